This design comes from an exercise in tuning for small area, a short achievable clock period and few clock cycles on the open sky130 flow, not from production work. The RTL was checked by simulation tests, not by an equivalence proof against the original design. Order is by start time. A run may have started before the one above it ended, and the first run may already hold edits. Not every run is shown, and edits may drop behaviour that the tests do not exercise.

### flow/config.mk
export PLATFORM = sky130hd
export DESIGN_NAME = lms_weight_top
export DESIGN_NICKNAME = lms_weight_top
export VERILOG_FILES = /design/flow/design.v
export SDC_FILE = /design/flow/constraint.sdc
export NUM_CORES = 4
export LEC_CHECK = 0
export CAP_MARGIN = 20
export CORE_MARGIN = 2
export CORE_UTILIZATION = 25
export SLEW_MARGIN = 20
### flow/constraint.sdc
create_clock -name core_clock -period 10.0 [get_ports {clk}]
set_input_delay 2.0000 -clock core_clock [delete_from_list [all_inputs] [get_ports {clk}]]
set_output_delay 2.0000 -clock core_clock [all_outputs]
set_load 0.01 [all_outputs]
### flow/design.v
package lms_pkg;
    typedef logic signed [14-1:0] sample_t;
    typedef logic signed [16-1:0] weight_t;
    typedef logic signed [29-1:0] prod_t;
    typedef logic [5-1:0] tap_t;
    typedef enum logic [1:0] {
        UPD_IDLE  = 2'd0,
        UPD_MUL   = 2'd1,
        UPD_DIV   = 2'd2,
        UPD_WRITE = 2'd3
    } upd_state_t;
endpackage
`timescale 1ns/1ps
module lms_req_fifo (
    input  logic                     clk,
    input  logic                     rstn,
    input  logic                     push,
    input  lms_pkg::tap_t            push_tap,
    input  lms_pkg::sample_t         push_err,
    input  lms_pkg::sample_t         push_ref,
    input  logic [32-1:0]  push_power,
    input  logic                     fifo_pop,
    output logic                     fifo_valid,
    output lms_pkg::tap_t            head_tap,
    output lms_pkg::sample_t         head_err,
    output lms_pkg::sample_t         head_ref,
    output logic [32-1:0]  head_power,
    output logic                     credit_return
);
    localparam int DEPTH = 2;
    localparam int PTR_W = (DEPTH > 1) ? $clog2(DEPTH) : 1;
    localparam int CNT_W = $clog2(DEPTH + 1);
    lms_pkg::tap_t            tap_q   [DEPTH];
    lms_pkg::sample_t         err_q   [DEPTH];
    lms_pkg::sample_t         ref_q   [DEPTH];
    logic [32-1:0]  power_q [DEPTH];
    logic [PTR_W-1:0] wr_ptr;
    logic [PTR_W-1:0] rd_ptr;
    logic [CNT_W-1:0] count;
    logic             do_push;
    logic             do_pop;
    assign fifo_valid = (count != '0);
    assign do_pop     = fifo_pop && fifo_valid;
    assign do_push    = push && ((count != CNT_W'(DEPTH)) || do_pop);
    assign credit_return = do_pop;
    assign head_tap   = tap_q[rd_ptr];
    assign head_err   = err_q[rd_ptr];
    assign head_ref   = ref_q[rd_ptr];
    assign head_power = power_q[rd_ptr];
    always_ff @(posedge clk or negedge rstn)
    begin
        if (!rstn)
        begin
            wr_ptr <= '0;
            rd_ptr <= '0;
            count  <= '0;
        end
        else
        begin
            if (do_push)
                wr_ptr <= (wr_ptr == PTR_W'(DEPTH - 1)) ? '0 : wr_ptr + 1'b1;
            if (do_pop)
                rd_ptr <= (rd_ptr == PTR_W'(DEPTH - 1)) ? '0 : rd_ptr + 1'b1;
            case ({do_push, do_pop})
                2'b10:   count <= count + 1'b1;
                2'b01:   count <= count - 1'b1;
                default: count <= count;
            endcase
        end
    end
    always_ff @(posedge clk)
    begin
        if (do_push)
        begin
            tap_q[wr_ptr]   <= push_tap;
            err_q[wr_ptr]   <= push_err;
            ref_q[wr_ptr]   <= push_ref;
            power_q[wr_ptr] <= push_power;
        end
    end
endmodule
`timescale 1ns/1ps
module lms_step_divider (
    input  logic                    clk,
    input  logic                    rstn,
    input  logic                    div_start,
    input  logic [29-1:0]  dividend_mag,
    input  logic [29-1:0]  divisor_mag,
    input  logic                    neg,
    output logic                    div_done,
    output lms_pkg::prod_t          quotient
);
    localparam int W     = 29;
    localparam int CNT_W = $clog2(W);
    logic             busy;
    logic [CNT_W-1:0] bit_cnt;
    logic             last_bit;
    logic [W-1:0] rem;
    logic [W-1:0] q;
    logic [W-1:0] dvs;
    logic         neg_r;
    logic [W:0]   rem_shift;
    logic [W:0]   rem_diff;
    logic         fits;
    logic [W-1:0] rem_next;
    logic [W-1:0] q_next;
    assign rem_shift = {rem, q[W-1]};
    assign rem_diff  = rem_shift - {1'b0, dvs};
    assign fits      = (rem_shift >= {1'b0, dvs});
    assign rem_next  = fits ? rem_diff[W-1:0] : rem_shift[W-1:0];
    assign q_next    = {q[W-2:0], fits};
    assign last_bit = busy && (bit_cnt == CNT_W'(W - 1));
    always_ff @(posedge clk or negedge rstn)
    begin
        if (!rstn)
        begin
            busy     <= 1'b0;
            bit_cnt  <= '0;
            div_done <= 1'b0;
        end
        else
        begin
            div_done <= 1'b0;
            if (div_start)
            begin
                busy    <= 1'b1;
                bit_cnt <= '0;
            end
            else if (last_bit)
            begin
                busy     <= 1'b0;
                div_done <= 1'b1;
            end
            else if (busy)
                bit_cnt <= bit_cnt + 1'b1;
        end
    end
    always_ff @(posedge clk)
    begin
        if (div_start)
        begin
            rem   <= '0;
            q     <= dividend_mag;
            dvs   <= divisor_mag;
            neg_r <= neg;
        end
        else if (busy)
        begin
            rem <= rem_next;
            q   <= q_next;
            if (last_bit)
            begin
                if (dvs == '0)
                    quotient <= '0;
                else
                    quotient <= neg_r ? -lms_pkg::prod_t'(q_next) : lms_pkg::prod_t'(q_next);
            end
        end
    end
endmodule
`timescale 1ns/1ps
module lms_weight_bank (
    input  logic              clk,
    input  logic              rstn,
    input  logic              wr_en,
    input  lms_pkg::tap_t     wr_tap,
    input  lms_pkg::weight_t  wr_data,
    input  lms_pkg::tap_t     cur_tap,
    input  lms_pkg::tap_t     rd_tap,
    output lms_pkg::weight_t  cur_weight,
    output lms_pkg::weight_t  rd_weight
);
    lms_pkg::weight_t weights [32];
    assign cur_weight = weights[cur_tap];
    always_ff @(posedge clk or negedge rstn)
    begin
        if (!rstn)
        begin
            for (int i = 0; i < 32; i++)
                weights[i] <= '0;
        end
        else if (wr_en)
            weights[wr_tap] <= wr_data;
    end
    always_ff @(posedge clk or negedge rstn)
    begin
        if (!rstn)
            rd_weight <= '0;
        else
            rd_weight <= weights[rd_tap];
    end
endmodule
`timescale 1ns/1ps
module lms_update_ctrl (
    input  logic                     clk,
    input  logic                     rstn,
    input  logic                     fifo_valid,
    input  lms_pkg::tap_t            head_tap,
    input  lms_pkg::sample_t         head_err,
    input  lms_pkg::sample_t         head_ref,
    input  logic [32-1:0]  head_power,
    input  lms_pkg::weight_t         cur_weight,
    input  logic                     div_done,
    input  lms_pkg::prod_t           quotient,
    output logic                     fifo_pop,
    output lms_pkg::tap_t            cur_tap,
    output logic                     div_start,
    output logic [29-1:0]   dividend_mag,
    output logic [29-1:0]   divisor_mag,
    output logic                     neg,
    output logic                     wr_en,
    output lms_pkg::tap_t            wr_tap,
    output lms_pkg::weight_t         wr_data,
    output logic                     upd_done,
    output lms_pkg::tap_t            upd_tap
);
    lms_pkg::upd_state_t state;
    lms_pkg::upd_state_t state_nxt;
    lms_pkg::tap_t    tap_r;
    lms_pkg::prod_t   prod_r;
    lms_pkg::prod_t   dvs_r;
    lms_pkg::weight_t old_w_r;
    logic signed [32-1:0] power_shr;
    assign power_shr = $signed(head_power) >>> 5;
    assign fifo_pop = (state == lms_pkg::UPD_IDLE) && fifo_valid;
    always_comb
    begin
        state_nxt = state;
        case (state)
            lms_pkg::UPD_IDLE:
                if (fifo_valid)
                    state_nxt = lms_pkg::UPD_MUL;
            lms_pkg::UPD_MUL:
                state_nxt = lms_pkg::UPD_DIV;
            lms_pkg::UPD_DIV:
                if (div_done)
                    state_nxt = lms_pkg::UPD_WRITE;
            lms_pkg::UPD_WRITE:
                state_nxt = lms_pkg::UPD_IDLE;
            default:
                state_nxt = lms_pkg::UPD_IDLE;
        endcase
    end
    always_ff @(posedge clk or negedge rstn)
    begin
        if (!rstn)
            state <= lms_pkg::UPD_IDLE;
        else
            state <= state_nxt;
    end
    always_ff @(posedge clk)
    begin
        if (fifo_pop)
        begin
            tap_r  <= head_tap;
            prod_r <= lms_pkg::prod_t'(head_err) * lms_pkg::prod_t'(head_ref);
            dvs_r  <= power_shr[29-1:0];
        end
        if (state == lms_pkg::UPD_MUL)
            old_w_r <= cur_weight;
    end
    assign cur_tap = tap_r;
    assign div_start    = (state == lms_pkg::UPD_MUL);
    assign dividend_mag = prod_r[29-1] ? -prod_r : prod_r;
    assign divisor_mag  = dvs_r[29-1] ? -dvs_r : dvs_r;
    assign neg          = prod_r[29-1] ^ dvs_r[29-1];
    assign wr_en    = (state == lms_pkg::UPD_WRITE);
    assign wr_tap   = tap_r;
    assign wr_data  = old_w_r + quotient[16-1:0];
    assign upd_done = (state == lms_pkg::UPD_WRITE);
    assign upd_tap  = tap_r;
endmodule
`timescale 1ns/1ps
module lms_weight_top (
    input  logic                     clk,
    input  logic                     rstn,
    input  logic                     req_valid,
    input  lms_pkg::tap_t            req_tap,
    input  lms_pkg::sample_t         req_err,
    input  lms_pkg::sample_t         req_ref,
    input  logic [32-1:0]  req_power,
    input  lms_pkg::tap_t            rd_tap,
    output logic                     credit_return,
    output logic                     upd_done,
    output lms_pkg::tap_t            upd_tap,
    output lms_pkg::weight_t         rd_weight
);
    logic                     fifo_valid;
    logic                     fifo_pop;
    lms_pkg::tap_t            head_tap;
    lms_pkg::sample_t         head_err;
    lms_pkg::sample_t         head_ref;
    logic [32-1:0]  head_power;
    logic                     div_start;
    logic [29-1:0]   dividend_mag;
    logic [29-1:0]   divisor_mag;
    logic                     neg;
    logic                     div_done;
    lms_pkg::prod_t           quotient;
    lms_pkg::tap_t            cur_tap;
    lms_pkg::weight_t         cur_weight;
    logic                     wr_en;
    lms_pkg::tap_t            wr_tap;
    lms_pkg::weight_t         wr_data;
    lms_req_fifo fifo_i (
        .clk           (clk),
        .rstn          (rstn),
        .push          (req_valid),
        .push_tap      (req_tap),
        .push_err      (req_err),
        .push_ref      (req_ref),
        .push_power    (req_power),
        .fifo_pop      (fifo_pop),
        .fifo_valid    (fifo_valid),
        .head_tap      (head_tap),
        .head_err      (head_err),
        .head_ref      (head_ref),
        .head_power    (head_power),
        .credit_return (credit_return)
    );
    lms_update_ctrl ctrl_i (
        .clk          (clk),
        .rstn         (rstn),
        .fifo_valid   (fifo_valid),
        .head_tap     (head_tap),
        .head_err     (head_err),
        .head_ref     (head_ref),
        .head_power   (head_power),
        .cur_weight   (cur_weight),
        .div_done     (div_done),
        .quotient     (quotient),
        .fifo_pop     (fifo_pop),
        .cur_tap      (cur_tap),
        .div_start    (div_start),
        .dividend_mag (dividend_mag),
        .divisor_mag  (divisor_mag),
        .neg          (neg),
        .wr_en        (wr_en),
        .wr_tap       (wr_tap),
        .wr_data      (wr_data),
        .upd_done     (upd_done),
        .upd_tap      (upd_tap)
    );
    lms_step_divider div_i (
        .clk          (clk),
        .rstn         (rstn),
        .div_start    (div_start),
        .dividend_mag (dividend_mag),
        .divisor_mag  (divisor_mag),
        .neg          (neg),
        .div_done     (div_done),
        .quotient     (quotient)
    );
    lms_weight_bank bank_i (
        .clk        (clk),
        .rstn       (rstn),
        .wr_en      (wr_en),
        .wr_tap     (wr_tap),
        .wr_data    (wr_data),
        .cur_tap    (cur_tap),
        .rd_tap     (rd_tap),
        .cur_weight (cur_weight),
        .rd_weight  (rd_weight)
    );
endmodule
### flow/run.sh
#!/bin/bash
# synth_recipe.tcl (not shown) runs the flow's synth.tcl, then flattens the netlist and writes it again
# the make line also repeats each setting of config.mk as NAME=value (left out here)
make -C /OpenROAD-flow-scripts/flow DESIGN_CONFIG=/design/flow/config.mk WORK_HOME=/design/flow/orfs CLKGATE_MAP_FILE= SYNTH_SCRIPT=/design/flow/synth_recipe.tcl finish
==> summary.md, run 1 <==
| Metric | Value |
|---|---|
| Post-synthesis mux area share | `0.03835` |
| Critical path fanouts, max | `52` |
| DRT iter0 DRCs | `5479` |
| Total CTS buffers | `87` |
| WL/cell | `23.89 µm` |
| Nature of the critical path endpoint | `flop` |
| Vias in the first global route | `36350` |
| Synth area leaders | `dfrtp_1 (29%), edfxtp_1 (17%), fa_1 (8.4%), nand2_1 (5.1%), o21ai_0 (4.9%)` |
| Initial core utilization | `0.2519` |
| Slew HR | `0.1362` |
| First-pass GRT wire length | `245300 µm` |
| FMAX | `129.2 MHz` |
| Total gr overflow | `0` |
| Place WS | `2.290 ns` |
| Root buf cell | `clkbuf_16` |
| Number of gates resized after CTS | `0` |
| CP Launch Type | `flop` |
| Adder-cell share of the synthesized area | `0.1166` |
| Placed cell area | `50890 µm²` |
| EDFF count, synth | `271` |
| Clock buffer depth | `3` |
| Area taken by multi-input logic gates | `22970 µm²` |
| Critical path required time | `10.39 ns` |
| Result of the run | `complete, no violations` |
| Largest family of logic cells by synthesized area | `compound AO/OA/AOI/OAI gates` |
| Post-synth top cells | `nand2_1 (632), dfrtp_1 (541), o21ai_0 (461), nor2_1 (311), inv_1 (280)` |
| Die height | `436.7 µm` |
| Complex-gate fraction of the synthesized area | `0.1868` |
| Max stage delay on crit path | `0.95 ns` |
| IO buf count | `90` |
| Netlist cell types | `79` |
| YS warnings | `5` |
| Synthesis-to-finish area growth | `15.36%` |
| Mapped Cells | `4516` |
| Min cycle time layout | `7.739 ns` |
| H-tree levels | `3` |
| Nets | `4876` |
| Final setup TNS | `0 ns` |
| Max-Cap Viols | `0` |
| Via count | `37730` |
| Core area | `185800 µm²` |
| Filler cell count | `19250` |
| Initial antenna violation count | `3` |
| Top_reg_cell synth | `dfrtp_1` |
| CP max stage cell | `mux2i_1` |
| Sequential fraction of the synthesis area | `0.4754` |
| Clock latency (worst-skew pair) | `0.73 ns` |
| Crit share post-route | `0.7739` |
| Area of the die | `190700 µm²` |
| Worst path cell trace | `mux2i_1 > nor2_1 > fa_1 > inv_1 > fa_1 > inv_1 > fa_1 > fa_1 > fa_1 > inv_1 > fa_1 > inv_1 > ha_1 > and3_1 > a221o_1 > a21oi_1 > nor2b_1 > a31oi_1 > a31oi_1 > a21oi_1 > o311ai_0` |
| Worst reg2reg startpoint | `fifo_i.rd_ptr` |
| # rows | `158` |
| Drc violations | `0` |
| DIE WIDTH | `436.7 µm` |
| Critical path buffer and inverter count | `4` |
| Area leader, netlist | `dfrtp_1` |
| CTS clk-pin slew, worst paths | `0.06 ns` |
| Seq cells post-synth | `841` |
| Fin. max-slew vios | `0` |
| Worst min-delay path category | `flop to flop` |
| Share of cells above drive strength 1 | `0.1071` |
| Setup violators final | `0` |
| Arrival time worst endpoint | `8.13 ns` |
| Sequential cell area | `22260 µm²` |
| Hold Path Origin | `div_i.rem[2]` |
| Mapped cell area | `46810 µm²` |
| Yosys top cell area share | `0.2892` |
| IO Count | `96` |
| Post-CTS setup buffer count | `0` |
| Xor/xnor cell area share of the yosys netlist | `0.02432` |
| Delay-heaviest family, CP | `adder cells` |
| CTS tree | `done` |
| CP Class | `flop to flop` |
| Count leader, synth | `nand2_1` |
| RSZ-0062 raised after global routing | `no` |
| Finished Cell Area | `54010 µm²` |
| Most frequent CP cell | `fa_1` |
| Hold-fix buffers, CTS | `0` |
| Pin count of the biggest net entering global routing | `159` |
| Final ANT Viol Nets | `0` |
| Simple-Gate Fraction of Synth Area | `0.1126` |
| Tightest Pin Transition | `1.293 ns` |
| Total GRT Usage | `0.1721` |
| Post-synthesis area per instance | `10.37 µm²` |
| Post-detail-place hpwl | `98680 µm` |
| Fin. Hold Viols | `0` |
| TritonCTS Sinks | `841` |
| DR pass1 iterations | `7` |
| FFs w/ async S/R, synth | `0.6433` |
| Clock Skew | `0.05948 ns` |
| GP Congestion | `0.9212` |
| Routed wire length | `168200 µm` |
| Vias per cell | `5.360` |
| Worst Setup SP | `fifo_i.rd_ptr` |
| Fin worst setup slack | `2.261 ns` |
[cell type report]
cell class / instances / area share
sequential: 841 / 0.4122
antenna: 3 / 0.0001390
inverter: 281 / 0.01953
multi-input combinational: 3107 / 0.4253
timing repair buffer: 167 / 0.02801
clock inverter: 39 / 0.01029
clock buffer: 122 / 0.04708
tap: 2480 / 0.05745
[sequential cells by signal, summed over array words and instances (netlist names), 27 cells and up]
register        count
div_i.q            29
ctrl_i.dvs_r       27
fifo_i.power_q     54
ctrl_i.prod_r      28
fifo_i.err_q       28
div_i.rem          29
bank_i.weights    512
div_i.dvs          29
fifo_i.ref_q       28
[placed cells by master (no fill, tap or decap), types with 123 or more instances in the layout]
| cell type | n |
|---|---|
| a221oi_1 | 177 |
| a22o_1 | 176 |
| a22oi_1 | 129 |
| dfrtp_1 | 539 |
| edfxtp_1 | 271 |
| fa_1 | 197 |
| inv_1 | 279 |
| mux2_2 | 123 |
| nand2_1 | 602 |
| nor2_1 | 246 |
| o21ai_0 | 461 |
[path summary, 6_finish.rpt]
path	endpoint	cells past startpoint	slack [ns]
min in group asynchronous	bank_i.weights[20][10]	1	1.31
max in group asynchronous	bank_i.weights[25][2]	3	6.44
setup / recovery	ctrl_i.prod_r[25]	21	2.26
hold / removal	div_i.rem[3]	2	0.48
hold reg to reg	div_i.rem[3]	2	0.48
setup reg to reg	ctrl_i.prod_r[25]	21	2.26
[metal layers]
layer | track usage | part of all wire | vias to the layer above
met3 | 0.07421 | 0.14 | 775
li1 | - | - | 16140
met4 | 0.08337 | 0.063 | 4
met1 | 0.2181 | 0.39 | 18330
met5 | 0 | 0.00027 | -
met2 | 0.2494 | 0.41 | 2483
[worst min-delay path: stages (launching register included)]
cell,delay (ns)
dfxtp_1,0.32
nand2_1,0.06
a311oi_1,0.07
[metrics by stage]
stage          hold slack (ns)  instances  utilization
2_1_floorplan           0.4634       4517            -
3_3_place_gp            0.4835       6876       0.2739
3_5_place_dp            0.4883       6876       0.2739
4_1_cts                 0.4809       7037       0.2905
5_1_grt                 0.5056       7037       0.2906
6_report                0.4797       7040       0.2906
[cells by family (layout without fill, tap and decap cells)]
kind of cell               Yosys count  after routing
adders and majority gates          318            318
muxes                              164            164
DFF                                841            841
AOI/OAI and AO/OA                 1273           1273
buffers and inverters              569            609
xor gates and xnor gates           130            130
other                                1              5
and+or+nand+nor                   1220           1220
Testbench counts, summed over its fixed seeds: cycles 105,608.
Power of run 1 is not shown: default switching activity piles up to over one toggle a cycle in this logic, so the estimate is an artifact.
==> inputs of run 2 (changes only) <==
==> flow/design.v (replaced) <==
package lms_pkg;
    typedef logic signed [14-1:0] sample_t;
    typedef logic signed [16-1:0] weight_t;
    typedef logic signed [29-1:0] prod_t;
    typedef logic [5-1:0] tap_t;
    typedef enum logic [1:0] {
        UPD_IDLE  = 2'd0,
        UPD_MUL   = 2'd1,
        UPD_DIV   = 2'd2,
        UPD_WRITE = 2'd3
    } upd_state_t;
endpackage
`timescale 1ns/1ps
module lms_req_fifo (
    input  logic                     clk,
    input  logic                     rstn,
    input  logic                     push,
    input  lms_pkg::tap_t            push_tap,
    input  lms_pkg::sample_t         push_err,
    input  lms_pkg::sample_t         push_ref,
    input  logic [26:0]              push_nrm,
    input  logic                     pop,
    output logic                     head_valid,
    output logic [1:0]               count,
    output lms_pkg::tap_t            head_tap,
    output lms_pkg::sample_t         head_err,
    output lms_pkg::sample_t         head_ref,
    output logic [26:0]              head_nrm
);
    logic          v0, v1;
    lms_pkg::tap_t    tap1;
    lms_pkg::sample_t err1, ref1;
    logic [26:0]      nrm1;
    assign head_valid = v0;
    assign count      = {v0 & v1, v0 ^ v1};
    logic ld0, ld1, sel1;
    assign sel1 = v1;
    assign ld0  = pop ? (v1 | push) : (!v0 & push);
    assign ld1  = pop ? (v1 & push) : (v0 & !v1 & push);
    always_ff @(posedge clk or negedge rstn)
    begin
        if (!rstn)
        begin
            v0 <= 1'b0;
            v1 <= 1'b0;
        end
        else
        begin
            if (pop)
            begin
                v0 <= v1 | push;
                v1 <= v1 & push;
            end
            else if (!v0)
                v0 <= push;
            else if (!v1)
                v1 <= push;
        end
    end
    always_ff @(posedge clk)
    begin
        if (ld0)
        begin
            head_tap <= (pop && sel1) ? tap1 : push_tap;
            head_err <= (pop && sel1) ? err1 : push_err;
            head_ref <= (pop && sel1) ? ref1 : push_ref;
            head_nrm <= (pop && sel1) ? nrm1 : push_nrm;
        end
        if (ld1)
        begin
            tap1 <= push_tap;
            err1 <= push_err;
            ref1 <= push_ref;
            nrm1 <= push_nrm;
        end
    end
endmodule
`timescale 1ns/1ps
module lms_step_divider (
    input  logic                    clk,
    input  logic                    rstn,
    input  logic                    load,
    input  logic [26:0]             ld_a,
    input  logic [28:0]             ld_b,
    input  logic [3:0]              ld_cnt,
    input  logic                    ld_neg,
    input  logic                    res_ok,
    output logic                    free,
    output logic                    res_valid,
    output lms_pkg::weight_t        res_q,
    output logic                    res_neg
);
    logic        busy;
    logic        fin;
    logic [3:0]  cnt;
    logic [26:0] r;
    logic [28:0] b;
    logic [15:0] q;
    logic        neg;
    logic [29:0] t1, t2;
    logic        ge1, ge2;
    logic [26:0] r1, r2;
    logic [28:0] b1;
    logic [15:0] q_next;
    logic        last;
    assign t1  = {3'b0, r} - {1'b0, b};
    assign ge1 = !t1[29];
    assign r1  = ge1 ? t1[26:0] : r;
    assign b1  = b >> 1;
    assign t2  = {3'b0, r1} - {1'b0, b1};
    assign ge2 = !t2[29];
    assign r2  = ge2 ? t2[26:0] : r1;
    assign q_next = {q[13:0], ge1, ge2};
    assign last      = busy && (cnt == 4'd1);
    assign res_valid = last || fin;
    assign res_q     = fin ? q : q_next;
    assign res_neg   = neg;
    assign free      = !(busy || fin) || (res_valid && res_ok);
    always_ff @(posedge clk or negedge rstn)
    begin
        if (!rstn)
        begin
            busy <= 1'b0;
            fin  <= 1'b0;
        end
        else if (load)
        begin
            busy <= 1'b1;
            fin  <= 1'b0;
        end
        else if (last)
        begin
            busy <= 1'b0;
            fin  <= !res_ok;
        end
        else if (fin && res_ok)
            fin <= 1'b0;
    end
    always_ff @(posedge clk)
    begin
        if (load)
        begin
            cnt <= ld_cnt;
            r   <= ld_a;
            b   <= ld_b;
            q   <= '0;
            neg <= ld_neg;
        end
        else if (busy)
        begin
            cnt <= cnt - 1'b1;
            r   <= r2;
            b   <= b >> 2;
            q   <= q_next;
        end
    end
endmodule
`timescale 1ns/1ps
module lms_weight_bank (
    input  logic              clk,
    input  logic              rstn,
    input  logic              wr_en,
    input  lms_pkg::tap_t     wr_tap,
    input  lms_pkg::weight_t  wr_data,
    input  lms_pkg::tap_t     cur_tap,
    input  lms_pkg::tap_t     rd_tap,
    output lms_pkg::weight_t  cur_weight,
    output lms_pkg::weight_t  rd_weight
);
    lms_pkg::weight_t     weights [32];
    logic [32-1:0] vld;
    assign cur_weight = vld[cur_tap] ? weights[cur_tap] : '0;
    always_ff @(posedge clk or negedge rstn)
    begin
        if (!rstn)
            vld <= '0;
        else if (wr_en)
            vld[wr_tap] <= 1'b1;
    end
    always_ff @(posedge clk)
    begin
        if (wr_en)
            weights[wr_tap] <= wr_data;
    end
    always_ff @(posedge clk)
    begin
        rd_weight <= vld[rd_tap] ? weights[rd_tap] : '0;
    end
endmodule
`timescale 1ns/1ps
module lms_update_ctrl #(
    parameter int CQ_N = 3
) (
    input  logic                     clk,
    input  logic                     rstn,
    input  logic                     req_valid,
    input  logic                     s_valid,
    input  logic [1:0]               s_count,
    input  lms_pkg::tap_t            s_tap,
    input  lms_pkg::sample_t         s_err,
    input  lms_pkg::sample_t         s_ref,
    input  logic [26:0]              s_nrm,
    output logic                     s_pop,
    output logic                     credit_return,
    output logic                     d_load,
    output logic [26:0]              d_a,
    output logic [28:0]              d_b,
    output logic [3:0]               d_cnt,
    output logic                     d_neg,
    input  logic                     d_free,
    input  logic                     d_res_valid,
    input  lms_pkg::weight_t         d_res_q,
    input  logic                     d_res_neg,
    output logic                     d_res_ok,
    input  lms_pkg::weight_t         cur_weight,
    output lms_pkg::tap_t            cur_tap,
    output logic                     wr_en,
    output lms_pkg::tap_t            wr_tap,
    output lms_pkg::weight_t         wr_data,
    output logic                     upd_done,
    output lms_pkg::tap_t            upd_tap
);
    function automatic logic [3:0] blen14(input logic [13:0] x);
        blen14 = '0;
        for (int i = 0; i < 14; i++)
            if (x[i]) blen14 = i + 1;
    endfunction
    function automatic logic [4:0] blen27(input logic [26:0] x);
        blen27 = '0;
        for (int i = 0; i < 27; i++)
            if (x[i]) blen27 = i + 1;
    endfunction
    logic [13:0] ea, fa;
    logic [26:0] na;
    logic [27:0] prod;
    logic [3:0]  le, lf;
    logic [4:0]  ln;
    logic [5:0]  lsum;
    logic [5:0]  kk;
    logic [3:0]  cyc;
    logic        p_zero;
    logic [28:0] p_b;
    assign ea   = s_err[13] ? -s_err : s_err;
    assign fa   = s_ref[13] ? -s_ref : s_ref;
    assign na   = s_nrm[26] ? -s_nrm : s_nrm;
    assign prod = ea * fa;
    assign le   = blen14(ea);
    assign lf   = blen14(fa);
    assign ln   = blen27(na);
    assign lsum = {2'b0, le} + {2'b0, lf};
    assign kk   = lsum + 6'd2 - {1'b0, ln};
    assign cyc  = kk[4:1];
    assign p_zero = (le == 4'd0) || (lf == 4'd0) || (ln == 5'd0) || ({1'b0, ln} > lsum);
    assign p_b  = {1'b0, na, 1'b0} << {cyc - 4'd1, 1'b0};
    logic          m_valid;
    logic          m_zero;
    lms_pkg::tap_t m_tap;
    logic          m_neg;
    logic [26:0]   m_a;
    logic [28:0]   m_b;
    logic [3:0]    m_cyc;
    logic pop;
    logic cq_space;
    assign s_pop = s_valid && (!m_valid || pop);
    always_ff @(posedge clk or negedge rstn)
    begin
        if (!rstn)
            m_valid <= 1'b0;
        else if (s_pop)
            m_valid <= 1'b1;
        else if (pop)
            m_valid <= 1'b0;
    end
    always_ff @(posedge clk)
    begin
        if (s_pop)
        begin
            m_zero <= p_zero;
            m_tap  <= s_tap;
            m_neg  <= s_err[13] ^ s_ref[13] ^ s_nrm[26];
            m_a    <= prod[26:0];
            m_b    <= p_b;
            m_cyc  <= cyc;
        end
    end
    assign pop    = m_valid && cq_space && (m_zero || d_free);
    assign d_load = pop && !m_zero;
    assign d_a    = m_a;
    assign d_b    = m_b;
    assign d_cnt  = m_cyc;
    assign d_neg  = m_neg;
    logic [1:0] owed;
    logic [2:0] held;
    assign held = {1'b0, s_count} + {2'b0, m_valid} - {2'b0, pop};
    assign credit_return = (owed != 2'd0) && (held <= {1'b0, owed});
    always_ff @(posedge clk or negedge rstn)
    begin
        if (!rstn)
            owed <= '0;
        else
            owed <= owed + {1'b0, req_valid} - {1'b0, credit_return};
    end
    logic             rr_valid;
    lms_pkg::weight_t rr_q;
    logic             rr_neg;
    logic [CQ_N-1:0]     cq_v;
    logic [CQ_N-1:0]     cq_div;
    logic [CQ_N-1:0][4:0] cq_tap;
    logic                cq_pop;
    assign upd_done = cq_v[0] && (!cq_div[0] || rr_valid);
    assign upd_tap  = cq_tap[0];
    assign cq_pop   = upd_done;
    assign cq_space = !cq_v[CQ_N-1] || cq_pop;
    logic [CQ_N-1:0] cq_nv;    
    logic [CQ_N-1:0] cq_pv;    
    logic [CQ_N-1:0] cq_ins;   
    always_comb
    begin
        for (int i = 0; i < CQ_N; i++)
        begin
            cq_nv[i]  = cq_pop ? ((i + 1 < CQ_N) ? cq_v[(i + 1 < CQ_N) ? i + 1 : i] : 1'b0) : cq_v[i];
            cq_pv[i]  = (i == 0) ? 1'b1 : (cq_pop ? cq_v[i] : cq_v[(i > 0) ? i - 1 : 0]);
            cq_ins[i] = pop && cq_pv[i] && !cq_nv[i];
        end
    end
    always_ff @(posedge clk or negedge rstn)
    begin
        if (!rstn)
            cq_v <= '0;
        else
            cq_v <= cq_nv | cq_ins;
    end
    always_ff @(posedge clk)
    begin
        for (int i = 0; i < CQ_N; i++)
        begin
            if (cq_ins[i])
            begin
                cq_tap[i] <= m_tap;
                cq_div[i] <= !m_zero;
            end
            else if (cq_pop)
            begin
                cq_tap[i] <= cq_tap[(i + 1 < CQ_N) ? i + 1 : i];
                cq_div[i] <= cq_div[(i + 1 < CQ_N) ? i + 1 : i];
            end
        end
    end
    logic rr_take;
    assign rr_take  = upd_done && cq_div[0];
    assign d_res_ok = !rr_valid || rr_take;
    always_ff @(posedge clk or negedge rstn)
    begin
        if (!rstn)
            rr_valid <= 1'b0;
        else if (d_res_valid && d_res_ok)
            rr_valid <= 1'b1;
        else if (rr_take)
            rr_valid <= 1'b0;
    end
    always_ff @(posedge clk)
    begin
        if (d_res_valid && d_res_ok)
        begin
            rr_q   <= d_res_q;
            rr_neg <= d_res_neg;
        end
    end
    assign cur_tap = cq_tap[0];
    assign wr_en   = rr_take;
    assign wr_tap  = cq_tap[0];
    assign wr_data = cur_weight + (rr_q ^ {16{rr_neg}}) + {15'd0, rr_neg};
endmodule
`timescale 1ns/1ps
module lms_weight_top (
    input  logic                     clk,
    input  logic                     rstn,
    input  logic                     req_valid,
    input  lms_pkg::tap_t            req_tap,
    input  lms_pkg::sample_t         req_err,
    input  lms_pkg::sample_t         req_ref,
    input  logic [32-1:0]  req_power,
    input  lms_pkg::tap_t            rd_tap,
    output logic                     credit_return,
    output logic                     upd_done,
    output lms_pkg::tap_t            upd_tap,
    output lms_pkg::weight_t         rd_weight
);
    logic                     s_valid;
    logic                     s_pop;
    logic [1:0]               s_count;
    lms_pkg::tap_t            s_tap;
    lms_pkg::sample_t         s_err;
    lms_pkg::sample_t         s_ref;
    logic [26:0]              s_nrm;
    logic                     d_load;
    logic [26:0]              d_a;
    logic [28:0]              d_b;
    logic [3:0]               d_cnt;
    logic                     d_neg;
    logic                     d_free;
    logic                     d_res_valid;
    lms_pkg::weight_t         d_res_q;
    logic                     d_res_neg;
    logic                     d_res_ok;
    lms_pkg::tap_t            cur_tap;
    lms_pkg::weight_t         cur_weight;
    logic                     wr_en;
    lms_pkg::tap_t            wr_tap;
    lms_pkg::weight_t         wr_data;
    lms_req_fifo fifo_i (
        .clk        (clk),
        .rstn       (rstn),
        .push       (req_valid),
        .push_tap   (req_tap),
        .push_err   (req_err),
        .push_ref   (req_ref),
        .push_nrm   (req_power[32-1:5]),
        .pop        (s_pop),
        .head_valid (s_valid),
        .count      (s_count),
        .head_tap   (s_tap),
        .head_err   (s_err),
        .head_ref   (s_ref),
        .head_nrm   (s_nrm)
    );
    lms_update_ctrl ctrl_i (
        .clk           (clk),
        .rstn          (rstn),
        .req_valid     (req_valid),
        .s_valid       (s_valid),
        .s_count       (s_count),
        .s_tap         (s_tap),
        .s_err         (s_err),
        .s_ref         (s_ref),
        .s_nrm         (s_nrm),
        .s_pop         (s_pop),
        .credit_return (credit_return),
        .d_load        (d_load),
        .d_a           (d_a),
        .d_b           (d_b),
        .d_cnt         (d_cnt),
        .d_neg         (d_neg),
        .d_free        (d_free),
        .d_res_valid   (d_res_valid),
        .d_res_q       (d_res_q),
        .d_res_neg     (d_res_neg),
        .d_res_ok      (d_res_ok),
        .cur_weight    (cur_weight),
        .cur_tap       (cur_tap),
        .wr_en         (wr_en),
        .wr_tap        (wr_tap),
        .wr_data       (wr_data),
        .upd_done      (upd_done),
        .upd_tap       (upd_tap)
    );
    lms_step_divider div_i (
        .clk       (clk),
        .rstn      (rstn),
        .load      (d_load),
        .ld_a      (d_a),
        .ld_b      (d_b),
        .ld_cnt    (d_cnt),
        .ld_neg    (d_neg),
        .res_ok    (d_res_ok),
        .free      (d_free),
        .res_valid (d_res_valid),
        .res_q     (d_res_q),
        .res_neg   (d_res_neg)
    );
    lms_weight_bank bank_i (
        .clk        (clk),
        .rstn       (rstn),
        .wr_en      (wr_en),
        .wr_tap     (wr_tap),
        .wr_data    (wr_data),
        .cur_tap    (cur_tap),
        .rd_tap     (rd_tap),
        .cur_weight (cur_weight),
        .rd_weight  (rd_weight)
    );
endmodule
==> summary.md, run 2 <==
| Metric | Value |
|---|---|
| First-pass GRT wire length | `194200 µm (-21%)` |
| Clock buffer depth | `3 (unchanged)` |
| Top_reg_cell synth | `edfxtp_1` |
| Regs by FF count | `bank_i.weights (512), bank_i.vld (32), div_i.b (29)` |
| Largest Register | `bank_i.weights` |
| Sequential fraction of the synthesis area | `0.5081 (+0.03269)` |
| Tightest Pin Transition | `1.169 ns (-0.1240 ns)` |
| Worst reg2reg path depth | `27 (+29%)` |
| Fin. max-slew vios | `0 (unchanged)` |
| IO Count | `96 (unchanged)` |
| R2R setup slack | `1.70 ns (-0.56 ns)` |
| Max FFs per register | `512 (unchanged)` |
| Root buf cell | `clkbuf_16` |
| RSZ-0062 raised after global routing | `no` |
| Result of the run | `complete, no violations` |
| DR top layer | `met4` |
| Min cycle time layout | `8.299 ns (+0.5603 ns)` |
| CTS clk-pin slew, worst paths | `0.06 ns (about the same)` |
| Post-CTS setup buffer count | `0 (unchanged)` |
| Die height | `453.5 µm (+3.8%)` |
| Finished Cell Area | `57870 µm² (+7.2%)` |
| EDFF count, synth | `794 (+190%)` |
| WL/cell | `19.78 µm (-17%)` |
| Setup violators final | `0 (unchanged)` |
| GP Congestion | `0.8903 (-3.4%)` |
| Drc violations | `0 (unchanged)` |
| Total GRT Usage | `0.1231 (-0.04900)` |
| Clock latency (worst-skew pair) | `0.73 ns (about the same)` |
| Synthesis-to-finish area growth | `14.60%` |
| TritonCTS Sinks | `874 (+3.9%)` |
| Max-Cap Viols | `0 (unchanged)` |
| Nature of the critical path endpoint | `flop` |
| CTS tree | `done` |
| Crit Reg-Reg Endpoint | `ctrl_i.m_a[26]` |
| H-tree levels | `3 (unchanged)` |
| Most frequent CP cell | `fa_1` |
| Post-synth top cells | `edfxtp_1 (794), mux4_2 (326), nor2_1 (304), nand2_1 (278), inv_1 (246)` |
| # rows | `164 (+3.8%)` |
| Clock Skew | `0.05627 ns (-0.003202 ns)` |
| Sequential cell area | `25670 µm² (+15%)` |
| Non-Filler Instances | `6450 (-8.4%)` |
| Fin. Hold Viols | `0 (unchanged)` |
| IO buf count | `90 (unchanged)` |
| Netlist cell types | `93 (+18%)` |
| DR pass1 iterations | `5 (-2)` |
| Vias in the first global route | `31730 (-13%)` |
| Worst reg2reg startpoint | `fifo_i.head_err[0]` |
| Hold-fix buffers, CTS | `0 (unchanged)` |
| Fin worst setup slack | `1.701 ns (-0.5603 ns)` |
| Seq cells post-synth | `874 (+3.9%)` |
| Nets | `4128 (-15%)` |
| M1 WL | `52510 µm (-20%)` |
| Critical path fanouts, max | `13 (-75%)` |
| Mapped Cells | `3635 (-20%)` |
| Share of cells above drive strength 1 | `0.1964 (+0.08933)` |
| Core area | `200300 µm² (+7.8%)` |
| Initial core utilization | `0.2522 (about the same)` |
| Area taken by multi-input logic gates | `23530 µm² (+2.4%)` |
| YS warnings | `4 (-1)` |
| Number of gates resized after CTS | `0 (unchanged)` |
| Placed cell count | `6285 (-8.6%)` |
| Final ANT Viol Nets | `0 (unchanged)` |
| Arrival time worst endpoint | `8.74 ns (+0.61 ns)` |
| Via count | `30780 (-18%)` |
| FFs w/ async S/R, synth | `0.04920 (-0.5941)` |
| Delay-heaviest family, CP | `adder cells` |
| Area of the die | `205600 µm² (+7.8%)` |
| Most frequent cells in the layout | `edfxtp_1 (794), mux4_2 (326), nand2_1 (277)` |
| Routed wire length | `127600 µm (-24%)` |
| Initial antenna violation count | `4 (+1)` |
| CP Class | `flop to flop` |
| Filler cell count | `20230 (+5.1%)` |
| Placed cell area | `54970 µm² (+8.0%)` |
| Met2 Routed Length | `63880 µm (-7.6%)` |
| Final setup TNS | `0 ns (unchanged)` |
| Critical path buffer and inverter count | `4 (unchanged)` |
| CP Launch Type | `flop` |
| Worst min-delay path category | `flop to flop` |
| DIE WIDTH | `453.5 µm (+3.8%)` |
| Hold Path Origin | `div_i.neg` |
| Crit share post-route | `0.8299 (+0.05603)` |
| Post-synthesis area per instance | `13.89 µm² (+34%)` |
| Hold path depth | `0 (-2)` |
| DR WL met3 | `7213 µm (-69%)` |
| Max stage delay on crit path | `0.60 ns (-0.35 ns)` |
| Synth area leaders | `edfxtp_1 (47%), mux4_2 (15%), fa_1 (5.8%), ha_1 (4.7%), nor2_1 (2.3%)` |
| Pin count of the biggest net entering global routing | `88 (-45%)` |
| Yosys top cell area share | `0.4721 (+0.1829)` |
| Commonest non-fill, non-tap cell in the layout | `edfxtp_1` |
| Total CTS buffers | `87 (unchanged)` |
| Hold Path Sink | `ctrl_i.rr_neg` |
| CP max stage cell | `o41ai_1` |
| Count leader, synth | `edfxtp_1` |
| Critical path required time | `10.44 ns (+0.05 ns)` |
| Post-detail-place hpwl | `84100 µm (-15%)` |
| DRT iter0 DRCs | `2376 (-57%)` |
| Area leader, netlist | `edfxtp_1` |
| Total gr overflow | `0 (unchanged)` |
| Vias per cell | `4.772 (-11%)` |
| Place WS | `1.662 ns (-0.6278 ns)` |
| FMAX | `120.5 MHz (-6.8%)` |
| Mapped cell area | `50500 µm² (+7.9%)` |
| Slew HR | `0.2183 (+0.08206)` |
run 2: how the worst max path moves through the flow:
stage,startpoint,to,slack (ns),depth (start not counted)
global route,fifo_i.head_err[0],ctrl_i.m_a[23],1.10,26
CTS,fifo_i.head_err[0],ctrl_i.m_a[26],1.68,27
global placement,fifo_i.head_err[0],ctrl_i.m_a[26],1.54,27
detailed placement,fifo_i.head_err[0],ctrl_i.m_a[26],1.66,27
finish,fifo_i.head_err[0],ctrl_i.m_a[26],1.70,27
floorplan,fifo_i.head_err[0],ctrl_i.m_a[26],2.55,29
run 2: cells by family (layout without fill, tap and decap cells):
group / after synthesis / count (layout) / synth area share
other: 0 / 1 / 0
multiplexers: 521 / 521 / 0.1862
XOR/XNOR: 184 / 184 / 0.03280
buffers and inverters: 427 / 585 / 0.03288
AND/OR/NAND/NOR: 779 / 779 / 0.06836
AO/OA/AOI/OAI: 514 / 514 / 0.06670
flip-flops: 874 / 874 / 0.5081
adder cells (fa/ha/maj): 336 / 336 / 0.1050
run 2: worst reg2reg max path, cell delays in order (launching register included):
cell	delay [ns]
edfxtp_1	0.53
inv_1	0.44
ha_1	0.25
nand2b_1	0.14
o41ai_1	0.60
xnor2_2	0.36
nand2_1	0.18
fa_1	0.58
inv_1	0.05
fa_1	0.39
fa_1	0.55
inv_1	0.06
fa_1	0.49
fa_1	0.49
inv_1	0.05
fa_1	0.44
ha_1	0.35
a21o_1	0.17
a21oi_1	0.19
nor3b_1	0.44
o211ai_1	0.22
a31oi_1	0.31
o31ai_1	0.14
o21a_1	0.19
o21ai_0	0.14
nand2b_1	0.07
a21oi_1	0.17
xnor2_1	0.08
run 2: per-stage QoR:
step	util	hold WS, ns
floorplan	-	0.4003
global placement	0.2742	0.4034
detailed placement	0.2745	0.4080
CTS	0.2889	0.4230
global route	0.2890	0.4272
finish	0.2890	0.4211
run 2: final cells by class:
type	instances	share of cell area
antenna	1	0.00004324
clock buffer	111	0.03969
clock inverter	52	0.01003
inverter	249	0.01615
multi-input combinational	2334	0.4066
sequential	874	0.4435
tap	2656	0.05742
timing repair buffer	173	0.02651
run 2: metal layers:
layer  track usage  up-vias
met5             0        -
met4       0.04044        0
met3       0.01923      217
met2        0.2131      950
met1        0.1563    15800
li1              -    13810
Testbench counts for the RTL of run 2, summed over its fixed seeds: cycles 5,062.
Power of run 2 is left out for the same reason.
==> inputs of run 3 (changes only) <==
--- a/flow/design.v
+++ b/flow/design.v
@@ -98,18 +98,42 @@
     logic [15:0] q;
     logic        neg;
-    logic [29:0] t1, t2;
-    logic        ge1, ge2;
-    logic [26:0] r1, r2;
-    logic [28:0] b1;
+    logic [29:0] h1, h2, h3;
+    logic [30:0] d1, d2, d3;
+    logic        ge1, ge2, ge3;
+    logic [26:0] r_next;
     logic [15:0] q_next;
     logic        last;
-    assign t1  = {3'b0, r} - {1'b0, b};
-    assign ge1 = !t1[29];
-    assign r1  = ge1 ? t1[26:0] : r;
-    assign b1  = b >> 1;
-    assign t2  = {3'b0, r1} - {1'b0, b1};
-    assign ge2 = !t2[29];
-    assign r2  = ge2 ? t2[26:0] : r1;
-    assign q_next = {q[13:0], ge1, ge2};
+    assign h1 = {2'b0, b[28:1]};
+    assign h2 = {1'b0, b};
+    assign h3 = {1'b0, b} + {2'b0, b[28:1]};
+    assign d1 = {4'b0, r} - {1'b0, h1};
+    assign d2 = {4'b0, r} - {1'b0, h2};
+    assign d3 = {4'b0, r} - {1'b0, h3};
+    assign ge1 = !d1[30];
+    assign ge2 = !d2[30];
+    assign ge3 = !d3[30];
+    always_comb
+    begin
+        if (ge3)
+        begin
+            r_next = d3[26:0];
+            q_next = {q[13:0], 2'd3};
+        end
+        else if (ge2)
+        begin
+            r_next = d2[26:0];
+            q_next = {q[13:0], 2'd2};
+        end
+        else if (ge1)
+        begin
+            r_next = d1[26:0];
+            q_next = {q[13:0], 2'd1};
+        end
+        else
+        begin
+            r_next = r;
+            q_next = {q[13:0], 2'd0};
+        end
+    end
     assign last      = busy && (cnt == 4'd1);
     assign res_valid = last || fin;
@@ -150,5 +174,5 @@
         begin
             cnt <= cnt - 1'b1;
-            r   <= r2;
+            r   <= r_next;
             b   <= b >> 2;
             q   <= q_next;
@@ -190,5 +214,5 @@
 `timescale 1ns/1ps
 module lms_update_ctrl #(
-    parameter int CQ_N = 3
+    parameter int CQ_N = 6
 ) (
     input  logic                     clk,
@@ -233,5 +257,4 @@
     logic [13:0] ea, fa;
     logic [26:0] na;
-    logic [27:0] prod;
     logic [3:0]  le, lf;
     logic [4:0]  ln;
@@ -239,10 +262,15 @@
     logic [5:0]  kk;
     logic [3:0]  cyc;
-    logic        p_zero;
-    logic [28:0] p_b;
+    logic        zero;
     assign ea   = s_err[13] ? -s_err : s_err;
     assign fa   = s_ref[13] ? -s_ref : s_ref;
     assign na   = s_nrm[26] ? -s_nrm : s_nrm;
-    assign prod = ea * fa;
+    logic [27:0] mul_s, mul_c;
+    lms_mul14 mul_i (
+        .a (s_err),
+        .b (s_ref),
+        .s (mul_s),
+        .c (mul_c)
+    );
     assign le   = blen14(ea);
     assign lf   = blen14(fa);
@@ -251,47 +279,90 @@
     assign kk   = lsum + 6'd2 - {1'b0, ln};
     assign cyc  = kk[4:1];
-    assign p_zero = (le == 4'd0) || (lf == 4'd0) || (ln == 5'd0) || ({1'b0, ln} > lsum);
-    assign p_b  = {1'b0, na, 1'b0} << {cyc - 4'd1, 1'b0};
-    logic          m_valid;
-    logic          m_zero;
-    lms_pkg::tap_t m_tap;
-    logic          m_neg;
-    logic [26:0]   m_a;
-    logic [28:0]   m_b;
-    logic [3:0]    m_cyc;
-    logic pop;
+    assign zero = (le == 4'd0) || (lf == 4'd0) || (ln == 5'd0) || ({1'b0, ln} > lsum);
+    logic               p_valid;
+    logic               p_zero;
+    lms_pkg::tap_t      p_tap;
+    logic               p_neg;
+    logic               p_psgn;
+    logic [27:0]        p_ps;
+    logic [27:0]        p_pc;
+    logic [26:0]        p_na;
+    logic [3:0]         p_cyc;
+    logic p_go;
     logic cq_space;
-    assign s_pop = s_valid && (!m_valid || pop);
+    assign s_pop = s_valid && (!p_valid || p_go);
     always_ff @(posedge clk or negedge rstn)
     begin
         if (!rstn)
-            m_valid <= 1'b0;
+            p_valid <= 1'b0;
         else if (s_pop)
+            p_valid <= 1'b1;
+        else if (p_go)
+            p_valid <= 1'b0;
+    end
+    always_ff @(posedge clk)
+    begin
+        if (s_pop)
+        begin
+            p_zero <= zero;
+            p_tap  <= s_tap;
+            p_neg  <= s_err[13] ^ s_ref[13] ^ s_nrm[26];
+            p_psgn <= s_err[13] ^ s_ref[13];
+            p_ps   <= mul_s;
+            p_pc   <= mul_c;
+            p_na   <= na;
+            p_cyc  <= cyc;
+        end
+    end
+    logic [27:0] cs_x, cs_y, cs_z, cs_s, cs_c;
+    logic [27:0] p_mag;
+    logic [26:0] p_a;
+    logic [28:0] p_b;
+    assign cs_x  = p_ps ^ {28{p_psgn}};
+    assign cs_y  = p_pc ^ {28{p_psgn}};
+    assign cs_z  = {26'd0, p_psgn, 1'b0};
+    assign cs_s  = cs_x ^ cs_y ^ cs_z;
+    assign cs_c  = {(cs_x[26:0] & cs_y[26:0]) | (cs_x[26:0] & cs_z[26:0]) | (cs_y[26:0] & cs_z[26:0]), 1'b0};
+    assign p_mag = cs_s + cs_c;
+    assign p_a   = p_mag[26:0];
+    assign p_b = {1'b0, p_na, 1'b0} << {p_cyc - 4'd1, 1'b0};
+    logic        m_valid;
+    logic [26:0] m_a;
+    logic [28:0] m_b;
+    logic [3:0]  m_cyc;
+    logic        m_neg;
+    logic ld_m, ld_p, p_to_m;
+    assign ld_m   = d_free && m_valid;
+    assign ld_p   = d_free && !m_valid && p_valid && !p_zero && cq_space;
+    assign p_go   = p_valid && cq_space && (p_zero || !m_valid || d_free);
+    assign p_to_m = p_go && !p_zero && !ld_p;
+    always_ff @(posedge clk or negedge rstn)
+    begin
+        if (!rstn)
+            m_valid <= 1'b0;
+        else if (p_to_m)
             m_valid <= 1'b1;
-        else if (pop)
+        else if (ld_m)
             m_valid <= 1'b0;
     end
     always_ff @(posedge clk)
     begin
-        if (s_pop)
+        if (p_to_m)
         begin
-            m_zero <= p_zero;
-            m_tap  <= s_tap;
-            m_neg  <= s_err[13] ^ s_ref[13] ^ s_nrm[26];
-            m_a    <= prod[26:0];
-            m_b    <= p_b;
-            m_cyc  <= cyc;
+            m_a   <= p_a;
+            m_b   <= p_b;
+            m_cyc <= p_cyc;
+            m_neg <= p_neg;
         end
     end
-    assign pop    = m_valid && cq_space && (m_zero || d_free);
-    assign d_load = pop && !m_zero;
-    assign d_a    = m_a;
-    assign d_b    = m_b;
-    assign d_cnt  = m_cyc;
-    assign d_neg  = m_neg;
+    assign d_load = ld_m || ld_p;
+    assign d_a    = m_valid ? m_a   : p_a;
+    assign d_b    = m_valid ? m_b   : p_b;
+    assign d_cnt  = m_valid ? m_cyc : p_cyc;
+    assign d_neg  = m_valid ? m_neg : p_neg;
     logic [1:0] owed;
-    logic [2:0] held;
-    assign held = {1'b0, s_count} + {2'b0, m_valid} - {2'b0, pop};
-    assign credit_return = (owed != 2'd0) && (held <= {1'b0, owed});
+    logic [1:0] held;
+    assign held = s_count + {1'b0, p_valid} - {1'b0, p_go};
+    assign credit_return = (owed != 2'd0) && (held <= owed);
     always_ff @(posedge clk or negedge rstn)
     begin
@@ -301,12 +372,14 @@
             owed <= owed + {1'b0, req_valid} - {1'b0, credit_return};
     end
-    logic             rr_valid;
-    lms_pkg::weight_t rr_q;
-    logic             rr_neg;
-    logic [CQ_N-1:0]     cq_v;
-    logic [CQ_N-1:0]     cq_div;
+    logic [1:0]       rr_v;
+    logic [1:0][15:0] rr_q;
+    logic [1:0]       rr_neg;
+    logic             rr_take;
+    logic             rr_put;
+    logic [CQ_N-1:0]      cq_v;
+    logic [CQ_N-1:0]      cq_div;
     logic [CQ_N-1:0][4:0] cq_tap;
-    logic                cq_pop;
-    assign upd_done = cq_v[0] && (!cq_div[0] || rr_valid);
+    logic                 cq_pop;
+    assign upd_done = cq_v[0] && (!cq_div[0] || rr_v[0]);
     assign upd_tap  = cq_tap[0];
     assign cq_pop   = upd_done;
@@ -321,5 +394,5 @@
             cq_nv[i]  = cq_pop ? ((i + 1 < CQ_N) ? cq_v[(i + 1 < CQ_N) ? i + 1 : i] : 1'b0) : cq_v[i];
             cq_pv[i]  = (i == 0) ? 1'b1 : (cq_pop ? cq_v[i] : cq_v[(i > 0) ? i - 1 : 0]);
-            cq_ins[i] = pop && cq_pv[i] && !cq_nv[i];
+            cq_ins[i] = p_go && cq_pv[i] && !cq_nv[i];
         end
     end
@@ -337,6 +410,6 @@
             if (cq_ins[i])
             begin
-                cq_tap[i] <= m_tap;
-                cq_div[i] <= !m_zero;
+                cq_tap[i] <= p_tap;
+                cq_div[i] <= !p_zero;
             end
             else if (cq_pop)
@@ -347,28 +420,570 @@
         end
     end
-    logic rr_take;
     assign rr_take  = upd_done && cq_div[0];
-    assign d_res_ok = !rr_valid || rr_take;
+    assign d_res_ok = !rr_v[1] || rr_take;
+    assign rr_put   = d_res_valid && d_res_ok;
     always_ff @(posedge clk or negedge rstn)
     begin
         if (!rstn)
-            rr_valid <= 1'b0;
-        else if (d_res_valid && d_res_ok)
-            rr_valid <= 1'b1;
-        else if (rr_take)
-            rr_valid <= 1'b0;
+            rr_v <= '0;
+        else
+        begin
+            case ({rr_put, rr_take})
+                2'b10:   rr_v <= {rr_v[0], 1'b1};
+                2'b01:   rr_v <= {1'b0, rr_v[1]};
+                default: rr_v <= rr_v;
+            endcase
+        end
     end
     always_ff @(posedge clk)
     begin
-        if (d_res_valid && d_res_ok)
+        if (rr_take)
         begin
-            rr_q   <= d_res_q;
-            rr_neg <= d_res_neg;
+            rr_q[0]   <= rr_v[1] ? rr_q[1] : d_res_q;
+            rr_neg[0] <= rr_v[1] ? rr_neg[1] : d_res_neg;
         end
+        else if (rr_put && !rr_v[0])
+        begin
+            rr_q[0]   <= d_res_q;
+            rr_neg[0] <= d_res_neg;
+        end
+        if (rr_put && (rr_take ? rr_v[1] : rr_v[0]))
+        begin
+            rr_q[1]   <= d_res_q;
+            rr_neg[1] <= d_res_neg;
+        end
+    end
+    lms_pkg::tap_t    next_tap;
+    lms_pkg::weight_t cw;
+    assign next_tap = cq_pop ? cq_tap[1] : cq_tap[0];
+    assign cur_tap  = next_tap;
+    always_ff @(posedge clk)
+    begin
+        if (wr_en && (wr_tap == next_tap))
+            cw <= wr_data;
+        else
+            cw <= cur_weight;
     end
-    assign cur_tap = cq_tap[0];
     assign wr_en   = rr_take;
     assign wr_tap  = cq_tap[0];
-    assign wr_data = cur_weight + (rr_q ^ {16{rr_neg}}) + {15'd0, rr_neg};
+    assign wr_data = cw + (rr_q[0] ^ {16{rr_neg[0]}}) + {15'd0, rr_neg[0]};
+endmodule
+module lms_mul14 (
+    input  logic [13:0] a,
+    input  logic [13:0] b,
+    output logic [27:0] s,
+    output logic [27:0] c
+);
+    logic t1, t2, t3, t4, t5, t6, t7, t8, t9, t10, t11, t12, t13, t14, t15, t16, t17, t18, t19, t20, t21, t22, t23, t24, t25, t26, t27, t28, t29, t30, t31, t32, t33, t34, t35, t36, t37, t38, t39, t40, t41, t42, t43, t44, t45, t46, t47, t48, t49, t50, t51, t52, t53, t54, t55, t56, t57, t58, t59, t60, t61, t62, t63, t64, t65, t66, t67, t68, t69, t70, t71, t72, t73, t74, t75, t76, t77, t78, t79, t80, t81, t82, t83, t84, t85, t86, t87, t88, t89, t90, t91, t92, t93, t94, t95, t96, t97, t98, t99, t100, t101, t102, t103, t104, t105, t106, t107, t108, t109, t110, t111, t112, t113, t114, t115, t116, t117, t118, t119, t120, t121, t122, t123, t124, t125, t126, t127, t128, t129, t130, t131, t132, t133, t134, t135, t136, t137, t138, t139, t140, t141, t142, t143, t144, t145, t146, t147, t148, t149, t150, t151, t152, t153, t154, t155, t156, t157, t158, t159, t160, t161, t162, t163, t164, t165, t166, t167, t168, t169, t170, t171, t172, t173, t174, t175, t176, t177, t178, t179, t180, t181, t182, t183, t184, t185, t186, t187, t188, t189, t190, t191, t192, t193, t194, t195, t196, t197, t198, t199, t200, t201, t202, t203, t204, t205, t206, t207, t208, t209, t210, t211, t212, t213, t214, t215, t216, t217, t218, t219, t220, t221, t222, t223, t224, t225, t226, t227, t228, t229, t230, t231, t232, t233, t234, t235, t236, t237, t238, t239, t240, t241, t242, t243, t244, t245, t246, t247, t248, t249, t250, t251, t252, t253, t254, t255, t256, t257, t258, t259, t260, t261, t262, t263, t264, t265, t266, t267, t268, t269, t270, t271, t272, t273, t274, t275, t276, t277, t278, t279, t280, t281, t282, t283, t284, t285, t286, t287, t288, t289, t290, t291, t292, t293, t294, t295, t296, t297, t298, t299, t300, t301, t302, t303, t304, t305, t306, t307, t308, t309, t310, t311, t312, t313, t314, t315, t316, t317, t318, t319, t320, t321, t322, t323, t324, t325, t326, t327, t328, t329, t330, t331, t332, t333, t334, t335, t336, t337, t338, t339, t340, t341, t342, t343, t344, t345, t346, t347, t348, t349, t350, t351, t352, t353, t354, t355, t356, t357, t358, t359, t360, t361, t362, t363, t364, t365, t366, t367, t368, t369, t370, t371, t372, t373, t374, t375, t376, t377, t378, t379, t380, t381, t382, t383, t384, t385, t386, t387, t388, t389, t390, t391, t392, t393, t394, t395, t396, t397, t398, t399, t400, t401, t402, t403, t404, t405, t406, t407, t408, t409, t410, t411, t412, t413, t414, t415, t416, t417, t418, t419, t420, t421, t422, t423, t424, t425, t426, t427, t428, t429, t430, t431, t432, t433, t434, t435, t436, t437, t438, t439, t440, t441, t442, t443, t444, t445, t446, t447, t448, t449, t450, t451, t452, t453, t454, t455, t456, t457, t458, t459, t460, t461, t462, t463, t464, t465, t466, t467, t468, t469, t470, t471, t472, t473, t474, t475, t476, t477, t478, t479, t480, t481, t482, t483, t484, t485, t486, t487, t488, t489, t490, t491, t492, t493, t494, t495, t496, t497, t498, t499, t500, t501, t502, t503, t504, t505, t506, t507, t508;
+    assign t1 = (a[0] & b[0]);
+    assign t2 = (a[0] & b[1]);
+    assign t3 = (a[1] & b[0]);
+    assign t4 = (a[0] & b[2]);
+    assign t5 = (a[1] & b[1]);
+    assign t6 = (a[2] & b[0]);
+    assign t7 = (a[0] & b[3]);
+    assign t8 = (a[1] & b[2]);
+    assign t9 = (a[2] & b[1]);
+    assign t10 = (a[3] & b[0]);
+    assign t11 = (a[0] & b[4]);
+    assign t12 = (a[1] & b[3]);
+    assign t13 = (a[2] & b[2]);
+    assign t14 = (a[3] & b[1]);
+    assign t15 = (a[4] & b[0]);
+    assign t16 = (a[0] & b[5]);
+    assign t17 = (a[1] & b[4]);
+    assign t18 = (a[2] & b[3]);
+    assign t19 = (a[3] & b[2]);
+    assign t20 = (a[4] & b[1]);
+    assign t21 = (a[5] & b[0]);
+    assign t22 = (a[0] & b[6]);
+    assign t23 = (a[1] & b[5]);
+    assign t24 = (a[2] & b[4]);
+    assign t25 = (a[3] & b[3]);
+    assign t26 = (a[4] & b[2]);
+    assign t27 = (a[5] & b[1]);
+    assign t28 = (a[6] & b[0]);
+    assign t29 = (a[0] & b[7]);
+    assign t30 = (a[1] & b[6]);
+    assign t31 = (a[2] & b[5]);
+    assign t32 = (a[3] & b[4]);
+    assign t33 = (a[4] & b[3]);
+    assign t34 = (a[5] & b[2]);
+    assign t35 = (a[6] & b[1]);
+    assign t36 = (a[7] & b[0]);
+    assign t37 = (a[0] & b[8]);
+    assign t38 = (a[1] & b[7]);
+    assign t39 = (a[2] & b[6]);
+    assign t40 = (a[3] & b[5]);
+    assign t41 = (a[4] & b[4]);
+    assign t42 = (a[5] & b[3]);
+    assign t43 = (a[6] & b[2]);
+    assign t44 = (a[7] & b[1]);
+    assign t45 = (a[8] & b[0]);
+    assign t46 = (a[0] & b[9]);
+    assign t47 = (a[1] & b[8]);
+    assign t48 = (a[2] & b[7]);
+    assign t49 = (a[3] & b[6]);
+    assign t50 = (a[4] & b[5]);
+    assign t51 = (a[5] & b[4]);
+    assign t52 = (a[6] & b[3]);
+    assign t53 = (a[7] & b[2]);
+    assign t54 = (a[8] & b[1]);
+    assign t55 = (a[9] & b[0]);
+    assign t56 = (a[0] & b[10]);
+    assign t57 = (a[1] & b[9]);
+    assign t58 = (a[2] & b[8]);
+    assign t59 = (a[3] & b[7]);
+    assign t60 = (a[4] & b[6]);
+    assign t61 = (a[5] & b[5]);
+    assign t62 = (a[6] & b[4]);
+    assign t63 = (a[7] & b[3]);
+    assign t64 = (a[8] & b[2]);
+    assign t65 = (a[9] & b[1]);
+    assign t66 = (a[10] & b[0]);
+    assign t67 = (a[0] & b[11]);
+    assign t68 = (a[1] & b[10]);
+    assign t69 = (a[2] & b[9]);
+    assign t70 = (a[3] & b[8]);
+    assign t71 = (a[4] & b[7]);
+    assign t72 = (a[5] & b[6]);
+    assign t73 = (a[6] & b[5]);
+    assign t74 = (a[7] & b[4]);
+    assign t75 = (a[8] & b[3]);
+    assign t76 = (a[9] & b[2]);
+    assign t77 = (a[10] & b[1]);
+    assign t78 = (a[11] & b[0]);
+    assign t79 = (a[0] & b[12]);
+    assign t80 = (a[1] & b[11]);
+    assign t81 = (a[2] & b[10]);
+    assign t82 = (a[3] & b[9]);
+    assign t83 = (a[4] & b[8]);
+    assign t84 = (a[5] & b[7]);
+    assign t85 = (a[6] & b[6]);
+    assign t86 = (a[7] & b[5]);
+    assign t87 = (a[8] & b[4]);
+    assign t88 = (a[9] & b[3]);
+    assign t89 = (a[10] & b[2]);
+    assign t90 = (a[11] & b[1]);
+    assign t91 = (a[12] & b[0]);
+    assign t92 = ~(a[0] & b[13]);
+    assign t93 = (a[1] & b[12]);
+    assign t94 = (a[2] & b[11]);
+    assign t95 = (a[3] & b[10]);
+    assign t96 = (a[4] & b[9]);
+    assign t97 = (a[5] & b[8]);
+    assign t98 = (a[6] & b[7]);
+    assign t99 = (a[7] & b[6]);
+    assign t100 = (a[8] & b[5]);
+    assign t101 = (a[9] & b[4]);
+    assign t102 = (a[10] & b[3]);
+    assign t103 = (a[11] & b[2]);
+    assign t104 = (a[12] & b[1]);
+    assign t105 = ~(a[13] & b[0]);
+    assign t106 = ~(a[1] & b[13]);
+    assign t107 = (a[2] & b[12]);
+    assign t108 = (a[3] & b[11]);
+    assign t109 = (a[4] & b[10]);
+    assign t110 = (a[5] & b[9]);
+    assign t111 = (a[6] & b[8]);
+    assign t112 = (a[7] & b[7]);
+    assign t113 = (a[8] & b[6]);
+    assign t114 = (a[9] & b[5]);
+    assign t115 = (a[10] & b[4]);
+    assign t116 = (a[11] & b[3]);
+    assign t117 = (a[12] & b[2]);
+    assign t118 = ~(a[13] & b[1]);
+    assign t119 = ~(a[2] & b[13]);
+    assign t120 = (a[3] & b[12]);
+    assign t121 = (a[4] & b[11]);
+    assign t122 = (a[5] & b[10]);
+    assign t123 = (a[6] & b[9]);
+    assign t124 = (a[7] & b[8]);
+    assign t125 = (a[8] & b[7]);
+    assign t126 = (a[9] & b[6]);
+    assign t127 = (a[10] & b[5]);
+    assign t128 = (a[11] & b[4]);
+    assign t129 = (a[12] & b[3]);
+    assign t130 = ~(a[13] & b[2]);
+    assign t131 = ~(a[3] & b[13]);
+    assign t132 = (a[4] & b[12]);
+    assign t133 = (a[5] & b[11]);
+    assign t134 = (a[6] & b[10]);
+    assign t135 = (a[7] & b[9]);
+    assign t136 = (a[8] & b[8]);
+    assign t137 = (a[9] & b[7]);
+    assign t138 = (a[10] & b[6]);
+    assign t139 = (a[11] & b[5]);
+    assign t140 = (a[12] & b[4]);
+    assign t141 = ~(a[13] & b[3]);
+    assign t142 = ~(a[4] & b[13]);
+    assign t143 = (a[5] & b[12]);
+    assign t144 = (a[6] & b[11]);
+    assign t145 = (a[7] & b[10]);
+    assign t146 = (a[8] & b[9]);
+    assign t147 = (a[9] & b[8]);
+    assign t148 = (a[10] & b[7]);
+    assign t149 = (a[11] & b[6]);
+    assign t150 = (a[12] & b[5]);
+    assign t151 = ~(a[13] & b[4]);
+    assign t152 = ~(a[5] & b[13]);
+    assign t153 = (a[6] & b[12]);
+    assign t154 = (a[7] & b[11]);
+    assign t155 = (a[8] & b[10]);
+    assign t156 = (a[9] & b[9]);
+    assign t157 = (a[10] & b[8]);
+    assign t158 = (a[11] & b[7]);
+    assign t159 = (a[12] & b[6]);
+    assign t160 = ~(a[13] & b[5]);
+    assign t161 = ~(a[6] & b[13]);
+    assign t162 = (a[7] & b[12]);
+    assign t163 = (a[8] & b[11]);
+    assign t164 = (a[9] & b[10]);
+    assign t165 = (a[10] & b[9]);
+    assign t166 = (a[11] & b[8]);
+    assign t167 = (a[12] & b[7]);
+    assign t168 = ~(a[13] & b[6]);
+    assign t169 = ~(a[7] & b[13]);
+    assign t170 = (a[8] & b[12]);
+    assign t171 = (a[9] & b[11]);
+    assign t172 = (a[10] & b[10]);
+    assign t173 = (a[11] & b[9]);
+    assign t174 = (a[12] & b[8]);
+    assign t175 = ~(a[13] & b[7]);
+    assign t176 = ~(a[8] & b[13]);
+    assign t177 = (a[9] & b[12]);
+    assign t178 = (a[10] & b[11]);
+    assign t179 = (a[11] & b[10]);
+    assign t180 = (a[12] & b[9]);
+    assign t181 = ~(a[13] & b[8]);
+    assign t182 = ~(a[9] & b[13]);
+    assign t183 = (a[10] & b[12]);
+    assign t184 = (a[11] & b[11]);
+    assign t185 = (a[12] & b[10]);
+    assign t186 = ~(a[13] & b[9]);
+    assign t187 = ~(a[10] & b[13]);
+    assign t188 = (a[11] & b[12]);
+    assign t189 = (a[12] & b[11]);
+    assign t190 = ~(a[13] & b[10]);
+    assign t191 = ~(a[11] & b[13]);
+    assign t192 = (a[12] & b[12]);
+    assign t193 = ~(a[13] & b[11]);
+    assign t194 = ~(a[12] & b[13]);
+    assign t195 = ~(a[13] & b[12]);
+    assign t196 = (a[13] & b[13]);
+    assign t197 = t92 ^ t93;
+    assign t198 = t92 & t93;
+    assign t199 = t106 ^ t107 ^ t108;
+    assign t200 = (t106 & t107) | (t106 & t108) | (t107 & t108);
+    assign t201 = t46 ^ t47;
+    assign t202 = t46 & t47;
+    assign t203 = t56 ^ t57 ^ t58;
+    assign t204 = (t56 & t57) | (t56 & t58) | (t57 & t58);
+    assign t205 = t59 ^ t60;
+    assign t206 = t59 & t60;
+    assign t207 = t67 ^ t68 ^ t69;
+    assign t208 = (t67 & t68) | (t67 & t69) | (t68 & t69);
+    assign t209 = t70 ^ t71 ^ t72;
+    assign t210 = (t70 & t71) | (t70 & t72) | (t71 & t72);
+    assign t211 = t73 ^ t74;
+    assign t212 = t73 & t74;
+    assign t213 = t79 ^ t80 ^ t81;
+    assign t214 = (t79 & t80) | (t79 & t81) | (t80 & t81);
+    assign t215 = t82 ^ t83 ^ t84;
+    assign t216 = (t82 & t83) | (t82 & t84) | (t83 & t84);
+    assign t217 = t85 ^ t86 ^ t87;
+    assign t218 = (t85 & t86) | (t85 & t87) | (t86 & t87);
+    assign t219 = t88 ^ t89;
+    assign t220 = t88 & t89;
+    assign t221 = t197 ^ t94 ^ t95;
+    assign t222 = (t197 & t94) | (t197 & t95) | (t94 & t95);
+    assign t223 = t96 ^ t97 ^ t98;
+    assign t224 = (t96 & t97) | (t96 & t98) | (t97 & t98);
+    assign t225 = t99 ^ t100 ^ t101;
+    assign t226 = (t99 & t100) | (t99 & t101) | (t100 & t101);
+    assign t227 = t102 ^ t103 ^ t104;
+    assign t228 = (t102 & t103) | (t102 & t104) | (t103 & t104);
+    assign t229 = t199 ^ t109 ^ t110;
+    assign t230 = (t199 & t109) | (t199 & t110) | (t109 & t110);
+    assign t231 = t111 ^ t112 ^ t113;
+    assign t232 = (t111 & t112) | (t111 & t113) | (t112 & t113);
+    assign t233 = t114 ^ t115 ^ t116;
+    assign t234 = (t114 & t115) | (t114 & t116) | (t115 & t116);
+    assign t235 = t117 ^ t118 ^ 1'b1;
+    assign t236 = (t117 & t118) | (t117 & 1'b1) | (t118 & 1'b1);
+    assign t237 = t119 ^ t120 ^ t121;
+    assign t238 = (t119 & t120) | (t119 & t121) | (t120 & t121);
+    assign t239 = t122 ^ t123 ^ t124;
+    assign t240 = (t122 & t123) | (t122 & t124) | (t123 & t124);
+    assign t241 = t125 ^ t126 ^ t127;
+    assign t242 = (t125 & t126) | (t125 & t127) | (t126 & t127);
+    assign t243 = t128 ^ t129 ^ t130;
+    assign t244 = (t128 & t129) | (t128 & t130) | (t129 & t130);
+    assign t245 = t131 ^ t132 ^ t133;
+    assign t246 = (t131 & t132) | (t131 & t133) | (t132 & t133);
+    assign t247 = t134 ^ t135 ^ t136;
+    assign t248 = (t134 & t135) | (t134 & t136) | (t135 & t136);
+    assign t249 = t137 ^ t138 ^ t139;
+    assign t250 = (t137 & t138) | (t137 & t139) | (t138 & t139);
+    assign t251 = t142 ^ t143 ^ t144;
+    assign t252 = (t142 & t143) | (t142 & t144) | (t143 & t144);
+    assign t253 = t145 ^ t146 ^ t147;
+    assign t254 = (t145 & t146) | (t145 & t147) | (t146 & t147);
+    assign t255 = t152 ^ t153 ^ t154;
+    assign t256 = (t152 & t153) | (t152 & t154) | (t153 & t154);
+    assign t257 = t22 ^ t23;
+    assign t258 = t22 & t23;
+    assign t259 = t29 ^ t30 ^ t31;
+    assign t260 = (t29 & t30) | (t29 & t31) | (t30 & t31);
+    assign t261 = t32 ^ t33;
+    assign t262 = t32 & t33;
+    assign t263 = t37 ^ t38 ^ t39;
+    assign t264 = (t37 & t38) | (t37 & t39) | (t38 & t39);
+    assign t265 = t40 ^ t41 ^ t42;
+    assign t266 = (t40 & t41) | (t40 & t42) | (t41 & t42);
+    assign t267 = t43 ^ t44;
+    assign t268 = t43 & t44;
+    assign t269 = t201 ^ t48 ^ t49;
+    assign t270 = (t201 & t48) | (t201 & t49) | (t48 & t49);
+    assign t271 = t50 ^ t51 ^ t52;
+    assign t272 = (t50 & t51) | (t50 & t52) | (t51 & t52);
+    assign t273 = t53 ^ t54 ^ t55;
+    assign t274 = (t53 & t54) | (t53 & t55) | (t54 & t55);
+    assign t275 = t203 ^ t205 ^ t61;
+    assign t276 = (t203 & t205) | (t203 & t61) | (t205 & t61);
+    assign t277 = t62 ^ t63 ^ t64;
+    assign t278 = (t62 & t63) | (t62 & t64) | (t63 & t64);
+    assign t279 = t65 ^ t66 ^ t202;
+    assign t280 = (t65 & t66) | (t65 & t202) | (t66 & t202);
+    assign t281 = t207 ^ t209 ^ t211;
+    assign t282 = (t207 & t209) | (t207 & t211) | (t209 & t211);
+    assign t283 = t75 ^ t76 ^ t77;
+    assign t284 = (t75 & t76) | (t75 & t77) | (t76 & t77);
+    assign t285 = t78 ^ t204 ^ t206;
+    assign t286 = (t78 & t204) | (t78 & t206) | (t204 & t206);
+    assign t287 = t213 ^ t215 ^ t217;
+    assign t288 = (t213 & t215) | (t213 & t217) | (t215 & t217);
+    assign t289 = t219 ^ t90 ^ t91;
+    assign t290 = (t219 & t90) | (t219 & t91) | (t90 & t91);
+    assign t291 = t208 ^ t210 ^ t212;
+    assign t292 = (t208 & t210) | (t208 & t212) | (t210 & t212);
+    assign t293 = t221 ^ t223 ^ t225;
+    assign t294 = (t221 & t223) | (t221 & t225) | (t223 & t225);
+    assign t295 = t227 ^ t105 ^ t214;
+    assign t296 = (t227 & t105) | (t227 & t214) | (t105 & t214);
+    assign t297 = t216 ^ t218 ^ t220;
+    assign t298 = (t216 & t218) | (t216 & t220) | (t218 & t220);
+    assign t299 = t229 ^ t231 ^ t233;
+    assign t300 = (t229 & t231) | (t229 & t233) | (t231 & t233);
+    assign t301 = t235 ^ t198 ^ t222;
+    assign t302 = (t235 & t198) | (t235 & t222) | (t198 & t222);
+    assign t303 = t224 ^ t226 ^ t228;
+    assign t304 = (t224 & t226) | (t224 & t228) | (t226 & t228);
+    assign t305 = t237 ^ t239 ^ t241;
+    assign t306 = (t237 & t239) | (t237 & t241) | (t239 & t241);
+    assign t307 = t243 ^ t200 ^ t230;
+    assign t308 = (t243 & t200) | (t243 & t230) | (t200 & t230);
+    assign t309 = t232 ^ t234 ^ t236;
+    assign t310 = (t232 & t234) | (t232 & t236) | (t234 & t236);
+    assign t311 = t245 ^ t247 ^ t249;
+    assign t312 = (t245 & t247) | (t245 & t249) | (t247 & t249);
+    assign t313 = t140 ^ t141 ^ t238;
+    assign t314 = (t140 & t141) | (t140 & t238) | (t141 & t238);
+    assign t315 = t240 ^ t242 ^ t244;
+    assign t316 = (t240 & t242) | (t240 & t244) | (t242 & t244);
+    assign t317 = t251 ^ t253 ^ t148;
+    assign t318 = (t251 & t253) | (t251 & t148) | (t253 & t148);
+    assign t319 = t149 ^ t150 ^ t151;
+    assign t320 = (t149 & t150) | (t149 & t151) | (t150 & t151);
+    assign t321 = t246 ^ t248 ^ t250;
+    assign t322 = (t246 & t248) | (t246 & t250) | (t248 & t250);
+    assign t323 = t255 ^ t155 ^ t156;
+    assign t324 = (t255 & t155) | (t255 & t156) | (t155 & t156);
+    assign t325 = t157 ^ t158 ^ t159;
+    assign t326 = (t157 & t158) | (t157 & t159) | (t158 & t159);
+    assign t327 = t160 ^ t252 ^ t254;
+    assign t328 = (t160 & t252) | (t160 & t254) | (t252 & t254);
+    assign t329 = t161 ^ t162 ^ t163;
+    assign t330 = (t161 & t162) | (t161 & t163) | (t162 & t163);
+    assign t331 = t164 ^ t165 ^ t166;
+    assign t332 = (t164 & t165) | (t164 & t166) | (t165 & t166);
+    assign t333 = t167 ^ t168 ^ t256;
+    assign t334 = (t167 & t168) | (t167 & t256) | (t168 & t256);
+    assign t335 = t169 ^ t170 ^ t171;
+    assign t336 = (t169 & t170) | (t169 & t171) | (t170 & t171);
+    assign t337 = t172 ^ t173 ^ t174;
+    assign t338 = (t172 & t173) | (t172 & t174) | (t173 & t174);
+    assign t339 = t176 ^ t177 ^ t178;
+    assign t340 = (t176 & t177) | (t176 & t178) | (t177 & t178);
+    assign t341 = t11 ^ t12;
+    assign t342 = t11 & t12;
+    assign t343 = t16 ^ t17 ^ t18;
+    assign t344 = (t16 & t17) | (t16 & t18) | (t17 & t18);
+    assign t345 = t19 ^ t20;
+    assign t346 = t19 & t20;
+    assign t347 = t257 ^ t24 ^ t25;
+    assign t348 = (t257 & t24) | (t257 & t25) | (t24 & t25);
+    assign t349 = t26 ^ t27 ^ t28;
+    assign t350 = (t26 & t27) | (t26 & t28) | (t27 & t28);
+    assign t351 = t259 ^ t261 ^ t34;
+    assign t352 = (t259 & t261) | (t259 & t34) | (t261 & t34);
+    assign t353 = t35 ^ t36 ^ t258;
+    assign t354 = (t35 & t36) | (t35 & t258) | (t36 & t258);
+    assign t355 = t263 ^ t265 ^ t267;
+    assign t356 = (t263 & t265) | (t263 & t267) | (t265 & t267);
+    assign t357 = t45 ^ t260 ^ t262;
+    assign t358 = (t45 & t260) | (t45 & t262) | (t260 & t262);
+    assign t359 = t269 ^ t271 ^ t273;
+    assign t360 = (t269 & t271) | (t269 & t273) | (t271 & t273);
+    assign t361 = t264 ^ t266 ^ t268;
+    assign t362 = (t264 & t266) | (t264 & t268) | (t266 & t268);
+    assign t363 = t275 ^ t277 ^ t279;
+    assign t364 = (t275 & t277) | (t275 & t279) | (t277 & t279);
+    assign t365 = t270 ^ t272 ^ t274;
+    assign t366 = (t270 & t272) | (t270 & t274) | (t272 & t274);
+    assign t367 = t281 ^ t283 ^ t285;
+    assign t368 = (t281 & t283) | (t281 & t285) | (t283 & t285);
+    assign t369 = t276 ^ t278 ^ t280;
+    assign t370 = (t276 & t278) | (t276 & t280) | (t278 & t280);
+    assign t371 = t287 ^ t289 ^ t291;
+    assign t372 = (t287 & t289) | (t287 & t291) | (t289 & t291);
+    assign t373 = t282 ^ t284 ^ t286;
+    assign t374 = (t282 & t284) | (t282 & t286) | (t284 & t286);
+    assign t375 = t293 ^ t295 ^ t297;
+    assign t376 = (t293 & t295) | (t293 & t297) | (t295 & t297);
+    assign t377 = t288 ^ t290 ^ t292;
+    assign t378 = (t288 & t290) | (t288 & t292) | (t290 & t292);
+    assign t379 = t299 ^ t301 ^ t303;
+    assign t380 = (t299 & t301) | (t299 & t303) | (t301 & t303);
+    assign t381 = t294 ^ t296 ^ t298;
+    assign t382 = (t294 & t296) | (t294 & t298) | (t296 & t298);
+    assign t383 = t305 ^ t307 ^ t309;
+    assign t384 = (t305 & t307) | (t305 & t309) | (t307 & t309);
+    assign t385 = t300 ^ t302 ^ t304;
+    assign t386 = (t300 & t302) | (t300 & t304) | (t302 & t304);
+    assign t387 = t311 ^ t313 ^ t315;
+    assign t388 = (t311 & t313) | (t311 & t315) | (t313 & t315);
+    assign t389 = t306 ^ t308 ^ t310;
+    assign t390 = (t306 & t308) | (t306 & t310) | (t308 & t310);
+    assign t391 = t317 ^ t319 ^ t321;
+    assign t392 = (t317 & t319) | (t317 & t321) | (t319 & t321);
+    assign t393 = t312 ^ t314 ^ t316;
+    assign t394 = (t312 & t314) | (t312 & t316) | (t314 & t316);
+    assign t395 = t323 ^ t325 ^ t327;
+    assign t396 = (t323 & t325) | (t323 & t327) | (t325 & t327);
+    assign t397 = t318 ^ t320 ^ t322;
+    assign t398 = (t318 & t320) | (t318 & t322) | (t320 & t322);
+    assign t399 = t329 ^ t331 ^ t333;
+    assign t400 = (t329 & t331) | (t329 & t333) | (t331 & t333);
+    assign t401 = t324 ^ t326 ^ t328;
+    assign t402 = (t324 & t326) | (t324 & t328) | (t326 & t328);
+    assign t403 = t335 ^ t337 ^ t175;
+    assign t404 = (t335 & t337) | (t335 & t175) | (t337 & t175);
+    assign t405 = t330 ^ t332 ^ t334;
+    assign t406 = (t330 & t332) | (t330 & t334) | (t332 & t334);
+    assign t407 = t339 ^ t179 ^ t180;
+    assign t408 = (t339 & t179) | (t339 & t180) | (t179 & t180);
+    assign t409 = t181 ^ t336 ^ t338;
+    assign t410 = (t181 & t336) | (t181 & t338) | (t336 & t338);
+    assign t411 = t182 ^ t183 ^ t184;
+    assign t412 = (t182 & t183) | (t182 & t184) | (t183 & t184);
+    assign t413 = t185 ^ t186 ^ t340;
+    assign t414 = (t185 & t186) | (t185 & t340) | (t186 & t340);
+    assign t415 = t187 ^ t188 ^ t189;
+    assign t416 = (t187 & t188) | (t187 & t189) | (t188 & t189);
+    assign t417 = t7 ^ t8;
+    assign t418 = t7 & t8;
+    assign t419 = t341 ^ t13 ^ t14;
+    assign t420 = (t341 & t13) | (t341 & t14) | (t13 & t14);
+    assign t421 = t343 ^ t345 ^ t21;
+    assign t422 = (t343 & t345) | (t343 & t21) | (t345 & t21);
+    assign t423 = t347 ^ t349 ^ t344;
+    assign t424 = (t347 & t349) | (t347 & t344) | (t349 & t344);
+    assign t425 = t351 ^ t353 ^ t348;
+    assign t426 = (t351 & t353) | (t351 & t348) | (t353 & t348);
+    assign t427 = t355 ^ t357 ^ t352;
+    assign t428 = (t355 & t357) | (t355 & t352) | (t357 & t352);
+    assign t429 = t359 ^ t361 ^ t356;
+    assign t430 = (t359 & t361) | (t359 & t356) | (t361 & t356);
+    assign t431 = t363 ^ t365 ^ t360;
+    assign t432 = (t363 & t365) | (t363 & t360) | (t365 & t360);
+    assign t433 = t367 ^ t369 ^ t364;
+    assign t434 = (t367 & t369) | (t367 & t364) | (t369 & t364);
+    assign t435 = t371 ^ t373 ^ t368;
+    assign t436 = (t371 & t373) | (t371 & t368) | (t373 & t368);
+    assign t437 = t375 ^ t377 ^ t372;
+    assign t438 = (t375 & t377) | (t375 & t372) | (t377 & t372);
+    assign t439 = t379 ^ t381 ^ t376;
+    assign t440 = (t379 & t381) | (t379 & t376) | (t381 & t376);
+    assign t441 = t383 ^ t385 ^ t380;
+    assign t442 = (t383 & t385) | (t383 & t380) | (t385 & t380);
+    assign t443 = t387 ^ t389 ^ t384;
+    assign t444 = (t387 & t389) | (t387 & t384) | (t389 & t384);
+    assign t445 = t391 ^ t393 ^ t388;
+    assign t446 = (t391 & t393) | (t391 & t388) | (t393 & t388);
+    assign t447 = t395 ^ t397 ^ t392;
+    assign t448 = (t395 & t397) | (t395 & t392) | (t397 & t392);
+    assign t449 = t399 ^ t401 ^ t396;
+    assign t450 = (t399 & t401) | (t399 & t396) | (t401 & t396);
+    assign t451 = t403 ^ t405 ^ t400;
+    assign t452 = (t403 & t405) | (t403 & t400) | (t405 & t400);
+    assign t453 = t407 ^ t409 ^ t404;
+    assign t454 = (t407 & t409) | (t407 & t404) | (t409 & t404);
+    assign t455 = t411 ^ t413 ^ t408;
+    assign t456 = (t411 & t413) | (t411 & t408) | (t413 & t408);
+    assign t457 = t415 ^ t190 ^ t412;
+    assign t458 = (t415 & t190) | (t415 & t412) | (t190 & t412);
+    assign t459 = t191 ^ t192 ^ t193;
+    assign t460 = (t191 & t192) | (t191 & t193) | (t192 & t193);
+    assign t461 = t4 ^ t5;
+    assign t462 = t4 & t5;
+    assign t463 = t417 ^ t9 ^ t10;
+    assign t464 = (t417 & t9) | (t417 & t10) | (t9 & t10);
+    assign t465 = t419 ^ t15 ^ t418;
+    assign t466 = (t419 & t15) | (t419 & t418) | (t15 & t418);
+    assign t467 = t421 ^ t342 ^ t420;
+    assign t468 = (t421 & t342) | (t421 & t420) | (t342 & t420);
+    assign t469 = t423 ^ t346 ^ t422;
+    assign t470 = (t423 & t346) | (t423 & t422) | (t346 & t422);
+    assign t471 = t425 ^ t350 ^ t424;
+    assign t472 = (t425 & t350) | (t425 & t424) | (t350 & t424);
+    assign t473 = t427 ^ t354 ^ t426;
+    assign t474 = (t427 & t354) | (t427 & t426) | (t354 & t426);
+    assign t475 = t429 ^ t358 ^ t428;
+    assign t476 = (t429 & t358) | (t429 & t428) | (t358 & t428);
+    assign t477 = t431 ^ t362 ^ t430;
+    assign t478 = (t431 & t362) | (t431 & t430) | (t362 & t430);
+    assign t479 = t433 ^ t366 ^ t432;
+    assign t480 = (t433 & t366) | (t433 & t432) | (t366 & t432);
+    assign t481 = t435 ^ t370 ^ t434;
+    assign t482 = (t435 & t370) | (t435 & t434) | (t370 & t434);
+    assign t483 = t437 ^ t374 ^ t436;
+    assign t484 = (t437 & t374) | (t437 & t436) | (t374 & t436);
+    assign t485 = t439 ^ t378 ^ t438;
+    assign t486 = (t439 & t378) | (t439 & t438) | (t378 & t438);
+    assign t487 = t441 ^ t382 ^ t440;
+    assign t488 = (t441 & t382) | (t441 & t440) | (t382 & t440);
+    assign t489 = t443 ^ t386 ^ t442;
+    assign t490 = (t443 & t386) | (t443 & t442) | (t386 & t442);
+    assign t491 = t445 ^ t390 ^ t444;
+    assign t492 = (t445 & t390) | (t445 & t444) | (t390 & t444);
+    assign t493 = t447 ^ t394 ^ t446;
+    assign t494 = (t447 & t394) | (t447 & t446) | (t394 & t446);
+    assign t495 = t449 ^ t398 ^ t448;
+    assign t496 = (t449 & t398) | (t449 & t448) | (t398 & t448);
+    assign t497 = t451 ^ t402 ^ t450;
+    assign t498 = (t451 & t402) | (t451 & t450) | (t402 & t450);
+    assign t499 = t453 ^ t406 ^ t452;
+    assign t500 = (t453 & t406) | (t453 & t452) | (t406 & t452);
+    assign t501 = t455 ^ t410 ^ t454;
+    assign t502 = (t455 & t410) | (t455 & t454) | (t410 & t454);
+    assign t503 = t457 ^ t414 ^ t456;
+    assign t504 = (t457 & t414) | (t457 & t456) | (t414 & t456);
+    assign t505 = t459 ^ t416 ^ t458;
+    assign t506 = (t459 & t416) | (t459 & t458) | (t416 & t458);
+    assign t507 = t194 ^ t195 ^ t460;
+    assign t508 = (t194 & t195) | (t194 & t460) | (t195 & t460);
+    assign s = {1'b1, t196, t507, t505, t503, t501, t499, t497, t495, t493, t491, t489, t487, t485, t483, t481, t479, t477, t475, t473, t471, t469, t467, t465, t463, t461, t2, t1};
+    assign c = {1'b0, t508, t506, t504, t502, t500, t498, t496, t494, t492, t490, t488, t486, t484, t482, t480, t478, t476, t474, t472, t470, t468, t466, t464, t462, t6, t3, 1'b0};
 endmodule
 `timescale 1ns/1ps
--- a/flow/config.mk
+++ b/flow/config.mk
@@ -8,4 +8,5 @@
 export CAP_MARGIN = 20
 export CORE_MARGIN = 2
-export CORE_UTILIZATION = 25
+export CORE_UTILIZATION = 40
+export SETUP_SLACK_MARGIN = 5
 export SLEW_MARGIN = 20
==> summary.md, run 3 <==
| Metric | Value |
|---|---|
| Nature of the critical path endpoint | `output pin` |
| Area leader, netlist | `edfxtp_1` |
| Most frequent cells in the layout | `edfxtp_1 (910), nand2_1 (810), nand3_1 (306)` |
| CP Launch Type | `flop` |
| Placed cell area | `62850 µm² (+14%)` |
| DRT iter0 DRCs | `3188 (+34%)` |
| Finished Cell Area | `67280 µm² (+16%)` |
| Post-synthesis area per instance | `11.66 µm² (-16%)` |
| Initial core utilization | `0.4032 (+0.1510)` |
| Setup violators final | `0 (unchanged)` |
| Mapped Cells | `5113 (+41%)` |
| Fin. Hold Viols | `0 (unchanged)` |
| Sequential cell area | `29590 µm² (+15%)` |
| Fin. max-slew vios | `0 (unchanged)` |
| Crit share post-route | `0.5599 (-0.2701)` |
| Critical path fanouts, max | `2 (-11)` |
| GP Congestion | `0.8115 (-8.9%)` |
| Complex-gate fraction of the synthesized area | `0.09376 (+0.02707)` |
| Via count | `40430 (+31%)` |
| CTS tree | `done` |
| # rows | `141 (-14%)` |
| Result of the run | `complete, no violations` |
| Clock buffer depth | `3 (unchanged)` |
| Post-synthesis mux area share | `0.1064 (-0.07980)` |
| Max FFs per register | `512 (unchanged)` |
| FMAX | `178.6 MHz (+48%)` |
| Vias in the first global route | `40590 (+28%)` |
| Commonest non-fill, non-tap cell in the layout | `edfxtp_1` |
| CP Class | `flop to output pin` |
| Nets | `5594 (+36%)` |
| Post-detail-place hpwl | `96870 µm (+15%)` |
| IO Count | `96 (unchanged)` |
| Most frequent CP cell | `ha_4` |
| Seq cells post-synth | `1011 (+16%)` |
| Initial antenna violation count | `2 (-2)` |
| Pin count of the biggest net entering global routing | `168 (+91%)` |
| Tightest Pin Transition | `1.153 ns (-0.01590 ns)` |
| Filler cell count | `13340 (-34%)` |
| Netlist cell types | `96 (+3.2%)` |
| DIE WIDTH | `390.0 µm (-14%)` |
| Largest family of logic cells by synthesized area | `simple AND/OR/NAND/NOR gates` |
| Simple-Gate Fraction of Synth Area | `0.1336 (+0.06527)` |
| Worst min-delay path category | `flop to flop` |
| H-tree levels | `3 (unchanged)` |
| Min cycle time layout | `5.599 ns (-2.701 ns)` |
| Placed cell count | `6918 (+10%)` |
| Synthesis-to-finish area growth | `12.86%` |
| CTS clk-pin slew, worst paths | `0.06 ns (about the same)` |
| RSZ-0062 raised after global routing | `yes` |
| Diode count | `0 (-1)` |
| Total gr overflow | `0 (unchanged)` |
| Vias per cell | `5.637 (+18%)` |
| Area taken by multi-input logic gates | `28640 µm² (+22%)` |
| DR pass1 iterations | `6 (+1)` |
| Mapped cell area | `59610 µm² (+18%)` |
| First-pass GRT wire length | `237900 µm (+22%)` |
| Post-synth top cells | `edfxtp_1 (910), nand2_1 (813), nand3_1 (307), nor2_1 (246), inv_1 (242)` |
| Root buf cell | `clkbuf_16` |
| Worst path cell trace | `ha_4 > a31oi_4 > nand2b_4 > o21a_4 > nand2_4 > o21bai_4 > buf_6 > inv_4 > ha_4 > inv_2 > ha_4 > xnor2_2 > xnor2_1 > ha_1 > buf_4 > a21oi_2 > a21oi_2 > buf_2` |
| Total GRT Usage | `0.2011 (+0.07803)` |
| Slew HR | `0.2315 (+0.01324)` |
| Regs by FF count | `bank_i.weights (512), bank_i.vld (32), ctrl_i.rr_q (32)` |
| Hold-fix buffers, CTS | `0 (unchanged)` |
| Critical path required time | `8.00 ns (-2.44 ns)` |
| Share of cells above drive strength 1 | `0.1496 (-0.04685)` |
| Arrival time worst endpoint | `3.60 ns (-5.14 ns)` |
| IO buf count | `90 (unchanged)` |
| Largest Register | `bank_i.weights` |
| Adder-cell share of the synthesized area | `0.1002 (-0.004703)` |
| CP max stage cell | `edfxtp_1` |
| Count leader, synth | `edfxtp_1` |
| Die height | `390.0 µm (-14%)` |
| Max-Cap Viols | `0 (unchanged)` |
| Sequential fraction of the synthesis area | `0.4964 (-0.01173)` |
| Yosys top cell area share | `0.4584 (-0.01371)` |
| Drc violations | `0 (unchanged)` |
| Clock Skew | `0.06392 ns (+0.007644 ns)` |
| EDFF count, synth | `910 (+15%)` |
| TritonCTS Sinks | `1011 (+16%)` |
| Non-Filler Instances | `7172 (+11%)` |
| Xor/xnor cell area share of the yosys netlist | `0.03360 (+0.0008017)` |
| Core area | `147800 µm² (-26%)` |
| Final setup TNS | `0 ns (unchanged)` |
| Area of the die | `152100 µm² (-26%)` |
| FFs w/ async S/R, synth | `0.04748 (-0.001721)` |
| YS warnings | `4 (unchanged)` |
| Total CTS buffers | `109 (+25%)` |
| WL/cell | `21.53 µm (+8.8%)` |
| Routed wire length | `154400 µm (+21%)` |
| Top_reg_cell synth | `edfxtp_1` |
| Synth area leaders | `edfxtp_1 (46%), mux4_2 (6.6%), fa_1 (5.9%), nand2_1 (5.1%), ha_1 (4.1%)` |
| Max stage delay on crit path | `0.44 ns (-0.16 ns)` |
| Clock latency (worst-skew pair) | `0.77 ns (+0.04 ns)` |
| Final ANT Viol Nets | `0 (unchanged)` |
[run 3: logic make-up (layout without fill, tap and decap cells)]
kind of cell	after synthesis	in the layout
mux	397	397
fa+ha+maj	372	372
flops	1011	1011
buf+inv	549	678
xor+xnor	227	227
compound gates	807	807
simple gates	1750	1750
[run 3: final cells by class]
cell class / instances / share of cell area
repair buffers: 228 / 0.02959
clock inverters: 62 / 0.01101
well taps: 1930 / 0.03589
clock buffers: 142 / 0.04404
multi-input cells: 3553 / 0.4257
flip-flops and latches: 1011 / 0.4399
inverters: 246 / 0.01393
[run 3: layer usage]
metal / vias up / wire length (µm) / global-route usage
met4: 0 / 4328 / 0.05904
met1: 20050 / 65240 / 0.2689
li1: 18750 / - / -
met2: 1352 / 75060 / 0.3395
met5: - / 0 / 0
met3: 281 / 9771 / 0.02894
[run 3: repair_timing]
action / CTS / global route
pin swaps: 15 / 22
resized for setup: 41 / 31
gates cloned: 0 / 0
endpoints found under the setup margin: 7 / 53
setup buffers: 16 / 33
[run 3: worst max-delay path: cells and delay by family (launching register included)]
| family | cells | cell delay (ns) |
|---|---|---|
| xor gates and xnor gates | 2 | 0.25 |
| buffers and inverters | 5 | 0.47 |
| DFF | 1 | 0.44 |
| and+or+nand+nor | 2 | 0.22 |
| adders and majority gates | 4 | 0.90 |
| AOI/OAI and AO/OA | 5 | 0.62 |
[run 3: final timing paths]
path / slack (ns) / endpoint / start / cells after the start
worst min-delay path: 0.42 / ctrl_i.p_tap[4] / fifo_i.head_tap[4] / 0
max in group asynchronous: 8.11 / div_i.fin / rstn / 2
worst min register to register: 0.42 / ctrl_i.p_tap[4] / fifo_i.head_tap[4] / 0
worst max register to register: 5.17 / ctrl_i.p_zero / fifo_i.head_ref[1] / 21
worst max-delay path: 4.40 / credit_return / div_i.cnt[0] / 18
min in group asynchronous: 1.35 / bank_i.vld[25] / rstn / 2
[run 3: per-stage QoR]
stage | hold slack [ns] | setup slack (ns) | util
floorplan | 0.4003 | 5.008 | -
global placement | 0.4036 | 3.933 | 0.4250
detailed placement | 0.4045 | 3.945 | 0.4251
CTS | 0.4190 | 4.229 | 0.4521
global route | 0.4385 | 4.197 | 0.4551
finish | 0.4175 | 4.401 | 0.4551
Testbench counts for the RTL of run 3, summed over its fixed seeds: cycles 4,479.
Power of run 3 is left out for the same reason.
==> inputs of run 4 (changes only) <==
--- a/flow/config.mk
+++ b/flow/config.mk
@@ -9,4 +9,3 @@
 export CORE_MARGIN = 2
 export CORE_UTILIZATION = 40
-export SETUP_SLACK_MARGIN = 5
 export SLEW_MARGIN = 20
==> summary.md, run 4 <==
| Metric | Value |
|---|---|
| Post-synthesis area per instance | `11.66 µm² (unchanged)` |
| Nature of the critical path endpoint | `output pin` |
| Complex-gate fraction of the synthesized area | `0.09376 (unchanged)` |
| Commonest non-fill, non-tap cell in the layout | `edfxtp_1` |
| DRT iter0 DRCs | `3393 (+6.4%)` |
| Area of the die | `152100 µm² (unchanged)` |
| CTS clk-pin slew, worst paths | `0.06 ns (about the same)` |
| Max-Cap Viols | `0 (unchanged)` |
| Arrival time worst endpoint | `4.75 ns (+1.15 ns)` |
| Mapped cell area | `59610 µm² (unchanged)` |
| Post-CTS setup buffer count | `0 (-16)` |
| Largest family of logic cells by synthesized area | `simple AND/OR/NAND/NOR gates` |
| FFs w/ async S/R, synth | `0.04748 (unchanged)` |
| Result of the run | `complete, no violations` |
| Clock Skew | `0.07489 ns (+0.01098 ns)` |
| YS warnings | `4 (unchanged)` |
| Post-detail-place hpwl | `96640 µm (-0.23%)` |
| Pin count of the biggest net entering global routing | `169 (+0.60%)` |
| Worst reg2reg startpoint | `fifo_i.head_ref[1]` |
| Core area | `147800 µm² (unchanged)` |
| Final ANT Viol Nets | `0 (unchanged)` |
| Final setup TNS | `0 ns (unchanged)` |
| Worst min-delay path category | `flop to flop` |
| Seq cells post-synth | `1011 (unchanged)` |
| CP Launch Type | `flop` |
| Vias in the first global route | `40050 (-1.3%)` |
| CTS tree | `done` |
| Share of cells above drive strength 1 | `0.1343 (-0.01523)` |
| Clock latency (worst-skew pair) | `0.77 ns (about the same)` |
| WL/cell | `21.17 µm (-1.7%)` |
| Mapped Cells | `5113 (unchanged)` |
| Max FFs per register | `512 (unchanged)` |
| Vias per cell | `5.628 (-0.15%)` |
| Post-synth top cells | `edfxtp_1 (910), nand2_1 (813), nand3_1 (307), nor2_1 (246), inv_1 (242)` |
| Crit share post-route | `0.6750 (+0.1151)` |
| Hold Path Origin | `fifo_i.head_tap[3]` |
| Netlist cell types | `96 (unchanged)` |
| Setup violators final | `0 (unchanged)` |
| Total GRT Usage | `0.1977 (-0.003389)` |
| Post-synthesis mux area share | `0.1064 (unchanged)` |
| GP Congestion | `0.8437 (+4.0%)` |
| Slew HR | `0.3033 (+0.07174)` |
| Critical path required time | `8.00 ns (about the same)` |
| Hold Path Sink | `ctrl_i.p_tap[3]` |
| Via count | `40110 (-0.79%)` |
| Regs by FF count | `bank_i.weights (512), bank_i.vld (32), ctrl_i.rr_q (32)` |
| Area leader, netlist | `edfxtp_1` |
| Fin. max-slew vios | `0 (unchanged)` |
| IO Count | `96 (unchanged)` |
| Area taken by multi-input logic gates | `28330 µm² (-1.1%)` |
| Routed wire length | `150800 µm (-2.3%)` |
| Initial core utilization | `0.4032 (unchanged)` |
| Total CTS buffers | `110 (+0.92%)` |
| Sequential cell area | `29590 µm² (about the same)` |
| Largest Register | `bank_i.weights` |
| R2R setup slack | `4.36 ns (-0.81 ns)` |
| IO buf count | `90 (unchanged)` |
| Adder-cell share of the synthesized area | `0.1002 (unchanged)` |
| Crit Reg-Reg Endpoint | `ctrl_i.p_cyc[3]` |
| Min cycle time layout | `6.750 ns (+1.151 ns)` |
| First-pass GRT wire length | `234500 µm (-1.4%)` |
| Worst Setup SP | `div_i.fin` |
| Synthesis-to-finish area growth | `12.04%` |
| Root buf cell | `clkbuf_16` |
| Worst reg2reg path depth | `21 (unchanged)` |
| Clock buffer depth | `3 (unchanged)` |
| Drc violations | `0 (unchanged)` |
| Xor/xnor cell area share of the yosys netlist | `0.03360 (unchanged)` |
| Yosys top cell area share | `0.4584 (unchanged)` |
| Die height | `390.0 µm (unchanged)` |
| Initial antenna violation count | `0 (-2)` |
| DIE WIDTH | `390.0 µm (unchanged)` |
| EDFF count, synth | `910 (unchanged)` |
| Synth area leaders | `edfxtp_1 (46%), mux4_2 (6.6%), fa_1 (5.9%), nand2_1 (5.1%), ha_1 (4.1%)` |
| Diode count | `0 (unchanged)` |
| H-tree levels | `3 (unchanged)` |
| RSZ-0062 raised after global routing | `no` |
| Sequential fraction of the synthesis area | `0.4964 (unchanged)` |
| TritonCTS Sinks | `1011 (unchanged)` |
| Hold-fix buffers, CTS | `0 (unchanged)` |
| Fin. Hold Viols | `0 (unchanged)` |
| Tightest Pin Transition | `1.045 ns (-0.1076 ns)` |
| DR pass1 iterations | `6 (unchanged)` |
| Simple-Gate Fraction of Synth Area | `0.1336 (unchanged)` |
| Most frequent cells in the layout | `edfxtp_1 (910), nand2_1 (812), nand3_1 (307)` |
| Top_reg_cell synth | `edfxtp_1` |
| Number of gates resized after CTS | `0 (-100%)` |
| Count leader, synth | `edfxtp_1` |
| Nets | `5546 (-0.86%)` |
| Hold path depth | `0 (unchanged)` |
| # rows | `141 (unchanged)` |
| CP Class | `flop to output pin` |
| Total gr overflow | `0 (unchanged)` |
| Critical path fanouts, max | `18 (+16)` |
| FMAX | `148.1 MHz (-17%)` |
| Filler cell count | `13400 (+0.46%)` |
## run 4: cell counts after synthesis
Identical to the previous run, type by type.
## run 4: worst max path at each step
| stage | to | slack (ns) | cells past startpoint |
|---|---|---|---|
| after floorplan | ctrl_i.m_a[0] | 4.12 | 6 |
| after global placement | credit_return | 3.86 | 17 |
| after detailed placement | credit_return | 3.97 | 17 |
| after CTS | credit_return | 3.16 | 17 |
| after global routing | credit_return | 2.81 | 17 |
| final | credit_return | 3.25 | 17 |
## run 4: final cells by class
| cell class | instances | share of cell area |
|---|---|---|
| Clock buffer | 145 | 0.04573 |
| Inverter | 246 | 0.01386 |
| Clock inverter | 62 | 0.01306 |
| Multi-Input combinational cell | 3553 | 0.4242 |
| Sequential cell | 1011 | 0.4431 |
| Timing Repair Buffer | 179 | 0.02392 |
| Tap cell | 1930 | 0.03616 |
## run 4: layer usage
layer,share of wire,vias up,track usage
met5,0,-,0
met4,0.030,0,0.06529
met3,0.064,252,0.02661
met2,0.48,1327,0.3292
met1,0.43,19850,0.2667
li1,-,18680,-
## run 4: logic make-up (layout without fill, tap and decap cells)
logic type	count (synthesis)	after routing
simple gates	1750	1750
compound gates	807	807
buf+inv	549	632
mux	397	397
fa+ha+maj	372	372
xor+xnor	227	227
flops	1011	1011
## run 4: through the flow
stage | area, µm² | hold WS, ns | std cells | utilization | setup WS [ns]
final | 66780 | 0.4166 | 7126 | 0.4517 | 3.250
after global routing | 66780 | 0.4297 | 7126 | 0.4517 | 2.809
after CTS | 66780 | 0.4207 | 7126 | 0.4517 | 3.164
after detailed placement | 62860 | 0.4066 | 6919 | 0.4252 | 3.973
after global placement | 62850 | 0.4030 | 6919 | 0.4251 | 3.858
after floorplan | 59610 | 0.4003 | 5113 | - | 4.123
## run 4: critical path: stages, from the launching register on
cell,delay (ns)
dfrtp_1,0.65
a31oi_1,0.40
nand2b_1,0.23
o21a_1,0.19
nand2_1,0.08
o21bai_1,0.15
buf_4,0.24
inv_1,0.11
ha_1,0.28
inv_1,0.04
ha_1,0.17
xnor2_1,0.18
xnor2_1,0.14
ha_1,0.26
a21oi_1,0.13
a21oi_1,0.05
a21oi_1,0.18
clkdlybuf4s50_1,0.57
Power of run 4 is left out for the same reason.
==> inputs of run 5 (changes only) <==
--- a/flow/design.v
+++ b/flow/design.v
@@ -12,30 +12,21 @@
 endpackage
 `timescale 1ns/1ps
-module lms_req_fifo (
-    input  logic                     clk,
-    input  logic                     rstn,
-    input  logic                     push,
-    input  lms_pkg::tap_t            push_tap,
-    input  lms_pkg::sample_t         push_err,
-    input  lms_pkg::sample_t         push_ref,
-    input  logic [26:0]              push_nrm,
-    input  logic                     pop,
-    output logic                     head_valid,
-    output logic [1:0]               count,
-    output lms_pkg::tap_t            head_tap,
-    output lms_pkg::sample_t         head_err,
-    output lms_pkg::sample_t         head_ref,
-    output logic [26:0]              head_nrm
+module lms_req_fifo #(
+    parameter int DW = 63
+) (
+    input  logic          clk,
+    input  logic          rstn,
+    input  logic          push,
+    input  logic [DW-1:0] push_data,
+    input  logic          pop,
+    output logic          head_valid,
+    output logic [DW-1:0] head_data
 );
     logic          v0, v1;
-    lms_pkg::tap_t    tap1;
-    lms_pkg::sample_t err1, ref1;
-    logic [26:0]      nrm1;
+    logic [DW-1:0] data1;
+    logic          ld0, ld1;
     assign head_valid = v0;
-    assign count      = {v0 & v1, v0 ^ v1};
-    logic ld0, ld1, sel1;
-    assign sel1 = v1;
-    assign ld0  = pop ? (v1 | push) : (!v0 & push);
-    assign ld1  = pop ? (v1 & push) : (v0 & !v1 & push);
+    assign ld0 = pop ? (v1 | push) : (!v0 & push);
+    assign ld1 = pop ? (v1 & push) : (v0 & !v1 & push);
     always_ff @(posedge clk or negedge rstn)
     begin
@@ -61,17 +52,7 @@
     begin
         if (ld0)
-        begin
-            head_tap <= (pop && sel1) ? tap1 : push_tap;
-            head_err <= (pop && sel1) ? err1 : push_err;
-            head_ref <= (pop && sel1) ? ref1 : push_ref;
-            head_nrm <= (pop && sel1) ? nrm1 : push_nrm;
-        end
+            head_data <= (pop && v1) ? data1 : push_data;
         if (ld1)
-        begin
-            tap1 <= push_tap;
-            err1 <= push_err;
-            ref1 <= push_ref;
-            nrm1 <= push_nrm;
-        end
+            data1 <= push_data;
     end
 endmodule
@@ -89,5 +70,7 @@
     output logic                    res_valid,
     output lms_pkg::weight_t        res_q,
-    output logic                    res_neg
+    output logic                    res_neg,
+    output logic                    idle_nx,
+    output logic                    last_nx
 );
     logic        busy;
@@ -136,9 +119,31 @@
         end
     end
-    assign last      = busy && (cnt == 4'd1);
+    logic last_r;
+    assign last      = busy && last_r;
     assign res_valid = last || fin;
     assign res_q     = fin ? q : q_next;
     assign res_neg   = neg;
     assign free      = !(busy || fin) || (res_valid && res_ok);
+    logic busy_nx, fin_nx, last_r_nx;
+    always_comb
+    begin
+        busy_nx = busy;
+        fin_nx  = fin;
+        if (load)
+        begin
+            busy_nx = 1'b1;
+            fin_nx  = 1'b0;
+        end
+        else if (last)
+        begin
+            busy_nx = 1'b0;
+            fin_nx  = !res_ok;
+        end
+        else if (fin && res_ok)
+            fin_nx = 1'b0;
+        last_r_nx = load ? (ld_cnt == 4'd1) : (cnt == 4'd2);
+    end
+    assign idle_nx = !busy_nx && !fin_nx;
+    assign last_nx = busy_nx && last_r_nx;
     always_ff @(posedge clk or negedge rstn)
     begin
@@ -148,16 +153,25 @@
             fin  <= 1'b0;
         end
-        else if (load)
+        else
         begin
-            busy <= 1'b1;
-            fin  <= 1'b0;
+            busy <= busy_nx;
+            fin  <= fin_nx;
         end
-        else if (last)
+    end
+    always_ff @(posedge clk)
+    begin
+        last_r <= last_r_nx;
+        if (load)
         begin
-            busy <= 1'b0;
-            fin  <= !res_ok;
+            cnt    <= ld_cnt;
+            r      <= ld_a;
+            b      <= ld_b;
+        end
+        else
+        begin
+            cnt    <= cnt - 1'b1;
+            r      <= r_next;
+            b      <= b >> 2;
         end
-        else if (fin && res_ok)
-            fin <= 1'b0;
     end
     always_ff @(posedge clk)
@@ -165,17 +179,9 @@
         if (load)
         begin
-            cnt <= ld_cnt;
-            r   <= ld_a;
-            b   <= ld_b;
             q   <= '0;
             neg <= ld_neg;
         end
         else if (busy)
-        begin
-            cnt <= cnt - 1'b1;
-            r   <= r_next;
-            b   <= b >> 2;
             q   <= q_next;
-        end
     end
 endmodule
@@ -220,9 +226,11 @@
     input  logic                     req_valid,
     input  logic                     s_valid,
-    input  logic [1:0]               s_count,
     input  lms_pkg::tap_t            s_tap,
-    input  lms_pkg::sample_t         s_err,
-    input  lms_pkg::sample_t         s_ref,
-    input  logic [26:0]              s_nrm,
+    input  logic                     s_es,
+    input  logic [13:0]              s_ea,
+    input  logic                     s_fs,
+    input  logic [13:0]              s_fa,
+    input  logic                     s_ns,
+    input  logic [26:0]              s_na,
     output logic                     s_pop,
     output logic                     credit_return,
@@ -237,4 +245,6 @@
     input  logic                     d_res_neg,
     output logic                     d_res_ok,
+    input  logic                     d_idle_nx,
+    input  logic                     d_last_nx,
     input  lms_pkg::weight_t         cur_weight,
     output lms_pkg::tap_t            cur_tap,
@@ -255,6 +265,4 @@
             if (x[i]) blen27 = i + 1;
     endfunction
-    logic [13:0] ea, fa;
-    logic [26:0] na;
     logic [3:0]  le, lf;
     logic [4:0]  ln;
@@ -263,17 +271,14 @@
     logic [3:0]  cyc;
     logic        zero;
-    assign ea   = s_err[13] ? -s_err : s_err;
-    assign fa   = s_ref[13] ? -s_ref : s_ref;
-    assign na   = s_nrm[26] ? -s_nrm : s_nrm;
     logic [27:0] mul_s, mul_c;
-    lms_mul14 mul_i (
-        .a (s_err),
-        .b (s_ref),
+    lms_umul14 mul_i (
+        .a (s_ea),
+        .b (s_fa),
         .s (mul_s),
         .c (mul_c)
     );
-    assign le   = blen14(ea);
-    assign lf   = blen14(fa);
-    assign ln   = blen27(na);
+    assign le   = blen14(s_ea);
+    assign lf   = blen14(s_fa);
+    assign ln   = blen27(s_na);
     assign lsum = {2'b0, le} + {2'b0, lf};
     assign kk   = lsum + 6'd2 - {1'b0, ln};
@@ -284,5 +289,4 @@
     lms_pkg::tap_t      p_tap;
     logic               p_neg;
-    logic               p_psgn;
     logic [27:0]        p_ps;
     logic [27:0]        p_pc;
@@ -292,12 +296,11 @@
     logic cq_space;
     assign s_pop = s_valid && (!p_valid || p_go);
+    assign p_valid_nx = s_pop || (p_valid && !p_go);
     always_ff @(posedge clk or negedge rstn)
     begin
         if (!rstn)
             p_valid <= 1'b0;
-        else if (s_pop)
-            p_valid <= 1'b1;
-        else if (p_go)
-            p_valid <= 1'b0;
+        else
+            p_valid <= p_valid_nx;
     end
     always_ff @(posedge clk)
@@ -307,24 +310,17 @@
             p_zero <= zero;
             p_tap  <= s_tap;
-            p_neg  <= s_err[13] ^ s_ref[13] ^ s_nrm[26];
-            p_psgn <= s_err[13] ^ s_ref[13];
+            p_neg  <= s_es ^ s_fs ^ s_ns;
             p_ps   <= mul_s;
             p_pc   <= mul_c;
-            p_na   <= na;
+            p_na   <= s_na;
             p_cyc  <= cyc;
         end
     end
-    logic [27:0] cs_x, cs_y, cs_z, cs_s, cs_c;
     logic [27:0] p_mag;
     logic [26:0] p_a;
     logic [28:0] p_b;
-    assign cs_x  = p_ps ^ {28{p_psgn}};
-    assign cs_y  = p_pc ^ {28{p_psgn}};
-    assign cs_z  = {26'd0, p_psgn, 1'b0};
-    assign cs_s  = cs_x ^ cs_y ^ cs_z;
-    assign cs_c  = {(cs_x[26:0] & cs_y[26:0]) | (cs_x[26:0] & cs_z[26:0]) | (cs_y[26:0] & cs_z[26:0]), 1'b0};
-    assign p_mag = cs_s + cs_c;
+    assign p_mag = p_ps + p_pc;
     assign p_a   = p_mag[26:0];
-    assign p_b = {1'b0, p_na, 1'b0} << {p_cyc - 4'd1, 1'b0};
+    assign p_b   = {1'b0, p_na, 1'b0} << {p_cyc - 4'd1, 1'b0};
     logic        m_valid;
     logic [26:0] m_a;
@@ -337,12 +333,11 @@
     assign p_go   = p_valid && cq_space && (p_zero || !m_valid || d_free);
     assign p_to_m = p_go && !p_zero && !ld_p;
+    assign m_valid_nx = p_to_m || (m_valid && !ld_m);
     always_ff @(posedge clk or negedge rstn)
     begin
         if (!rstn)
             m_valid <= 1'b0;
-        else if (p_to_m)
-            m_valid <= 1'b1;
-        else if (ld_m)
-            m_valid <= 1'b0;
+        else
+            m_valid <= m_valid_nx;
     end
     always_ff @(posedge clk)
@@ -361,14 +356,32 @@
     assign d_cnt  = m_valid ? m_cyc : p_cyc;
     assign d_neg  = m_valid ? m_neg : p_neg;
-    logic [1:0] owed;
-    logic [1:0] held;
-    assign held = s_count + {1'b0, p_valid} - {1'b0, p_go};
-    assign credit_return = (owed != 2'd0) && (held <= owed);
+    logic [1:0] owed;      
+    logic [1:0] held;      
+    logic [1:0] owed_nx;
+    logic [1:0] held_nx;
+    logic       pf_nx;
+    logic       cr_nx;
+    logic       p_valid_nx;
+    logic       m_valid_nx;
+    logic [CQ_N-1:0] cq_v_nx;
+    logic [1:0] rr_v_nx;
+    assign owed_nx = owed + {1'b0, req_valid} - {1'b0, credit_return};
+    assign held_nx = held + {1'b0, req_valid} - {1'b0, p_go};
+    assign pf_nx   = p_valid_nx && !cq_v_nx[CQ_N-1] && (!m_valid_nx || d_idle_nx || (d_last_nx && !rr_v_nx[1]));
+    assign cr_nx   = (owed_nx != 2'd0) && ((held_nx <= owed_nx) || (pf_nx && (held_nx == owed_nx + 2'd1)));
     always_ff @(posedge clk or negedge rstn)
     begin
         if (!rstn)
-            owed <= '0;
+        begin
+            owed          <= '0;
+            held          <= '0;
+            credit_return <= 1'b0;
+        end
         else
-            owed <= owed + {1'b0, req_valid} - {1'b0, credit_return};
+        begin
+            owed          <= owed_nx;
+            held          <= held_nx;
+            credit_return <= cr_nx;
+        end
     end
     logic [1:0]       rr_v;
@@ -381,5 +394,5 @@
     logic [CQ_N-1:0][4:0] cq_tap;
     logic                 cq_pop;
-    assign upd_done = cq_v[0] && (!cq_div[0] || rr_v[0]);
+    logic cq_div0_nx;
     assign upd_tap  = cq_tap[0];
     assign cq_pop   = upd_done;
@@ -397,10 +410,18 @@
         end
     end
+    assign cq_v_nx    = cq_nv | cq_ins;
+    assign cq_div0_nx = cq_ins[0] ? !p_zero : (cq_pop ? cq_div[(CQ_N > 1) ? 1 : 0] : cq_div[0]);
     always_ff @(posedge clk or negedge rstn)
     begin
         if (!rstn)
-            cq_v <= '0;
+        begin
+            cq_v     <= '0;
+            upd_done <= 1'b0;
+        end
         else
-            cq_v <= cq_nv | cq_ins;
+        begin
+            cq_v     <= cq_v_nx;
+            upd_done <= cq_v_nx[0] && (!cq_div0_nx || rr_v_nx[0]);
+        end
     end
     always_ff @(posedge clk)
@@ -423,4 +444,12 @@
     assign d_res_ok = !rr_v[1] || rr_take;
     assign rr_put   = d_res_valid && d_res_ok;
+    always_comb
+    begin
+        case ({rr_put, rr_take})
+            2'b10:   rr_v_nx = {rr_v[0], 1'b1};
+            2'b01:   rr_v_nx = {1'b0, rr_v[1]};
+            default: rr_v_nx = rr_v;
+        endcase
+    end
     always_ff @(posedge clk or negedge rstn)
     begin
@@ -428,11 +457,5 @@
             rr_v <= '0;
         else
-        begin
-            case ({rr_put, rr_take})
-                2'b10:   rr_v <= {rr_v[0], 1'b1};
-                2'b01:   rr_v <= {1'b0, rr_v[1]};
-                default: rr_v <= rr_v;
-            endcase
-        end
+            rr_v <= rr_v_nx;
     end
     always_ff @(posedge clk)
@@ -469,5 +492,5 @@
     assign wr_data = cw + (rr_q[0] ^ {16{rr_neg[0]}}) + {15'd0, rr_neg[0]};
 endmodule
-module lms_mul14 (
+module lms_umul14 (
     input  logic [13:0] a,
     input  logic [13:0] b,
@@ -567,5 +590,5 @@
     assign t90 = (a[11] & b[1]);
     assign t91 = (a[12] & b[0]);
-    assign t92 = ~(a[0] & b[13]);
+    assign t92 = (a[0] & b[13]);
     assign t93 = (a[1] & b[12]);
     assign t94 = (a[2] & b[11]);
@@ -580,6 +603,6 @@
     assign t103 = (a[11] & b[2]);
     assign t104 = (a[12] & b[1]);
-    assign t105 = ~(a[13] & b[0]);
-    assign t106 = ~(a[1] & b[13]);
+    assign t105 = (a[13] & b[0]);
+    assign t106 = (a[1] & b[13]);
     assign t107 = (a[2] & b[12]);
     assign t108 = (a[3] & b[11]);
@@ -593,6 +616,6 @@
     assign t116 = (a[11] & b[3]);
     assign t117 = (a[12] & b[2]);
-    assign t118 = ~(a[13] & b[1]);
-    assign t119 = ~(a[2] & b[13]);
+    assign t118 = (a[13] & b[1]);
+    assign t119 = (a[2] & b[13]);
     assign t120 = (a[3] & b[12]);
     assign t121 = (a[4] & b[11]);
@@ -605,6 +628,6 @@
     assign t128 = (a[11] & b[4]);
     assign t129 = (a[12] & b[3]);
-    assign t130 = ~(a[13] & b[2]);
-    assign t131 = ~(a[3] & b[13]);
+    assign t130 = (a[13] & b[2]);
+    assign t131 = (a[3] & b[13]);
     assign t132 = (a[4] & b[12]);
     assign t133 = (a[5] & b[11]);
@@ -616,6 +639,6 @@
     assign t139 = (a[11] & b[5]);
     assign t140 = (a[12] & b[4]);
-    assign t141 = ~(a[13] & b[3]);
-    assign t142 = ~(a[4] & b[13]);
+    assign t141 = (a[13] & b[3]);
+    assign t142 = (a[4] & b[13]);
     assign t143 = (a[5] & b[12]);
     assign t144 = (a[6] & b[11]);
@@ -626,6 +649,6 @@
     assign t149 = (a[11] & b[6]);
     assign t150 = (a[12] & b[5]);
-    assign t151 = ~(a[13] & b[4]);
-    assign t152 = ~(a[5] & b[13]);
+    assign t151 = (a[13] & b[4]);
+    assign t152 = (a[5] & b[13]);
     assign t153 = (a[6] & b[12]);
     assign t154 = (a[7] & b[11]);
@@ -635,6 +658,6 @@
     assign t158 = (a[11] & b[7]);
     assign t159 = (a[12] & b[6]);
-    assign t160 = ~(a[13] & b[5]);
-    assign t161 = ~(a[6] & b[13]);
+    assign t160 = (a[13] & b[5]);
+    assign t161 = (a[6] & b[13]);
     assign t162 = (a[7] & b[12]);
     assign t163 = (a[8] & b[11]);
@@ -643,6 +666,6 @@
     assign t166 = (a[11] & b[8]);
     assign t167 = (a[12] & b[7]);
-    assign t168 = ~(a[13] & b[6]);
-    assign t169 = ~(a[7] & b[13]);
+    assign t168 = (a[13] & b[6]);
+    assign t169 = (a[7] & b[13]);
     assign t170 = (a[8] & b[12]);
     assign t171 = (a[9] & b[11]);
@@ -650,30 +673,30 @@
     assign t173 = (a[11] & b[9]);
     assign t174 = (a[12] & b[8]);
-    assign t175 = ~(a[13] & b[7]);
-    assign t176 = ~(a[8] & b[13]);
+    assign t175 = (a[13] & b[7]);
+    assign t176 = (a[8] & b[13]);
     assign t177 = (a[9] & b[12]);
     assign t178 = (a[10] & b[11]);
     assign t179 = (a[11] & b[10]);
     assign t180 = (a[12] & b[9]);
-    assign t181 = ~(a[13] & b[8]);
-    assign t182 = ~(a[9] & b[13]);
+    assign t181 = (a[13] & b[8]);
+    assign t182 = (a[9] & b[13]);
     assign t183 = (a[10] & b[12]);
     assign t184 = (a[11] & b[11]);
     assign t185 = (a[12] & b[10]);
-    assign t186 = ~(a[13] & b[9]);
-    assign t187 = ~(a[10] & b[13]);
+    assign t186 = (a[13] & b[9]);
+    assign t187 = (a[10] & b[13]);
     assign t188 = (a[11] & b[12]);
     assign t189 = (a[12] & b[11]);
-    assign t190 = ~(a[13] & b[10]);
-    assign t191 = ~(a[11] & b[13]);
+    assign t190 = (a[13] & b[10]);
+    assign t191 = (a[11] & b[13]);
     assign t192 = (a[12] & b[12]);
-    assign t193 = ~(a[13] & b[11]);
-    assign t194 = ~(a[12] & b[13]);
-    assign t195 = ~(a[13] & b[12]);
+    assign t193 = (a[13] & b[11]);
+    assign t194 = (a[12] & b[13]);
+    assign t195 = (a[13] & b[12]);
     assign t196 = (a[13] & b[13]);
     assign t197 = t92 ^ t93;
     assign t198 = t92 & t93;
-    assign t199 = t106 ^ t107 ^ t108;
-    assign t200 = (t106 & t107) | (t106 & t108) | (t107 & t108);
+    assign t199 = t106 ^ t107;
+    assign t200 = t106 & t107;
     assign t201 = t46 ^ t47;
     assign t202 = t46 & t47;
@@ -704,12 +727,12 @@
     assign t227 = t102 ^ t103 ^ t104;
     assign t228 = (t102 & t103) | (t102 & t104) | (t103 & t104);
-    assign t229 = t199 ^ t109 ^ t110;
-    assign t230 = (t199 & t109) | (t199 & t110) | (t109 & t110);
-    assign t231 = t111 ^ t112 ^ t113;
-    assign t232 = (t111 & t112) | (t111 & t113) | (t112 & t113);
-    assign t233 = t114 ^ t115 ^ t116;
-    assign t234 = (t114 & t115) | (t114 & t116) | (t115 & t116);
-    assign t235 = t117 ^ t118 ^ 1'b1;
-    assign t236 = (t117 & t118) | (t117 & 1'b1) | (t118 & 1'b1);
+    assign t229 = t199 ^ t108 ^ t109;
+    assign t230 = (t199 & t108) | (t199 & t109) | (t108 & t109);
+    assign t231 = t110 ^ t111 ^ t112;
+    assign t232 = (t110 & t111) | (t110 & t112) | (t111 & t112);
+    assign t233 = t113 ^ t114 ^ t115;
+    assign t234 = (t113 & t114) | (t113 & t115) | (t114 & t115);
+    assign t235 = t116 ^ t117 ^ t118;
+    assign t236 = (t116 & t117) | (t116 & t118) | (t117 & t118);
     assign t237 = t119 ^ t120 ^ t121;
     assign t238 = (t119 & t120) | (t119 & t121) | (t120 & t121);
@@ -984,5 +1007,5 @@
     assign t507 = t194 ^ t195 ^ t460;
     assign t508 = (t194 & t195) | (t194 & t460) | (t195 & t460);
-    assign s = {1'b1, t196, t507, t505, t503, t501, t499, t497, t495, t493, t491, t489, t487, t485, t483, t481, t479, t477, t475, t473, t471, t469, t467, t465, t463, t461, t2, t1};
+    assign s = {1'b0, t196, t507, t505, t503, t501, t499, t497, t495, t493, t491, t489, t487, t485, t483, t481, t479, t477, t475, t473, t471, t469, t467, t465, t463, t461, t2, t1};
     assign c = {1'b0, t508, t506, t504, t502, t500, t498, t496, t494, t492, t490, t488, t486, t484, t482, t480, t478, t476, t474, t472, t470, t468, t466, t464, t462, t6, t3, 1'b0};
 endmodule
@@ -1004,9 +1027,14 @@
     logic                     s_valid;
     logic                     s_pop;
-    logic [1:0]               s_count;
-    lms_pkg::tap_t            s_tap;
-    lms_pkg::sample_t         s_err;
-    lms_pkg::sample_t         s_ref;
-    logic [26:0]              s_nrm;
+    logic [62:0]              push_data;
+    logic [62:0]              s_data;
+    logic [13:0]              req_ea, req_fa;
+    logic [26:0]              req_na;
+    logic [26:0]              req_nrm;
+    assign req_nrm   = req_power[32-1:5];
+    assign req_ea    = req_err[13] ? -req_err : req_err;
+    assign req_fa    = req_ref[13] ? -req_ref : req_ref;
+    assign req_na    = req_nrm[26] ? -req_nrm : req_nrm;
+    assign push_data = {req_tap, req_err[13], req_ea, req_ref[13], req_fa, req_nrm[26], req_na};
     logic                     d_load;
     logic [26:0]              d_a;
@@ -1019,4 +1047,6 @@
     logic                     d_res_neg;
     logic                     d_res_ok;
+    logic                     d_idle_nx;
+    logic                     d_last_nx;
     lms_pkg::tap_t            cur_tap;
     lms_pkg::weight_t         cur_weight;
@@ -1024,19 +1054,12 @@
     lms_pkg::tap_t            wr_tap;
     lms_pkg::weight_t         wr_data;
-    lms_req_fifo fifo_i (
+    lms_req_fifo #(.DW(63)) fifo_i (
         .clk        (clk),
         .rstn       (rstn),
         .push       (req_valid),
-        .push_tap   (req_tap),
-        .push_err   (req_err),
-        .push_ref   (req_ref),
-        .push_nrm   (req_power[32-1:5]),
+        .push_data  (push_data),
         .pop        (s_pop),
         .head_valid (s_valid),
-        .count      (s_count),
-        .head_tap   (s_tap),
-        .head_err   (s_err),
-        .head_ref   (s_ref),
-        .head_nrm   (s_nrm)
+        .head_data  (s_data)
     );
     lms_update_ctrl ctrl_i (
@@ -1045,9 +1068,11 @@
         .req_valid     (req_valid),
         .s_valid       (s_valid),
-        .s_count       (s_count),
-        .s_tap         (s_tap),
-        .s_err         (s_err),
-        .s_ref         (s_ref),
-        .s_nrm         (s_nrm),
+        .s_tap         (s_data[62:58]),
+        .s_es          (s_data[57]),
+        .s_ea          (s_data[56:43]),
+        .s_fs          (s_data[42]),
+        .s_fa          (s_data[41:28]),
+        .s_ns          (s_data[27]),
+        .s_na          (s_data[26:0]),
         .s_pop         (s_pop),
         .credit_return (credit_return),
@@ -1062,4 +1087,6 @@
         .d_res_neg     (d_res_neg),
         .d_res_ok      (d_res_ok),
+        .d_idle_nx     (d_idle_nx),
+        .d_last_nx     (d_last_nx),
         .cur_weight    (cur_weight),
         .cur_tap       (cur_tap),
@@ -1082,5 +1109,7 @@
         .res_valid (d_res_valid),
         .res_q     (d_res_q),
-        .res_neg   (d_res_neg)
+        .res_neg   (d_res_neg),
+        .idle_nx   (d_idle_nx),
+        .last_nx   (d_last_nx)
     );
     lms_weight_bank bank_i (
--- a/flow/config.mk
+++ b/flow/config.mk
@@ -9,3 +9,4 @@
 export CORE_MARGIN = 2
 export CORE_UTILIZATION = 40
+export SETUP_SLACK_MARGIN = 5
 export SLEW_MARGIN = 20
==> summary.md, run 5 <==
| Metric | Value |
|---|---|
| Netlist cell types | `95 (-1.0%)` |
| H-tree levels | `3 (unchanged)` |
| Vias in the first global route | `36820 (-8.1%)` |
| Slew HR | `0.3230 (+0.01968)` |
| Area of the die | `147600 µm² (-3.0%)` |
| Simple-Gate Fraction of Synth Area | `0.1014 (-0.03224)` |
| Max FFs per register | `512 (unchanged)` |
| Min cycle time layout | `4.600 ns (-2.150 ns)` |
| Critical path required time | `10.34 ns (+2.34 ns)` |
| WL/cell | `22.15 µm (+4.6%)` |
| FMAX | `217.4 MHz (+47%)` |
| Arrival time worst endpoint | `4.94 ns (+0.19 ns)` |
| Final setup TNS | `0 ns (unchanged)` |
| Share of cells above drive strength 1 | `0.1652 (+0.03087)` |
| First-pass GRT wire length | `220800 µm (-5.8%)` |
| R2R setup slack | `5.40 ns (+1.04 ns)` |
| Total gr overflow | `0 (unchanged)` |
| Post-CTS setup buffer count | `0 (unchanged)` |
| Post-detail-place hpwl | `92900 µm (-3.9%)` |
| Sequential fraction of the synthesis area | `0.5106 (+0.01426)` |
| Die height | `384.2 µm (-1.5%)` |
| Vias per cell | `5.621 (-0.12%)` |
| Tightest Pin Transition | `1.016 ns (-0.02952 ns)` |
| DIE WIDTH | `384.2 µm (-1.5%)` |
| Area leader, netlist | `edfxtp_1` |
| Mapped cell area | `57810 µm² (-3.0%)` |
| Pin count of the biggest net entering global routing | `101 (-40%)` |
| Crit Reg-Reg Endpoint | `ctrl_i.p_na[18]` |
| Setup violators final | `0 (unchanged)` |
| Largest family of logic cells by synthesized area | `multiplexers` |
| Clock latency (worst-skew pair) | `0.79 ns (+0.02 ns)` |
| Most frequent cells in the layout | `edfxtp_1 (881), nand2_1 (399), nor2_1 (341)` |
| DRT iter0 DRCs | `3004 (-11%)` |
| Diode count | `0 (unchanged)` |
| Complex-gate fraction of the synthesized area | `0.07969 (-0.01407)` |
| Hold-fix buffers, CTS | `0 (unchanged)` |
| Fin. Hold Viols | `0 (unchanged)` |
| CP Launch Type | `flop` |
| Worst min-delay path category | `flop to flop` |
| IO Count | `96 (unchanged)` |
| Placed cell area | `61080 µm² (-2.8%)` |
| Post-synthesis area per instance | `13.08 µm² (+12%)` |
| Core area | `143500 µm² (-2.9%)` |
| Hold Path Sink | `ctrl_i.p_tap[2]` |
| Seq cells post-synth | `1021 (+0.99%)` |
| Worst reg2reg path depth | `8 (-62%)` |
| Clock Skew | `0.1240 ns (+0.04910 ns)` |
| Nature of the critical path endpoint | `flop` |
| Fin. max-slew vios | `0 (unchanged)` |
| CP Class | `flop to flop` |
| # rows | `139 (-1.4%)` |
| Synthesis-to-finish area growth | `12.17%` |
| IO buf count | `90 (unchanged)` |
| Max-Cap Viols | `0 (unchanged)` |
| Crit share post-route | `0.4600 (-0.2150)` |
| RSZ-0062 raised after global routing | `no` |
| Mapped Cells | `4419 (-14%)` |
| Hold Path Origin | `fifo_i.head_data[60]` |
| CTS tree | `done` |
| Worst reg2reg startpoint | `ctrl_i.upd_done` |
| EDFF count, synth | `881 (-3.2%)` |
| CTS clk-pin slew, worst paths | `0.06 ns (about the same)` |
| Synth area leaders | `edfxtp_1 (46%), mux4_2 (12%), fa_1 (6.1%), ha_1 (3.7%), dfxtp_1 (3.0%)` |
| Top_reg_cell synth | `edfxtp_1` |
| TritonCTS Sinks | `1021 (+0.99%)` |
| Total GRT Usage | `0.1940 (-0.003649)` |
| Drc violations | `0 (unchanged)` |
| Routed wire length | `143400 µm (-4.9%)` |
| Result of the run | `complete, no violations` |
| Initial core utilization | `0.4029 (about the same)` |
| Largest Register | `bank_i.weights` |
| Yosys top cell area share | `0.4576 (-0.0007765)` |
| FFs w/ async S/R, synth | `0.05093 (+0.003453)` |
| Root buf cell | `clkbuf_16` |
| Critical path fanouts, max | `74 (+56)` |
| GP Congestion | `0.8407 (-0.36%)` |
| Count leader, synth | `edfxtp_1` |
| Filler cell count | `12870 (-3.9%)` |
| Total CTS buffers | `108 (-1.8%)` |
| Regs by FF count | `bank_i.weights (512), fifo_i.data1 (63), fifo_i.head_data (63)` |
| Hold path depth | `0 (unchanged)` |
| Via count | `36390 (-9.3%)` |
| DR pass1 iterations | `5 (-1)` |
| Post-synth top cells | `edfxtp_1 (881), nand2_1 (399), nor2_1 (374), mux4_2 (313), inv_1 (231)` |
| Xor/xnor cell area share of the yosys netlist | `0.02651 (-0.007091)` |
| Number of gates resized after CTS | `0 (unchanged)` |
| Adder-cell share of the synthesized area | `0.09835 (-0.001897)` |
| Nets | `4897 (-12%)` |
| Initial antenna violation count | `0 (unchanged)` |
| YS warnings | `4 (unchanged)` |
| Finished Cell Area | `64840 µm² (-2.9%)` |
| Final ANT Viol Nets | `0 (unchanged)` |
| Clock buffer depth | `3 (unchanged)` |
| Commonest non-fill, non-tap cell in the layout | `edfxtp_1` |
| Post-synthesis mux area share | `0.1507 (+0.04431)` |
## run 5: cell types whose count changed after synthesis, moves of 44 or more
cell and delta:
a21oi_1 -44, nand2_1 -414, a311oi_1 -75, mux2_2 -64
clkbuf_1 -57, nand3_1 -236, nor2_1 +128, mux4_2 +137
xor2_1 -71
## run 5: how the worst max path moves through the flow
stage	startpoint	to	slack, ns	depth (start not counted)
after floorplan	ctrl_i.upd_done	ctrl_i.p_cyc[0]	5.52	8
after global placement	rd_tap[0]	bank_i.rd_weight[0]	4.40	6
after detailed placement	rd_tap[0]	bank_i.rd_weight[7]	4.32	6
after CTS	ctrl_i.upd_done	ctrl_i.p_pc[11]	5.12	8
after global routing	ctrl_i.upd_done	ctrl_i.credit_return	5.04	15
final	ctrl_i.upd_done	ctrl_i.p_na[18]	5.40	8
## run 5: worst max-delay path, stage by stage (launching register included)
cell and delay (ns):
dfrtp_2 0.92, nand2_1 0.36, and2_1 0.29, o22ai_1 0.65
nor3_1 0.11, or2_2 0.42, and2_1 0.29, nor2_4 0.50
buf_6 0.56
## run 5: metal layers
metal  track usage  vias to the layer above  share of wire
met4       0.05381                        0          0.024
met2        0.3178                     1163           0.48
met1        0.2689                    18410           0.43
met5             0                        -              0
met3       0.02930                      206          0.064
li1              -                    16610              -
## run 5: cell families after synthesis
group	count (synthesis)
simple gates	1257
compound gates	683
buf+inv	464
mux	470
xor+xnor	175
flops	1021
fa+ha+maj	349
## run 5: metrics by stage
| stage | utilization | hold slack [ns] | worst slack, ns | std cells |
|---|---|---|---|---|
| 5_1_grt | 0.4519 | 0.4234 | 5.038 | 6473 |
| 4_1_cts | 0.4519 | 0.4204 | 5.124 | 6473 |
| 3_5_place_dp | 0.4257 | 0.4062 | 4.324 | 6269 |
| 2_1_floorplan | - | 0.4003 | 5.521 | 4419 |
| 6_report | 0.4519 | 0.4184 | 5.400 | 6473 |
| 3_3_place_gp | 0.4255 | 0.4032 | 4.404 | 6269 |
## run 5: area by class of cell
type / instances / area, µm² / area share
clock buffers: 135 / 2887 / 0.04451
clock inverters: 69 / 870.8 / 0.01343
inverters: 235 / 882.1 / 0.01360
multi-input cells: 2934 / 26740 / 0.4124
flip-flops and latches: 1021 / 29520 / 0.4553
well taps: 1903 / 2381 / 0.03672
repair buffers: 176 / 1558 / 0.02402
Testbench counts for the RTL of run 5, summed over its fixed seeds: cycles 4,548.
Power of run 5 is left out for the same reason.
==> inputs of run 6 (changes only) <==
--- a/flow/config.mk
+++ b/flow/config.mk
@@ -8,5 +8,5 @@
 export CAP_MARGIN = 20
 export CORE_MARGIN = 2
-export CORE_UTILIZATION = 40
+export CORE_UTILIZATION = 55
 export SETUP_SLACK_MARGIN = 5
 export SLEW_MARGIN = 20
==> summary.md, run 6 <==
| Metric | Value |
|---|---|
| Area taken by multi-input logic gates | `26850 µm² (+0.40%)` |
| FFs w/ async S/R, synth | `0.05093 (unchanged)` |
| Hold-fix buffers, CTS | `0 (unchanged)` |
| Sequential cell area | `29520 µm² (about the same)` |
| Worst path cell trace | `buf_4 > nand2_1 > and2_1 > o22ai_1 > nor3_1 > or2_2 > and2_1 > nor2_4 > buf_4` |
| Max-Cap Viols | `0 (unchanged)` |
| Complex-gate fraction of the synthesized area | `0.07969 (unchanged)` |
| Commonest non-fill, non-tap cell in the layout | `edfxtp_1` |
| CTS tree | `done` |
| Root buf cell | `clkbuf_16` |
| WL/cell | `24.60 µm (+11%)` |
| First-pass GRT wire length | `224900 µm (+1.8%)` |
| Finished Core Util | `0.6181 (+0.1661)` |
| Total gr overflow | `0 (unchanged)` |
| Max stage delay on crit path | `0.79 ns (-0.13 ns)` |
| Total CTS buffers | `108 (unchanged)` |
| Sequential fraction of the synthesis area | `0.5106 (unchanged)` |
| Count leader, synth | `edfxtp_1` |
| IO Count | `96 (unchanged)` |
| TritonCTS Sinks | `1021 (unchanged)` |
| Clock Skew | `0.04260 ns (-0.08139 ns)` |
| Top_reg_cell synth | `edfxtp_1` |
| GP Congestion | `0.8486 (+0.94%)` |
| Delay-heaviest family, CP | `simple AND/OR/NAND/NOR gates` |
| YS warnings | `4 (unchanged)` |
| IO buf count | `90 (unchanged)` |
| Initial core utilization | `0.5562 (+0.1533)` |
| Crit share post-route | `0.4722 (+0.01213)` |
| Arrival time worst endpoint | `5.03 ns (+0.09 ns)` |
| Worst min-delay path category | `flop to flop` |
| Grt met1 use | `0.4266 (+0.1577)` |
| DR pass1 iterations | `5 (unchanged)` |
| Die height | `328.2 µm (-15%)` |
| Hold path depth | `0 (unchanged)` |
| Vias in the first global route | `36620 (-0.53%)` |
| Routed wire length | `146000 µm (+1.8%)` |
| Drc violations | `0 (unchanged)` |
| CP max stage cell | `buf_4` |
| Share of cells above drive strength 1 | `0.1649 (-0.0003341)` |
| FMAX | `211.8 MHz (-2.6%)` |
| Post-CTS setup buffer count | `0 (unchanged)` |
| Critical path fanouts, max | `73 (-1.4%)` |
| Setup violators final | `0 (unchanged)` |
| Area leader, netlist | `edfxtp_1` |
| Diode count | `0 (unchanged)` |
| CTS clk-pin slew, worst paths | `0.06 ns (about the same)` |
| EDFF count, synth | `881 (unchanged)` |
| Filler cell count | `8095 (-37%)` |
| Regs by FF count | `bank_i.weights (512), fifo_i.data1 (63), fifo_i.head_data (63)` |
| Met3 GRT Util | `0.04988 (+0.02057)` |
| Fin. max-slew vios | `0 (unchanged)` |
| Adder-cell share of the synthesized area | `0.09835 (unchanged)` |
| CP Class | `flop to flop` |
| Post-synthesis area per instance | `13.08 µm² (unchanged)` |
| Largest family of logic cells by synthesized area | `multiplexers` |
| Met2 track demand over resource | `0.4059 (+0.08812)` |
| Mapped Cells | `4419 (unchanged)` |
| DIE WIDTH | `328.2 µm (-15%)` |
| Result of the run | `complete, no violations` |
| Nets | `4883 (-0.29%)` |
| Vias per cell | `6.199 (+10%)` |
| Number of gates resized after CTS | `0 (unchanged)` |
| Mapped cell area | `57810 µm² (unchanged)` |
| Xor/xnor cell area share of the yosys netlist | `0.02651 (unchanged)` |
| Largest Register | `bank_i.weights` |
| Critical path buffer and inverter count | `2 (+1)` |
| Most frequent cells in the layout | `edfxtp_1 (881), nand2_1 (399), nor2_1 (341)` |
| Netlist cell types | `95 (unchanged)` |
| Seq cells post-synth | `1021 (unchanged)` |
| Initial antenna violation count | `0 (unchanged)` |
| Core area | `103900 µm² (-28%)` |
| DRT iter0 DRCs | `3817 (+27%)` |
| Min cycle time layout | `4.722 ns (+0.1213 ns)` |
| Critical path depth | `9 (+1)` |
| Area of the die | `107700 µm² (-27%)` |
| Total GRT Usage | `0.2758 (+0.08178)` |
| Simple-Gate Fraction of Synth Area | `0.1014 (unchanged)` |
| Final setup TNS | `0 ns (unchanged)` |
| Worst reg2reg path depth | `9 (+1)` |
| H-tree levels | `3 (unchanged)` |
| Post-detail-place hpwl | `94210 µm (+1.4%)` |
| Clock latency (worst-skew pair) | `0.72 ns (-0.07 ns)` |
| Nature of the critical path endpoint | `flop` |
| Fin. Hold Viols | `0 (unchanged)` |
| Post-synth top cells | `edfxtp_1 (881), nand2_1 (399), nor2_1 (374), mux4_2 (313), inv_1 (231)` |
| Yosys top cell area share | `0.4576 (unchanged)` |
| Max FFs per register | `512 (unchanged)` |
| Via count | `36790 (+1.1%)` |
| Pin count of the biggest net entering global routing | `129 (+28%)` |
| Post-synthesis mux area share | `0.1507 (unchanged)` |
| Critical path required time | `10.31 ns (-0.03 ns)` |
| Synthesis-to-finish area growth | `11.13%` |
| RSZ-0062 raised after global routing | `no` |
| Slew HR | `0.2804 (-0.04255)` |
| Clock buffer depth | `3 (unchanged)` |
| Final ANT Viol Nets | `0 (unchanged)` |
| CP Launch Type | `flop` |
| Synth area leaders | `edfxtp_1 (46%), mux4_2 (12%), fa_1 (6.1%), ha_1 (3.7%), dfxtp_1 (3.0%)` |
| # rows | `118 (-15%)` |
| Hold_ws | `0.4129 ns (-0.005565 ns)` |
| Most used routing layer | `met1` |
| Tightest Pin Transition | `1.079 ns (+0.06382 ns)` |
[run 6: worst register-to-register path: stages (launching register included)]
cell and delay [ns]:
dfrtp_2 0.34, buf_4 0.41, nand2_1 0.33, and2_1 0.29, o22ai_1 0.68, nor3_1 0.15, or2_2 0.43, and2_1 0.28
nor2_4 0.53, buf_4 0.80
[run 6: worst paths after layout]
path,slack (ns),from,endpoint
min reg2reg,0.41,fifo_i.head_data[60],ctrl_i.p_tap[2]
min in group asynchronous,1.40,rstn,bank_i.vld[5]
min,0.41,fifo_i.head_data[60],ctrl_i.p_tap[2]
max reg2reg,5.28,ctrl_i.upd_done,ctrl_i.p_na[4]
max in group asynchronous,8.08,rstn,ctrl_i.upd_done
max,5.28,ctrl_i.upd_done,ctrl_i.p_na[4]
[run 6: logic make-up (layout without fill, tap and decap cells)]
group,after synthesis,count (layout)
buffers and inverters,464,600
multiplexers,470,470
XOR/XNOR,175,175
AO/OA/AOI/OAI,683,683
adder cells (fa/ha/maj),349,349
flip-flops,1021,1021
AND/OR/NAND/NOR,1257,1257
[run 6: cell type report]
cell class	count	area share
multi-input cells	2934	0.4180
repair buffers	162	0.02249
inverters	235	0.01373
well taps	1380	0.02688
flip-flops and latches	1021	0.4595
clock buffers	127	0.04478
clock inverters	76	0.01463
[run 6: through the flow]
stage,cell area (µm²),instances,worst slack [ns]
detailed placement,60390,5732,4.744
CTS,64210,5935,5.268
floorplan,57820,4419,5.521
global placement,60360,5732,4.752
finish,64240,5935,5.278
global route,64240,5935,5.023
[run 6: per-layer routing]
layer,routed length (µm),up-vias,share of wire
met5,0,-,0
met4,3147,0,0.022
met3,11820,203,0.081
met2,64760,1370,0.44
met1,66280,18630,0.45
li1,-,16590,-
Power of run 6 is left out for the same reason.
==> inputs of run 7 (changes only) <==
--- a/flow/design.v
+++ b/flow/design.v
@@ -72,5 +72,6 @@
     output logic                    res_neg,
     output logic                    idle_nx,
-    output logic                    last_nx
+    output logic                    last_nx,
+    output logic                    resv_nx
 );
     logic        busy;
@@ -146,4 +147,5 @@
     assign idle_nx = !busy_nx && !fin_nx;
     assign last_nx = busy_nx && last_r_nx;
+    assign resv_nx = last_nx || fin_nx;
     always_ff @(posedge clk or negedge rstn)
     begin
@@ -213,8 +215,13 @@
             weights[wr_tap] <= wr_data;
     end
+    logic [3:0][15:0] rd_part;
+    logic [1:0]       rd_hi;
     always_ff @(posedge clk)
     begin
-        rd_weight <= vld[rd_tap] ? weights[rd_tap] : '0;
+        for (int j = 0; j < 4; j++)
+            rd_part[j] <= vld[{j[1:0], rd_tap[2:0]}] ? weights[{j[1:0], rd_tap[2:0]}] : '0;
+        rd_hi <= rd_tap[4:3];
     end
+    assign rd_weight = rd_part[rd_hi];
 endmodule
 `timescale 1ns/1ps
@@ -240,5 +247,4 @@
     output logic [3:0]               d_cnt,
     output logic                     d_neg,
-    input  logic                     d_free,
     input  logic                     d_res_valid,
     input  lms_pkg::weight_t         d_res_q,
@@ -247,4 +253,5 @@
     input  logic                     d_idle_nx,
     input  logic                     d_last_nx,
+    input  logic                     d_resv_nx,
     input  lms_pkg::weight_t         cur_weight,
     output lms_pkg::tap_t            cur_tap,
@@ -294,4 +301,10 @@
     logic [3:0]         p_cyc;
     logic p_go;
+    logic d_free;
+    logic p_go_nx;
+    logic d_free_nx;
+    logic p_zero_nx;
+    logic upd_done_nx;
+    logic res_ok_nx;
     logic cq_space;
     assign s_pop = s_valid && (!p_valid || p_go);
@@ -331,5 +344,4 @@
     assign ld_m   = d_free && m_valid;
     assign ld_p   = d_free && !m_valid && p_valid && !p_zero && cq_space;
-    assign p_go   = p_valid && cq_space && (p_zero || !m_valid || d_free);
     assign p_to_m = p_go && !p_zero && !ld_p;
     assign m_valid_nx = p_to_m || (m_valid && !ld_m);
@@ -368,5 +380,5 @@
     assign owed_nx = owed + {1'b0, req_valid} - {1'b0, credit_return};
     assign held_nx = held + {1'b0, req_valid} - {1'b0, p_go};
-    assign pf_nx   = p_valid_nx && !cq_v_nx[CQ_N-1] && (!m_valid_nx || d_idle_nx || (d_last_nx && !rr_v_nx[1]));
+    assign pf_nx   = p_go_nx;
     assign cr_nx   = (owed_nx != 2'd0) && ((held_nx <= owed_nx) || (pf_nx && (held_nx == owed_nx + 2'd1)));
     always_ff @(posedge clk or negedge rstn)
@@ -411,4 +423,23 @@
     end
     assign cq_v_nx    = cq_nv | cq_ins;
+    assign upd_done_nx = cq_v_nx[0] && (!cq_div0_nx || rr_v_nx[0]);
+    assign res_ok_nx   = !rr_v_nx[1] || (upd_done_nx && cq_div0_nx);
+    assign d_free_nx   = d_idle_nx || (d_resv_nx && res_ok_nx);
+    assign p_zero_nx   = s_pop ? zero : p_zero;
+    assign p_go_nx     = p_valid_nx && (!cq_v_nx[CQ_N-1] || upd_done_nx) &&
+                         (p_zero_nx || !m_valid_nx || d_free_nx);
+    always_ff @(posedge clk or negedge rstn)
+    begin
+        if (!rstn)
+        begin
+            p_go   <= 1'b0;
+            d_free <= 1'b1;
+        end
+        else
+        begin
+            p_go   <= p_go_nx;
+            d_free <= d_free_nx;
+        end
+    end
     assign cq_div0_nx = cq_ins[0] ? !p_zero : (cq_pop ? cq_div[(CQ_N > 1) ? 1 : 0] : cq_div[0]);
     always_ff @(posedge clk or negedge rstn)
@@ -422,5 +453,5 @@
         begin
             cq_v     <= cq_v_nx;
-            upd_done <= cq_v_nx[0] && (!cq_div0_nx || rr_v_nx[0]);
+            upd_done <= upd_done_nx;
         end
     end
@@ -1049,4 +1080,5 @@
     logic                     d_idle_nx;
     logic                     d_last_nx;
+    logic                     d_resv_nx;
     lms_pkg::tap_t            cur_tap;
     lms_pkg::weight_t         cur_weight;
@@ -1082,5 +1114,4 @@
         .d_cnt         (d_cnt),
         .d_neg         (d_neg),
-        .d_free        (d_free),
         .d_res_valid   (d_res_valid),
         .d_res_q       (d_res_q),
@@ -1089,4 +1120,5 @@
         .d_idle_nx     (d_idle_nx),
         .d_last_nx     (d_last_nx),
+        .d_resv_nx     (d_resv_nx),
         .cur_weight    (cur_weight),
         .cur_tap       (cur_tap),
@@ -1106,10 +1138,11 @@
         .ld_neg    (d_neg),
         .res_ok    (d_res_ok),
-        .free      (d_free),
+        .free      (),
         .res_valid (d_res_valid),
         .res_q     (d_res_q),
         .res_neg   (d_res_neg),
         .idle_nx   (d_idle_nx),
-        .last_nx   (d_last_nx)
+        .last_nx   (d_last_nx),
+        .resv_nx   (d_resv_nx)
     );
     lms_weight_bank bank_i (
--- a/flow/config.mk
+++ b/flow/config.mk
@@ -8,5 +8,5 @@
 export CAP_MARGIN = 20
 export CORE_MARGIN = 2
-export CORE_UTILIZATION = 55
+export CORE_UTILIZATION = 40
 export SETUP_SLACK_MARGIN = 5
 export SLEW_MARGIN = 20
==> summary.md, run 7 <==
| Metric | Value |
|---|---|
| Synth area leaders | `edfxtp_1 (44%), mux4_2 (6.0%), fa_1 (5.9%), nand2_1 (4.9%), dfxtp_1 (4.7%)` |
| Worst reg2reg path depth | `17 (+8)` |
| Core area | `147800 µm² (+42%)` |
| Critical path fanouts, max | `16 (-78%)` |
| Via count | `39630 (+7.7%)` |
| Vias in the first global route | `39750 (+8.6%)` |
| CTS clk-pin slew, worst paths | `0.06 ns (about the same)` |
| IO Count | `96 (unchanged)` |
| Count leader, synth | `edfxtp_1` |
| FMAX | `205.5 MHz (-3.0%)` |
| Total CTS buffers | `114 (+5.6%)` |
| Synthesis-to-finish area growth | `12.34%` |
| FFs w/ async S/R, synth | `0.05033 (-0.0006043)` |
| Critical path required time | `8.00 ns (-2.31 ns)` |
| Worst min-delay path category | `flop to flop` |
| Finished Core Util | `0.4529 (-0.1652)` |
| Number of gates resized after CTS | `0 (unchanged)` |
| Most frequent cells in the layout | `edfxtp_1 (880), nand2_1 (779), nand3_1 (286)` |
| Sequential fraction of the synthesis area | `0.5127 (+0.002115)` |
| Hold-fix buffers, CTS | `0 (unchanged)` |
| Hold path depth | `0 (unchanged)` |
| Hold Path Origin | `fifo_i.head_data[60]` |
| Mapped cell area | `59600 µm² (+3.1%)` |
| Slew HR | `0.2273 (-0.05309)` |
| CP max stage cell | `dfxtp_1` |
| Post-synthesis area per instance | `11.73 µm² (-10%)` |
| Vias per cell | `5.548 (-11%)` |
| YS warnings | `4 (unchanged)` |
| Worst reg2reg startpoint | `fifo_i.head_data[50]` |
| CP Class | `flop to output pin` |
| CTS tree | `done` |
| # rows | `141 (+19%)` |
| Result of the run | `complete, no violations` |
| Post-detail-place hpwl | `98200 µm (+4.2%)` |
| Filler cell count | `13450 (+66%)` |
| GP Congestion | `0.8505 (+0.22%)` |
| Total gr overflow | `0 (unchanged)` |
| R2R setup slack | `5.26 ns (-0.02 ns)` |
| Initial core utilization | `0.4032 (-0.1530)` |
| Max-Cap Viols | `0 (unchanged)` |
| TritonCTS Sinks | `1073 (+5.1%)` |
| Delay-heaviest family, CP | `flip-flops` |
| Mapped Cells | `5080 (+15%)` |
| Nets | `5533 (+13%)` |
| Clock buffer depth | `3 (unchanged)` |
| Clock Skew | `0.1179 ns (+0.07533 ns)` |
| Fin worst setup slack | `5.133 ns (-0.1451 ns)` |
| Area leader, netlist | `edfxtp_1` |
| Min cycle time layout | `4.867 ns (+0.1451 ns)` |
| H-tree levels | `3 (unchanged)` |
| DR pass1 iterations | `5 (unchanged)` |
| Routed wire length | `152000 µm (+4.1%)` |
| Fin. Hold Viols | `0 (unchanged)` |
| Commonest non-fill, non-tap cell in the layout | `edfxtp_1` |
| Seq cells post-synth | `1073 (+5.1%)` |
| Crit share post-route | `0.4867 (+0.01450)` |
| Max stage delay on crit path | `1.04 ns (+0.25 ns)` |
| Worst path cell trace | `mux4_2 > clkdlybuf4s50_1` |
| Max FFs per register | `512 (unchanged)` |
| Fin. max-slew vios | `0 (unchanged)` |
| IO buf count | `90 (unchanged)` |
| Non-Filler Instances | `7143 (+20%)` |
| Final setup TNS | `0 ns (unchanged)` |
| Tightest Pin Transition | `1.135 ns (+0.05538 ns)` |
| Area of the die | `152100 µm² (+41%)` |
| Clock latency (worst-skew pair) | `0.78 ns (+0.06 ns)` |
| Diode count | `0 (unchanged)` |
| WL/cell | `21.29 µm (-13%)` |
| Netlist cell types | `103 (+8.4%)` |
| Hold Path Sink | `ctrl_i.p_tap[2]` |
| RSZ-0062 raised after global routing | `no` |
| Share of cells above drive strength 1 | `0.1260 (-0.03884)` |
| Final ANT Viol Nets | `0 (unchanged)` |
| Yosys top cell area share | `0.4434 (-0.01428)` |
| DRT iter0 DRCs | `3252 (-15%)` |
| Pin count of the biggest net entering global routing | `151 (+17%)` |
| Place WS | `4.795 ns (+0.05056 ns)` |
| EDFF count, synth | `880 (-0.11%)` |
| Drc violations | `0 (unchanged)` |
| Placed cell count | `6904 (+20%)` |
| Arrival time worst endpoint | `2.87 ns (-2.16 ns)` |
| Crit Reg-Reg Endpoint | `ctrl_i.credit_return` |
| Critical path buffer and inverter count | `1 (-1)` |
| First-pass GRT wire length | `234000 µm (+4.1%)` |
| Setup violators final | `0 (unchanged)` |
| Total GRT Usage | `0.1985 (-0.07734)` |
| Initial antenna violation count | `1 (+1)` |
| Top_reg_cell synth | `edfxtp_1` |
| Largest Register | `bank_i.weights` |
| Nature of the critical path endpoint | `output pin` |
| DIE WIDTH | `390.0 µm (+19%)` |
| CP Launch Type | `flop` |
| Root buf cell | `clkbuf_16` |
| Regs by FF count | `bank_i.weights (512), bank_i.rd_part (64)` |
| Post-synth top cells | `edfxtp_1 (880), nand2_1 (780), nor2_1 (304), nand3_1 (286), inv_1 (241)` |
| Die height | `390.0 µm (+19%)` |
==> run 7: how the worst max path moves through the flow <==
| stage | start | to | slack (ns) | cells after the start |
|---|---|---|---|---|
| after CTS | fifo_i.head_data[32] | ctrl_i.credit_return | 5.01 | 20 |
| after global placement | fifo_i.head_data[44] | ctrl_i.credit_return | 4.77 | 21 |
| final | bank_i.rd_hi[1] | rd_weight[1] | 5.13 | 2 |
| after global routing | fifo_i.head_data[34] | ctrl_i.credit_return | 5.06 | 18 |
| after floorplan | div_i.r[1] | div_i.r[0] | 5.40 | 10 |
| after detailed placement | fifo_i.head_data[44] | ctrl_i.credit_return | 4.79 | 21 |
==> run 7: per-layer routing <==
layer  vias up  global-route usage  part of all wire
li1      18530                   -                 -
met1     19500              0.2673              0.42
met2      1315              0.3272              0.47
met3       288             0.03306             0.073
met4         0             0.06381             0.029
met5         -                   0                 0
==> run 7: worst reg2reg max path: cells and delay by family, from the launching register on <==
kind                       cells  cell delay [ns]
AOI/OAI and AO/OA             10             2.32
adders and majority gates      3             1.12
buffers and inverters          1             0.06
DFF                            1             0.84
and+or+nand+nor                3             0.31
==> run 7: cells by family after synthesis <==
family | Yosys count | synth area share
AO/OA/AOI/OAI | 763 | 0.08890
flip-flops | 1073 | 0.5127
AND/OR/NAND/NOR | 1774 | 0.1354
XOR/XNOR | 184 | 0.02704
multiplexers | 414 | 0.1053
adder cells (fa/ha/maj) | 348 | 0.09522
buffers and inverters | 524 | 0.03539
==> run 7: final cells by class <==
| type | instances | area [µm²] | share of cell area |
|---|---|---|---|
| clock buffers | 150 | 3108 | 0.04642 |
| repair buffers | 196 | 1733 | 0.02588 |
| clock inverters | 67 | 872.1 | 0.01302 |
| inverters | 244 | 915.9 | 0.01368 |
| flip-flops and latches | 1073 | 30560 | 0.4565 |
| well taps | 1930 | 2415 | 0.03607 |
| multi-input cells | 3483 | 27350 | 0.4085 |
==> run 7: what timing repair did <==
action | in CTS | in global routing
endpoints found under the hold margin | 0 | 0
endpoints found under the setup margin | 2 | 2
setup buffers | 9 | 13
==> run 7: stage by stage <==
step / hold WS, ns / area (µm²)
2_1_floorplan: 0.4003 / 59610
3_3_place_gp: 0.4085 / 62800
3_5_place_dp: 0.4221 / 62800
4_1_cts: 0.4372 / 66850
5_1_grt: 0.4452 / 66960
6_report: 0.4344 / 66960
Testbench counts for the RTL of run 7, summed over its fixed seeds: cycles 4,479.
Power of run 7 is left out for the same reason.
==> inputs of run 8 (changes only) <==
--- a/flow/design.v
+++ b/flow/design.v
@@ -215,13 +215,8 @@
             weights[wr_tap] <= wr_data;
     end
-    logic [3:0][15:0] rd_part;
-    logic [1:0]       rd_hi;
     always_ff @(posedge clk)
     begin
-        for (int j = 0; j < 4; j++)
-            rd_part[j] <= vld[{j[1:0], rd_tap[2:0]}] ? weights[{j[1:0], rd_tap[2:0]}] : '0;
-        rd_hi <= rd_tap[4:3];
+        rd_weight <= vld[rd_tap] ? weights[rd_tap] : '0;
     end
-    assign rd_weight = rd_part[rd_hi];
 endmodule
 `timescale 1ns/1ps
@@ -510,5 +505,14 @@
     lms_pkg::tap_t    next_tap;
     lms_pkg::weight_t cw;
-    assign next_tap = cq_pop ? cq_tap[1] : cq_tap[0];
+    logic [1:0][4:0] cq_tap_nx;
+    always_comb
+    begin
+        for (int i = 0; i < 2; i++)
+            cq_tap_nx[i] = cq_ins[i] ? p_tap : (cq_pop ? cq_tap[i + 1] : cq_tap[i]);
+    end
+    always_ff @(posedge clk)
+    begin
+        next_tap <= upd_done_nx ? cq_tap_nx[1] : cq_tap_nx[0];
+    end
     assign cur_tap  = next_tap;
     always_ff @(posedge clk)
==> summary.md, run 8 <==
| Metric | Value |
|---|---|
| YS warnings | `4 (unchanged)` |
| Hold path depth | `0 (unchanged)` |
| Critical path required time | `10.64 ns (+2.64 ns)` |
| # rows | `139 (-1.4%)` |
| Worst min-delay path category | `flop to flop` |
| RSZ-0062 raised after global routing | `yes` |
| Clock Skew | `0.08340 ns (-0.03453 ns)` |
| Tightest Pin Transition | `1.052 ns (-0.08275 ns)` |
| Vias in the first global route | `35330 (-11%)` |
| Initial antenna violation count | `0 (-1)` |
| Sequential cell area | `29620 µm² (-3.1%)` |
| Mapped cell area | `57420 µm² (-3.7%)` |
| DR pass1 iterations | `5 (unchanged)` |
| Fin. Hold Viols | `0 (unchanged)` |
| Min cycle time layout | `4.889 ns (+0.02204 ns)` |
| GP Congestion | `0.8386 (-1.4%)` |
| Result of the run | `complete, no violations` |
| Mapped Cells | `4109 (-19%)` |
| Area leader, netlist | `edfxtp_1` |
| Regs by FF count | `bank_i.weights (512), fifo_i.data1 (63), fifo_i.head_data (63)` |
| Fin worst setup slack | `5.111 ns (-0.02204 ns)` |
| Crit share post-route | `0.4889 (+0.002204)` |
| Max-Cap Viols | `0 (unchanged)` |
| Synth area leaders | `edfxtp_1 (46%), mux4_2 (14%), fa_1 (6.1%), ha_1 (3.7%), dfxtp_1 (3.5%)` |
| Clock latency (worst-skew pair) | `0.76 ns (-0.02 ns)` |
| Final setup TNS | `0 ns (unchanged)` |
| Diode count | `0 (unchanged)` |
| DIE WIDTH | `382.9 µm (-1.8%)` |
| CP Launch Type | `flop` |
| Nature of the critical path endpoint | `flop` |
| Post-synthesis area per instance | `13.97 µm² (+19%)` |
| Non-Filler Instances | `6199 (-13%)` |
| Most frequent cells in the layout | `edfxtp_1 (875), mux4_2 (346), inv_1 (234)` |
| Area of the die | `146600 µm² (-3.6%)` |
| Total gr overflow | `0 (unchanged)` |
| H-tree levels | `3 (unchanged)` |
| Drc violations | `0 (unchanged)` |
| Setup violators final | `0 (unchanged)` |
| Clock buffer depth | `3 (unchanged)` |
| Seq cells post-synth | `1028 (-4.2%)` |
| Via count | `34400 (-13%)` |
| Pin count of the biggest net entering global routing | `88 (-42%)` |
| Largest Register | `bank_i.weights` |
| IO buf count | `90 (unchanged)` |
| Netlist cell types | `90 (-13%)` |
| EDFF count, synth | `875 (-0.57%)` |
| FMAX | `204.6 MHz (-0.45%)` |
| Max FFs per register | `512 (unchanged)` |
| Commonest non-fill, non-tap cell in the layout | `edfxtp_1` |
| IO Count | `96 (unchanged)` |
| Initial core utilization | `0.4016 (-0.001520)` |
| Worst reg2reg path depth | `21 (+4)` |
| Fin. max-slew vios | `0 (unchanged)` |
| CTS clk-pin slew, worst paths | `0.06 ns (about the same)` |
| Count leader, synth | `edfxtp_1` |
| Routed wire length | `135200 µm (-11%)` |
| Final ANT Viol Nets | `0 (unchanged)` |
| Nets | `4621 (-16%)` |
| Arrival time worst endpoint | `5.53 ns (+2.66 ns)` |
| Place WS | `4.849 ns (+0.05456 ns)` |
| Area taken by multi-input logic gates | `26390 µm² (-3.5%)` |
| Slew HR | `0.2987 (+0.07133)` |
| DRT iter0 DRCs | `2633 (-19%)` |
| Filler cell count | `12730 (-5.4%)` |
| Die height | `382.9 µm (-1.8%)` |
| Root buf cell | `clkbuf_16` |
| Yosys top cell area share | `0.4576 (+0.01425)` |
| Share of cells above drive strength 1 | `0.1895 (+0.06345)` |
| Critical path fanouts, max | `16 (unchanged)` |
| Placed cell count | `5984 (-13%)` |
| Synthesis-to-finish area growth | `12.71%` |
| CTS tree | `done` |
| Total CTS buffers | `111 (-2.6%)` |
| WL/cell | `21.81 µm (+2.5%)` |
| Core area | `143000 µm² (-3.3%)` |
| First-pass GRT wire length | `210100 µm (-10%)` |
| Sequential fraction of the synthesis area | `0.5157 (+0.002947)` |
| Post-detail-place hpwl | `87860 µm (-11%)` |
| Vias per cell | `5.549 (about the same)` |
| Finished Core Util | `0.4527 (about the same)` |
| CP Class | `flop to flop` |
| FFs w/ async S/R, synth | `0.05253 (+0.002203)` |
| TritonCTS Sinks | `1028 (-4.2%)` |
| Top_reg_cell synth | `edfxtp_1` |
| Post-synth top cells | `edfxtp_1 (875), mux4_2 (346), nor2_1 (266), inv_1 (235), nand2_1 (222)` |
| Total GRT Usage | `0.1858 (-0.01271)` |
run 8: cell count changes after synthesis, moves of 28 or more:
cell,previous run,this run
a311oi_1,101,1
and3_1,51,9
dfxtp_1,139,99
mux2i_1,144,116
mux4_2,158,346
nand2_1,780,222
nand3_1,286,39
nor2_1,304,266
run 8: timing repair:
| item | CTS | global route |
|---|---|---|
| hold buffers | 0 | 0 |
| gates resized for setup | 1 | 1 |
| setup buffers | 0 | 6 |
| endpoints found under the setup margin | 2 | 7 |
run 8: path summary, 6_finish.rpt:
check / start / to / slack, ns
hold reg to reg: fifo_i.head_data[59] / ctrl_i.p_tap[1] / 0.42
setup / recovery: fifo_i.head_data[29] / ctrl_i.credit_return / 5.11
min in group asynchronous: rstn / bank_i.vld[21] / 1.39
max in group asynchronous: rstn / ctrl_i.m_valid / 8.02
setup reg to reg: fifo_i.head_data[29] / ctrl_i.credit_return / 5.11
hold / removal: fifo_i.head_data[59] / ctrl_i.p_tap[1] / 0.42
run 8: logic make-up after synthesis:
group | after synthesis | synth area share
compound gates | 638 | 0.07337
xor+xnor | 187 | 0.02852
fa+ha+maj | 348 | 0.09885
buf+inv | 440 | 0.03020
flops | 1028 | 0.5157
mux | 570 | 0.1771
simple gates | 898 | 0.07625
run 8: metal layers:
metal | vias to the layer above | global-route usage | part of all wire | wire (µm)
met3 | 202 | 0.02642 | 0.058 | 7828
met5 | - | 0 | 0 | 0
met2 | 980 | 0.3018 | 0.48 | 64560
li1 | 15720 | - | - | -
met4 | 0 | 0.05585 | 0.025 | 3380
met1 | 17500 | 0.2594 | 0.44 | 59450
run 8: critical path: stages, from the launching register on:
cell and delay, ns:
edfxtp_1 0.72, nand2b_1 0.18, a21oi_1 0.08, o21bai_1 0.15
a21oi_1 0.08, o21ai_0 0.26, a21oi_1 0.11, ha_1 0.25
fa_1 0.60, inv_1 0.08, ha_1 0.29, inv_1 0.11
o21bai_1 0.08, a21o_1 0.17, a21oi_1 0.13, nor2b_1 0.06
o22ai_1 0.26, o2111ai_1 0.29, o22a_1 0.30, nor3b_1 0.34
or4_1 0.18, a21oi_1 0.06
run 8: cell type report:
type                            instances  share of cell area
Clock inverter                         71             0.01442
Tap cell                             1903             0.03679
Multi-Input combinational cell       2641              0.4078
Inverter                              238             0.01380
Sequential cell                      1028              0.4577
Clock buffer                          138             0.04526
Timing Repair Buffer                  180             0.02423
run 8: stage by stage:
stage | hold slack [ns] | area [µm²]
3_3_place_gp | 0.4060 | 60780
6_report | 0.4236 | 64720
4_1_cts | 0.4237 | 64670
5_1_grt | 0.4406 | 64720
2_1_floorplan | 0.4003 | 57420
3_5_place_dp | 0.4098 | 60800
Testbench counts for the RTL of run 8, summed over its fixed seeds: cycles 4,479.
Power of run 8 is left out for the same reason.
==> inputs of run 9 (changes only) <==
==> flow/flow/run.sh (new file) <==
#!/bin/bash
set -euo pipefail
sed 's/SETUP_SLACK_MARGIN=[0-9.]*/SETUP_SLACK_MARGIN=6.2/' standard.sh > standard_margin.sh
grep -q 'SETUP_SLACK_MARGIN=6.2' standard_margin.sh
bash standard_margin.sh > standard_run.log 2>&1
==> flow/standard.sh (new file) <==
#!/bin/bash
# synth_recipe.tcl (not shown) runs the flow's synth.tcl, then flattens the netlist and writes it again
# the make line also repeats each setting of config.mk as NAME=value (left out here)
make -C /OpenROAD-flow-scripts/flow DESIGN_CONFIG=/design/flow/config.mk WORK_HOME=/design/flow/orfs CLKGATE_MAP_FILE= SYNTH_SCRIPT=/design/flow/synth_recipe.tcl "${@:-finish}"
removed: flow/run.sh
==> summary.md, run 9 <==
| Metric | Value |
|---|---|
| Hold-fix buffers, CTS | `0 (unchanged)` |
| EDFF count, synth | `875 (unchanged)` |
| Critical path fanouts, max | `2 (-14)` |
| Area taken by multi-input logic gates | `27390 µm² (+3.8%)` |
| Synthesis-to-finish area growth | `17.46%` |
| Filler cell count | `12490 (-1.8%)` |
| Finished Cell Area | `67440 µm² (+4.2%)` |
| Regs by FF count | `bank_i.weights (512), fifo_i.data1 (63), fifo_i.head_data (63)` |
| TritonCTS Sinks | `1028 (unchanged)` |
| Share of cells above drive strength 1 | `0.2610 (+0.07156)` |
| H-tree levels | `3 (unchanged)` |
| Complex-gate fraction of the synthesized area | `0.07337 (unchanged)` |
| Fin. max-slew vios | `0 (unchanged)` |
| Final setup TNS | `0 ns (unchanged)` |
| Clock buffer depth | `3 (unchanged)` |
| Max FFs per register | `512 (unchanged)` |
| Core area | `143000 µm² (unchanged)` |
| Min cycle time layout | `4.031 ns (-0.8580 ns)` |
| Post-detail-place hpwl | `87660 µm (-0.23%)` |
| Drc violations | `0 (unchanged)` |
| Placed cell area | `60870 µm² (+0.12%)` |
| Post-synth top cells | `edfxtp_1 (875), mux4_2 (346), nor2_1 (266), inv_1 (235), nand2_1 (222)` |
| RSZ-0062 raised after global routing | `yes` |
| Root buf cell | `clkbuf_16` |
| Initial core utilization | `0.4016 (unchanged)` |
| Mapped Cells | `4109 (unchanged)` |
| Netlist cell types | `90 (unchanged)` |
| Simple-Gate Fraction of Synth Area | `0.07625 (unchanged)` |
| Max-Cap Viols | `0 (unchanged)` |
| Sequential cell area | `29640 µm² (about the same)` |
| DIE WIDTH | `382.9 µm (unchanged)` |
| Vias per cell | `5.559 (+0.19%)` |
| Post-synthesis area per instance | `13.97 µm² (unchanged)` |
| Adder-cell share of the synthesized area | `0.09885 (unchanged)` |
| Worst min-delay path category | `flop to flop` |
| DR pass1 iterations | `6 (+1)` |
| Sequential fraction of the synthesis area | `0.5157 (unchanged)` |
| Die height | `382.9 µm (unchanged)` |
| Nets | `4766 (+3.1%)` |
| Critical path required time | `10.65 ns (about the same)` |
| Top_reg_cell synth | `edfxtp_1` |
| Via count | `35260 (+2.5%)` |
| Synth area leaders | `edfxtp_1 (46%), mux4_2 (14%), fa_1 (6.1%), ha_1 (3.7%), dfxtp_1 (3.5%)` |
| DRT iter0 DRCs | `2926 (+11%)` |
| Clock Skew | `0.08480 ns (+0.001404 ns)` |
| YS warnings | `4 (unchanged)` |
| Fin. Hold Viols | `0 (unchanged)` |
| Area of the die | `146600 µm² (unchanged)` |
| FFs w/ async S/R, synth | `0.05253 (unchanged)` |
| Xor/xnor cell area share of the yosys netlist | `0.02852 (unchanged)` |
| IO buf count | `90 (unchanged)` |
| Non-Filler Instances | `6343 (+2.3%)` |
| GP Congestion | `0.8409 (+0.27%)` |
| Count leader, synth | `edfxtp_1` |
| Total gr overflow | `0 (unchanged)` |
| Nature of the critical path endpoint | `flop` |
| WL/cell | `22.19 µm (+1.7%)` |
| Seq cells post-synth | `1028 (unchanged)` |
| Mapped cell area | `57420 µm² (unchanged)` |
| Crit share post-route | `0.4031 (-0.08580)` |
| First-pass GRT wire length | `213000 µm (+1.4%)` |
| Diode count | `0 (unchanged)` |
| Initial antenna violation count | `0 (unchanged)` |
| IO Count | `96 (unchanged)` |
| Hold_ws | `0.4306 ns (+0.007031 ns)` |
| Clock latency (worst-skew pair) | `0.78 ns (+0.02 ns)` |
| Result of the run | `complete, no violations` |
| CTS tree | `done` |
| Total CTS buffers | `109 (-1.8%)` |
| Final ANT Viol Nets | `0 (unchanged)` |
| # rows | `139 (unchanged)` |
| Area leader, netlist | `edfxtp_1` |
| Largest family of logic cells by synthesized area | `multiplexers` |
| Placed cell count | `5975 (-0.15%)` |
| CTS clk-pin slew, worst paths | `0.06 ns (about the same)` |
| Commonest non-fill, non-tap cell in the layout | `edfxtp_1` |
| CP Launch Type | `flop` |
| Setup violators final | `0 (unchanged)` |
| FMAX | `248.1 MHz (+21%)` |
| Largest Register | `bank_i.weights` |
| Vias in the first global route | `35730 (+1.1%)` |
| Post-synthesis mux area share | `0.1771 (unchanged)` |
| Slew HR | `0.3387 (+0.04005)` |
| Tightest Pin Transition | `0.9888 ns (-0.06317 ns)` |
| Routed wire length | `140700 µm (+4.1%)` |
| Arrival time worst endpoint | `4.68 ns (-0.85 ns)` |
| Total GRT Usage | `0.1888 (+0.003047)` |
| CP Class | `flop to flop` |
| Pin count of the biggest net entering global routing | `66 (-25%)` |
| Most frequent cells in the layout | `edfxtp_1 (875), mux4_2 (346), nor2_1 (225)` |
| Yosys top cell area share | `0.4576 (unchanged)` |
[run 9: cell types whose count changed in the layout (fill, tap and decap cells not counted), moves of 15 or more]
cell,delta
buf_4,+81
inv_2,+34
fa_2,+17
inv_1,-35
ha_1,-15
buf_6,+23
o21ai_0,-20
buf_12,+22
clkdlybuf4s50_1,-17
fa_1,-17
[run 9: metal layers]
layer,vias up,track usage,wire length [µm]
met5,-,0,0
met4,0,0.05964,4151
met3,247,0.02682,8330
met2,1103,0.3051,66980
met1,17900,0.2639,61280
li1,16010,-,-
[run 9: cell type report]
cell class / instances / share of cell area
Clock inverter: 68 / 0.01336
Multi-Input combinational cell: 2643 / 0.4061
Timing Repair Buffer: 325 / 0.04827
Sequential cell: 1028 / 0.4395
Inverter: 238 / 0.01330
Clock buffer: 138 / 0.04417
Tap cell: 1903 / 0.03530
[run 9: timing repair]
| action | in CTS | in global routing |
|---|---|---|
| cloned | 4 | 7 |
| setup endpoints to repair | 256 | 156 |
| pin swaps | 65 | 103 |
| resized for setup | 137 | 199 |
| setup buffers | 94 | 57 |
[run 9: final timing paths]
path	startpoint	to	slack, ns	depth (start not counted)
worst min register to register	fifo_i.head_data[59]	ctrl_i.p_tap[1]	0.43	0
max in group asynchronous	rstn	div_i.busy	8.02	2
worst max register to register	fifo_i.head_data[44]	ctrl_i.credit_return	5.97	21
min in group asynchronous	rstn	bank_i.vld[21]	1.40	2
worst max-delay path	fifo_i.head_data[44]	ctrl_i.credit_return	5.97	21
worst min-delay path	fifo_i.head_data[59]	ctrl_i.p_tap[1]	0.43	0
[run 9: kinds of logic (layout without fill, tap and decap cells)]
family	Yosys count	after routing
AO/OA/AOI/OAI	638	638
buffers and inverters	440	769
XOR/XNOR	187	187
flip-flops	1028	1028
multiplexers	570	570
AND/OR/NAND/NOR	898	900
adder cells (fa/ha/maj)	348	348
[run 9: critical path, cell delays in order, from the launching register on]
cell and delay, ns:
edfxtp_1 0.41, nand2b_4 0.16, a21oi_2 0.13, o21bai_1 0.10
a21oi_1 0.15, o21bai_1 0.12, a221oi_2 0.29, ha_2 0.24
fa_1 0.42, inv_2 0.10, ha_4 0.13, inv_2 0.03
o21bai_1 0.12, a21o_1 0.14, a21oi_2 0.05, nor2b_1 0.13
o22ai_2 0.10, o2111ai_2 0.15, o22a_1 0.24, nor3b_4 0.07
or4_4 0.53, a21oi_2 0.15
[run 9: stage by stage]
step | setup slack (ns) | util
3_3_place_gp | 4.674 | 0.4257
2_1_floorplan | 5.780 | -
5_1_grt | 5.771 | 0.4718
3_5_place_dp | 4.729 | 0.4258
6_report | 5.969 | 0.4718
4_1_cts | 5.995 | 0.4622
Power of run 9 is left out for the same reason.
==> inputs of run 10 (changes only) <==
--- a/flow/design.v
+++ b/flow/design.v
@@ -295,4 +295,6 @@
     logic [26:0]        p_na;
     logic [3:0]         p_cyc;
+    logic [4:0]         p_top;    
+    logic               p_odd;    
     logic p_go;
     logic d_free;
@@ -323,4 +325,6 @@
             p_na   <= s_na;
             p_cyc  <= cyc;
+            p_top  <= lsum[4:0] - 5'd1;
+            p_odd  <= !kk[0];
         end
     end
@@ -331,4 +335,6 @@
     assign p_a   = p_mag[26:0];
     assign p_b   = {1'b0, p_na, 1'b0} << {p_cyc - 4'd1, 1'b0};
+    logic p_trim;
+    assign p_trim = p_odd && (p_cyc != 4'd1) && !p_mag[p_top];
     logic        m_valid;
     logic [26:0] m_a;
@@ -353,6 +359,6 @@
         begin
             m_a   <= p_a;
-            m_b   <= p_b;
-            m_cyc <= p_cyc;
+            m_b   <= p_trim ? (p_b >> 2) : p_b;
+            m_cyc <= p_trim ? (p_cyc - 4'd1) : p_cyc;
             m_neg <= p_neg;
         end
==> flow/flow/run.sh (replaced) <==
#!/bin/bash
set -euo pipefail
sed 's/SETUP_SLACK_MARGIN=[0-9.]*/SETUP_SLACK_MARGIN=6.5/' standard.sh > standard_margin.sh
grep -q 'SETUP_SLACK_MARGIN=6.5' standard_margin.sh
bash standard_margin.sh > standard_run.log 2>&1
==> summary.md, run 10 <==
| Metric | Value |
|---|---|
| Result of the run | `complete, no violations` |
| Clock buffer depth | `3 (unchanged)` |
| IO buf count | `90 (unchanged)` |
| Post-synth top cells | `edfxtp_1 (882), nor2_1 (423), mux4_2 (342), nand2_1 (277), inv_1 (257)` |
| Mapped Cells | `4407 (+7.3%)` |
| Final ANT Viol Nets | `0 (unchanged)` |
| CP Launch Type | `flop` |
| Die height | `386.6 µm (+0.98%)` |
| Max FFs per register | `512 (unchanged)` |
| Share of cells above drive strength 1 | `0.2754 (+0.01437)` |
| CP Class | `flop to flop` |
| Critical path fanouts, max | `3 (+1)` |
| FFs w/ async S/R, synth | `0.05217 (-0.0003553)` |
| Yosys top cell area share | `0.4523 (-0.005357)` |
| Pin count of the biggest net entering global routing | `77 (+17%)` |
| EDFF count, synth | `882 (+0.80%)` |
| YS warnings | `4 (unchanged)` |
| Final setup TNS | `0 ns (unchanged)` |
| IO Count | `96 (unchanged)` |
| Nature of the critical path endpoint | `flop` |
| Vias per cell | `5.610 (+0.91%)` |
| Via count | `37810 (+7.2%)` |
| Fin. Hold Viols | `0 (unchanged)` |
| Slew HR | `0.2951 (-0.04363)` |
| First-pass GRT wire length | `229700 µm (+7.9%)` |
| FMAX | `238.5 MHz (-3.9%)` |
| Worst reg2reg startpoint | `fifo_i.head_data[44]` |
| DR pass1 iterations | `5 (-1)` |
| Hold path depth | `0 (unchanged)` |
| Hold Path Origin | `fifo_i.head_data[60]` |
| Post-synthesis area per instance | `13.29 µm² (-4.9%)` |
| H-tree levels | `3 (unchanged)` |
| Area leader, netlist | `edfxtp_1` |
| CTS clk-pin slew, worst paths | `0.06 ns (about the same)` |
| Arrival time worst endpoint | `4.68 ns (about the same)` |
| Root buf cell | `clkbuf_16` |
| Area of the die | `149500 µm² (+2.0%)` |
| Initial core utilization | `0.4023 (+0.0006773)` |
| Routed wire length | `150700 µm (+7.1%)` |
| Max-Cap Viols | `0 (unchanged)` |
| Tightest Pin Transition | `1.057 ns (+0.06854 ns)` |
| Synth area leaders | `edfxtp_1 (45%), mux4_2 (13%), fa_1 (6.0%), ha_1 (3.7%), dfxtp_1 (3.4%)` |
| Seq cells post-synth | `1035 (+0.68%)` |
| Mapped cell area | `58560 µm² (+2.0%)` |
| Sequential fraction of the synthesis area | `0.5092 (-0.006492)` |
| DIE WIDTH | `386.6 µm (+0.98%)` |
| Total CTS buffers | `110 (+0.92%)` |
| R2R setup slack | `5.81 ns (-0.16 ns)` |
| Nets | `5152 (+8.1%)` |
| Worst reg2reg path depth | `14 (-33%)` |
| Clock latency (worst-skew pair) | `0.76 ns (-0.02 ns)` |
| Netlist cell types | `97 (+7.8%)` |
| Min cycle time layout | `4.193 ns (+0.1628 ns)` |
| TritonCTS Sinks | `1035 (+0.68%)` |
| Synthesis-to-finish area growth | `19.83%` |
| Most frequent cells in the layout | `edfxtp_1 (882), nor2_1 (384), mux4_2 (342)` |
| Setup violators final | `0 (unchanged)` |
| Worst min-delay path category | `flop to flop` |
| CTS tree | `done` |
| Critical path required time | `10.49 ns (-0.16 ns)` |
| Fin. max-slew vios | `0 (unchanged)` |
| Hold-fix buffers, CTS | `0 (unchanged)` |
| Regs by FF count | `bank_i.weights (512), fifo_i.data1 (63), fifo_i.head_data (63)` |
| Crit share post-route | `0.4193 (+0.01628)` |
| Clock Skew | `0.05799 ns (-0.02681 ns)` |
| Total GRT Usage | `0.1984 (+0.009533)` |
| DRT iter0 DRCs | `3387 (+16%)` |
| Filler cell count | `12420 (-0.55%)` |
| Crit Reg-Reg Endpoint | `ctrl_i.p_ps[13]` |
| Placed cell count | `6269 (+4.9%)` |
| GP Congestion | `0.8496 (+1.0%)` |
| Initial antenna violation count | `0 (unchanged)` |
| Drc violations | `0 (unchanged)` |
| Non-Filler Instances | `6739 (+6.2%)` |
| Total gr overflow | `0 (unchanged)` |
| Hold Path Sink | `ctrl_i.p_tap[2]` |
| WL/cell | `22.37 µm (+0.81%)` |
| Top_reg_cell synth | `edfxtp_1` |
| Count leader, synth | `edfxtp_1` |
| Diode count | `0 (unchanged)` |
| Post-detail-place hpwl | `91630 µm (+4.5%)` |
| Core area | `145600 µm² (+1.8%)` |
| Vias in the first global route | `38390 (+7.4%)` |
| Largest Register | `bank_i.weights` |
| RSZ-0062 raised after global routing | `yes` |
| Commonest non-fill, non-tap cell in the layout | `edfxtp_1` |
| # rows | `140 (+0.72%)` |
==> run 10: logic make-up after synthesis <==
| logic type | count (synthesis) | share of synthesized area |
|---|---|---|
| buf+inv | 483 | 0.03173 |
| compound gates | 724 | 0.08251 |
| flops | 1035 | 0.5092 |
| simple gates | 1106 | 0.08777 |
| mux | 521 | 0.1633 |
| fa+ha+maj | 351 | 0.09755 |
| xor+xnor | 187 | 0.02797 |
==> run 10: how the worst max path moves through the flow <==
stage	start	end	slack [ns]
global placement	rd_tap[0]	bank_i.rd_weight[4]	4.98
CTS	fifo_i.head_data[45]	ctrl_i.credit_return	5.89
detailed placement	rd_tap[0]	bank_i.rd_weight[3]	4.99
floorplan	fifo_i.head_data[40]	ctrl_i.p_ps[13]	6.07
finish	fifo_i.head_data[44]	ctrl_i.p_ps[13]	5.81
global route	fifo_i.head_data[30]	ctrl_i.credit_return	5.56
==> run 10: area by class of cell <==
type	count	area, µm²	share of cell area
flip-flops and latches	1035	29860	0.4255
multi-input cells	2895	29020	0.4136
repair buffers	425	4255	0.06064
clock buffers	149	2962	0.04220
well taps	1917	2399	0.03418
inverters	260	1001	0.01426
clock inverters	57	668.1	0.009521
repair inverters	1	5.005	0.00007132
==> run 10: per-layer routing <==
layer / global-route usage / share of wire
met1: 0.2732 / 0.43
met2: 0.3264 / 0.48
met3: 0.02472 / 0.056
met4: 0.06553 / 0.029
met5: 0 / 0
==> run 10: per-stage QoR <==
stage / util / setup slack [ns] / cell area (µm²) / hold slack (ns)
final: 0.4821 / 5.807 / 70170 / 0.4180
after global routing: 0.4821 / 5.557 / 70170 / 0.4233
after CTS: 0.4733 / 5.889 / 68890 / 0.4203
after detailed placement: 0.4269 / 4.993 / 62140 / 0.4065
after global placement: 0.4269 / 4.984 / 62140 / 0.4030
after floorplan: - / 6.071 / 59300 / 0.4003
==> run 10: what timing repair did <==
item / in CTS / in global routing
resized for setup: 372 / 188
pin swaps: 145 / 159
setup endpoints to repair: 455 / 320
cloned: 14 / 4
setup buffers: 185 / 61
==> run 10: worst max-delay path: stages (launching register included) <==
cell	delay, ns
edfxtp_1	0.46
buf_4	0.18
buf_6	0.11
buf_6	0.10
and2_4	0.15
ha_4	0.25
inv_2	0.03
fa_1	0.52
inv_2	0.05
fa_2	0.53
inv_2	0.04
fa_1	0.52
inv_2	0.04
fa_2	0.53
fa_2	0.44
Testbench counts for the RTL of run 10, summed over its fixed seeds: cycles 4,328.
Power of run 10 is left out for the same reason.
==> inputs of run 11 (changes only) <==
==> flow/flow/run.sh (replaced) <==
#!/bin/bash
set -euo pipefail
sed 's/SETUP_SLACK_MARGIN=[0-9.]*/SETUP_SLACK_MARGIN=7.0/' standard.sh > standard_margin.sh
grep -q 'SETUP_SLACK_MARGIN=7.0' standard_margin.sh
bash standard_margin.sh > standard_run.log 2>&1
==> summary.md, run 11 <==
| Metric | Value |
|---|---|
| Result of the run | `complete, no violations` |
| DIE WIDTH | `386.6 µm (unchanged)` |
| Seq cells post-synth | `1035 (unchanged)` |
| Worst Setup SP | `fifo_i.head_data[44]` |
| Fin. Hold Viols | `0 (unchanged)` |
| Drc violations | `0 (unchanged)` |
| Nature of the critical path endpoint | `flop` |
| Total GRT Usage | `0.2108 (+0.01247)` |
| Max-Cap Viols | `0 (unchanged)` |
| Synthesis-to-finish area growth | `24.51%` |
| Max stage delay on crit path | `0.46 ns (-0.07 ns)` |
| Count leader, synth | `edfxtp_1` |
| Tightest Pin Transition | `1.051 ns (-0.006478 ns)` |
| Worst min-delay path category | `flop to flop` |
| Max FFs per register | `512 (unchanged)` |
| Arrival time worst endpoint | `4.75 ns (+0.07 ns)` |
| GP Congestion | `0.8112 (-4.5%)` |
| Total CTS buffers | `111 (+0.91%)` |
| Mapped cell area | `58560 µm² (unchanged)` |
| FMAX | `243.7 MHz (+2.2%)` |
| Fin worst setup slack | `5.897 ns (+0.09018 ns)` |
| Post-synthesis area per instance | `13.29 µm² (unchanged)` |
| EDFF count, synth | `882 (unchanged)` |
| Yosys top cell area share | `0.4523 (unchanged)` |
| Crit share post-route | `0.4103 (-0.009018)` |
| Root buf cell | `clkbuf_16` |
| Initial antenna violation count | `0 (unchanged)` |
| Sequential fraction of the synthesis area | `0.5092 (unchanged)` |
| Final setup TNS | `0 ns (unchanged)` |
| Share of cells above drive strength 1 | `0.3224 (+0.04701)` |
| DRT iter0 DRCs | `3296 (-2.7%)` |
| Total gr overflow | `0 (unchanged)` |
| CTS clk-pin slew, worst paths | `0.06 ns (about the same)` |
| CP Launch Type | `flop` |
| Vias in the first global route | `39140 (+2.0%)` |
| Place WS | `4.975 ns (-0.01796 ns)` |
| Via count | `38920 (+2.9%)` |
| Routed wire length | `161100 µm (+6.9%)` |
| Largest Register | `bank_i.weights` |
| Synth area leaders | `edfxtp_1 (45%), mux4_2 (13%), fa_1 (6.0%), ha_1 (3.7%), dfxtp_1 (3.4%)` |
| Final ANT Viol Nets | `0 (unchanged)` |
| DR pass1 iterations | `5 (unchanged)` |
| Initial core utilization | `0.4023 (unchanged)` |
| Clock buffer depth | `3 (unchanged)` |
| Regs by FF count | `bank_i.weights (512), fifo_i.data1 (63), fifo_i.head_data (63)` |
| Worst path cell trace | `buf_6 > buf_4 > nor2_4 > nor3_2 > nor3_1 > nor3_1 > nor3_1 > o31ai_2 > buf_4 > fa_2 > a21o_1 > a21oi_1 > ha_1 > and3_1 > a31oi_1 > nor2_1 > o41ai_1 > a311o_2 > o2111ai_2 > a211oi_1` |
| Min cycle time layout | `4.103 ns (-0.09018 ns)` |
| Top_reg_cell synth | `edfxtp_1` |
| Setup violators final | `0 (unchanged)` |
| IO Count | `96 (unchanged)` |
| First-pass GRT wire length | `241900 µm (+5.3%)` |
| Commonest non-fill, non-tap cell in the layout | `edfxtp_1` |
| Diode count | `0 (unchanged)` |
| Mapped Cells | `4407 (unchanged)` |
| Area of the die | `149500 µm² (unchanged)` |
| CP max stage cell | `edfxtp_1` |
| Core area | `145600 µm² (unchanged)` |
| Fin. max-slew vios | `0 (unchanged)` |
| Critical path required time | `10.65 ns (+0.16 ns)` |
| Delay-heaviest family, CP | `compound AO/OA/AOI/OAI gates` |
| Critical path fanouts, max | `3 (unchanged)` |
| H-tree levels | `3 (unchanged)` |
| # rows | `140 (unchanged)` |
| Clock Skew | `0.09913 ns (+0.04114 ns)` |
| Pin count of the biggest net entering global routing | `77 (unchanged)` |
| FFs w/ async S/R, synth | `0.05217 (unchanged)` |
| CTS tree | `done` |
| Post-synth top cells | `edfxtp_1 (882), nor2_1 (423), mux4_2 (342), nand2_1 (277), inv_1 (257)` |
| Die height | `386.6 µm (unchanged)` |
| WL/cell | `23.57 µm (+5.4%)` |
| Worst reg2reg startpoint | `fifo_i.head_data[44]` |
| IO buf count | `90 (unchanged)` |
| Hold Path Origin | `fifo_i.head_data[61]` |
| Area leader, netlist | `edfxtp_1` |
| Nets | `5243 (+1.8%)` |
| Slew HR | `0.2959 (+0.0008710)` |
| Most frequent CP cell | `nor3_1` |
| CP Class | `flop to flop` |
| TritonCTS Sinks | `1035 (unchanged)` |
| RSZ-0062 raised after global routing | `yes` |
| YS warnings | `4 (unchanged)` |
| Critical path buffer and inverter count | `3 (-4)` |
| Most frequent cells in the layout | `edfxtp_1 (882), nor2_1 (374), mux4_2 (342)` |
| Vias per cell | `5.695 (+1.5%)` |
| Clock latency (worst-skew pair) | `0.78 ns (+0.02 ns)` |
| Netlist cell types | `97 (unchanged)` |
| Post-detail-place hpwl | `92160 µm (+0.57%)` |
run 11: cell counts after synthesis:
Identical to the previous run, type by type.
run 11: cells by family (layout without fill, tap and decap cells):
family	after synthesis	in the layout	share of synthesized area
mux	521	521	0.1633
simple gates	1106	1109	0.08777
buf+inv	483	976	0.03173
xor+xnor	187	197	0.02797
compound gates	724	727	0.08251
fa+ha+maj	351	351	0.09755
flops	1035	1035	0.5092
run 11: what timing repair did:
item / 4_1_cts / 5_1_grt
resized for setup: 610 / 215
hold endpoints to repair: 0 / 0
hold buffers: 0 / 0
setup buffers: 250 / 58
gates cloned: 44 / 11
endpoints found under the setup margin: 740 / 634
pin swaps: 191 / 132
run 11: worst paths after layout:
kind	cells past startpoint	end	slack (ns)
max	20	ctrl_i.credit_return	5.90
min	0	ctrl_i.p_tap[3]	0.42
max reg2reg	20	ctrl_i.credit_return	5.90
min reg2reg	0	ctrl_i.p_tap[3]	0.42
max in group asynchronous	2	div_i.fin	8.01
min in group asynchronous	2	ctrl_i.credit_return	1.38
run 11: per-stage QoR:
step	hold slack, ns	area [µm²]	utilization	std cells
6_report	0.4177	72920	0.5009	6833
5_1_grt	0.4278	72920	0.5009	6833
4_1_cts	0.4216	71240	0.4894	6764
3_5_place_dp	0.4071	62570	0.4299	6260
3_3_place_gp	0.4025	62550	0.4297	6260
2_1_floorplan	0.4003	59920	-	4407
run 11: cell type report:
cell class | instances | area, µm²
clock buffers | 157 | 3162
clock inverters | 53 | 628.1
fillers | 12320 | 72650
inverters | 260 | 997.2
multi-input cells | 2905 | 30010
flip-flops and latches | 1035 | 29880
well taps | 1917 | 2399
repair buffers | 505 | 5832
repair inverters | 1 | 5.005
run 11: layer usage:
metal / vias to the layer above / wire [µm] / GRT usage
li1: 17370 / - / -
met3: 280 / 10230 / 0.02707
met1: 19940 / 68250 / 0.2915
met4: 0 / 4610 / 0.06160
met2: 1331 / 77980 / 0.3487
met5: - / 0 / 0
Power of run 11 is left out for the same reason.
==> inputs of run 12 (changes only) <==
==> flow/flow/run.sh (replaced) <==
#!/bin/bash
set -euo pipefail
sed 's/SETUP_SLACK_MARGIN=[0-9.]*/SETUP_SLACK_MARGIN=6.2/' standard.sh > standard_margin.sh
grep -q 'SETUP_SLACK_MARGIN=6.2' standard_margin.sh
bash standard_margin.sh > standard_run.log 2>&1
==> summary.md, run 12 <==
| Metric | Value |
|---|---|
| Result of the run | `complete, no violations` |
| Nature of the critical path endpoint | `flop` |
| Slew HR | `0.2910 (-0.004941)` |
| Die height | `386.6 µm (unchanged)` |
| Diode count | `0 (unchanged)` |
| Core area | `145600 µm² (unchanged)` |
| FFs w/ async S/R, synth | `0.05217 (unchanged)` |
| Netlist cell types | `97 (unchanged)` |
| IO buf count | `90 (unchanged)` |
| Tightest Pin Transition | `1.060 ns (+0.008988 ns)` |
| Hold Path Sink | `ctrl_i.p_tap[3]` |
| Most frequent cells in the layout | `edfxtp_1 (882), nor2_1 (386), mux4_2 (342)` |
| Initial core utilization | `0.4023 (unchanged)` |
| RSZ-0062 raised after global routing | `yes` |
| Fin. max-slew vios | `0 (unchanged)` |
| FMAX | `244.4 MHz (+0.29%)` |
| Top_reg_cell synth | `edfxtp_1` |
| Count leader, synth | `edfxtp_1` |
| Worst reg2reg path depth | `13 (-35%)` |
| Worst min-delay path category | `flop to flop` |
| CP Class | `flop to flop` |
| Clock Skew | `0.08780 ns (-0.01133 ns)` |
| EDFF count, synth | `882 (unchanged)` |
| DIE WIDTH | `386.6 µm (unchanged)` |
| Nets | `5085 (-3.0%)` |
| Critical path fanouts, max | `2 (-1)` |
| Vias per cell | `5.609 (-1.5%)` |
| Hold path depth | `0 (unchanged)` |
| H-tree levels | `3 (unchanged)` |
| Area leader, netlist | `edfxtp_1` |
| Total GRT Usage | `0.1932 (-0.01767)` |
| Via count | `37430 (-3.8%)` |
| Mapped cell area | `58560 µm² (unchanged)` |
| Fin. Hold Viols | `0 (unchanged)` |
| Post-synthesis area per instance | `13.29 µm² (unchanged)` |
| Crit share post-route | `0.4091 (-0.001204)` |
| IO Count | `96 (unchanged)` |
| Max-Cap Viols | `0 (unchanged)` |
| Min cycle time layout | `4.091 ns (-0.01204 ns)` |
| GP Congestion | `0.8237 (+1.5%)` |
| Regs by FF count | `bank_i.weights (512), fifo_i.data1 (63), fifo_i.head_data (63)` |
| Post-detail-place hpwl | `92730 µm (+0.63%)` |
| DRT iter0 DRCs | `3020 (-8.4%)` |
| Hold Path Origin | `fifo_i.head_data[61]` |
| Yosys top cell area share | `0.4523 (unchanged)` |
| Commonest non-fill, non-tap cell in the layout | `edfxtp_1` |
| Final setup TNS | `0 ns (unchanged)` |
| Synthesis-to-finish area growth | `17.25%` |
| First-pass GRT wire length | `225000 µm (-7.0%)` |
| Filler cell count | `12620 (+2.4%)` |
| Max FFs per register | `512 (unchanged)` |
| # rows | `140 (unchanged)` |
| CTS tree | `done` |
| R2R setup slack | `5.91 ns (about the same)` |
| Arrival time worst endpoint | `4.53 ns (-0.22 ns)` |
| Initial antenna violation count | `1 (+1)` |
| Crit Reg-Reg Endpoint | `ctrl_i.p_ps[13]` |
| Post-synth top cells | `edfxtp_1 (882), nor2_1 (423), mux4_2 (342), nand2_1 (277), inv_1 (257)` |
| WL/cell | `22.03 µm (-6.6%)` |
| Pin count of the biggest net entering global routing | `78 (+1.3%)` |
| Seq cells post-synth | `1035 (unchanged)` |
| YS warnings | `4 (unchanged)` |
| Critical path required time | `10.43 ns (-0.22 ns)` |
| Sequential fraction of the synthesis area | `0.5092 (unchanged)` |
| Final ANT Viol Nets | `0 (unchanged)` |
| Largest Register | `bank_i.weights` |
| Share of cells above drive strength 1 | `0.2405 (-0.08188)` |
| Synth area leaders | `edfxtp_1 (45%), mux4_2 (13%), fa_1 (6.0%), ha_1 (3.7%), dfxtp_1 (3.4%)` |
| Routed wire length | `147000 µm (-8.7%)` |
| Total CTS buffers | `110 (-0.90%)` |
| Clock latency (worst-skew pair) | `0.75 ns (-0.03 ns)` |
| Root buf cell | `clkbuf_16` |
| Area of the die | `149500 µm² (unchanged)` |
| Drc violations | `0 (unchanged)` |
| TritonCTS Sinks | `1035 (unchanged)` |
| DR pass1 iterations | `5 (unchanged)` |
| Mapped Cells | `4407 (unchanged)` |
| Worst reg2reg startpoint | `fifo_i.head_data[43]` |
| Clock buffer depth | `3 (unchanged)` |
| Total gr overflow | `0 (unchanged)` |
| CTS clk-pin slew, worst paths | `0.06 ns (about the same)` |
| Setup violators final | `0 (unchanged)` |
| CP Launch Type | `flop` |
| Vias in the first global route | `37700 (-3.7%)` |
-- run 12: cell count changes in the layout (fill, tap and decap cells not counted), sizes merged, moves of 3 or more --
cell,delta
buf,-171
bufbuf,-8
bufinv,-3
clkbuf,-13
clkdlybuf4s50,+47
clkinv,+12
dlygate4sd2,-3
dlymetal6s2s,-4
xnor2,-10
-- run 12: worst max path at each step --
stage                         startpoint  cells after the start                    to
floorplan                  req_power[19]                      8  fifo_i.head_data[24]
global placement               rd_tap[1]                      7  bank_i.rd_weight[11]
detailed placement             rd_tap[1]                      7  bank_i.rd_weight[11]
CTS                 fifo_i.head_data[45]                     23  ctrl_i.credit_return
global route        fifo_i.head_data[45]                     23  ctrl_i.credit_return
finish              fifo_i.head_data[43]                     13       ctrl_i.p_ps[13]
-- run 12: layout make-up --
class | instances | area (µm²) | share of cell area
Clock inverter | 60 | 580.6 | 0.008455
Inverter | 260 | 999.7 | 0.01456
Timing Repair inverter | 1 | 5.005 | 0.00007288
Timing Repair Buffer | 362 | 3555 | 0.05177
Tap cell | 1917 | 2399 | 0.03493
Multi-Input combinational cell | 2891 | 28220 | 0.4109
Clock buffer | 147 | 3043 | 0.04431
Sequential cell | 1035 | 29870 | 0.4350
-- run 12: cells by family after synthesis --
kind of cell / synth area share
mux: 0.1633
compound gates: 0.08251
fa+ha+maj: 0.09755
simple gates: 0.08777
flops: 0.5092
xor+xnor: 0.02797
buf+inv: 0.03173
-- run 12: per-stage QoR --
stage,cells,hold slack (ns),utilization,setup slack (ns),cell area [µm²]
final,6673,0.4227,0.4717,5.909,68670
after global routing,6673,0.4400,0.4717,5.722,68670
after CTS,6606,0.4222,0.4628,5.921,67370
after detailed placement,6273,0.4080,0.4258,4.643,61980
after global placement,6273,0.4069,0.4257,4.652,61970
after floorplan,4407,0.4003,-,6.092,58870
-- run 12: timing repair --
item,CTS,global route
resized for setup,178,160
pin swaps,85,98
cloned,5,6
setup endpoints to repair,383,236
hold buffers,0,0
setup buffers,121,61
-- run 12: critical path: stages, from the launching register on --
cell      delay (ns)
edfxtp_1        0.45
buf_4           0.17
buf_6           0.10
and2_1          0.17
ha_4            0.26
inv_2           0.03
fa_1            0.52
inv_1           0.05
fa_1            0.47
inv_1           0.05
fa_1            0.50
inv_2           0.04
fa_2            0.54
fa_2            0.45
-- run 12: metal layers --
metal,GRT usage,up-vias,part of all wire
li1,-,17020,-
met1,0.2703,18920,0.44
met2,0.3138,1203,0.47
met3,0.02733,277,0.059
met4,0.05640,2,0.030
met5,0,-,0.000082
Power of run 12 is left out for the same reason.
==> inputs of run 13 (changes only) <==
--- a/flow/design.v
+++ b/flow/design.v
@@ -295,6 +295,4 @@
     logic [26:0]        p_na;
     logic [3:0]         p_cyc;
-    logic [4:0]         p_top;    
-    logic               p_odd;    
     logic p_go;
     logic d_free;
@@ -325,6 +323,4 @@
             p_na   <= s_na;
             p_cyc  <= cyc;
-            p_top  <= lsum[4:0] - 5'd1;
-            p_odd  <= !kk[0];
         end
     end
@@ -335,6 +331,4 @@
     assign p_a   = p_mag[26:0];
     assign p_b   = {1'b0, p_na, 1'b0} << {p_cyc - 4'd1, 1'b0};
-    logic p_trim;
-    assign p_trim = p_odd && (p_cyc != 4'd1) && !p_mag[p_top];
     logic        m_valid;
     logic [26:0] m_a;
@@ -359,6 +353,6 @@
         begin
             m_a   <= p_a;
-            m_b   <= p_trim ? (p_b >> 2) : p_b;
-            m_cyc <= p_trim ? (p_cyc - 4'd1) : p_cyc;
+            m_b   <= p_b;
+            m_cyc <= p_cyc;
             m_neg <= p_neg;
         end
--- a/flow/config.mk
+++ b/flow/config.mk
@@ -9,4 +9,5 @@
 export CORE_MARGIN = 2
 export CORE_UTILIZATION = 40
+export CTS_BUF_LIST = sky130_fd_sc_hd__clkbuf_8
 export SETUP_SLACK_MARGIN = 5
 export SLEW_MARGIN = 20
==> summary.md, run 13 <==
| Metric | Value |
|---|---|
| YS warnings | `4 (unchanged)` |
| Clock buffer depth | `3 (unchanged)` |
| Filler cell count | `12590 (-0.25%)` |
| Die height | `382.9 µm (-0.97%)` |
| Fin. max-slew vios | `0 (unchanged)` |
| CTS tree | `done` |
| Arrival time worst endpoint | `4.91 ns (+0.38 ns)` |
| RSZ-0062 raised after global routing | `yes` |
| Count leader, synth | `edfxtp_1` |
| GP Congestion | `0.8409 (+2.1%)` |
| Largest Register | `bank_i.weights` |
| # rows | `139 (-0.71%)` |
| Final ANT Viol Nets | `0 (unchanged)` |
| Mapped cell area | `57420 µm² (-2.0%)` |
| Critical path fanouts, max | `2 (unchanged)` |
| Min cycle time layout | `4.076 ns (-0.01533 ns)` |
| Nature of the critical path endpoint | `flop` |
| First-pass GRT wire length | `214900 µm (-4.5%)` |
| Total GRT Usage | `0.1905 (-0.002633)` |
| Post-synthesis area per instance | `13.97 µm² (+5.2%)` |
| Clock latency (worst-skew pair) | `0.95 ns (+0.20 ns)` |
| FFs w/ async S/R, synth | `0.05253 (+0.0003553)` |
| Commonest non-fill, non-tap cell in the layout | `edfxtp_1` |
| Share of cells above drive strength 1 | `0.2644 (+0.02384)` |
| Via count | `35770 (-4.4%)` |
| DIE WIDTH | `382.9 µm (-0.97%)` |
| Seq cells post-synth | `1028 (-0.68%)` |
| Core area | `143000 µm² (-1.8%)` |
| IO Count | `96 (unchanged)` |
| CP Class | `flop to flop` |
| EDFF count, synth | `875 (-0.79%)` |
| Synth area leaders | `edfxtp_1 (46%), mux4_2 (14%), fa_1 (6.1%), ha_1 (3.7%), dfxtp_1 (3.5%)` |
| Post-synth top cells | `edfxtp_1 (875), mux4_2 (346), nor2_1 (266), inv_1 (235), nand2_1 (222)` |
| TritonCTS Sinks | `1028 (-0.68%)` |
| IO buf count | `90 (unchanged)` |
| Initial antenna violation count | `4 (+3)` |
| Area leader, netlist | `edfxtp_1` |
| CP Launch Type | `flop` |
| Fin. Hold Viols | `0 (unchanged)` |
| Root buf cell | `clkbuf_8` |
| Sequential fraction of the synthesis area | `0.5157 (+0.006492)` |
| Top_reg_cell synth | `edfxtp_1` |
| Pin count of the biggest net entering global routing | `74 (-5.1%)` |
| DRT iter0 DRCs | `3072 (+1.7%)` |
| Vias per cell | `5.536 (-1.3%)` |
| Nets | `4829 (-5.0%)` |
| Crit share post-route | `0.4076 (-0.001533)` |
| Post-detail-place hpwl | `87660 µm (-5.5%)` |
| Mapped Cells | `4109 (-6.8%)` |
| Area of the die | `146600 µm² (-1.9%)` |
| Max FFs per register | `512 (unchanged)` |
| Slew HR | `0.3394 (+0.04838)` |
| FMAX | `245.4 MHz (+0.38%)` |
| WL/cell | `21.93 µm (-0.43%)` |
| H-tree levels | `4 (+1)` |
| Final setup TNS | `0 ns (unchanged)` |
| Most frequent cells in the layout | `edfxtp_1 (875), mux4_2 (346), inv_1 (252)` |
| Yosys top cell area share | `0.4576 (+0.005357)` |
| Vias in the first global route | `36540 (-3.1%)` |
| Tightest Pin Transition | `0.9909 ns (-0.06898 ns)` |
| Critical path required time | `10.84 ns (+0.41 ns)` |
| Netlist cell types | `90 (-7.2%)` |
| Setup violators final | `0 (unchanged)` |
| Routed wire length | `141700 µm (-3.6%)` |
| Max-Cap Viols | `0 (unchanged)` |
| Total CTS buffers | `170 (+55%)` |
| Regs by FF count | `bank_i.weights (512), fifo_i.data1 (63), fifo_i.head_data (63)` |
| DR pass1 iterations | `5 (unchanged)` |
| Total gr overflow | `0 (unchanged)` |
| CTS clk-pin slew, worst paths | `0.06 ns (about the same)` |
| Synthesis-to-finish area growth | `16.91%` |
| Clock Skew | `0.07809 ns (-0.009704 ns)` |
| Worst min-delay path category | `flop to flop` |
| Initial core utilization | `0.4016 (-0.0006773)` |
| Drc violations | `0 (unchanged)` |
| Result of the run | `complete, no violations` |
run 13: final timing paths:
kind / slack, ns / end / depth (start not counted) / from
worst max-delay path: 5.92 / ctrl_i.credit_return / 22 / fifo_i.head_data[44]
worst min-delay path: 0.43 / ctrl_i.p_tap[2] / 0 / fifo_i.head_data[60]
worst max register to register: 5.92 / ctrl_i.credit_return / 22 / fifo_i.head_data[44]
worst min register to register: 0.43 / ctrl_i.p_tap[2] / 0 / fifo_i.head_data[60]
max in group asynchronous: 8.18 / div_i.busy / 2 / rstn
min in group asynchronous: 1.24 / bank_i.vld[21] / 2 / rstn
run 13: cell type report:
cell class / instances / area [µm²] / share of cell area
multi-input cells: 2644 / 27380 / 0.4078
flip-flops and latches: 1028 / 29650 / 0.4417
well taps: 1903 / 2381 / 0.03547
clock buffers: 186 / 2560 / 0.03814
clock inverters: 132 / 1050 / 0.01564
repair buffers: 326 / 3204 / 0.04774
diodes: 4 / 10.01 / 0.0001491
inverters: 238 / 897.1 / 0.01336
run 13: through the flow:
stage               std cells    util  setup WS (ns)  hold WS, ns  cell area, µm²
global route             6461  0.4695          5.771       0.4378           67120
finish                   6461  0.4695          5.924       0.4265           67120
detailed placement       5975  0.4258          4.729       0.4105           60870
floorplan                4109       -          5.780       0.4003           57710
CTS                      6400  0.4604          5.978       0.4314           65820
global placement         5975  0.4257          4.674       0.4023           60860
run 13: worst max-delay path, stage by stage (launching register included):
cell and delay (ns):
edfxtp_1 0.42, buf_6 0.15, buf_4 0.13, nor2_1 0.09, nor3_1 0.05, nor3_1 0.13, nor3_1 0.09, nor3_2 0.32
o31ai_4 0.13, fa_2 0.55, inv_2 0.05, ha_4 0.26, inv_2 0.03, o21bai_1 0.12, a21o_1 0.14, a21oi_2 0.05
nor2b_1 0.13, o22ai_2 0.09, o2111ai_2 0.14, o22a_1 0.25, nor3b_4 0.08, or4_4 0.50, a21oi_2 0.14
run 13: kinds of logic after synthesis:
family | Yosys count | synth area share
multiplexers | 570 | 0.1771
buffers and inverters | 440 | 0.03020
XOR/XNOR | 187 | 0.02852
AND/OR/NAND/NOR | 898 | 0.07625
flip-flops | 1028 | 0.5157
AO/OA/AOI/OAI | 638 | 0.07337
adder cells (fa/ha/maj) | 348 | 0.09885
run 13: what timing repair did:
| item | 4_1_cts | 5_1_grt |
|---|---|---|
| setup endpoints to repair | 297 | 157 |
| hold endpoints to repair | 0 | 0 |
| pin swaps | 52 | 75 |
| hold buffers | 0 | 0 |
| cloned | 5 | 9 |
| setup buffers | 102 | 48 |
| resized for setup | 153 | 166 |
run 13: layer usage:
metal  up-vias  global-route usage  share of wire
met1     18190              0.2623           0.43
li1      16170                   -              -
met4         2             0.06423          0.030
met2      1136              0.3066           0.48
met5         -                   0       0.000085
met3       269             0.03224          0.062
Testbench counts for the RTL of run 13, summed over its fixed seeds: cycles 4,479.
Power of run 13 is left out for the same reason.
==> inputs of run 14 (changes only) <==
--- a/flow/design.v
+++ b/flow/design.v
@@ -286,7 +286,10 @@
     assign kk   = lsum + 6'd2 - {1'b0, ln};
     assign cyc  = kk[4:1];
+    logic skip;
+    assign skip = zero || (cyc == 4'd1);
     assign zero = (le == 4'd0) || (lf == 4'd0) || (ln == 5'd0) || ({1'b0, ln} > lsum);
     logic               p_valid;
-    logic               p_zero;
+    logic               p_zero;   
+    logic               p_isz;    
     lms_pkg::tap_t      p_tap;
     logic               p_neg;
@@ -295,4 +298,6 @@
     logic [26:0]        p_na;
     logic [3:0]         p_cyc;
+    logic [4:0]         p_top;    
+    logic               p_odd;    
     logic p_go;
     logic d_free;
@@ -316,5 +321,6 @@
         if (s_pop)
         begin
-            p_zero <= zero;
+            p_zero <= skip;
+            p_isz  <= zero;
             p_tap  <= s_tap;
             p_neg  <= s_es ^ s_fs ^ s_ns;
@@ -323,4 +329,6 @@
             p_na   <= s_na;
             p_cyc  <= cyc;
+            p_top  <= lsum[4:0] - 5'd1;
+            p_odd  <= !kk[0];
         end
     end
@@ -329,6 +337,14 @@
     logic [28:0] p_b;
     assign p_mag = p_ps + p_pc;
+    logic [30:0] p_t1, p_t2, p_t3;
+    logic [1:0]  p_dig;
+    assign p_t1  = {3'b0, p_ps} + {3'b0, p_pc} - {4'b0, p_na};
+    assign p_t2  = {3'b0, p_ps} + {3'b0, p_pc} - {3'b0, p_na, 1'b0};
+    assign p_t3  = {3'b0, p_ps} + {3'b0, p_pc} - {4'b0, p_na} - {3'b0, p_na, 1'b0};
+    assign p_dig = !p_t3[30] ? 2'd3 : !p_t2[30] ? 2'd2 : !p_t1[30] ? 2'd1 : 2'd0;
     assign p_a   = p_mag[26:0];
     assign p_b   = {1'b0, p_na, 1'b0} << {p_cyc - 4'd1, 1'b0};
+    logic p_trim;
+    assign p_trim = p_odd && (p_cyc != 4'd1) && !p_mag[p_top];
     logic        m_valid;
     logic [26:0] m_a;
@@ -353,6 +369,6 @@
         begin
             m_a   <= p_a;
-            m_b   <= p_b;
-            m_cyc <= p_cyc;
+            m_b   <= p_trim ? (p_b >> 2) : p_b;
+            m_cyc <= p_trim ? (p_cyc - 4'd1) : p_cyc;
             m_neg <= p_neg;
         end
@@ -399,4 +415,6 @@
     logic [CQ_N-1:0]      cq_v;
     logic [CQ_N-1:0]      cq_div;
+    logic [CQ_N-1:0][1:0] cq_dq;     
+    logic [CQ_N-1:0]      cq_dn;     
     logic [CQ_N-1:0][4:0] cq_tap;
     logic                 cq_pop;
@@ -421,5 +439,5 @@
     assign res_ok_nx   = !rr_v_nx[1] || (upd_done_nx && cq_div0_nx);
     assign d_free_nx   = d_idle_nx || (d_resv_nx && res_ok_nx);
-    assign p_zero_nx   = s_pop ? zero : p_zero;
+    assign p_zero_nx   = s_pop ? skip : p_zero;
     assign p_go_nx     = p_valid_nx && (!cq_v_nx[CQ_N-1] || upd_done_nx) &&
                          (p_zero_nx || !m_valid_nx || d_free_nx);
@@ -459,4 +477,6 @@
                 cq_tap[i] <= p_tap;
                 cq_div[i] <= !p_zero;
+                cq_dq[i]  <= p_isz ? 2'd0 : p_dig;
+                cq_dn[i]  <= p_neg;
             end
             else if (cq_pop)
@@ -464,4 +484,6 @@
                 cq_tap[i] <= cq_tap[(i + 1 < CQ_N) ? i + 1 : i];
                 cq_div[i] <= cq_div[(i + 1 < CQ_N) ? i + 1 : i];
+                cq_dq[i]  <= cq_dq[(i + 1 < CQ_N) ? i + 1 : i];
+                cq_dn[i]  <= cq_dn[(i + 1 < CQ_N) ? i + 1 : i];
             end
         end
@@ -511,7 +533,11 @@
             cq_tap_nx[i] = cq_ins[i] ? p_tap : (cq_pop ? cq_tap[i + 1] : cq_tap[i]);
     end
+    logic ins0_nx;
+    lms_pkg::tap_t p_tap_nx;
+    assign ins0_nx  = p_go_nx && !(upd_done_nx ? cq_v_nx[(CQ_N > 1) ? 1 : 0] : cq_v_nx[0]);
+    assign p_tap_nx = s_pop ? s_tap : p_tap;
     always_ff @(posedge clk)
     begin
-        next_tap <= upd_done_nx ? cq_tap_nx[1] : cq_tap_nx[0];
+        next_tap <= ins0_nx ? p_tap_nx : (upd_done_nx ? cq_tap_nx[1] : cq_tap_nx[0]);
     end
     assign cur_tap  = next_tap;
@@ -523,7 +549,11 @@
             cw <= cur_weight;
     end
-    assign wr_en   = rr_take;
+    lms_pkg::weight_t st_q;
+    logic             st_neg;
+    assign st_q    = cq_div[0] ? rr_q[0] : {14'd0, cq_dq[0]};
+    assign st_neg  = cq_div[0] ? rr_neg[0] : cq_dn[0];
+    assign wr_en   = upd_done;
     assign wr_tap  = cq_tap[0];
-    assign wr_data = cw + (rr_q[0] ^ {16{rr_neg[0]}}) + {15'd0, rr_neg[0]};
+    assign wr_data = cw + (st_q ^ {16{st_neg}}) + {15'd0, st_neg};
 endmodule
 module lms_umul14 (
--- a/flow/config.mk
+++ b/flow/config.mk
@@ -9,5 +9,4 @@
 export CORE_MARGIN = 2
 export CORE_UTILIZATION = 40
-export CTS_BUF_LIST = sky130_fd_sc_hd__clkbuf_8
 export SETUP_SLACK_MARGIN = 5
 export SLEW_MARGIN = 20
==> summary.md, run 14 <==
| Metric | Value |
|---|---|
| Result of the run | `complete, no violations` |
| Commonest non-fill, non-tap cell in the layout | `edfxtp_1` |
| Most frequent CP cell | `o21ai_1` |
| Nature of the critical path endpoint | `flop` |
| Fin. Hold Viols | `0 (unchanged)` |
| Initial core utilization | `0.4025 (+0.0008424)` |
| IO buf count | `90 (unchanged)` |
| Min cycle time layout | `6.056 ns (+1.980 ns)` |
| Clock Skew | `0.1049 ns (+0.02683 ns)` |
| CP Class | `flop to flop` |
| Netlist cell types | `92 (+2.2%)` |
| CP max stage cell | `fa_2` |
| EDFF count, synth | `896 (+2.4%)` |
| Drc violations | `0 (unchanged)` |
| Count leader, synth | `edfxtp_1` |
| RSZ-0062 raised after global routing | `yes` |
| Tightest Pin Transition | `1.052 ns (+0.06117 ns)` |
| First-pass GRT wire length | `246700 µm (+15%)` |
| Max stage delay on crit path | `0.43 ns (-0.12 ns)` |
| Worst min-delay path category | `flop to flop` |
| Pin count of the biggest net entering global routing | `70 (-5.4%)` |
| Hold-fix buffers, CTS | `0 (unchanged)` |
| Clock buffer depth | `3 (unchanged)` |
| Vias in the first global route | `41730 (+14%)` |
| Diode count | `0 (-4)` |
| CTS tree | `done` |
| FMAX | `165.1 MHz (-33%)` |
| Nets | `5584 (+16%)` |
| Fin. max-slew vios | `0 (unchanged)` |
| Critical path fanouts, max | `5 (+3)` |
| Slew HR | `0.2951 (-0.04423)` |
| Met2 track demand over resource | `0.3251 (+0.01848)` |
| Max-Cap Viols | `0 (unchanged)` |
| Total gr overflow | `0 (unchanged)` |
| Via count | `40890 (+14%)` |
| CP Launch Type | `flop` |
| Placed cell area | `65890 µm² (+8.3%)` |
| Largest Register | `bank_i.weights` |
| FFs w/ async S/R, synth | `0.05123 (-0.001296)` |
| Area leader, netlist | `edfxtp_1` |
| Filler cell count | `13400 (+6.4%)` |
| Mapped Cells | `4795 (+17%)` |
| Critical path buffer and inverter count | `2 (-2)` |
| DIE WIDTH | `397.7 µm (+3.9%)` |
| WL/cell | `22.51 µm (+2.7%)` |
| Total GRT Usage | `0.2024 (+0.01186)` |
| Post-synthesis area per instance | `12.93 µm² (-7.5%)` |
| Crit share post-route | `0.6056 (+0.1980)` |
| Met3 GRT Util | `0.03416 (+0.001923)` |
| DRT iter0 DRCs | `3209 (+4.5%)` |
| Critical path required time | `10.45 ns (-0.39 ns)` |
| Area of the die | `158200 µm² (+7.9%)` |
| Mapped cell area | `62000 µm² (+8.0%)` |
| Share of cells above drive strength 1 | `0.2519 (-0.01245)` |
| DR pass1 iterations | `7 (+2)` |
| Final setup TNS | `0 ns (unchanged)` |
| Delay-heaviest family, CP | `compound AO/OA/AOI/OAI gates` |
| Seq cells post-synth | `1054 (+2.5%)` |
| R2R setup slack | `3.94 ns (-1.98 ns)` |
| Post-synth top cells | `edfxtp_1 (896), nor2_1 (409), mux4_2 (353), nand2_1 (324), inv_1 (280)` |
| TritonCTS Sinks | `1054 (+2.5%)` |
| Setup violators final | `0 (unchanged)` |
| # rows | `144 (+3.6%)` |
| IO Count | `96 (unchanged)` |
| Initial antenna violation count | `0 (-4)` |
| Routed wire length | `162600 µm (+15%)` |
| Hold_ws | `0.3837 ns (-0.04283 ns)` |
| Grt met1 use | `0.2788 (+0.01653)` |
| Total CTS buffers | `115 (-32%)` |
| Post-detail-place hpwl | `104200 µm (+19%)` |
| Finished Cell Area | `73550 µm² (+9.6%)` |
| Sequential fraction of the synthesis area | `0.4894 (-0.02633)` |
| Synth area leaders | `edfxtp_1 (43%), mux4_2 (13%), fa_1 (5.7%), ha_1 (5.1%), dfxtp_1 (3.4%)` |
| Synthesis-to-finish area growth | `18.63%` |
| Core area | `154000 µm² (+7.8%)` |
| Arrival time worst endpoint | `6.51 ns (+1.60 ns)` |
| YS warnings | `4 (unchanged)` |
| Root buf cell | `clkbuf_16` |
| GP Congestion | `0.8792 (+4.6%)` |
| Clock latency (worst-skew pair) | `0.77 ns (-0.18 ns)` |
| Most frequent cells in the layout | `edfxtp_1 (896), nor2_1 (363), mux4_2 (353)` |
| Yosys top cell area share | `0.4340 (-0.02366)` |
| H-tree levels | `3 (-1)` |
| Vias per cell | `5.660 (+2.2%)` |
| Top_reg_cell synth | `edfxtp_1` |
| Regs by FF count | `bank_i.weights (512), fifo_i.data1 (63), fifo_i.head_data (63)` |
| Most used routing layer | `met2` |
| Max FFs per register | `512 (unchanged)` |
| CTS clk-pin slew, worst paths | `0.06 ns (about the same)` |
| Die height | `397.7 µm (+3.9%)` |
| Final ANT Viol Nets | `0 (unchanged)` |
## run 14: timing repair
item | in CTS | in global routing
resized for setup | 278 | 210
setup buffers | 136 | 62
setup endpoints to repair | 445 | 321
gates cloned | 8 | 4
pin swaps | 105 | 130
## run 14: worst reg2reg max path, cell delays in order, from the launching register on
cell and delay (ns):
edfxtp_1 0.37, ha_2 0.21, fa_2 0.43, a21o_1 0.22
a21oi_2 0.17, xor2_2 0.24, inv_2 0.09, ha_4 0.23
o21a_4 0.12, a2111oi_4 0.36, o31ai_4 0.14, a2111oi_4 0.42
o31ai_4 0.13, a211o_1 0.36, a21oi_4 0.21, o21bai_1 0.11
xor2_1 0.17, ha_1 0.32, nor2b_1 0.14, o21ai_1 0.13
nand2b_1 0.08, nor3_1 0.17, o21ai_1 0.09, o21ai_1 0.19
a21bo_4 0.28, a21oi_4 0.17, buf_12 0.15, o31ai_1 0.06
## run 14: final timing paths
| path | cells after the start | start | to |
|---|---|---|---|
| max | 27 | ctrl_i.p_ps[1] | ctrl_i.cq_dq[7] |
| min | 0 | div_i.neg | ctrl_i.rr_neg[1] |
| max reg2reg | 27 | ctrl_i.p_ps[1] | ctrl_i.cq_dq[7] |
| min reg2reg | 0 | div_i.neg | ctrl_i.rr_neg[1] |
| max in group asynchronous | 2 | rstn | ctrl_i.m_valid |
| min in group asynchronous | 2 | rstn | bank_i.vld[1] |
## run 14: through the flow
step,utilization,worst slack (ns),instances
after global routing,0.4775,3.649,7224
after floorplan,-,4.615,4795
final,0.4775,3.944,7224
after CTS,0.4675,4.009,7158
after global placement,0.4276,3.595,6797
after detailed placement,0.4278,3.570,6797
## run 14: final cells by class
| type | count | area [µm²] | area share |
|---|---|---|---|
| sequential | 1054 | 30370 | 0.4129 |
| inverter | 282 | 1067 | 0.01451 |
| timing repair buffer | 388 | 3815 | 0.05187 |
| clock inverter | 66 | 643.1 | 0.008744 |
| tap | 2044 | 2557 | 0.03477 |
| multi-input combinational | 3239 | 31960 | 0.4345 |
| clock buffer | 151 | 3144 | 0.04275 |
## run 14: logic make-up (layout without fill, tap and decap cells)
| kind of cell | after synthesis | in the layout | share of synthesized area |
|---|---|---|---|
| and+or+nand+nor | 1189 | 1190 | 0.09007 |
| DFF | 1054 | 1054 | 0.4894 |
| AOI/OAI and AO/OA | 872 | 875 | 0.09257 |
| muxes | 533 | 533 | 0.1585 |
| buffers and inverters | 506 | 887 | 0.03140 |
| adders and majority gates | 431 | 431 | 0.1084 |
| xor gates and xnor gates | 210 | 210 | 0.02967 |
## run 14: layer usage
metal | vias to the layer above | part of all wire
met2 | 1341 | 0.47
met5 | - | 0
met4 | 0 | 0.033
met1 | 20670 | 0.43
met3 | 299 | 0.066
li1 | 18580 | -
Testbench counts for the RTL of run 14, summed over its fixed seeds: cycles 3,987.
Power of run 14 is left out for the same reason.
==> inputs of run 15 (changes only) <==
==> flow/design.v: back to that of run 10 <==
==> flow/flow/run.sh (replaced) <==
#!/bin/bash
set -euo pipefail
sed 's/SETUP_SLACK_MARGIN=[0-9.]*/SETUP_SLACK_MARGIN=5.8/' standard.sh > standard_margin.sh
grep -q 'SETUP_SLACK_MARGIN=5.8' standard_margin.sh
bash standard_margin.sh > standard_run.log 2>&1
==> summary.md, run 15 <==
| Metric | Value |
|---|---|
| Sequential cell area | `29840 µm² (-1.7%)` |
| Area leader, netlist | `edfxtp_1` |
| Final setup TNS | `0 ns (unchanged)` |
| Share of cells above drive strength 1 | `0.1927 (-0.05927)` |
| Die height | `386.6 µm (-2.8%)` |
| Root buf cell | `clkbuf_16` |
| Seq cells post-synth | `1035 (-1.8%)` |
| Initial antenna violation count | `0 (unchanged)` |
| FMAX | `238.2 MHz (+44%)` |
| Arrival time worst endpoint | `4.83 ns (-1.68 ns)` |
| Pin count of the biggest net entering global routing | `93 (+33%)` |
| Slew HR | `0.2919 (-0.003279)` |
| CP Launch Type | `flop` |
| Clock Skew | `0.08924 ns (-0.01568 ns)` |
| Min cycle time layout | `4.199 ns (-1.857 ns)` |
| Nets | `4960 (-11%)` |
| Critical path fanouts, max | `3 (-2)` |
| Routed wire length | `143300 µm (-12%)` |
| Vias per cell | `5.575 (-1.5%)` |
| Nature of the critical path endpoint | `flop` |
| Core area | `145600 µm² (-5.5%)` |
| Total GRT Usage | `0.1899 (-0.01248)` |
| First-pass GRT wire length | `220200 µm (-11%)` |
| Crit share post-route | `0.4199 (-0.1857)` |
| H-tree levels | `3 (unchanged)` |
| Final ANT Viol Nets | `0 (unchanged)` |
| IO Count | `96 (unchanged)` |
| Top_reg_cell synth | `edfxtp_1` |
| Count leader, synth | `edfxtp_1` |
| Max-Cap Viols | `0 (unchanged)` |
| DRT iter0 DRCs | `2837 (-12%)` |
| Non-Filler Instances | `6552 (-9.3%)` |
| Hold Path Sink | `ctrl_i.p_tap[4]` |
| Max FFs per register | `512 (unchanged)` |
| Placed cell count | `6267 (-7.8%)` |
| Total CTS buffers | `111 (-3.5%)` |
| Setup violators final | `0 (unchanged)` |
| Fin. Hold Viols | `0 (unchanged)` |
| EDFF count, synth | `882 (-1.6%)` |
| Drc violations | `0 (unchanged)` |
| CTS tree | `done` |
| R2R setup slack | `5.80 ns (+1.86 ns)` |
| Area taken by multi-input logic gates | `27550 µm² (-14%)` |
| DIE WIDTH | `386.6 µm (-2.8%)` |
| Total gr overflow | `0 (unchanged)` |
| IO buf count | `90 (unchanged)` |
| WL/cell | `21.87 µm (-2.8%)` |
| Yosys top cell area share | `0.4523 (+0.01830)` |
| TritonCTS Sinks | `1035 (-1.8%)` |
| Hold Path Origin | `fifo_i.head_data[62]` |
| Result of the run | `complete, no violations` |
| CTS clk-pin slew, worst paths | `0.06 ns (about the same)` |
| Fin. max-slew vios | `0 (unchanged)` |
| DR pass1 iterations | `6 (-1)` |
| Netlist cell types | `97 (+5.4%)` |
| Critical path required time | `10.63 ns (+0.18 ns)` |
| # rows | `140 (-2.8%)` |
| Largest Register | `bank_i.weights` |
| Crit Reg-Reg Endpoint | `ctrl_i.credit_return` |
| Mapped Cells | `4407 (-8.1%)` |
| CP Class | `flop to flop` |
| Worst min-delay path category | `flop to flop` |
| Clock buffer depth | `3 (unchanged)` |
| Commonest non-fill, non-tap cell in the layout | `edfxtp_1` |
| Initial core utilization | `0.4023 (about the same)` |
| Sequential fraction of the synthesis area | `0.5092 (+0.01984)` |
| Via count | `36530 (-11%)` |
| Most frequent cells in the layout | `edfxtp_1 (882), nor2_1 (390), mux4_2 (342)` |
| Synthesis-to-finish area growth | `13.86%` |
| Vias in the first global route | `37040 (-11%)` |
| Regs by FF count | `bank_i.weights (512), fifo_i.data1 (63), fifo_i.head_data (63)` |
| YS warnings | `4 (unchanged)` |
| Worst reg2reg startpoint | `fifo_i.head_data[43]` |
| Synth area leaders | `edfxtp_1 (45%), mux4_2 (13%), fa_1 (6.0%), ha_1 (3.7%), dfxtp_1 (3.4%)` |
| Post-synthesis area per instance | `13.29 µm² (+2.8%)` |
| FFs w/ async S/R, synth | `0.05217 (+0.0009405)` |
| Area of the die | `149500 µm² (-5.5%)` |
| Mapped cell area | `58560 µm² (-5.5%)` |
| Tightest Pin Transition | `1.062 ns (+0.01010 ns)` |
| Post-synth top cells | `edfxtp_1 (882), nor2_1 (423), mux4_2 (342), nand2_1 (277), inv_1 (257)` |
| Clock latency (worst-skew pair) | `0.77 ns (about the same)` |
| RSZ-0062 raised after global routing | `yes` |
| Hold path depth | `0 (unchanged)` |
| GP Congestion | `0.8329 (-5.3%)` |
| Diode count | `0 (unchanged)` |
| Worst reg2reg path depth | `23 (-15%)` |
| Filler cell count | `12930 (-3.5%)` |
| Post-detail-place hpwl | `91330 µm (-12%)` |
## run 15: changes by cell type in the layout (fill, tap and decap cells not counted), sizes merged, moves of 15 or more
cell	delta
a21oi	-43
inv	-22
o21bai	-29
nor2	+15
clkdlybuf4s50	+15
o31ai	-15
buf	-155
nand2	-46
a21o	-17
ha	-79
xnor2	-22
o21ai	-19
## run 15: cell families after synthesis
kind of cell | synth area share
flops | 0.5092
fa+ha+maj | 0.09755
mux | 0.1633
xor+xnor | 0.02797
simple gates | 0.08777
buf+inv | 0.03173
compound gates | 0.08251
## run 15: layout make-up
type                    count  share of cell area
flip-flops and latches   1035              0.4476
multi-input cells        2891              0.4132
clock buffers             155             0.04672
well taps                1917             0.03597
repair buffers            236             0.03203
inverters                 260             0.01473
clock inverters            57            0.009645
repair inverters            1          0.00007506
## run 15: what timing repair did
action,CTS,global route
setup buffers,42,25
endpoints found under the setup margin,105,136
pin swaps,28,41
resized for setup,49,52
hold buffers,0,0
cloned,2,2
## run 15: critical path, stage by stage (launching register included)
cell       delay [ns]
edfxtp_1         0.42
buf_6            0.15
a21oi_2          0.10
o21bai_1         0.09
a21oi_2          0.15
o21bai_1         0.09
a21oi_1          0.15
o21bai_1         0.09
and2_1           0.18
ha_2             0.19
fa_2             0.58
inv_2            0.06
ha_4             0.21
nor2b_4          0.12
o21a_1           0.16
o21ai_1          0.13
nand2b_1         0.08
a21oi_2          0.11
a31oi_1          0.06
nor2_1           0.13
o41ai_2          0.09
a311o_2          0.43
o2111ai_4        0.22
a211oi_2         0.09
## run 15: worst max-delay path by stage
stage | from | end | cells past startpoint
after CTS | fifo_i.head_data[45] | ctrl_i.credit_return | 23
after floorplan | rd_tap[0] | bank_i.rd_weight[12] | 7
after global placement | div_i.b[2] | div_i.r[0] | 13
after detailed placement | div_i.b[2] | div_i.r[3] | 13
final | fifo_i.head_data[43] | ctrl_i.credit_return | 23
after global routing | fifo_i.head_data[29] | ctrl_i.credit_return | 23
## run 15: per-layer routing
metal	wire [µm]	track usage	up-vias
met5	0	0	-
met4	4121	0.06032	0
met3	8230	0.02647	236
met2	68790	0.3115	1066
met1	62160	0.2615	18470
li1	-	-	16760
## run 15: stage by stage
step                cell area (µm²)  hold slack [ns]  utilization  worst slack, ns
detailed placement            61900           0.4071       0.4252            4.902
finish                        66680           0.4182       0.4581            5.801
global route                  66680           0.4279       0.4581            5.599
CTS                           66170           0.4215       0.4546            5.773
floorplan                     58590           0.4003            -            5.803
global placement              61860           0.4027       0.4250            4.945
Testbench counts for the RTL of run 15, summed over its fixed seeds: cycles 4,328.
Power of run 15 is left out for the same reason.
==> inputs of run 16 (changes only) <==
--- a/flow/design.v
+++ b/flow/design.v
@@ -222,5 +222,5 @@
 `timescale 1ns/1ps
 module lms_update_ctrl #(
-    parameter int CQ_N = 6
+    parameter int CQ_N = 8
 ) (
     input  logic                     clk,
@@ -286,7 +286,10 @@
     assign kk   = lsum + 6'd2 - {1'b0, ln};
     assign cyc  = kk[4:1];
+    logic skip;
+    assign skip = zero || (cyc == 4'd1);
     assign zero = (le == 4'd0) || (lf == 4'd0) || (ln == 5'd0) || ({1'b0, ln} > lsum);
     logic               p_valid;
-    logic               p_zero;
+    logic               p_zero;   
+    logic               p_isz;    
     lms_pkg::tap_t      p_tap;
     logic               p_neg;
@@ -318,5 +321,6 @@
         if (s_pop)
         begin
-            p_zero <= zero;
+            p_zero <= skip;
+            p_isz  <= zero;
             p_tap  <= s_tap;
             p_neg  <= s_es ^ s_fs ^ s_ns;
@@ -333,4 +337,22 @@
     logic [28:0] p_b;
     assign p_mag = p_ps + p_pc;
+    logic [30:0] x_s, x_c, n1, n2;
+    logic [30:0] c1_s, c1_c, c2_s, c2_c, c4_s, c4_c;
+    logic [30:0] p_t1, p_t2, p_t3;
+    logic [1:0]  p_dig;
+    assign x_s = {3'b0, p_ps};
+    assign x_c = {3'b0, p_pc};
+    assign n1  = ~{4'b0, p_na};
+    assign n2  = ~{3'b0, p_na, 1'b0};
+    assign c1_s = x_s ^ x_c ^ n1;
+    assign c1_c = {(x_s[29:0] & x_c[29:0]) | (x_s[29:0] & n1[29:0]) | (x_c[29:0] & n1[29:0]), 1'b1};
+    assign p_t1 = c1_s + c1_c;
+    assign c2_s = x_s ^ x_c ^ n2;
+    assign c2_c = {(x_s[29:0] & x_c[29:0]) | (x_s[29:0] & n2[29:0]) | (x_c[29:0] & n2[29:0]), 1'b1};
+    assign p_t2 = c2_s + c2_c;
+    assign c4_s = c1_s ^ c1_c ^ n2;
+    assign c4_c = {(c1_s[29:0] & c1_c[29:0]) | (c1_s[29:0] & n2[29:0]) | (c1_c[29:0] & n2[29:0]), 1'b1};
+    assign p_t3 = c4_s + c4_c;
+    assign p_dig = !p_t3[30] ? 2'd3 : !p_t2[30] ? 2'd2 : !p_t1[30] ? 2'd1 : 2'd0;
     assign p_a   = p_mag[26:0];
     assign p_b   = {1'b0, p_na, 1'b0} << {p_cyc - 4'd1, 1'b0};
@@ -405,4 +427,6 @@
     logic [CQ_N-1:0]      cq_v;
     logic [CQ_N-1:0]      cq_div;
+    logic [CQ_N-1:0][1:0] cq_dq;     
+    logic [CQ_N-1:0]      cq_dn;     
     logic [CQ_N-1:0][4:0] cq_tap;
     logic                 cq_pop;
@@ -427,5 +451,5 @@
     assign res_ok_nx   = !rr_v_nx[1] || (upd_done_nx && cq_div0_nx);
     assign d_free_nx   = d_idle_nx || (d_resv_nx && res_ok_nx);
-    assign p_zero_nx   = s_pop ? zero : p_zero;
+    assign p_zero_nx   = s_pop ? skip : p_zero;
     assign p_go_nx     = p_valid_nx && (!cq_v_nx[CQ_N-1] || upd_done_nx) &&
                          (p_zero_nx || !m_valid_nx || d_free_nx);
@@ -465,4 +489,6 @@
                 cq_tap[i] <= p_tap;
                 cq_div[i] <= !p_zero;
+                cq_dq[i]  <= p_isz ? 2'd0 : p_dig;
+                cq_dn[i]  <= p_neg;
             end
             else if (cq_pop)
@@ -470,4 +496,6 @@
                 cq_tap[i] <= cq_tap[(i + 1 < CQ_N) ? i + 1 : i];
                 cq_div[i] <= cq_div[(i + 1 < CQ_N) ? i + 1 : i];
+                cq_dq[i]  <= cq_dq[(i + 1 < CQ_N) ? i + 1 : i];
+                cq_dn[i]  <= cq_dn[(i + 1 < CQ_N) ? i + 1 : i];
             end
         end
@@ -517,7 +545,11 @@
             cq_tap_nx[i] = cq_ins[i] ? p_tap : (cq_pop ? cq_tap[i + 1] : cq_tap[i]);
     end
+    logic ins0_nx;
+    lms_pkg::tap_t p_tap_nx;
+    assign ins0_nx  = p_go_nx && !(upd_done_nx ? cq_v_nx[(CQ_N > 1) ? 1 : 0] : cq_v_nx[0]);
+    assign p_tap_nx = s_pop ? s_tap : p_tap;
     always_ff @(posedge clk)
     begin
-        next_tap <= upd_done_nx ? cq_tap_nx[1] : cq_tap_nx[0];
+        next_tap <= ins0_nx ? p_tap_nx : (upd_done_nx ? cq_tap_nx[1] : cq_tap_nx[0]);
     end
     assign cur_tap  = next_tap;
@@ -529,7 +561,11 @@
             cw <= cur_weight;
     end
-    assign wr_en   = rr_take;
+    lms_pkg::weight_t st_q;
+    logic             st_neg;
+    assign st_q    = cq_div[0] ? rr_q[0] : {14'd0, cq_dq[0]};
+    assign st_neg  = cq_div[0] ? rr_neg[0] : cq_dn[0];
+    assign wr_en   = upd_done;
     assign wr_tap  = cq_tap[0];
-    assign wr_data = cw + (rr_q[0] ^ {16{rr_neg[0]}}) + {15'd0, rr_neg[0]};
+    assign wr_data = cw + (st_q ^ {16{st_neg}}) + {15'd0, st_neg};
 endmodule
 module lms_umul14 (
==> flow/flow/run.sh (replaced) <==
#!/bin/bash
set -euo pipefail
sed 's/SETUP_SLACK_MARGIN=[0-9.]*/SETUP_SLACK_MARGIN=6.0/' standard.sh > standard_margin.sh
grep -q 'SETUP_SLACK_MARGIN=6.0' standard_margin.sh
bash standard_margin.sh > standard_run.log 2>&1
==> summary.md, run 16 <==
| Metric | Value |
|---|---|
| Max-Cap Viols | `0 (unchanged)` |
| Final setup TNS | `0 ns (unchanged)` |
| Yosys top cell area share | `0.4233 (-0.02898)` |
| Crit Reg-Reg Endpoint | `ctrl_i.next_tap[3]` |
| Mapped cell area | `64840 µm² (+11%)` |
| Regs by FF count | `bank_i.weights (512), fifo_i.data1 (63), fifo_i.head_data (63)` |
| Area of the die | `165300 µm² (+11%)` |
| Total CTS buffers | `109 (-1.8%)` |
| Hold Path Sink | `ctrl_i.p_na[0]` |
| Netlist cell types | `87 (-10%)` |
| TritonCTS Sinks | `1074 (+3.8%)` |
| CTS tree | `done` |
| Worst min-delay path category | `flop to flop` |
| Critical path required time | `10.63 ns (about the same)` |
| FFs w/ async S/R, synth | `0.05214 (about the same)` |
| Total gr overflow | `0 (unchanged)` |
| Worst path cell trace | `nor2b_1 > o21bai_1 > a21oi_1 > o21bai_1 > a21oi_1 > o21bai_1 > a21oi_1 > ha_2 > fa_2 > inv_4 > ha_4 > inv_4 > ha_4 > inv_2 > fa_2 > nand2_2 > o31ai_4 > a211oi_2 > nand4_1 > and4bb_4 > mux2_4` |
| Clock Skew | `0.1119 ns (+0.02262 ns)` |
| Critical path fanouts, max | `5 (+2)` |
| Vias in the first global route | `42190 (+14%)` |
| Fin. max-slew vios | `0 (unchanged)` |
| Commonest non-fill, non-tap cell in the layout | `edfxtp_1` |
| First-pass GRT wire length | `253200 µm (+15%)` |
| Share of cells above drive strength 1 | `0.2286 (+0.03593)` |
| IO Count | `96 (unchanged)` |
| Final ANT Viol Nets | `0 (unchanged)` |
| Hold Path Origin | `fifo_i.head_data[0]` |
| Sequential fraction of the synthesis area | `0.4770 (-0.03218)` |
| Max stage delay on crit path | `0.58 ns (about the same)` |
| Post-synth top cells | `edfxtp_1 (914), inv_1 (463), mux4_2 (353), nand2_1 (274), ha_1 (255)` |
| WL/cell | `22.27 µm (+1.8%)` |
| Vias per cell | `5.581 (+0.10%)` |
| Hold-fix buffers, CTS | `0 (unchanged)` |
| Initial antenna violation count | `0 (unchanged)` |
| Top_reg_cell synth | `edfxtp_1` |
| CP Launch Type | `flop` |
| EDFF count, synth | `914 (+3.6%)` |
| Setup violators final | `0 (unchanged)` |
| Nets | `5733 (+16%)` |
| DIE WIDTH | `406.6 µm (+5.2%)` |
| H-tree levels | `3 (unchanged)` |
| Finished Core Util | `0.4651 (+0.007013)` |
| Mapped Cells | `4953 (+12%)` |
| Via count | `41330 (+13%)` |
| Arrival time worst endpoint | `5.12 ns (+0.29 ns)` |
| DR pass1 iterations | `6 (unchanged)` |
| Filler cell count | `14260 (+10%)` |
| Clock latency (worst-skew pair) | `0.78 ns (about the same)` |
| Non-Filler Instances | `7405 (+13%)` |
| Count leader, synth | `edfxtp_1` |
| RSZ-0062 raised after global routing | `yes` |
| Clock buffer depth | `3 (unchanged)` |
| Core area | `160800 µm² (+10%)` |
| Area leader, netlist | `edfxtp_1` |
| Routed wire length | `164900 µm (+15%)` |
| Fin. Hold Viols | `0 (unchanged)` |
| Largest Register | `bank_i.weights` |
| Diode count | `0 (unchanged)` |
| CP Class | `flop to flop` |
| Post-detail-place hpwl | `108200 µm (+18%)` |
| Finished Cell Area | `74760 µm² (+12%)` |
| Worst reg2reg startpoint | `fifo_i.head_data[28]` |
| Synthesis-to-finish area growth | `15.30%` |
| Most frequent cells in the layout | `edfxtp_1 (914), inv_1 (419), mux4_2 (353)` |
| Initial core utilization | `0.4034 (+0.001056)` |
| Root buf cell | `clkbuf_16` |
| Placed cell count | `7042 (+12%)` |
| Worst reg2reg path depth | `21 (-8.7%)` |
| Crit share post-route | `0.4496 (+0.02970)` |
| Slew HR | `0.1907 (-0.1012)` |
| Tightest Pin Transition | `1.210 ns (+0.1480 ns)` |
| Pin count of the biggest net entering global routing | `97 (+4.3%)` |
| CTS clk-pin slew, worst paths | `0.06 ns (about the same)` |
| Result of the run | `complete, no violations` |
| CP max stage cell | `fa_2` |
| Placed cell area | `68590 µm² (+11%)` |
| Drc violations | `0 (unchanged)` |
| Nature of the critical path endpoint | `flop` |
| Total GRT Usage | `0.2002 (+0.01029)` |
| GP Congestion | `0.8731 (+4.8%)` |
| Max FFs per register | `512 (unchanged)` |
| IO buf count | `90 (unchanged)` |
| FMAX | `222.4 MHz (-6.6%)` |
| Post-synthesis area per instance | `13.09 µm² (-1.5%)` |
| R2R setup slack | `5.50 ns (-0.30 ns)` |
| Hold path depth | `0 (unchanged)` |
| Die height | `406.6 µm (+5.2%)` |
| Synth area leaders | `edfxtp_1 (42%), mux4_2 (12%), fa_1 (7.8%), ha_1 (4.9%), dfxtp_1 (3.2%)` |
| Min cycle time layout | `4.496 ns (+0.2970 ns)` |
| Seq cells post-synth | `1074 (+3.8%)` |
| DRT iter0 DRCs | `3548 (+25%)` |
| YS warnings | `4 (unchanged)` |
| # rows | `147 (+5.0%)` |
-- run 16: cell types whose count changed after synthesis, sizes merged, moves of 34 or more --
cell	before	now
fa	176	253
a21o	68	102
mux2	54	152
ha	175	255
a21oi	181	229
inv	259	463
nor2	425	238
-- run 16: critical path: cells and delay by family (launching register included) --
| kind | cells | cell delay, ns |
|---|---|---|
| buffers and inverters | 3 | 0.14 |
| AOI/OAI and AO/OA | 8 | 1.05 |
| muxes | 1 | 0.32 |
| adders and majority gates | 5 | 1.70 |
| DFF | 1 | 0.45 |
| and+or+nand+nor | 4 | 0.71 |
-- run 16: layer usage --
metal / part of all wire / vias to the layer above / global-route usage
li1: - / 18800 / -
met1: 0.44 / 21030 / 0.2824
met2: 0.47 / 1245 / 0.3249
met3: 0.058 / 255 / 0.02568
met4: 0.026 / 0 / 0.05679
met5: 0 / - / 0
-- run 16: cell type report --
type | instances | area (µm²) | share of cell area
Clock buffer | 142 | 2933 | 0.03923
Clock inverter | 62 | 794.5 | 0.01063
Inverter | 464 | 1753 | 0.02345
Multi-Input combinational cell | 3180 | 32690 | 0.4372
Sequential cell | 1074 | 30950 | 0.4140
Tap cell | 2160 | 2703 | 0.03615
Timing Repair Buffer | 323 | 2939 | 0.03931
-- run 16: metrics by stage --
step,setup slack (ns),hold WS (ns)
5_1_grt,5.381,0.4621
3_5_place_dp,4.470,0.4448
6_report,5.504,0.4494
2_1_floorplan,5.189,0.4180
3_3_place_gp,4.462,0.4277
4_1_cts,5.551,0.4526
-- run 16: kinds of logic (layout without fill, tap and decap cells) --
family                     count (synthesis)  after routing  synth area share
AOI/OAI and AO/OA                        851            852           0.08446
xor gates and xnor gates                 184            185           0.02485
adders and majority gates                508            508            0.1273
buffers and inverters                    701            991           0.04124
DFF                                     1074           1074            0.4770
muxes                                    622            622            0.1671
and+or+nand+nor                         1013           1013           0.07800
-- run 16: how the worst max path moves through the flow --
stage / from / endpoint / slack, ns
CTS: fifo_i.head_data[31] / ctrl_i.next_tap[3] / 5.55
global route: fifo_i.head_data[28] / ctrl_i.next_tap[3] / 5.38
finish: fifo_i.head_data[28] / ctrl_i.next_tap[3] / 5.50
global placement: req_power[7] / fifo_i.head_data[25] / 4.46
floorplan: req_power[9] / fifo_i.head_data[24] / 5.19
detailed placement: req_power[7] / fifo_i.head_data[25] / 4.47
-- run 16: what timing repair did --
item	in CTS	in global routing
endpoints found under the hold margin	0	0
setup endpoints to repair	298	245
pin swaps	44	81
gates cloned	4	1
setup buffers	92	62
resized for setup	130	173
Testbench counts for the RTL of run 16, summed over its fixed seeds: cycles 3,908.
Power of run 16 is left out for the same reason.
==> inputs of run 17 (changes only) <==
==> flow/design.v: back to that of run 10 <==
==> flow/flow/run.sh (replaced) <==
#!/bin/bash
set -euo pipefail
sed 's/SETUP_SLACK_MARGIN=[0-9.]*/SETUP_SLACK_MARGIN=5.8/' standard.sh > standard_margin.sh
grep -q 'SETUP_SLACK_MARGIN=5.8' standard_margin.sh
bash standard_margin.sh > standard_run.log 2>&1
--- a/flow/config.mk
+++ b/flow/config.mk
@@ -9,4 +9,5 @@
 export CORE_MARGIN = 2
 export CORE_UTILIZATION = 40
+export CTS_BUF_LIST = sky130_fd_sc_hd__clkbuf_8
 export SETUP_SLACK_MARGIN = 5
 export SLEW_MARGIN = 20
==> summary.md, run 17 <==
| Metric | Value |
|---|---|
| DIE WIDTH | `386.6 µm (-4.9%)` |
| IO buf count | `90 (unchanged)` |
| Mapped Cells | `4407 (-11%)` |
| Core area | `145600 µm² (-9.4%)` |
| Total CTS buffers | `175 (+61%)` |
| Adder-cell share of the synthesized area | `0.09755 (-0.02976)` |
| Regs by FF count | `bank_i.weights (512), fifo_i.data1 (63), fifo_i.head_data (63)` |
| Delay-heaviest family, CP | `adder cells` |
| Clock buffer depth | `3 (unchanged)` |
| First-pass GRT wire length | `221900 µm (-12%)` |
| Routed wire length | `144000 µm (-13%)` |
| Crit Reg-Reg Endpoint | `ctrl_i.p_ps[14]` |
| Vias in the first global route | `37630 (-11%)` |
| Share of cells above drive strength 1 | `0.2019 (-0.02666)` |
| Most frequent cells in the layout | `edfxtp_1 (882), nor2_1 (390), mux4_2 (342)` |
| Initial core utilization | `0.4023 (-0.001056)` |
| Mapped cell area | `58560 µm² (-9.7%)` |
| CTS clk-pin slew, worst paths | `0.06 ns (about the same)` |
| Clock Skew | `0.08008 ns (-0.03177 ns)` |
| CP Launch Type | `flop` |
| Critical path required time | `10.57 ns (-0.06 ns)` |
| Die height | `386.6 µm (-4.9%)` |
| Crit share post-route | `0.4240 (-0.02555)` |
| Pin count of the biggest net entering global routing | `93 (-4.1%)` |
| Post-synthesis area per instance | `13.29 µm² (+1.5%)` |
| Post-synthesis mux area share | `0.1633 (-0.003850)` |
| Largest family of logic cells by synthesized area | `multiplexers` |
| FMAX | `235.8 MHz (+6.0%)` |
| Yosys top cell area share | `0.4523 (+0.02898)` |
| Slew HR | `0.2912 (+0.1006)` |
| Hold Path Sink | `ctrl_i.p_tap[4]` |
| Area leader, netlist | `edfxtp_1` |
| Critical path buffer and inverter count | `7 (+4)` |
| Max-Cap Viols | `0 (unchanged)` |
| Drc violations | `0 (unchanged)` |
| Hold-fix buffers, CTS | `0 (unchanged)` |
| Nets | `5016 (-13%)` |
| Complex-gate fraction of the synthesized area | `0.08251 (-0.001946)` |
| Seq cells post-synth | `1035 (-3.6%)` |
| Total GRT Usage | `0.1920 (-0.008223)` |
| Sequential fraction of the synthesis area | `0.5092 (+0.03218)` |
| Final setup TNS | `0 ns (unchanged)` |
| Tightest Pin Transition | `1.063 ns (-0.1470 ns)` |
| Count leader, synth | `edfxtp_1` |
| Via count | `36830 (-11%)` |
| EDFF count, synth | `882 (-3.5%)` |
| Worst reg2reg path depth | `14 (-33%)` |
| Fin. Hold Viols | `0 (unchanged)` |
| Place WS | `4.902 ns (+0.4322 ns)` |
| Xor/xnor cell area share of the yosys netlist | `0.02797 (+0.003114)` |
| Total gr overflow | `0 (unchanged)` |
| IO Count | `96 (unchanged)` |
| Netlist cell types | `97 (+11%)` |
| Arrival time worst endpoint | `4.81 ns (-0.31 ns)` |
| Max stage delay on crit path | `0.53 ns (-0.05 ns)` |
| Worst reg2reg startpoint | `fifo_i.head_data[45]` |
| DRT iter0 DRCs | `2893 (-18%)` |
| Clock latency (worst-skew pair) | `0.92 ns (+0.14 ns)` |
| Hold path depth | `0 (unchanged)` |
| Top_reg_cell synth | `edfxtp_1` |
| GP Congestion | `0.8329 (-4.6%)` |
| TritonCTS Sinks | `1035 (-3.6%)` |
| Fin. max-slew vios | `0 (unchanged)` |
| Synth area leaders | `edfxtp_1 (45%), mux4_2 (13%), fa_1 (6.0%), ha_1 (3.7%), dfxtp_1 (3.4%)` |
| YS warnings | `4 (unchanged)` |
| Area of the die | `149500 µm² (-9.6%)` |
| H-tree levels | `4 (+1)` |
| Vias per cell | `5.529 (-0.94%)` |
| Post-synth top cells | `edfxtp_1 (882), nor2_1 (423), mux4_2 (342), nand2_1 (277), inv_1 (257)` |
| Setup violators final | `0 (unchanged)` |
| Fin worst setup slack | `5.760 ns (+0.2555 ns)` |
| Finished Core Util | `0.4555 (-0.009540)` |
| DR pass1 iterations | `7 (+1)` |
| Root buf cell | `clkbuf_8` |
| Worst path cell trace | `buf_6 > buf_4 > buf_8 > and2_1 > ha_1 > inv_1 > fa_1 > inv_2 > fa_1 > inv_1 > fa_2 > inv_1 > fa_2 > fa_2` |
| Hold Path Origin | `fifo_i.head_data[62]` |
| # rows | `140 (-4.8%)` |
| CP Class | `flop to flop` |
| WL/cell | `21.61 µm (-2.9%)` |
| Min cycle time layout | `4.240 ns (-0.2555 ns)` |
| Worst min-delay path category | `flop to flop` |
| Simple-Gate Fraction of Synth Area | `0.08777 (+0.009774)` |
| R2R setup slack | `5.76 ns (+0.26 ns)` |
| Nature of the critical path endpoint | `flop` |
| Commonest non-fill, non-tap cell in the layout | `edfxtp_1` |
| Initial antenna violation count | `1 (+1)` |
| Largest Register | `bank_i.weights` |
| Synthesis-to-finish area growth | `13.23%` |
| CTS tree | `done` |
| Critical path fanouts, max | `2 (-3)` |
| Final ANT Viol Nets | `0 (unchanged)` |
| Max FFs per register | `512 (unchanged)` |
| FFs w/ async S/R, synth | `0.05217 (about the same)` |
| RSZ-0062 raised after global routing | `yes` |
| Result of the run | `complete, no violations` |
| Post-detail-place hpwl | `91330 µm (-16%)` |
| CP max stage cell | `fa_2` |
## run 17: changes by cell type after synthesis, moves of 25 or more
cell / change
nand3_1: -26
fa_1: -77
edfxtp_1: -32
a21oi_1: -50
a21o_1: -34
nor2_1: +185
inv_1: -206
ha_1: -80
o21ai_0: -30
mux2_2: -97
nor2b_1: -25
## run 17: worst max path at each step
stage,from,endpoint,cells after the start
6_report,fifo_i.head_data[45],ctrl_i.p_ps[14],14
5_1_grt,fifo_i.head_data[29],ctrl_i.credit_return,23
3_3_place_gp,div_i.b[2],div_i.r[0],13
2_1_floorplan,rd_tap[0],bank_i.rd_weight[12],7
4_1_cts,fifo_i.head_data[44],ctrl_i.credit_return,23
3_5_place_dp,div_i.b[2],div_i.r[3],13
## run 17: cell families (layout without fill, tap and decap cells)
group,Yosys count,after routing
AND/OR/NAND/NOR,1106,1108
flip-flops,1035,1035
AO/OA/AOI/OAI,724,724
multiplexers,521,521
buffers and inverters,483,818
adder cells (fa/ha/maj),351,351
XOR/XNOR,187,187
other,0,1
## run 17: what timing repair did
action,in CTS,in global routing
pin swaps,18,44
gates resized for setup,41,56
hold endpoints to repair,0,0
setup buffers,41,19
setup endpoints to repair,140,135
cloned,2,1
## run 17: final cells by class
class / count / area, µm²
fill: 13040 / 79250
sequential: 1035 / 29850
multi-input combinational: 2891 / 27470
clock buffer: 202 / 2780
tap: 1917 / 2399
timing repair buffer: 228 / 2049
inverter: 260 / 988.4
clock inverter: 127 / 768.2
timing repair inverter: 1 / 5.005
antenna: 1 / 2.502
## run 17: metal layers
layer  vias up  part of all wire  track usage
met3       266             0.062      0.02934
li1      16900                 -            -
met5         -                 0            0
met2      1228              0.48       0.3120
met4         0             0.032      0.06923
met1     18440              0.43       0.2618
## run 17: through the flow
step,cells,hold slack [ns],area (µm²)
final,6662,0.4192,66310
after detailed placement,6267,0.4071,61900
after global routing,6662,0.4276,66310
after global placement,6267,0.4027,61860
after CTS,6639,0.4217,65930
after floorplan,4407,0.4003,58590
## run 17: worst register-to-register path: cells and delay by family, from the launching register on
family	cells	cell delay (ns)
flops	1	0.47
simple gates	1	0.15
buf+inv	7	0.62
fa+ha+maj	6	2.77
Testbench counts for the RTL of run 17, summed over its fixed seeds: cycles 4,328.
Power of run 17 is left out for the same reason.
==> inputs of run 18 (changes only) <==
--- a/flow/config.mk
+++ b/flow/config.mk
@@ -8,6 +8,7 @@
 export CAP_MARGIN = 20
 export CORE_MARGIN = 2
-export CORE_UTILIZATION = 40
+export CORE_UTILIZATION = 50
 export CTS_BUF_LIST = sky130_fd_sc_hd__clkbuf_8
+export CTS_CLUSTER_SIZE = 30
 export SETUP_SLACK_MARGIN = 5
 export SLEW_MARGIN = 20
==> summary.md, run 18 <==
| Metric | Value |
|---|---|
| CTS tree | `done` |
| Post-synthesis area per instance | `13.29 µm² (unchanged)` |
| DRT iter0 DRCs | `3319 (+15%)` |
| Nets | `5009 (-0.14%)` |
| Regs by FF count | `bank_i.weights (512), fifo_i.data1 (63), fifo_i.head_data (63)` |
| CTS clk-pin slew, worst paths | `0.06 ns (about the same)` |
| Post-synth top cells | `edfxtp_1 (882), nor2_1 (423), mux4_2 (342), nand2_1 (277), inv_1 (257)` |
| First-pass GRT wire length | `224800 µm (+1.3%)` |
| Total CTS buffers | `174 (-0.57%)` |
| Synth area leaders | `edfxtp_1 (45%), mux4_2 (13%), fa_1 (6.0%), ha_1 (3.7%), dfxtp_1 (3.4%)` |
| # rows | `125 (-11%)` |
| Final setup TNS | `0 ns (unchanged)` |
| Via count | `37060 (+0.61%)` |
| Hold path depth | `0 (unchanged)` |
| Arrival time worst endpoint | `4.89 ns (+0.08 ns)` |
| Top_reg_cell synth | `edfxtp_1` |
| Area of the die | `119900 µm² (-20%)` |
| WL/cell | `23.31 µm (+7.8%)` |
| Worst min-delay path category | `flop to flop` |
| GP Congestion | `0.8387 (+0.70%)` |
| Total GRT Usage | `0.2464 (+0.05441)` |
| Synthesis-to-finish area growth | `12.60%` |
| EDFF count, synth | `882 (unchanged)` |
| Drc violations | `0 (unchanged)` |
| Total gr overflow | `0 (unchanged)` |
| Worst reg2reg path depth | `14 (unchanged)` |
| IO Count | `96 (unchanged)` |
| Min cycle time layout | `4.301 ns (+0.06101 ns)` |
| Final ANT Viol Nets | `0 (unchanged)` |
| CP Class | `flop to flop` |
| Netlist cell types | `97 (unchanged)` |
| Worst path cell trace | `buf_4 > buf_6 > buf_6 > and2_1 > ha_1 > inv_1 > fa_1 > inv_1 > fa_1 > inv_1 > fa_1 > inv_1 > fa_2 > fa_1` |
| Critical path fanouts, max | `11 (+9)` |
| Pin count of the biggest net entering global routing | `93 (unchanged)` |
| Clock latency (worst-skew pair) | `0.90 ns (-0.02 ns)` |
| Die height | `346.2 µm (-10%)` |
| FFs w/ async S/R, synth | `0.05217 (unchanged)` |
| CP Launch Type | `flop` |
| Delay-heaviest family, CP | `adder cells` |
| TritonCTS Sinks | `1035 (unchanged)` |
| Max FFs per register | `512 (unchanged)` |
| Area leader, netlist | `edfxtp_1` |
| Critical path required time | `10.59 ns (+0.02 ns)` |
| Share of cells above drive strength 1 | `0.1992 (-0.002784)` |
| Post-detail-place hpwl | `93500 µm (+2.4%)` |
| Initial core utilization | `0.5040 (+0.1016)` |
| Nature of the critical path endpoint | `flop` |
| Slew HR | `0.3017 (+0.01042)` |
| Seq cells post-synth | `1035 (unchanged)` |
| Most frequent cells in the layout | `edfxtp_1 (882), nor2_1 (390), mux4_2 (342)` |
| Worst reg2reg startpoint | `fifo_i.head_data[44]` |
| Routed wire length | `145900 µm (+1.3%)` |
| DR pass1 iterations | `5 (-2)` |
| Crit share post-route | `0.4301 (+0.006101)` |
| Tightest Pin Transition | `1.048 ns (-0.01562 ns)` |
| FMAX | `232.5 MHz (-1.4%)` |
| CP max stage cell | `fa_1` |
| H-tree levels | `4 (unchanged)` |
| Initial antenna violation count | `3 (+2)` |
| Mapped Cells | `4407 (unchanged)` |
| Crit Reg-Reg Endpoint | `ctrl_i.p_ps[13]` |
| Commonest non-fill, non-tap cell in the layout | `edfxtp_1` |
| Clock Skew | `0.05413 ns (-0.02595 ns)` |
| Sequential fraction of the synthesis area | `0.5092 (unchanged)` |
| Vias in the first global route | `37420 (-0.54%)` |
| DIE WIDTH | `346.2 µm (-10%)` |
| Max stage delay on crit path | `0.53 ns (about the same)` |
| Hold Path Origin | `fifo_i.head_data[60]` |
| Mapped cell area | `58560 µm² (unchanged)` |
| Core area | `116200 µm² (-20%)` |
| Count leader, synth | `edfxtp_1` |
| Result of the run | `complete, no violations` |
| Setup violators final | `0 (unchanged)` |
| Root buf cell | `clkbuf_8` |
| Yosys top cell area share | `0.4523 (unchanged)` |
| IO buf count | `90 (unchanged)` |
| R2R setup slack | `5.70 ns (-0.06 ns)` |
| Largest Register | `bank_i.weights` |
| Vias per cell | `5.920 (+7.1%)` |
| Max-Cap Viols | `0 (unchanged)` |
| Hold Path Sink | `ctrl_i.p_tap[2]` |
| Fin. Hold Viols | `0 (unchanged)` |
| Fin. max-slew vios | `0 (unchanged)` |
| Critical path buffer and inverter count | `7 (unchanged)` |
| YS warnings | `4 (unchanged)` |
| RSZ-0062 raised after global routing | `yes` |
| Clock buffer depth | `3 (unchanged)` |
## run 18: cell counts after synthesis
No cell type changed its count.
## run 18: worst max path at each step
stage,from,to,cells after the start
CTS,fifo_i.head_data[44],ctrl_i.credit_return,24
finish,fifo_i.head_data[44],ctrl_i.p_ps[13],14
global route,fifo_i.head_data[44],ctrl_i.credit_return,24
floorplan,rd_tap[0],bank_i.rd_weight[12],7
detailed placement,div_i.b[2],div_i.r[0],13
global placement,div_i.b[2],div_i.r[0],13
## run 18: layout make-up
| type | count | area (µm²) |
|---|---|---|
| diodes | 1 | 2.502 |
| clock buffers | 203 | 2794 |
| clock inverters | 123 | 904.6 |
| fillers | 9446 | 50260 |
| inverters | 260 | 987.2 |
| multi-input cells | 2891 | 27490 |
| flip-flops and latches | 1035 | 29840 |
| well taps | 1524 | 1907 |
| repair buffers | 223 | 2013 |
## run 18: through the flow
stage / util / setup WS (ns) / cell area (µm²) / std cells / hold slack (ns)
final: 0.5675 / 5.699 / 65940 / 6260 / 0.4174
after floorplan: - / 5.803 / 58590 / 4407 / 0.4003
after global routing: 0.5675 / 5.560 / 65940 / 6260 / 0.4321
after CTS: 0.5644 / 5.781 / 65590 / 6238 / 0.4204
after detailed placement: 0.5283 / 4.753 / 61390 / 5869 / 0.4062
after global placement: 0.5282 / 4.809 / 61380 / 5869 / 0.4049
## run 18: cell families (layout without fill, tap and decap cells)
family	count (synthesis)	after routing	share of synthesized area
AND/OR/NAND/NOR	1106	1108	0.08777
multiplexers	521	521	0.1633
flip-flops	1035	1035	0.5092
AO/OA/AOI/OAI	724	724	0.08251
XOR/XNOR	187	187	0.02797
buffers and inverters	483	809	0.03173
other	0	1	0
adder cells (fa/ha/maj)	351	351	0.09755
## run 18: worst reg2reg max path, cell delays in order (launching register included)
cell and delay (ns):
edfxtp_1 0.44, buf_4 0.16, buf_6 0.10, buf_6 0.14
and2_1 0.16, ha_1 0.26, inv_1 0.05, fa_1 0.53
inv_1 0.05, fa_1 0.53, inv_1 0.05, fa_1 0.53
inv_1 0.05, fa_2 0.53, fa_1 0.45
## run 18: per-layer routing
metal / vias up / track usage / wire length [µm]
met5: - / 0 / 28
met4: 4 / 0.07834 / 3612
met3: 234 / 0.04448 / 10320
met2: 1246 / 0.3619 / 64290
met1: 18690 / 0.3728 / 67660
li1: 16890 / - / -
## run 18: timing repair
item,CTS,global route
endpoints found under the hold margin,0,0
gates resized for setup,47,32
hold buffers,0,0
setup buffers,41,21
gates cloned,2,0
endpoints found under the setup margin,110,126
pin swaps,19,25
Power of run 18 is left out for the same reason.

## afterwards: timing with drivers on the ports
No port has a modelled driver above. Below, the same layouts with a new extraction and two added sets of constraints.
Step 1: set_driving_cell puts a clkbuf_16 on clk and a buf_2 on each other input, an assumption about the parent block.
Step 2 also shifts input and output timing later by t, the mid clock arrival at the registers, as if the neighbouring blocks saw the same clock.
Three values: ideal ports, drivers, drivers and shift; two values: the first two.
run | t (ns) | setup slack, ns | worst setup path after step 2 | clock arrival spread, ns | cell pins on the clock port's net
run 1 | 0.776 | 2.261 / 2.261 / 2.261 | register to register | 0.061 / 0.061 | 1
run 2 | 0.787 | 1.701 / 1.701 / 1.701 | register to register | 0.065 / 0.065 | 1
run 3 | 0.816 | 4.401 / 4.324 / 4.528 | input to register | 0.066 / 0.066 | 1
run 4 | 0.812 | 3.250 / 3.166 / 3.978 | register to output | 0.075 / 0.075 | 1
run 5 | 0.803 | 5.400 / 5.400 / 4.659 | input to register | 0.124 / 0.124 | 1
run 6 | 0.772 | 5.278 / 5.278 / 4.825 | input to register | 0.047 / 0.047 | 1
run 7 | 0.793 | 5.133 / 5.058 / 5.186 | input to register | 0.120 / 0.120 | 1
run 8 | 0.806 | 5.111 / 5.111 / 4.918 | input to register | 0.086 / 0.086 | 1
run 9 | 0.812 | 5.969 / 5.969 / 5.503 | input to register | 0.090 / 0.090 | 1
run 10 | 0.814 | 5.807 / 5.807 / 5.658 | input to register | 0.058 / 0.058 | 1
run 11 | 0.812 | 5.897 / 5.897 / 5.749 | input to register | 0.100 / 0.100 | 1
run 12 | 0.788 | 5.909 / 5.909 / 5.483 | input to register | 0.101 / 0.100 | 1
run 13 | 0.974 | 5.924 / 5.924 / 5.337 | input to register | 0.100 / 0.100 | 1
run 14 | 0.795 | 3.944 / 3.944 / 3.944 | register to register | 0.106 / 0.106 | 1
run 15 | 0.805 | 5.801 / 5.801 / 5.228 | input to register | 0.089 / 0.090 | 1
run 16 | 0.801 | 5.504 / 5.504 / 4.915 | input to register | 0.116 / 0.116 | 1
run 17 | 0.948 | 5.760 / 5.760 / 5.023 | input to register | 0.083 / 0.083 | 1
run 18 | 0.933 | 5.699 / 5.699 / 4.945 | input to register | 0.062 / 0.063 | 1
After both steps every run listed still meets setup and hold. For run 18, which loses most, drivers alone change the setup slack by 0.000 ns; drivers and shift together by -0.754 ns.
